Context: an optimization exercise on an open-source flow, tuned for small area, a short achievable clock period and few clock cycles. The choices shown serve that exercise and are no tape-out recipe.
At most, simulation tests tie the RTL to the original design; equivalence was not proved.
The runs stand in the order in which they began. Some may have run side by side, so a run need not build on the results above it, and the first need not be the original design.
Not every run is shown, and edits may drop behaviour that the tests do not exercise.
For runs 2 to 7, 10 and 14, only the layout was checked, not whether the RTL still works.

===== design/flow/design.v =====
`timescale 1ns/100ps
`default_nettype none
package armPkg;
	typedef logic [32-1:0] word_t;
	typedef logic [$clog2(16)-1:0] regAddr_t;
	typedef logic [3:0] cond_t;
	typedef logic [3:0] flags_t;
	typedef logic [2:0] aluCtrl_t;
	typedef logic [1:0] srcSel_t;
	typedef enum logic [3:0] {
		FETCH,
		DECODE,
		MEMADR,
		MEMRD,
		MEMWB,
		MEMWR,
		EXECUTER,
		EXECUTEI,
		ALUWB,
		BRANCH
	} fsmState_t;
endpackage
`default_nettype wire
`timescale 1ns/100ps
`default_nettype none
module alu (
	input  armPkg::word_t    a,
	input  armPkg::word_t    b,
	input  armPkg::aluCtrl_t aluControl,
	output armPkg::word_t    result,
	output armPkg::flags_t   aluFlags
);
	logic          isSub;
	logic          isAdder;
	armPkg::word_t         bInv;
	logic [32:0] sum;
	logic          carry;
	logic          overflow;
	assign isSub = (aluControl == 3'b001);
	assign isAdder = (aluControl == 3'b000) || isSub;
	assign bInv = isSub ? ~b : b;
	assign sum = {1'b0, a} + {1'b0, bInv} + {{32{1'b0}}, isSub};
	always_comb begin
		case (aluControl)
			3'b010: result = a & b;
			3'b011: result = a | b;
			3'b100: result = a ^ b;
			3'b101: result = a * b;
			default: result = sum[32-1:0];
		endcase
	end
	assign carry = isAdder && sum[32];
	assign overflow = isAdder && !(a[32-1] ^ b[32-1] ^ isSub)
		&& (a[32-1] ^ sum[32-1]);
	assign aluFlags = {result[32-1], result == '0, carry, overflow};
endmodule
`default_nettype wire
`timescale 1ns/100ps
`default_nettype none
module mainFsm (
	input  logic          clk,
	input  logic          reset,
	input  armPkg::word_t instr,
	output logic          nextPc,
	output logic          branch,
	output logic          regW,
	output logic          memW,
	output logic          aluOp,
	output logic          irWrite,
	output logic          adrSrc,
	output armPkg::srcSel_t aluSrcA,
	output armPkg::srcSel_t aluSrcB,
	output armPkg::srcSel_t resultSrc
);
	armPkg::fsmState_t   state;
	armPkg::fsmState_t   nextState;
	logic [1:0]  op;
	logic [12:0] ctrl;
	assign op = instr[27:26];
	always_ff @(posedge clk or posedge reset) begin
		if (reset) begin
			state <= armPkg::FETCH;
		end else begin
			state <= nextState;
		end
	end
	always_comb begin
		case (state)
			armPkg::FETCH: nextState = armPkg::DECODE;
			armPkg::DECODE: begin
				case (op)
					2'b00: nextState = instr[25] ? armPkg::EXECUTEI : armPkg::EXECUTER;
					2'b01: nextState = armPkg::MEMADR;
					2'b10: nextState = armPkg::BRANCH;
					default: nextState = armPkg::FETCH;
				endcase
			end
			armPkg::MEMADR: nextState = instr[20] ? armPkg::MEMRD : armPkg::MEMWR;
			armPkg::MEMRD: nextState = armPkg::MEMWB;
			armPkg::EXECUTER: nextState = armPkg::ALUWB;
			armPkg::EXECUTEI: nextState = armPkg::ALUWB;
			default: nextState = armPkg::FETCH;
		endcase
	end
	always_comb begin
		case (state)
			armPkg::FETCH: ctrl = 13'b1_0_0_0_1_0_10_01_10_0;
			armPkg::DECODE: ctrl = 13'b0_0_0_0_0_0_10_01_10_0;
			armPkg::MEMADR: ctrl = 13'b0_0_0_0_0_0_00_00_01_0;
			armPkg::MEMRD: ctrl = 13'b0_0_0_0_0_1_00_00_00_0;
			armPkg::MEMWB: ctrl = 13'b0_0_0_1_0_0_01_00_00_0;
			armPkg::MEMWR: ctrl = 13'b0_0_1_0_0_1_00_00_00_0;
			armPkg::EXECUTER: ctrl = 13'b0_0_0_0_0_0_00_00_00_1;
			armPkg::EXECUTEI: ctrl = 13'b0_0_0_0_0_0_00_00_01_1;
			armPkg::ALUWB: ctrl = 13'b0_0_0_1_0_0_00_00_00_0;
			armPkg::BRANCH: ctrl = 13'b0_1_0_0_0_0_10_10_01_0;
			default: ctrl = 13'b0;
		endcase
	end
	assign {nextPc, branch, memW, regW, irWrite, adrSrc, resultSrc, aluSrcA,
		aluSrcB, aluOp} = ctrl;
endmodule
`default_nettype wire
`timescale 1ns/100ps
`default_nettype none
module instrDecoder (
	input  armPkg::word_t instr,
	input  logic          branch,
	input  logic          aluOp,
	output logic [1:0]    regSrc,
	output armPkg::srcSel_t  immSrc,
	output armPkg::aluCtrl_t aluControl,
	output logic          mulSel,
	output logic [1:0]    flagW,
	output logic          pcs
);
	logic [1:0] op;
	logic [5:0] funct;
	logic       isMul;
	logic       writesReg;
	armPkg::regAddr_t   destReg;
	armPkg::aluCtrl_t   aluCtl;
	assign op = instr[27:26];
	assign funct = instr[25:20];
	assign isMul = (op == 2'b00) && !funct[5] && (funct[4:1] == 4'b0000)
		&& (instr[7:4] == 4'b1001);
	always_comb begin
		aluCtl = 3'b000;
		flagW = 2'b00;
		if (aluOp) begin
			if (isMul) begin
				aluCtl = 3'b101;
			end else begin
				case (funct[4:1])
					4'b0100: aluCtl = 3'b000;
					4'b0010: aluCtl = 3'b001;
					4'b0000: aluCtl = 3'b010;
					4'b1100: aluCtl = 3'b011;
					4'b0001: aluCtl = 3'b100;
					default: aluCtl = 3'b000;
				endcase
			end
			flagW[1] = funct[0];
			flagW[0] = funct[0] && ((aluCtl == 3'b000) || (aluCtl == 3'b001));
		end
	end
	assign writesReg = (op == 2'b00) || ((op == 2'b01) && funct[0]);
	assign destReg = isMul ? instr[19:16] : instr[15:12];
	assign pcs = branch || (writesReg && (destReg == armPkg::regAddr_t'(15)));
	assign aluControl = aluCtl;
	assign immSrc = armPkg::srcSel_t'(op);
	assign regSrc = {op == 2'b01, op == 2'b10};
	assign mulSel = isMul;
endmodule
`default_nettype wire
`timescale 1ns/100ps
`default_nettype none
module condLogic (
	input  logic           clk,
	input  logic           reset,
	input  armPkg::word_t  instr,
	input  armPkg::flags_t aluFlags,
	input  logic [1:0]     flagW,
	input  logic           pcs,
	input  logic           nextPc,
	input  logic           branch,
	input  logic           regW,
	input  logic           memW,
	output logic           pcWrite,
	output logic           regWrite,
	output logic           memWrite
);
	armPkg::cond_t      cond;
	armPkg::flags_t     flags;
	logic       condEx;
	logic       condExReg;
	logic [1:0] flagWrite;
	logic       n, z, c, v;
	logic       ge;
	assign cond = instr[31:28];
	assign {n, z, c, v} = flags;
	assign ge = (n == v);
	always_comb begin
		case (cond)
			4'b0000: condEx = z;
			4'b0001: condEx = !z;
			4'b0010: condEx = c;
			4'b0011: condEx = !c;
			4'b0100: condEx = n;
			4'b0101: condEx = !n;
			4'b0110: condEx = v;
			4'b0111: condEx = !v;
			4'b1000: condEx = c && !z;
			4'b1001: condEx = !(c && !z);
			4'b1010: condEx = ge;
			4'b1011: condEx = !ge;
			4'b1100: condEx = !z && ge;
			4'b1101: condEx = !(!z && ge);
			4'b1110: condEx = 1'b1;
			default: condEx = 1'b0;
		endcase
	end
	assign flagWrite = flagW & {2{condEx}};
	always_ff @(posedge clk or posedge reset) begin
		if (reset) begin
			flags <= '0;
			condExReg <= 1'b0;
		end else begin
			if (flagWrite[1]) begin
				flags[3:2] <= aluFlags[3:2];
			end
			if (flagWrite[0]) begin
				flags[1:0] <= aluFlags[1:0];
			end
			condExReg <= condEx;
		end
	end
	assign regWrite = regW && condExReg;
	assign memWrite = memW && condExReg;
	assign pcWrite = (pcs && (branch || regW) && condExReg)
		|| nextPc;
endmodule
`default_nettype wire
`timescale 1ns/100ps
`default_nettype none
module datapath (
	input  logic           clk,
	input  logic           reset,
	input  armPkg::word_t  readData,
	output armPkg::word_t  memAdr,
	output armPkg::word_t  writeData,
	output armPkg::word_t  instr,
	output armPkg::flags_t aluFlags,
	input  logic           irWrite,
	input  logic           adrSrc,
	input  armPkg::srcSel_t  aluSrcA,
	input  armPkg::srcSel_t  aluSrcB,
	input  armPkg::srcSel_t  resultSrc,
	input  logic [1:0]     regSrc,
	input  armPkg::srcSel_t  immSrc,
	input  armPkg::aluCtrl_t aluControl,
	input  logic           mulSel,
	input  logic           pcWrite,
	input  logic           regWrite
);
	armPkg::word_t    pc;
	armPkg::word_t    data;
	armPkg::word_t    aReg;
	armPkg::word_t    aluOut;
	armPkg::word_t    aluResult;
	armPkg::word_t    result;
	armPkg::word_t    extImm;
	armPkg::word_t    srcA;
	armPkg::word_t    srcB;
	armPkg::word_t    rd1;
	armPkg::word_t    rd2;
	armPkg::regAddr_t ra1;
	armPkg::regAddr_t ra2;
	armPkg::regAddr_t a3;
	armPkg::word_t regFile [16-2:0];
	always_ff @(posedge clk or posedge reset) begin
		if (reset) begin
			pc <= '0;
			instr <= '0;
		end else begin
			if (pcWrite) begin
				pc <= result;
			end
			if (irWrite) begin
				instr <= readData;
			end
		end
	end
	assign memAdr = adrSrc ? result : pc;
	always_ff @(posedge clk) begin
		data <= readData;
		aReg <= rd1;
		writeData <= rd2;
		aluOut <= aluResult;
	end
	always_comb begin
		if (regSrc[0]) begin
			ra1 = armPkg::regAddr_t'(15);
		end else begin
			ra1 = mulSel ? instr[3:0] : instr[19:16];
		end
		if (regSrc[1]) begin
			ra2 = instr[15:12];
		end else begin
			ra2 = mulSel ? instr[11:8] : instr[3:0];
		end
		a3 = mulSel ? instr[19:16] : instr[15:12];
	end
	always_ff @(posedge clk) begin
		if (regWrite && (a3 != armPkg::regAddr_t'(15))) begin
			regFile[a3] <= result;
		end
	end
	assign rd1 = (ra1 == armPkg::regAddr_t'(15)) ? result : regFile[ra1];
	assign rd2 = (ra2 == armPkg::regAddr_t'(15)) ? result : regFile[ra2];
	always_comb begin
		case (immSrc)
			2'b00: extImm = {24'b0, instr[7:0]};
			2'b01: extImm = {20'b0, instr[11:0]};
			2'b10: extImm = {{6{instr[23]}}, instr[23:0], 2'b00};
			default: extImm = '0;
		endcase
	end
	always_comb begin
		case (aluSrcA)
			2'b00: srcA = aReg;
			2'b01: srcA = pc;
			default: srcA = aluOut;
		endcase
		case (aluSrcB)
			2'b00: srcB = writeData;
			2'b01: srcB = extImm;
			default: srcB = armPkg::word_t'(4);
		endcase
		case (resultSrc)
			2'b00: result = aluOut;
			2'b01: result = data;
			default: result = aluResult;
		endcase
	end
	alu alu_inst (
		.a(srcA),
		.b(srcB),
		.aluControl(aluControl),
		.result(aluResult),
		.aluFlags(aluFlags)
	);
endmodule
`default_nettype wire
`timescale 1ns/100ps
`default_nettype none
module armCpu (
	input  logic          clk,
	input  logic          reset,
	input  armPkg::word_t readData,
	output armPkg::word_t memAdr,
	output armPkg::word_t writeData,
	output logic          memWrite
);
	armPkg::word_t      instr;
	armPkg::flags_t     aluFlags;
	logic [1:0] flagW;
	logic       pcs;
	logic       nextPc;
	logic       branch;
	logic       regW;
	logic       memW;
	logic       aluOp;
	logic       irWrite;
	logic       adrSrc;
	armPkg::srcSel_t    aluSrcA;
	armPkg::srcSel_t    aluSrcB;
	armPkg::srcSel_t    resultSrc;
	logic [1:0] regSrc;
	armPkg::srcSel_t    immSrc;
	armPkg::aluCtrl_t   aluControl;
	logic       mulSel;
	logic       pcWrite;
	logic       regWrite;
	mainFsm mainFsm_inst (
		.clk(clk),
		.reset(reset),
		.instr(instr),
		.nextPc(nextPc),
		.branch(branch),
		.regW(regW),
		.memW(memW),
		.aluOp(aluOp),
		.irWrite(irWrite),
		.adrSrc(adrSrc),
		.aluSrcA(aluSrcA),
		.aluSrcB(aluSrcB),
		.resultSrc(resultSrc)
	);
	instrDecoder instrDecoder_inst (
		.instr(instr),
		.branch(branch),
		.aluOp(aluOp),
		.regSrc(regSrc),
		.immSrc(immSrc),
		.aluControl(aluControl),
		.mulSel(mulSel),
		.flagW(flagW),
		.pcs(pcs)
	);
	condLogic condLogic_inst (
		.clk(clk),
		.reset(reset),
		.instr(instr),
		.aluFlags(aluFlags),
		.flagW(flagW),
		.pcs(pcs),
		.nextPc(nextPc),
		.branch(branch),
		.regW(regW),
		.memW(memW),
		.pcWrite(pcWrite),
		.regWrite(regWrite),
		.memWrite(memWrite)
	);
	datapath datapath_inst (
		.clk(clk),
		.reset(reset),
		.readData(readData),
		.memAdr(memAdr),
		.writeData(writeData),
		.instr(instr),
		.aluFlags(aluFlags),
		.irWrite(irWrite),
		.adrSrc(adrSrc),
		.aluSrcA(aluSrcA),
		.aluSrcB(aluSrcB),
		.resultSrc(resultSrc),
		.regSrc(regSrc),
		.immSrc(immSrc),
		.aluControl(aluControl),
		.mulSel(mulSel),
		.pcWrite(pcWrite),
		.regWrite(regWrite)
	);
endmodule
`default_nettype wire

===== design/flow/config.mk =====
export PLATFORM = sky130hd
export DESIGN_NAME = armCpu
export DESIGN_NICKNAME = armCpu
export VERILOG_FILES = /design/flow/design.v
export SDC_FILE = /design/flow/constraint.sdc
export NUM_CORES = 4
export LEC_CHECK = 0
export CAP_MARGIN = 20
export CORE_MARGIN = 2
export CORE_UTILIZATION = 40
export SLEW_MARGIN = 20

===== design/flow/run.sh =====
#!/bin/bash
# synth_recipe.tcl (not shown) runs the flow's synth.tcl, then flattens the netlist and writes it again
# the make line also repeats each setting of config.mk as NAME=value (left out here)
make -C /OpenROAD-flow-scripts/flow DESIGN_CONFIG=/design/flow/config.mk WORK_HOME=/design/flow/orfs CLKGATE_MAP_FILE= SYNTH_SCRIPT=/design/flow/synth_recipe.tcl finish

===== design/flow/constraint.sdc =====
create_clock -name core_clock -period 15.0 [get_ports {clk}]
set_input_delay 3.0000 -clock core_clock [delete_from_list [all_inputs] [get_ports {clk}]]
set_output_delay 3.0000 -clock core_clock [all_outputs]
set_load 0.01 [all_outputs]

==> impl_metrics.csv, run 1 <==
group,metric,value,unit
timing,setup_viol,0,
finish,drive_gt1_share,10.4,%
timing,finalSetupTns,0,ns
synth,yosys.area.top_type,"edfxtp_1",
synth,synth_area_per_cell,10.0,µm²
routing,wl_per_cell,26.8,µm
clock_network,htree_levels,3,
routing,route.detailed.vias_per_inst,5.87,
worst_setup_path,max_stage_delay,0.86,ns
worst_setup_path,worstSetupEndpointType,"output pin",
floorplan,coreArea,125000,µm²
synth,synth_area_leaders,"edfxtp_1 (29%), fa_1 (16%), nand2_1 (7.2%)",
timing,fin_crit,14.57,ns
floorplan,fp.dieArea,129000,µm²
grt,grt_pass1_wl,266000,µm
timing,rsz0062_at_grt,"false",
clock_network,cts_tree,"built",
worst_setup_path,ff2ff_path_depth,27,
synth,syn-cell-area,50400,µm²
routing,drt-total-wl,180000,µm
hold_path,min_path_cells,1,
floorplan,rows,130,
worst_setup_path,cp_slowest_cell,"dfrtp_1",
clock_network,worstSkewPairLatency,0.62,ns
job,maxCapViolations,0,
clock_network,postCtsSetupBuffers,0,
routing,postRouteAntennaNets,0,
synth,synthDistinctLibCells,94,
grt,gr-usage-met1,36.7,%
finish,diodes,0,
finish,area_growth,10.6,%
timing,relSlewSlack,25.2,%
routing,dr.pass1.iters,8,
synth,syn_inst,5034,
timing,slew_violations,0,
clock_network,root_buffer,"clkbuf_16",
clock_network,clkSinkCount,681,
finish,fin_nets,5684,
synth,synth-seq-cells,681,
grt,busiest_layer,"met2",
floorplan,die_x,359,µm
clock_network,cts_buffers,67,
floorplan,start_util,40.2,%
routing,via_count,39500,
placement,finalWeightedCongestion,0.970,
grt,grt_max_degree,99,
grt,use_met3,4.39,%
status,status,"no timing/DRC/antenna violations",
placement,hpwlAfterDp,124000,µm
worst_setup_path,critPathKind,"reg2out",
worst_setup_path,startpoint_type,"register",
worst_setup_path,crit_arrival,11.57,ns
synth,ys_warn_count,5,
timing,clock.fmax,0.0686,GHz
clock_network,clkTransAtPathRegs,0.07,ns
synth,seq_area_frac_synth,37.3,%
hold_path,hold_path.class,"reg2reg",
routing,initialDrtViolationCount,4500,
clock_network,cts_resized,0,
grt,grt.met2_usage,44.1,%
timing,fin_crit_sh,97.1,%
grt,grt_usage,27.7,%
routing,remaining_drc_errors,0,
clock_network,postCtsHoldBufs,0,
synth,async_flop_share,10.7,%
timing,tightest_slew,1.12,ns
synth,synth_nets,5695,
grt,grt_pass1_vias,39200,
placement,port_buffers,98,
worst_setup_path,crit_required,12.00,ns
grt,antenna_found_initial,3,
clock_network,cts_buffer_depth,3,
floorplan,die_height,359,µm
worst_setup_path,crit_top_cell,"fa_1",
synth,yosysTopAreaCellShare,28.6,%
synth,ys.flop_type,"edfxtp_1",
floorplan,ios,99,
timing,finalHoldViolations,0,
grt,grt.overflow.total,0,
worst_setup_path,path_max_fanout,19,
synth,synth_edf_count,480,
timing,clock_skew,0.0204,ns
## layout by cell type (no fill, tap or decap), types with 69 or more instances in the layout
cell type and n:
dfxtp_1 128, a21oi_1 138, mux2i_1 80, xnor2_1 97, nor2_1 443, fa_1 409, clkbuf_16 69, ha_1 218
edfxtp_1 480, dfrtp_1 73, buf_4 145, a311oi_1 92, o21ai_0 143, nand3_1 288, nand2_1 961, mux4_2 97
inv_1 431, clkdlybuf4s50_1 98
## routing by layer
metal  part of all wire (%)  vias up
met3                    9.2      456
li1                       -    17100
met1                     39    19800
met2                     45     2092
met4                    5.9        0
met5                      0        -
## critical path: cells and delay by family (launching register included)
family,cells,cell delay [ns]
adder cells (fa/ha/maj),9,4.35
flip-flops,1,0.86
XOR/XNOR,1,0.36
AND/OR/NAND/NOR,7,1.17
AO/OA/AOI/OAI,8,2.86
buffers and inverters,7,1.32
## cell families (layout without fill, tap and decap cells)
| family | after synthesis | after routing | share of synthesized area [%] |
|---|---|---|---|
| xor gates and xnor gates | 137 | 137 | 2.44 |
| muxes | 249 | 249 | 7.53 |
| buffers and inverters | 788 | 829 | 6.10 |
| and+or+nand+nor | 1852 | 1852 | 15.3 |
| adders and majority gates | 627 | 627 | 21.7 |
| DFF | 681 | 681 | 37.3 |
| AOI/OAI and AO/OA | 700 | 700 | 9.68 |
## path summary, 6_finish.rpt
kind / start / endpoint / slack (ns)
max: mainFsm_inst.state[2]$_DFF_PP0_ / memAdr[25] / 0.43
min: datapath_inst.pc[17]$_DFFE_PP0P_ / datapath_inst.pc[17]$_DFFE_PP0P_ / 0.51
max reg2reg: mainFsm_inst.state[3]$_DFF_PP0_ / condLogic_inst.flags[2]$_DFFE_PP0P_ / 4.15
min reg2reg: datapath_inst.pc[17]$_DFFE_PP0P_ / datapath_inst.pc[17]$_DFFE_PP0P_ / 0.51
max in group asynchronous: reset / datapath_inst.pc[11]$_DFFE_PP0P_ / 11.14
min in group asynchronous: reset / datapath_inst.pc[15]$_DFFE_PP0P_ / 2.65
## registers in the layout (all words and copies together) (netlist names)
name,count
datapath_inst.regFile,480
datapath_inst.aReg,32
datapath_inst.aluOut,32
datapath_inst.data,32
datapath_inst.instr,32
datapath_inst.pc,32
datapath_inst.writeData,32
condLogic_inst.flags,4
mainFsm_inst.state,4
condLogic_inst.condExReg,1
## cells in the mapped netlist, types with 19 or more instances
cell type and number:
nand2_1 964, edfxtp_1 480, nor2_1 459, inv_1 432, fa_1 409, nand3_1 289, clkbuf_1 218, ha_1 218
o21ai_0 161, a21oi_1 140, dfxtp_1 128, mux4_2 97, xnor2_1 97, a311oi_1 92, mux2i_1 82, dfrtp_1 73
mux2_2 65, a21o_1 56, buf_2 54, buf_1 41, xor2_1 38, inv_2 25, nand2b_1 23, o211ai_1 22
a221oi_1 21, o21ai_1 19
## layout make-up
type / count / area, µm²
Inverter: 465 / 1750
Timing Repair Buffer: 243 / 2070
Clock inverter: 38 / 399
Tap cell: 1650 / 2060
Sequential cell: 681 / 18800
Clock buffer: 83 / 1840
Fill cell: 11800 / 69700
Multi-Input combinational cell: 3565 / 28800
## stage by stage
stage / util [%] / area (µm²) / worst slack (ns) / cells / hold slack, ns
after floorplan: - / 50400 / 3.28 / 5034 / 0.462
after global placement: 42.6 / 53500 / 0.884 / 6604 / 0.488
after detailed placement: 42.6 / 53500 / 0.811 / 6604 / 0.497
after CTS: 44.4 / 55700 / 0.116 / 6725 / 0.515
after global routing: 44.4 / 55700 / 0.130 / 6725 / 0.531
final: 44.4 / 55700 / 0.433 / 6725 / 0.511
Testbench counts, summed over its fixed seeds: cycles 48,903.
Power of run 1 is left out: the tool's default activity adds up to more than one toggle a clock period on the data nets, which glitch-free logic cannot reach.
==> inputs of run 2 (changes only) <==
==> design/flow/design.v (replaced) <==
`timescale 1ns/100ps
`default_nettype none
package armPkg;
	typedef logic [32-1:0] word_t;
	typedef logic [$clog2(16)-1:0] regAddr_t;
	typedef logic [3:0] cond_t;
	typedef logic [3:0] flags_t;
	typedef logic [2:0] aluCtrl_t;
	typedef logic [1:0] srcSel_t;
	typedef enum logic [3:0] {
		FETCH,
		DECODE,
		MEMADR,
		MEMRD,
		MEMWB,
		MEMWR,
		EXECUTER,
		EXECUTEI,
		ALUWB,
		BRANCH
	} fsmState_t;
endpackage
`default_nettype wire
`timescale 1ns/100ps
`default_nettype none
module alu (
	input  logic [31:0] a,
	input  logic [31:0] b,
	input  logic [2:0]  op,        
	input  logic        isSub,
	input  logic [1:0]  logicSel,  
	output logic [31:0] sum,
	output logic [31:0] result,
	output logic [3:0]  flags
);
	logic [32:0] s;
	logic [31:0] bx;
	assign bx = isSub ? ~b : b;
	assign s = {1'b0, a} + {1'b0, bx} + {32'b0, isSub};
	assign sum = s[31:0];
	always_comb begin
		case (logicSel)
			2'b00: result = s[31:0];
			2'b01: result = a & b;
			2'b10: result = a | b;
			default: result = a ^ b;
		endcase
	end
	assign flags = {result[31], result == 32'b0, s[32],
		(a[31] ^ bx[31] ^ 1'b1) & (a[31] ^ s[31])};
endmodule
`default_nettype wire
`timescale 1ns/100ps
`default_nettype none
module mulLow (
	input  logic [31:0] a,
	input  logic [31:0] b,
	output logic [31:0] y
);
	logic [15:0] one, two, neg;
	logic [32:0] bx;
	assign bx = {b, 1'b0};
	genvar gi;
	generate for (gi = 0; gi < 16; gi++) begin : g_enc
		assign one[gi] = bx[2*gi+1] ^ bx[2*gi];
		assign two[gi] = (bx[2*gi+2] & ~bx[2*gi+1] & ~bx[2*gi]) | (~bx[2*gi+2] & bx[2*gi+1] & bx[2*gi]);
		assign neg[gi] = bx[2*gi+2];
	end endgenerate
	logic pp0_0;
	assign pp0_0 = ((one[0] & a[0]) | (two[0] & 1'b0)) ^ neg[0];
	logic pp0_1;
	assign pp0_1 = ((one[0] & a[1]) | (two[0] & a[0])) ^ neg[0];
	logic pp0_2;
	assign pp0_2 = ((one[0] & a[2]) | (two[0] & a[1])) ^ neg[0];
	logic pp0_3;
	assign pp0_3 = ((one[0] & a[3]) | (two[0] & a[2])) ^ neg[0];
	logic pp0_4;
	assign pp0_4 = ((one[0] & a[4]) | (two[0] & a[3])) ^ neg[0];
	logic pp0_5;
	assign pp0_5 = ((one[0] & a[5]) | (two[0] & a[4])) ^ neg[0];
	logic pp0_6;
	assign pp0_6 = ((one[0] & a[6]) | (two[0] & a[5])) ^ neg[0];
	logic pp0_7;
	assign pp0_7 = ((one[0] & a[7]) | (two[0] & a[6])) ^ neg[0];
	logic pp0_8;
	assign pp0_8 = ((one[0] & a[8]) | (two[0] & a[7])) ^ neg[0];
	logic pp0_9;
	assign pp0_9 = ((one[0] & a[9]) | (two[0] & a[8])) ^ neg[0];
	logic pp0_10;
	assign pp0_10 = ((one[0] & a[10]) | (two[0] & a[9])) ^ neg[0];
	logic pp0_11;
	assign pp0_11 = ((one[0] & a[11]) | (two[0] & a[10])) ^ neg[0];
	logic pp0_12;
	assign pp0_12 = ((one[0] & a[12]) | (two[0] & a[11])) ^ neg[0];
	logic pp0_13;
	assign pp0_13 = ((one[0] & a[13]) | (two[0] & a[12])) ^ neg[0];
	logic pp0_14;
	assign pp0_14 = ((one[0] & a[14]) | (two[0] & a[13])) ^ neg[0];
	logic pp0_15;
	assign pp0_15 = ((one[0] & a[15]) | (two[0] & a[14])) ^ neg[0];
	logic pp0_16;
	assign pp0_16 = ((one[0] & a[16]) | (two[0] & a[15])) ^ neg[0];
	logic pp0_17;
	assign pp0_17 = ((one[0] & a[17]) | (two[0] & a[16])) ^ neg[0];
	logic pp0_18;
	assign pp0_18 = ((one[0] & a[18]) | (two[0] & a[17])) ^ neg[0];
	logic pp0_19;
	assign pp0_19 = ((one[0] & a[19]) | (two[0] & a[18])) ^ neg[0];
	logic pp0_20;
	assign pp0_20 = ((one[0] & a[20]) | (two[0] & a[19])) ^ neg[0];
	logic pp0_21;
	assign pp0_21 = ((one[0] & a[21]) | (two[0] & a[20])) ^ neg[0];
	logic pp0_22;
	assign pp0_22 = ((one[0] & a[22]) | (two[0] & a[21])) ^ neg[0];
	logic pp0_23;
	assign pp0_23 = ((one[0] & a[23]) | (two[0] & a[22])) ^ neg[0];
	logic pp0_24;
	assign pp0_24 = ((one[0] & a[24]) | (two[0] & a[23])) ^ neg[0];
	logic pp0_25;
	assign pp0_25 = ((one[0] & a[25]) | (two[0] & a[24])) ^ neg[0];
	logic pp0_26;
	assign pp0_26 = ((one[0] & a[26]) | (two[0] & a[25])) ^ neg[0];
	logic pp0_27;
	assign pp0_27 = ((one[0] & a[27]) | (two[0] & a[26])) ^ neg[0];
	logic pp0_28;
	assign pp0_28 = ((one[0] & a[28]) | (two[0] & a[27])) ^ neg[0];
	logic pp0_29;
	assign pp0_29 = ((one[0] & a[29]) | (two[0] & a[28])) ^ neg[0];
	logic pp0_30;
	assign pp0_30 = ((one[0] & a[30]) | (two[0] & a[29])) ^ neg[0];
	logic pp0_31;
	assign pp0_31 = ((one[0] & a[31]) | (two[0] & a[30])) ^ neg[0];
	logic pp1_0;
	assign pp1_0 = ((one[1] & a[0]) | (two[1] & 1'b0)) ^ neg[1];
	logic pp1_1;
	assign pp1_1 = ((one[1] & a[1]) | (two[1] & a[0])) ^ neg[1];
	logic pp1_2;
	assign pp1_2 = ((one[1] & a[2]) | (two[1] & a[1])) ^ neg[1];
	logic pp1_3;
	assign pp1_3 = ((one[1] & a[3]) | (two[1] & a[2])) ^ neg[1];
	logic pp1_4;
	assign pp1_4 = ((one[1] & a[4]) | (two[1] & a[3])) ^ neg[1];
	logic pp1_5;
	assign pp1_5 = ((one[1] & a[5]) | (two[1] & a[4])) ^ neg[1];
	logic pp1_6;
	assign pp1_6 = ((one[1] & a[6]) | (two[1] & a[5])) ^ neg[1];
	logic pp1_7;
	assign pp1_7 = ((one[1] & a[7]) | (two[1] & a[6])) ^ neg[1];
	logic pp1_8;
	assign pp1_8 = ((one[1] & a[8]) | (two[1] & a[7])) ^ neg[1];
	logic pp1_9;
	assign pp1_9 = ((one[1] & a[9]) | (two[1] & a[8])) ^ neg[1];
	logic pp1_10;
	assign pp1_10 = ((one[1] & a[10]) | (two[1] & a[9])) ^ neg[1];
	logic pp1_11;
	assign pp1_11 = ((one[1] & a[11]) | (two[1] & a[10])) ^ neg[1];
	logic pp1_12;
	assign pp1_12 = ((one[1] & a[12]) | (two[1] & a[11])) ^ neg[1];
	logic pp1_13;
	assign pp1_13 = ((one[1] & a[13]) | (two[1] & a[12])) ^ neg[1];
	logic pp1_14;
	assign pp1_14 = ((one[1] & a[14]) | (two[1] & a[13])) ^ neg[1];
	logic pp1_15;
	assign pp1_15 = ((one[1] & a[15]) | (two[1] & a[14])) ^ neg[1];
	logic pp1_16;
	assign pp1_16 = ((one[1] & a[16]) | (two[1] & a[15])) ^ neg[1];
	logic pp1_17;
	assign pp1_17 = ((one[1] & a[17]) | (two[1] & a[16])) ^ neg[1];
	logic pp1_18;
	assign pp1_18 = ((one[1] & a[18]) | (two[1] & a[17])) ^ neg[1];
	logic pp1_19;
	assign pp1_19 = ((one[1] & a[19]) | (two[1] & a[18])) ^ neg[1];
	logic pp1_20;
	assign pp1_20 = ((one[1] & a[20]) | (two[1] & a[19])) ^ neg[1];
	logic pp1_21;
	assign pp1_21 = ((one[1] & a[21]) | (two[1] & a[20])) ^ neg[1];
	logic pp1_22;
	assign pp1_22 = ((one[1] & a[22]) | (two[1] & a[21])) ^ neg[1];
	logic pp1_23;
	assign pp1_23 = ((one[1] & a[23]) | (two[1] & a[22])) ^ neg[1];
	logic pp1_24;
	assign pp1_24 = ((one[1] & a[24]) | (two[1] & a[23])) ^ neg[1];
	logic pp1_25;
	assign pp1_25 = ((one[1] & a[25]) | (two[1] & a[24])) ^ neg[1];
	logic pp1_26;
	assign pp1_26 = ((one[1] & a[26]) | (two[1] & a[25])) ^ neg[1];
	logic pp1_27;
	assign pp1_27 = ((one[1] & a[27]) | (two[1] & a[26])) ^ neg[1];
	logic pp1_28;
	assign pp1_28 = ((one[1] & a[28]) | (two[1] & a[27])) ^ neg[1];
	logic pp1_29;
	assign pp1_29 = ((one[1] & a[29]) | (two[1] & a[28])) ^ neg[1];
	logic pp2_0;
	assign pp2_0 = ((one[2] & a[0]) | (two[2] & 1'b0)) ^ neg[2];
	logic pp2_1;
	assign pp2_1 = ((one[2] & a[1]) | (two[2] & a[0])) ^ neg[2];
	logic pp2_2;
	assign pp2_2 = ((one[2] & a[2]) | (two[2] & a[1])) ^ neg[2];
	logic pp2_3;
	assign pp2_3 = ((one[2] & a[3]) | (two[2] & a[2])) ^ neg[2];
	logic pp2_4;
	assign pp2_4 = ((one[2] & a[4]) | (two[2] & a[3])) ^ neg[2];
	logic pp2_5;
	assign pp2_5 = ((one[2] & a[5]) | (two[2] & a[4])) ^ neg[2];
	logic pp2_6;
	assign pp2_6 = ((one[2] & a[6]) | (two[2] & a[5])) ^ neg[2];
	logic pp2_7;
	assign pp2_7 = ((one[2] & a[7]) | (two[2] & a[6])) ^ neg[2];
	logic pp2_8;
	assign pp2_8 = ((one[2] & a[8]) | (two[2] & a[7])) ^ neg[2];
	logic pp2_9;
	assign pp2_9 = ((one[2] & a[9]) | (two[2] & a[8])) ^ neg[2];
	logic pp2_10;
	assign pp2_10 = ((one[2] & a[10]) | (two[2] & a[9])) ^ neg[2];
	logic pp2_11;
	assign pp2_11 = ((one[2] & a[11]) | (two[2] & a[10])) ^ neg[2];
	logic pp2_12;
	assign pp2_12 = ((one[2] & a[12]) | (two[2] & a[11])) ^ neg[2];
	logic pp2_13;
	assign pp2_13 = ((one[2] & a[13]) | (two[2] & a[12])) ^ neg[2];
	logic pp2_14;
	assign pp2_14 = ((one[2] & a[14]) | (two[2] & a[13])) ^ neg[2];
	logic pp2_15;
	assign pp2_15 = ((one[2] & a[15]) | (two[2] & a[14])) ^ neg[2];
	logic pp2_16;
	assign pp2_16 = ((one[2] & a[16]) | (two[2] & a[15])) ^ neg[2];
	logic pp2_17;
	assign pp2_17 = ((one[2] & a[17]) | (two[2] & a[16])) ^ neg[2];
	logic pp2_18;
	assign pp2_18 = ((one[2] & a[18]) | (two[2] & a[17])) ^ neg[2];
	logic pp2_19;
	assign pp2_19 = ((one[2] & a[19]) | (two[2] & a[18])) ^ neg[2];
	logic pp2_20;
	assign pp2_20 = ((one[2] & a[20]) | (two[2] & a[19])) ^ neg[2];
	logic pp2_21;
	assign pp2_21 = ((one[2] & a[21]) | (two[2] & a[20])) ^ neg[2];
	logic pp2_22;
	assign pp2_22 = ((one[2] & a[22]) | (two[2] & a[21])) ^ neg[2];
	logic pp2_23;
	assign pp2_23 = ((one[2] & a[23]) | (two[2] & a[22])) ^ neg[2];
	logic pp2_24;
	assign pp2_24 = ((one[2] & a[24]) | (two[2] & a[23])) ^ neg[2];
	logic pp2_25;
	assign pp2_25 = ((one[2] & a[25]) | (two[2] & a[24])) ^ neg[2];
	logic pp2_26;
	assign pp2_26 = ((one[2] & a[26]) | (two[2] & a[25])) ^ neg[2];
	logic pp2_27;
	assign pp2_27 = ((one[2] & a[27]) | (two[2] & a[26])) ^ neg[2];
	logic pp3_0;
	assign pp3_0 = ((one[3] & a[0]) | (two[3] & 1'b0)) ^ neg[3];
	logic pp3_1;
	assign pp3_1 = ((one[3] & a[1]) | (two[3] & a[0])) ^ neg[3];
	logic pp3_2;
	assign pp3_2 = ((one[3] & a[2]) | (two[3] & a[1])) ^ neg[3];
	logic pp3_3;
	assign pp3_3 = ((one[3] & a[3]) | (two[3] & a[2])) ^ neg[3];
	logic pp3_4;
	assign pp3_4 = ((one[3] & a[4]) | (two[3] & a[3])) ^ neg[3];
	logic pp3_5;
	assign pp3_5 = ((one[3] & a[5]) | (two[3] & a[4])) ^ neg[3];
	logic pp3_6;
	assign pp3_6 = ((one[3] & a[6]) | (two[3] & a[5])) ^ neg[3];
	logic pp3_7;
	assign pp3_7 = ((one[3] & a[7]) | (two[3] & a[6])) ^ neg[3];
	logic pp3_8;
	assign pp3_8 = ((one[3] & a[8]) | (two[3] & a[7])) ^ neg[3];
	logic pp3_9;
	assign pp3_9 = ((one[3] & a[9]) | (two[3] & a[8])) ^ neg[3];
	logic pp3_10;
	assign pp3_10 = ((one[3] & a[10]) | (two[3] & a[9])) ^ neg[3];
	logic pp3_11;
	assign pp3_11 = ((one[3] & a[11]) | (two[3] & a[10])) ^ neg[3];
	logic pp3_12;
	assign pp3_12 = ((one[3] & a[12]) | (two[3] & a[11])) ^ neg[3];
	logic pp3_13;
	assign pp3_13 = ((one[3] & a[13]) | (two[3] & a[12])) ^ neg[3];
	logic pp3_14;
	assign pp3_14 = ((one[3] & a[14]) | (two[3] & a[13])) ^ neg[3];
	logic pp3_15;
	assign pp3_15 = ((one[3] & a[15]) | (two[3] & a[14])) ^ neg[3];
	logic pp3_16;
	assign pp3_16 = ((one[3] & a[16]) | (two[3] & a[15])) ^ neg[3];
	logic pp3_17;
	assign pp3_17 = ((one[3] & a[17]) | (two[3] & a[16])) ^ neg[3];
	logic pp3_18;
	assign pp3_18 = ((one[3] & a[18]) | (two[3] & a[17])) ^ neg[3];
	logic pp3_19;
	assign pp3_19 = ((one[3] & a[19]) | (two[3] & a[18])) ^ neg[3];
	logic pp3_20;
	assign pp3_20 = ((one[3] & a[20]) | (two[3] & a[19])) ^ neg[3];
	logic pp3_21;
	assign pp3_21 = ((one[3] & a[21]) | (two[3] & a[20])) ^ neg[3];
	logic pp3_22;
	assign pp3_22 = ((one[3] & a[22]) | (two[3] & a[21])) ^ neg[3];
	logic pp3_23;
	assign pp3_23 = ((one[3] & a[23]) | (two[3] & a[22])) ^ neg[3];
	logic pp3_24;
	assign pp3_24 = ((one[3] & a[24]) | (two[3] & a[23])) ^ neg[3];
	logic pp3_25;
	assign pp3_25 = ((one[3] & a[25]) | (two[3] & a[24])) ^ neg[3];
	logic pp4_0;
	assign pp4_0 = ((one[4] & a[0]) | (two[4] & 1'b0)) ^ neg[4];
	logic pp4_1;
	assign pp4_1 = ((one[4] & a[1]) | (two[4] & a[0])) ^ neg[4];
	logic pp4_2;
	assign pp4_2 = ((one[4] & a[2]) | (two[4] & a[1])) ^ neg[4];
	logic pp4_3;
	assign pp4_3 = ((one[4] & a[3]) | (two[4] & a[2])) ^ neg[4];
	logic pp4_4;
	assign pp4_4 = ((one[4] & a[4]) | (two[4] & a[3])) ^ neg[4];
	logic pp4_5;
	assign pp4_5 = ((one[4] & a[5]) | (two[4] & a[4])) ^ neg[4];
	logic pp4_6;
	assign pp4_6 = ((one[4] & a[6]) | (two[4] & a[5])) ^ neg[4];
	logic pp4_7;
	assign pp4_7 = ((one[4] & a[7]) | (two[4] & a[6])) ^ neg[4];
	logic pp4_8;
	assign pp4_8 = ((one[4] & a[8]) | (two[4] & a[7])) ^ neg[4];
	logic pp4_9;
	assign pp4_9 = ((one[4] & a[9]) | (two[4] & a[8])) ^ neg[4];
	logic pp4_10;
	assign pp4_10 = ((one[4] & a[10]) | (two[4] & a[9])) ^ neg[4];
	logic pp4_11;
	assign pp4_11 = ((one[4] & a[11]) | (two[4] & a[10])) ^ neg[4];
	logic pp4_12;
	assign pp4_12 = ((one[4] & a[12]) | (two[4] & a[11])) ^ neg[4];
	logic pp4_13;
	assign pp4_13 = ((one[4] & a[13]) | (two[4] & a[12])) ^ neg[4];
	logic pp4_14;
	assign pp4_14 = ((one[4] & a[14]) | (two[4] & a[13])) ^ neg[4];
	logic pp4_15;
	assign pp4_15 = ((one[4] & a[15]) | (two[4] & a[14])) ^ neg[4];
	logic pp4_16;
	assign pp4_16 = ((one[4] & a[16]) | (two[4] & a[15])) ^ neg[4];
	logic pp4_17;
	assign pp4_17 = ((one[4] & a[17]) | (two[4] & a[16])) ^ neg[4];
	logic pp4_18;
	assign pp4_18 = ((one[4] & a[18]) | (two[4] & a[17])) ^ neg[4];
	logic pp4_19;
	assign pp4_19 = ((one[4] & a[19]) | (two[4] & a[18])) ^ neg[4];
	logic pp4_20;
	assign pp4_20 = ((one[4] & a[20]) | (two[4] & a[19])) ^ neg[4];
	logic pp4_21;
	assign pp4_21 = ((one[4] & a[21]) | (two[4] & a[20])) ^ neg[4];
	logic pp4_22;
	assign pp4_22 = ((one[4] & a[22]) | (two[4] & a[21])) ^ neg[4];
	logic pp4_23;
	assign pp4_23 = ((one[4] & a[23]) | (two[4] & a[22])) ^ neg[4];
	logic pp5_0;
	assign pp5_0 = ((one[5] & a[0]) | (two[5] & 1'b0)) ^ neg[5];
	logic pp5_1;
	assign pp5_1 = ((one[5] & a[1]) | (two[5] & a[0])) ^ neg[5];
	logic pp5_2;
	assign pp5_2 = ((one[5] & a[2]) | (two[5] & a[1])) ^ neg[5];
	logic pp5_3;
	assign pp5_3 = ((one[5] & a[3]) | (two[5] & a[2])) ^ neg[5];
	logic pp5_4;
	assign pp5_4 = ((one[5] & a[4]) | (two[5] & a[3])) ^ neg[5];
	logic pp5_5;
	assign pp5_5 = ((one[5] & a[5]) | (two[5] & a[4])) ^ neg[5];
	logic pp5_6;
	assign pp5_6 = ((one[5] & a[6]) | (two[5] & a[5])) ^ neg[5];
	logic pp5_7;
	assign pp5_7 = ((one[5] & a[7]) | (two[5] & a[6])) ^ neg[5];
	logic pp5_8;
	assign pp5_8 = ((one[5] & a[8]) | (two[5] & a[7])) ^ neg[5];
	logic pp5_9;
	assign pp5_9 = ((one[5] & a[9]) | (two[5] & a[8])) ^ neg[5];
	logic pp5_10;
	assign pp5_10 = ((one[5] & a[10]) | (two[5] & a[9])) ^ neg[5];
	logic pp5_11;
	assign pp5_11 = ((one[5] & a[11]) | (two[5] & a[10])) ^ neg[5];
	logic pp5_12;
	assign pp5_12 = ((one[5] & a[12]) | (two[5] & a[11])) ^ neg[5];
	logic pp5_13;
	assign pp5_13 = ((one[5] & a[13]) | (two[5] & a[12])) ^ neg[5];
	logic pp5_14;
	assign pp5_14 = ((one[5] & a[14]) | (two[5] & a[13])) ^ neg[5];
	logic pp5_15;
	assign pp5_15 = ((one[5] & a[15]) | (two[5] & a[14])) ^ neg[5];
	logic pp5_16;
	assign pp5_16 = ((one[5] & a[16]) | (two[5] & a[15])) ^ neg[5];
	logic pp5_17;
	assign pp5_17 = ((one[5] & a[17]) | (two[5] & a[16])) ^ neg[5];
	logic pp5_18;
	assign pp5_18 = ((one[5] & a[18]) | (two[5] & a[17])) ^ neg[5];
	logic pp5_19;
	assign pp5_19 = ((one[5] & a[19]) | (two[5] & a[18])) ^ neg[5];
	logic pp5_20;
	assign pp5_20 = ((one[5] & a[20]) | (two[5] & a[19])) ^ neg[5];
	logic pp5_21;
	assign pp5_21 = ((one[5] & a[21]) | (two[5] & a[20])) ^ neg[5];
	logic pp6_0;
	assign pp6_0 = ((one[6] & a[0]) | (two[6] & 1'b0)) ^ neg[6];
	logic pp6_1;
	assign pp6_1 = ((one[6] & a[1]) | (two[6] & a[0])) ^ neg[6];
	logic pp6_2;
	assign pp6_2 = ((one[6] & a[2]) | (two[6] & a[1])) ^ neg[6];
	logic pp6_3;
	assign pp6_3 = ((one[6] & a[3]) | (two[6] & a[2])) ^ neg[6];
	logic pp6_4;
	assign pp6_4 = ((one[6] & a[4]) | (two[6] & a[3])) ^ neg[6];
	logic pp6_5;
	assign pp6_5 = ((one[6] & a[5]) | (two[6] & a[4])) ^ neg[6];
	logic pp6_6;
	assign pp6_6 = ((one[6] & a[6]) | (two[6] & a[5])) ^ neg[6];
	logic pp6_7;
	assign pp6_7 = ((one[6] & a[7]) | (two[6] & a[6])) ^ neg[6];
	logic pp6_8;
	assign pp6_8 = ((one[6] & a[8]) | (two[6] & a[7])) ^ neg[6];
	logic pp6_9;
	assign pp6_9 = ((one[6] & a[9]) | (two[6] & a[8])) ^ neg[6];
	logic pp6_10;
	assign pp6_10 = ((one[6] & a[10]) | (two[6] & a[9])) ^ neg[6];
	logic pp6_11;
	assign pp6_11 = ((one[6] & a[11]) | (two[6] & a[10])) ^ neg[6];
	logic pp6_12;
	assign pp6_12 = ((one[6] & a[12]) | (two[6] & a[11])) ^ neg[6];
	logic pp6_13;
	assign pp6_13 = ((one[6] & a[13]) | (two[6] & a[12])) ^ neg[6];
	logic pp6_14;
	assign pp6_14 = ((one[6] & a[14]) | (two[6] & a[13])) ^ neg[6];
	logic pp6_15;
	assign pp6_15 = ((one[6] & a[15]) | (two[6] & a[14])) ^ neg[6];
	logic pp6_16;
	assign pp6_16 = ((one[6] & a[16]) | (two[6] & a[15])) ^ neg[6];
	logic pp6_17;
	assign pp6_17 = ((one[6] & a[17]) | (two[6] & a[16])) ^ neg[6];
	logic pp6_18;
	assign pp6_18 = ((one[6] & a[18]) | (two[6] & a[17])) ^ neg[6];
	logic pp6_19;
	assign pp6_19 = ((one[6] & a[19]) | (two[6] & a[18])) ^ neg[6];
	logic pp7_0;
	assign pp7_0 = ((one[7] & a[0]) | (two[7] & 1'b0)) ^ neg[7];
	logic pp7_1;
	assign pp7_1 = ((one[7] & a[1]) | (two[7] & a[0])) ^ neg[7];
	logic pp7_2;
	assign pp7_2 = ((one[7] & a[2]) | (two[7] & a[1])) ^ neg[7];
	logic pp7_3;
	assign pp7_3 = ((one[7] & a[3]) | (two[7] & a[2])) ^ neg[7];
	logic pp7_4;
	assign pp7_4 = ((one[7] & a[4]) | (two[7] & a[3])) ^ neg[7];
	logic pp7_5;
	assign pp7_5 = ((one[7] & a[5]) | (two[7] & a[4])) ^ neg[7];
	logic pp7_6;
	assign pp7_6 = ((one[7] & a[6]) | (two[7] & a[5])) ^ neg[7];
	logic pp7_7;
	assign pp7_7 = ((one[7] & a[7]) | (two[7] & a[6])) ^ neg[7];
	logic pp7_8;
	assign pp7_8 = ((one[7] & a[8]) | (two[7] & a[7])) ^ neg[7];
	logic pp7_9;
	assign pp7_9 = ((one[7] & a[9]) | (two[7] & a[8])) ^ neg[7];
	logic pp7_10;
	assign pp7_10 = ((one[7] & a[10]) | (two[7] & a[9])) ^ neg[7];
	logic pp7_11;
	assign pp7_11 = ((one[7] & a[11]) | (two[7] & a[10])) ^ neg[7];
	logic pp7_12;
	assign pp7_12 = ((one[7] & a[12]) | (two[7] & a[11])) ^ neg[7];
	logic pp7_13;
	assign pp7_13 = ((one[7] & a[13]) | (two[7] & a[12])) ^ neg[7];
	logic pp7_14;
	assign pp7_14 = ((one[7] & a[14]) | (two[7] & a[13])) ^ neg[7];
	logic pp7_15;
	assign pp7_15 = ((one[7] & a[15]) | (two[7] & a[14])) ^ neg[7];
	logic pp7_16;
	assign pp7_16 = ((one[7] & a[16]) | (two[7] & a[15])) ^ neg[7];
	logic pp7_17;
	assign pp7_17 = ((one[7] & a[17]) | (two[7] & a[16])) ^ neg[7];
	logic pp8_0;
	assign pp8_0 = ((one[8] & a[0]) | (two[8] & 1'b0)) ^ neg[8];
	logic pp8_1;
	assign pp8_1 = ((one[8] & a[1]) | (two[8] & a[0])) ^ neg[8];
	logic pp8_2;
	assign pp8_2 = ((one[8] & a[2]) | (two[8] & a[1])) ^ neg[8];
	logic pp8_3;
	assign pp8_3 = ((one[8] & a[3]) | (two[8] & a[2])) ^ neg[8];
	logic pp8_4;
	assign pp8_4 = ((one[8] & a[4]) | (two[8] & a[3])) ^ neg[8];
	logic pp8_5;
	assign pp8_5 = ((one[8] & a[5]) | (two[8] & a[4])) ^ neg[8];
	logic pp8_6;
	assign pp8_6 = ((one[8] & a[6]) | (two[8] & a[5])) ^ neg[8];
	logic pp8_7;
	assign pp8_7 = ((one[8] & a[7]) | (two[8] & a[6])) ^ neg[8];
	logic pp8_8;
	assign pp8_8 = ((one[8] & a[8]) | (two[8] & a[7])) ^ neg[8];
	logic pp8_9;
	assign pp8_9 = ((one[8] & a[9]) | (two[8] & a[8])) ^ neg[8];
	logic pp8_10;
	assign pp8_10 = ((one[8] & a[10]) | (two[8] & a[9])) ^ neg[8];
	logic pp8_11;
	assign pp8_11 = ((one[8] & a[11]) | (two[8] & a[10])) ^ neg[8];
	logic pp8_12;
	assign pp8_12 = ((one[8] & a[12]) | (two[8] & a[11])) ^ neg[8];
	logic pp8_13;
	assign pp8_13 = ((one[8] & a[13]) | (two[8] & a[12])) ^ neg[8];
	logic pp8_14;
	assign pp8_14 = ((one[8] & a[14]) | (two[8] & a[13])) ^ neg[8];
	logic pp8_15;
	assign pp8_15 = ((one[8] & a[15]) | (two[8] & a[14])) ^ neg[8];
	logic pp9_0;
	assign pp9_0 = ((one[9] & a[0]) | (two[9] & 1'b0)) ^ neg[9];
	logic pp9_1;
	assign pp9_1 = ((one[9] & a[1]) | (two[9] & a[0])) ^ neg[9];
	logic pp9_2;
	assign pp9_2 = ((one[9] & a[2]) | (two[9] & a[1])) ^ neg[9];
	logic pp9_3;
	assign pp9_3 = ((one[9] & a[3]) | (two[9] & a[2])) ^ neg[9];
	logic pp9_4;
	assign pp9_4 = ((one[9] & a[4]) | (two[9] & a[3])) ^ neg[9];
	logic pp9_5;
	assign pp9_5 = ((one[9] & a[5]) | (two[9] & a[4])) ^ neg[9];
	logic pp9_6;
	assign pp9_6 = ((one[9] & a[6]) | (two[9] & a[5])) ^ neg[9];
	logic pp9_7;
	assign pp9_7 = ((one[9] & a[7]) | (two[9] & a[6])) ^ neg[9];
	logic pp9_8;
	assign pp9_8 = ((one[9] & a[8]) | (two[9] & a[7])) ^ neg[9];
	logic pp9_9;
	assign pp9_9 = ((one[9] & a[9]) | (two[9] & a[8])) ^ neg[9];
	logic pp9_10;
	assign pp9_10 = ((one[9] & a[10]) | (two[9] & a[9])) ^ neg[9];
	logic pp9_11;
	assign pp9_11 = ((one[9] & a[11]) | (two[9] & a[10])) ^ neg[9];
	logic pp9_12;
	assign pp9_12 = ((one[9] & a[12]) | (two[9] & a[11])) ^ neg[9];
	logic pp9_13;
	assign pp9_13 = ((one[9] & a[13]) | (two[9] & a[12])) ^ neg[9];
	logic pp10_0;
	assign pp10_0 = ((one[10] & a[0]) | (two[10] & 1'b0)) ^ neg[10];
	logic pp10_1;
	assign pp10_1 = ((one[10] & a[1]) | (two[10] & a[0])) ^ neg[10];
	logic pp10_2;
	assign pp10_2 = ((one[10] & a[2]) | (two[10] & a[1])) ^ neg[10];
	logic pp10_3;
	assign pp10_3 = ((one[10] & a[3]) | (two[10] & a[2])) ^ neg[10];
	logic pp10_4;
	assign pp10_4 = ((one[10] & a[4]) | (two[10] & a[3])) ^ neg[10];
	logic pp10_5;
	assign pp10_5 = ((one[10] & a[5]) | (two[10] & a[4])) ^ neg[10];
	logic pp10_6;
	assign pp10_6 = ((one[10] & a[6]) | (two[10] & a[5])) ^ neg[10];
	logic pp10_7;
	assign pp10_7 = ((one[10] & a[7]) | (two[10] & a[6])) ^ neg[10];
	logic pp10_8;
	assign pp10_8 = ((one[10] & a[8]) | (two[10] & a[7])) ^ neg[10];
	logic pp10_9;
	assign pp10_9 = ((one[10] & a[9]) | (two[10] & a[8])) ^ neg[10];
	logic pp10_10;
	assign pp10_10 = ((one[10] & a[10]) | (two[10] & a[9])) ^ neg[10];
	logic pp10_11;
	assign pp10_11 = ((one[10] & a[11]) | (two[10] & a[10])) ^ neg[10];
	logic pp11_0;
	assign pp11_0 = ((one[11] & a[0]) | (two[11] & 1'b0)) ^ neg[11];
	logic pp11_1;
	assign pp11_1 = ((one[11] & a[1]) | (two[11] & a[0])) ^ neg[11];
	logic pp11_2;
	assign pp11_2 = ((one[11] & a[2]) | (two[11] & a[1])) ^ neg[11];
	logic pp11_3;
	assign pp11_3 = ((one[11] & a[3]) | (two[11] & a[2])) ^ neg[11];
	logic pp11_4;
	assign pp11_4 = ((one[11] & a[4]) | (two[11] & a[3])) ^ neg[11];
	logic pp11_5;
	assign pp11_5 = ((one[11] & a[5]) | (two[11] & a[4])) ^ neg[11];
	logic pp11_6;
	assign pp11_6 = ((one[11] & a[6]) | (two[11] & a[5])) ^ neg[11];
	logic pp11_7;
	assign pp11_7 = ((one[11] & a[7]) | (two[11] & a[6])) ^ neg[11];
	logic pp11_8;
	assign pp11_8 = ((one[11] & a[8]) | (two[11] & a[7])) ^ neg[11];
	logic pp11_9;
	assign pp11_9 = ((one[11] & a[9]) | (two[11] & a[8])) ^ neg[11];
	logic pp12_0;
	assign pp12_0 = ((one[12] & a[0]) | (two[12] & 1'b0)) ^ neg[12];
	logic pp12_1;
	assign pp12_1 = ((one[12] & a[1]) | (two[12] & a[0])) ^ neg[12];
	logic pp12_2;
	assign pp12_2 = ((one[12] & a[2]) | (two[12] & a[1])) ^ neg[12];
	logic pp12_3;
	assign pp12_3 = ((one[12] & a[3]) | (two[12] & a[2])) ^ neg[12];
	logic pp12_4;
	assign pp12_4 = ((one[12] & a[4]) | (two[12] & a[3])) ^ neg[12];
	logic pp12_5;
	assign pp12_5 = ((one[12] & a[5]) | (two[12] & a[4])) ^ neg[12];
	logic pp12_6;
	assign pp12_6 = ((one[12] & a[6]) | (two[12] & a[5])) ^ neg[12];
	logic pp12_7;
	assign pp12_7 = ((one[12] & a[7]) | (two[12] & a[6])) ^ neg[12];
	logic pp13_0;
	assign pp13_0 = ((one[13] & a[0]) | (two[13] & 1'b0)) ^ neg[13];
	logic pp13_1;
	assign pp13_1 = ((one[13] & a[1]) | (two[13] & a[0])) ^ neg[13];
	logic pp13_2;
	assign pp13_2 = ((one[13] & a[2]) | (two[13] & a[1])) ^ neg[13];
	logic pp13_3;
	assign pp13_3 = ((one[13] & a[3]) | (two[13] & a[2])) ^ neg[13];
	logic pp13_4;
	assign pp13_4 = ((one[13] & a[4]) | (two[13] & a[3])) ^ neg[13];
	logic pp13_5;
	assign pp13_5 = ((one[13] & a[5]) | (two[13] & a[4])) ^ neg[13];
	logic pp14_0;
	assign pp14_0 = ((one[14] & a[0]) | (two[14] & 1'b0)) ^ neg[14];
	logic pp14_1;
	assign pp14_1 = ((one[14] & a[1]) | (two[14] & a[0])) ^ neg[14];
	logic pp14_2;
	assign pp14_2 = ((one[14] & a[2]) | (two[14] & a[1])) ^ neg[14];
	logic pp14_3;
	assign pp14_3 = ((one[14] & a[3]) | (two[14] & a[2])) ^ neg[14];
	logic pp15_0;
	assign pp15_0 = ((one[15] & a[0]) | (two[15] & 1'b0)) ^ neg[15];
	logic pp15_1;
	assign pp15_1 = ((one[15] & a[1]) | (two[15] & a[0])) ^ neg[15];
	logic w1, w2;
	assign w1 = pp0_24 ^ pp1_22;
	assign w2 = pp0_24 & pp1_22;
	logic w3, w4;
	assign w3 = pp0_25 ^ pp1_23;
	assign w4 = pp0_25 & pp1_23;
	logic w5, w6;
	assign w5 = pp0_26 ^ pp1_24 ^ pp2_22;
	assign w6 = (pp0_26 & pp1_24) | (pp0_26 & pp2_22) | (pp1_24 & pp2_22);
	logic w7, w8;
	assign w7 = pp3_20 ^ pp4_18;
	assign w8 = pp3_20 & pp4_18;
	logic w9, w10;
	assign w9 = pp0_27 ^ pp1_25 ^ pp2_23;
	assign w10 = (pp0_27 & pp1_25) | (pp0_27 & pp2_23) | (pp1_25 & pp2_23);
	logic w11, w12;
	assign w11 = pp3_21 ^ pp4_19;
	assign w12 = pp3_21 & pp4_19;
	logic w13, w14;
	assign w13 = pp0_28 ^ pp1_26 ^ pp2_24;
	assign w14 = (pp0_28 & pp1_26) | (pp0_28 & pp2_24) | (pp1_26 & pp2_24);
	logic w15, w16;
	assign w15 = pp3_22 ^ pp4_20 ^ pp5_18;
	assign w16 = (pp3_22 & pp4_20) | (pp3_22 & pp5_18) | (pp4_20 & pp5_18);
	logic w17, w18;
	assign w17 = pp6_16 ^ pp7_14;
	assign w18 = pp6_16 & pp7_14;
	logic w19, w20;
	assign w19 = pp0_29 ^ pp1_27 ^ pp2_25;
	assign w20 = (pp0_29 & pp1_27) | (pp0_29 & pp2_25) | (pp1_27 & pp2_25);
	logic w21, w22;
	assign w21 = pp3_23 ^ pp4_21 ^ pp5_19;
	assign w22 = (pp3_23 & pp4_21) | (pp3_23 & pp5_19) | (pp4_21 & pp5_19);
	logic w23, w24;
	assign w23 = pp6_17 ^ pp7_15;
	assign w24 = pp6_17 & pp7_15;
	logic w25, w26;
	assign w25 = pp0_30 ^ pp1_28 ^ pp2_26;
	assign w26 = (pp0_30 & pp1_28) | (pp0_30 & pp2_26) | (pp1_28 & pp2_26);
	logic w27, w28;
	assign w27 = pp3_24 ^ pp4_22 ^ pp5_20;
	assign w28 = (pp3_24 & pp4_22) | (pp3_24 & pp5_20) | (pp4_22 & pp5_20);
	logic w29, w30;
	assign w29 = pp6_18 ^ pp7_16 ^ pp8_14;
	assign w30 = (pp6_18 & pp7_16) | (pp6_18 & pp8_14) | (pp7_16 & pp8_14);
	logic w31, w32;
	assign w31 = pp9_12 ^ pp10_10;
	assign w32 = pp9_12 & pp10_10;
	logic w33, w34;
	assign w33 = pp0_31 ^ pp1_29 ^ pp2_27;
	assign w34 = (pp0_31 & pp1_29) | (pp0_31 & pp2_27) | (pp1_29 & pp2_27);
	logic w35, w36;
	assign w35 = pp3_25 ^ pp4_23 ^ pp5_21;
	assign w36 = (pp3_25 & pp4_23) | (pp3_25 & pp5_21) | (pp4_23 & pp5_21);
	logic w37, w38;
	assign w37 = pp6_19 ^ pp7_17 ^ pp8_15;
	assign w38 = (pp6_19 & pp7_17) | (pp6_19 & pp8_15) | (pp7_17 & pp8_15);
	logic w39, w40;
	assign w39 = pp9_13 ^ pp10_11;
	assign w40 = pp9_13 & pp10_11;
	logic w41, w42;
	assign w41 = pp0_16 ^ pp1_14;
	assign w42 = pp0_16 & pp1_14;
	logic w43, w44;
	assign w43 = pp0_17 ^ pp1_15;
	assign w44 = pp0_17 & pp1_15;
	logic w45, w46;
	assign w45 = pp0_18 ^ pp1_16 ^ pp2_14;
	assign w46 = (pp0_18 & pp1_16) | (pp0_18 & pp2_14) | (pp1_16 & pp2_14);
	logic w47, w48;
	assign w47 = pp3_12 ^ pp4_10;
	assign w48 = pp3_12 & pp4_10;
	logic w49, w50;
	assign w49 = pp0_19 ^ pp1_17 ^ pp2_15;
	assign w50 = (pp0_19 & pp1_17) | (pp0_19 & pp2_15) | (pp1_17 & pp2_15);
	logic w51, w52;
	assign w51 = pp3_13 ^ pp4_11;
	assign w52 = pp3_13 & pp4_11;
	logic w53, w54;
	assign w53 = pp0_20 ^ pp1_18 ^ pp2_16;
	assign w54 = (pp0_20 & pp1_18) | (pp0_20 & pp2_16) | (pp1_18 & pp2_16);
	logic w55, w56;
	assign w55 = pp3_14 ^ pp4_12 ^ pp5_10;
	assign w56 = (pp3_14 & pp4_12) | (pp3_14 & pp5_10) | (pp4_12 & pp5_10);
	logic w57, w58;
	assign w57 = pp6_8 ^ pp7_6;
	assign w58 = pp6_8 & pp7_6;
	logic w59, w60;
	assign w59 = pp0_21 ^ pp1_19 ^ pp2_17;
	assign w60 = (pp0_21 & pp1_19) | (pp0_21 & pp2_17) | (pp1_19 & pp2_17);
	logic w61, w62;
	assign w61 = pp3_15 ^ pp4_13 ^ pp5_11;
	assign w62 = (pp3_15 & pp4_13) | (pp3_15 & pp5_11) | (pp4_13 & pp5_11);
	logic w63, w64;
	assign w63 = pp6_9 ^ pp7_7;
	assign w64 = pp6_9 & pp7_7;
	logic w65, w66;
	assign w65 = pp0_22 ^ pp1_20 ^ pp2_18;
	assign w66 = (pp0_22 & pp1_20) | (pp0_22 & pp2_18) | (pp1_20 & pp2_18);
	logic w67, w68;
	assign w67 = pp3_16 ^ pp4_14 ^ pp5_12;
	assign w68 = (pp3_16 & pp4_14) | (pp3_16 & pp5_12) | (pp4_14 & pp5_12);
	logic w69, w70;
	assign w69 = pp6_10 ^ pp7_8 ^ pp8_6;
	assign w70 = (pp6_10 & pp7_8) | (pp6_10 & pp8_6) | (pp7_8 & pp8_6);
	logic w71, w72;
	assign w71 = pp9_4 ^ pp10_2;
	assign w72 = pp9_4 & pp10_2;
	logic w73, w74;
	assign w73 = pp0_23 ^ pp1_21 ^ pp2_19;
	assign w74 = (pp0_23 & pp1_21) | (pp0_23 & pp2_19) | (pp1_21 & pp2_19);
	logic w75, w76;
	assign w75 = pp3_17 ^ pp4_15 ^ pp5_13;
	assign w76 = (pp3_17 & pp4_15) | (pp3_17 & pp5_13) | (pp4_15 & pp5_13);
	logic w77, w78;
	assign w77 = pp6_11 ^ pp7_9 ^ pp8_7;
	assign w78 = (pp6_11 & pp7_9) | (pp6_11 & pp8_7) | (pp7_9 & pp8_7);
	logic w79, w80;
	assign w79 = pp9_5 ^ pp10_3;
	assign w80 = pp9_5 & pp10_3;
	logic w81, w82;
	assign w81 = pp2_20 ^ pp3_18 ^ pp4_16;
	assign w82 = (pp2_20 & pp3_18) | (pp2_20 & pp4_16) | (pp3_18 & pp4_16);
	logic w83, w84;
	assign w83 = pp5_14 ^ pp6_12 ^ pp7_10;
	assign w84 = (pp5_14 & pp6_12) | (pp5_14 & pp7_10) | (pp6_12 & pp7_10);
	logic w85, w86;
	assign w85 = pp8_8 ^ pp9_6 ^ pp10_4;
	assign w86 = (pp8_8 & pp9_6) | (pp8_8 & pp10_4) | (pp9_6 & pp10_4);
	logic w87, w88;
	assign w87 = pp11_2 ^ pp12_0 ^ neg[12];
	assign w88 = (pp11_2 & pp12_0) | (pp11_2 & neg[12]) | (pp12_0 & neg[12]);
	logic w89, w90;
	assign w89 = pp2_21 ^ pp3_19 ^ pp4_17;
	assign w90 = (pp2_21 & pp3_19) | (pp2_21 & pp4_17) | (pp3_19 & pp4_17);
	logic w91, w92;
	assign w91 = pp5_15 ^ pp6_13 ^ pp7_11;
	assign w92 = (pp5_15 & pp6_13) | (pp5_15 & pp7_11) | (pp6_13 & pp7_11);
	logic w93, w94;
	assign w93 = pp8_9 ^ pp9_7 ^ pp10_5;
	assign w94 = (pp8_9 & pp9_7) | (pp8_9 & pp10_5) | (pp9_7 & pp10_5);
	logic w95, w96;
	assign w95 = pp11_3 ^ pp12_1 ^ w2;
	assign w96 = (pp11_3 & pp12_1) | (pp11_3 & w2) | (pp12_1 & w2);
	logic w97, w98;
	assign w97 = pp5_16 ^ pp6_14 ^ pp7_12;
	assign w98 = (pp5_16 & pp6_14) | (pp5_16 & pp7_12) | (pp6_14 & pp7_12);
	logic w99, w100;
	assign w99 = pp8_10 ^ pp9_8 ^ pp10_6;
	assign w100 = (pp8_10 & pp9_8) | (pp8_10 & pp10_6) | (pp9_8 & pp10_6);
	logic w101, w102;
	assign w101 = pp11_4 ^ pp12_2 ^ pp13_0;
	assign w102 = (pp11_4 & pp12_2) | (pp11_4 & pp13_0) | (pp12_2 & pp13_0);
	logic w103, w104;
	assign w103 = neg[13] ^ w4 ^ w5;
	assign w104 = (neg[13] & w4) | (neg[13] & w5) | (w4 & w5);
	logic w105, w106;
	assign w105 = pp5_17 ^ pp6_15 ^ pp7_13;
	assign w106 = (pp5_17 & pp6_15) | (pp5_17 & pp7_13) | (pp6_15 & pp7_13);
	logic w107, w108;
	assign w107 = pp8_11 ^ pp9_9 ^ pp10_7;
	assign w108 = (pp8_11 & pp9_9) | (pp8_11 & pp10_7) | (pp9_9 & pp10_7);
	logic w109, w110;
	assign w109 = pp11_5 ^ pp12_3 ^ pp13_1;
	assign w110 = (pp11_5 & pp12_3) | (pp11_5 & pp13_1) | (pp12_3 & pp13_1);
	logic w111, w112;
	assign w111 = w6 ^ w8 ^ w9;
	assign w112 = (w6 & w8) | (w6 & w9) | (w8 & w9);
	logic w113, w114;
	assign w113 = pp8_12 ^ pp9_10 ^ pp10_8;
	assign w114 = (pp8_12 & pp9_10) | (pp8_12 & pp10_8) | (pp9_10 & pp10_8);
	logic w115, w116;
	assign w115 = pp11_6 ^ pp12_4 ^ pp13_2;
	assign w116 = (pp11_6 & pp12_4) | (pp11_6 & pp13_2) | (pp12_4 & pp13_2);
	logic w117, w118;
	assign w117 = pp14_0 ^ neg[14] ^ w10;
	assign w118 = (pp14_0 & neg[14]) | (pp14_0 & w10) | (neg[14] & w10);
	logic w119, w120;
	assign w119 = w12 ^ w13 ^ w15;
	assign w120 = (w12 & w13) | (w12 & w15) | (w13 & w15);
	logic w121, w122;
	assign w121 = pp8_13 ^ pp9_11 ^ pp10_9;
	assign w122 = (pp8_13 & pp9_11) | (pp8_13 & pp10_9) | (pp9_11 & pp10_9);
	logic w123, w124;
	assign w123 = pp11_7 ^ pp12_5 ^ pp13_3;
	assign w124 = (pp11_7 & pp12_5) | (pp11_7 & pp13_3) | (pp12_5 & pp13_3);
	logic w125, w126;
	assign w125 = pp14_1 ^ w14 ^ w16;
	assign w126 = (pp14_1 & w14) | (pp14_1 & w16) | (w14 & w16);
	logic w127, w128;
	assign w127 = w18 ^ w19 ^ w21;
	assign w128 = (w18 & w19) | (w18 & w21) | (w19 & w21);
	logic w129, w130;
	assign w129 = pp11_8 ^ pp12_6 ^ pp13_4;
	assign w130 = (pp11_8 & pp12_6) | (pp11_8 & pp13_4) | (pp12_6 & pp13_4);
	logic w131, w132;
	assign w131 = pp14_2 ^ pp15_0 ^ neg[15];
	assign w132 = (pp14_2 & pp15_0) | (pp14_2 & neg[15]) | (pp15_0 & neg[15]);
	logic w133, w134;
	assign w133 = w20 ^ w22 ^ w24;
	assign w134 = (w20 & w22) | (w20 & w24) | (w22 & w24);
	logic w135, w136;
	assign w135 = w25 ^ w27 ^ w29;
	assign w136 = (w25 & w27) | (w25 & w29) | (w27 & w29);
	logic w137, w138;
	assign w137 = pp11_9 ^ pp12_7 ^ pp13_5;
	assign w138 = (pp11_9 & pp12_7) | (pp11_9 & pp13_5) | (pp12_7 & pp13_5);
	logic w139, w140;
	assign w139 = pp14_3 ^ pp15_1 ^ w26;
	assign w140 = (pp14_3 & pp15_1) | (pp14_3 & w26) | (pp15_1 & w26);
	logic w141, w142;
	assign w141 = w28 ^ w30 ^ w32;
	assign w142 = (w28 & w30) | (w28 & w32) | (w30 & w32);
	logic w143, w144;
	assign w143 = w33 ^ w35 ^ w37;
	assign w144 = (w33 & w35) | (w33 & w37) | (w35 & w37);
	logic w145, w146;
	assign w145 = pp0_10 ^ pp1_8;
	assign w146 = pp0_10 & pp1_8;
	logic w147, w148;
	assign w147 = pp0_11 ^ pp1_9;
	assign w148 = pp0_11 & pp1_9;
	logic w149, w150;
	assign w149 = pp0_12 ^ pp1_10 ^ pp2_8;
	assign w150 = (pp0_12 & pp1_10) | (pp0_12 & pp2_8) | (pp1_10 & pp2_8);
	logic w151, w152;
	assign w151 = pp3_6 ^ pp4_4;
	assign w152 = pp3_6 & pp4_4;
	logic w153, w154;
	assign w153 = pp0_13 ^ pp1_11 ^ pp2_9;
	assign w154 = (pp0_13 & pp1_11) | (pp0_13 & pp2_9) | (pp1_11 & pp2_9);
	logic w155, w156;
	assign w155 = pp3_7 ^ pp4_5;
	assign w156 = pp3_7 & pp4_5;
	logic w157, w158;
	assign w157 = pp0_14 ^ pp1_12 ^ pp2_10;
	assign w158 = (pp0_14 & pp1_12) | (pp0_14 & pp2_10) | (pp1_12 & pp2_10);
	logic w159, w160;
	assign w159 = pp3_8 ^ pp4_6 ^ pp5_4;
	assign w160 = (pp3_8 & pp4_6) | (pp3_8 & pp5_4) | (pp4_6 & pp5_4);
	logic w161, w162;
	assign w161 = pp6_2 ^ pp7_0;
	assign w162 = pp6_2 & pp7_0;
	logic w163, w164;
	assign w163 = pp0_15 ^ pp1_13 ^ pp2_11;
	assign w164 = (pp0_15 & pp1_13) | (pp0_15 & pp2_11) | (pp1_13 & pp2_11);
	logic w165, w166;
	assign w165 = pp3_9 ^ pp4_7 ^ pp5_5;
	assign w166 = (pp3_9 & pp4_7) | (pp3_9 & pp5_5) | (pp4_7 & pp5_5);
	logic w167, w168;
	assign w167 = pp6_3 ^ pp7_1;
	assign w168 = pp6_3 & pp7_1;
	logic w169, w170;
	assign w169 = pp2_12 ^ pp3_10 ^ pp4_8;
	assign w170 = (pp2_12 & pp3_10) | (pp2_12 & pp4_8) | (pp3_10 & pp4_8);
	logic w171, w172;
	assign w171 = pp5_6 ^ pp6_4 ^ pp7_2;
	assign w172 = (pp5_6 & pp6_4) | (pp5_6 & pp7_2) | (pp6_4 & pp7_2);
	logic w173, w174;
	assign w173 = pp8_0 ^ neg[8] ^ w41;
	assign w174 = (pp8_0 & neg[8]) | (pp8_0 & w41) | (neg[8] & w41);
	logic w175, w176;
	assign w175 = pp2_13 ^ pp3_11 ^ pp4_9;
	assign w176 = (pp2_13 & pp3_11) | (pp2_13 & pp4_9) | (pp3_11 & pp4_9);
	logic w177, w178;
	assign w177 = pp5_7 ^ pp6_5 ^ pp7_3;
	assign w178 = (pp5_7 & pp6_5) | (pp5_7 & pp7_3) | (pp6_5 & pp7_3);
	logic w179, w180;
	assign w179 = pp8_1 ^ w42 ^ w43;
	assign w180 = (pp8_1 & w42) | (pp8_1 & w43) | (w42 & w43);
	logic w181, w182;
	assign w181 = pp5_8 ^ pp6_6 ^ pp7_4;
	assign w182 = (pp5_8 & pp6_6) | (pp5_8 & pp7_4) | (pp6_6 & pp7_4);
	logic w183, w184;
	assign w183 = pp8_2 ^ pp9_0 ^ neg[9];
	assign w184 = (pp8_2 & pp9_0) | (pp8_2 & neg[9]) | (pp9_0 & neg[9]);
	logic w185, w186;
	assign w185 = w44 ^ w45 ^ w47;
	assign w186 = (w44 & w45) | (w44 & w47) | (w45 & w47);
	logic w187, w188;
	assign w187 = pp5_9 ^ pp6_7 ^ pp7_5;
	assign w188 = (pp5_9 & pp6_7) | (pp5_9 & pp7_5) | (pp6_7 & pp7_5);
	logic w189, w190;
	assign w189 = pp8_3 ^ pp9_1 ^ w46;
	assign w190 = (pp8_3 & pp9_1) | (pp8_3 & w46) | (pp9_1 & w46);
	logic w191, w192;
	assign w191 = w48 ^ w49 ^ w51;
	assign w192 = (w48 & w49) | (w48 & w51) | (w49 & w51);
	logic w193, w194;
	assign w193 = pp8_4 ^ pp9_2 ^ pp10_0;
	assign w194 = (pp8_4 & pp9_2) | (pp8_4 & pp10_0) | (pp9_2 & pp10_0);
	logic w195, w196;
	assign w195 = neg[10] ^ w50 ^ w52;
	assign w196 = (neg[10] & w50) | (neg[10] & w52) | (w50 & w52);
	logic w197, w198;
	assign w197 = w53 ^ w55 ^ w57;
	assign w198 = (w53 & w55) | (w53 & w57) | (w55 & w57);
	logic w199, w200;
	assign w199 = pp8_5 ^ pp9_3 ^ pp10_1;
	assign w200 = (pp8_5 & pp9_3) | (pp8_5 & pp10_1) | (pp9_3 & pp10_1);
	logic w201, w202;
	assign w201 = w54 ^ w56 ^ w58;
	assign w202 = (w54 & w56) | (w54 & w58) | (w56 & w58);
	logic w203, w204;
	assign w203 = w59 ^ w61 ^ w63;
	assign w204 = (w59 & w61) | (w59 & w63) | (w61 & w63);
	logic w205, w206;
	assign w205 = pp11_0 ^ neg[11] ^ w60;
	assign w206 = (pp11_0 & neg[11]) | (pp11_0 & w60) | (neg[11] & w60);
	logic w207, w208;
	assign w207 = w62 ^ w64 ^ w65;
	assign w208 = (w62 & w64) | (w62 & w65) | (w64 & w65);
	logic w209, w210;
	assign w209 = w67 ^ w69 ^ w71;
	assign w210 = (w67 & w69) | (w67 & w71) | (w69 & w71);
	logic w211, w212;
	assign w211 = pp11_1 ^ w66 ^ w68;
	assign w212 = (pp11_1 & w66) | (pp11_1 & w68) | (w66 & w68);
	logic w213, w214;
	assign w213 = w70 ^ w72 ^ w73;
	assign w214 = (w70 & w72) | (w70 & w73) | (w72 & w73);
	logic w215, w216;
	assign w215 = w75 ^ w77 ^ w79;
	assign w216 = (w75 & w77) | (w75 & w79) | (w77 & w79);
	logic w217, w218;
	assign w217 = w1 ^ w74 ^ w76;
	assign w218 = (w1 & w74) | (w1 & w76) | (w74 & w76);
	logic w219, w220;
	assign w219 = w78 ^ w80 ^ w81;
	assign w220 = (w78 & w80) | (w78 & w81) | (w80 & w81);
	logic w221, w222;
	assign w221 = w83 ^ w85 ^ w87;
	assign w222 = (w83 & w85) | (w83 & w87) | (w85 & w87);
	logic w223, w224;
	assign w223 = w3 ^ w82 ^ w84;
	assign w224 = (w3 & w82) | (w3 & w84) | (w82 & w84);
	logic w225, w226;
	assign w225 = w86 ^ w88 ^ w89;
	assign w226 = (w86 & w88) | (w86 & w89) | (w88 & w89);
	logic w227, w228;
	assign w227 = w91 ^ w93 ^ w95;
	assign w228 = (w91 & w93) | (w91 & w95) | (w93 & w95);
	logic w229, w230;
	assign w229 = w7 ^ w90 ^ w92;
	assign w230 = (w7 & w90) | (w7 & w92) | (w90 & w92);
	logic w231, w232;
	assign w231 = w94 ^ w96 ^ w97;
	assign w232 = (w94 & w96) | (w94 & w97) | (w96 & w97);
	logic w233, w234;
	assign w233 = w99 ^ w101 ^ w103;
	assign w234 = (w99 & w101) | (w99 & w103) | (w101 & w103);
	logic w235, w236;
	assign w235 = w11 ^ w98 ^ w100;
	assign w236 = (w11 & w98) | (w11 & w100) | (w98 & w100);
	logic w237, w238;
	assign w237 = w102 ^ w104 ^ w105;
	assign w238 = (w102 & w104) | (w102 & w105) | (w104 & w105);
	logic w239, w240;
	assign w239 = w107 ^ w109 ^ w111;
	assign w240 = (w107 & w109) | (w107 & w111) | (w109 & w111);
	logic w241, w242;
	assign w241 = w17 ^ w106 ^ w108;
	assign w242 = (w17 & w106) | (w17 & w108) | (w106 & w108);
	logic w243, w244;
	assign w243 = w110 ^ w112 ^ w113;
	assign w244 = (w110 & w112) | (w110 & w113) | (w112 & w113);
	logic w245, w246;
	assign w245 = w115 ^ w117 ^ w119;
	assign w246 = (w115 & w117) | (w115 & w119) | (w117 & w119);
	logic w247, w248;
	assign w247 = w23 ^ w114 ^ w116;
	assign w248 = (w23 & w114) | (w23 & w116) | (w114 & w116);
	logic w249, w250;
	assign w249 = w118 ^ w120 ^ w121;
	assign w250 = (w118 & w120) | (w118 & w121) | (w120 & w121);
	logic w251, w252;
	assign w251 = w123 ^ w125 ^ w127;
	assign w252 = (w123 & w125) | (w123 & w127) | (w125 & w127);
	logic w253, w254;
	assign w253 = w31 ^ w122 ^ w124;
	assign w254 = (w31 & w122) | (w31 & w124) | (w122 & w124);
	logic w255, w256;
	assign w255 = w126 ^ w128 ^ w129;
	assign w256 = (w126 & w128) | (w126 & w129) | (w128 & w129);
	logic w257, w258;
	assign w257 = w131 ^ w133 ^ w135;
	assign w258 = (w131 & w133) | (w131 & w135) | (w133 & w135);
	logic w259, w260;
	assign w259 = w39 ^ w130 ^ w132;
	assign w260 = (w39 & w130) | (w39 & w132) | (w130 & w132);
	logic w261, w262;
	assign w261 = w134 ^ w136 ^ w137;
	assign w262 = (w134 & w136) | (w134 & w137) | (w136 & w137);
	logic w263, w264;
	assign w263 = w139 ^ w141 ^ w143;
	assign w264 = (w139 & w141) | (w139 & w143) | (w141 & w143);
	logic w265, w266;
	assign w265 = pp0_6 ^ pp1_4;
	assign w266 = pp0_6 & pp1_4;
	logic w267, w268;
	assign w267 = pp0_7 ^ pp1_5;
	assign w268 = pp0_7 & pp1_5;
	logic w269, w270;
	assign w269 = pp0_8 ^ pp1_6 ^ pp2_4;
	assign w270 = (pp0_8 & pp1_6) | (pp0_8 & pp2_4) | (pp1_6 & pp2_4);
	logic w271, w272;
	assign w271 = pp3_2 ^ pp4_0;
	assign w272 = pp3_2 & pp4_0;
	logic w273, w274;
	assign w273 = pp0_9 ^ pp1_7 ^ pp2_5;
	assign w274 = (pp0_9 & pp1_7) | (pp0_9 & pp2_5) | (pp1_7 & pp2_5);
	logic w275, w276;
	assign w275 = pp3_3 ^ pp4_1;
	assign w276 = pp3_3 & pp4_1;
	logic w277, w278;
	assign w277 = pp2_6 ^ pp3_4 ^ pp4_2;
	assign w278 = (pp2_6 & pp3_4) | (pp2_6 & pp4_2) | (pp3_4 & pp4_2);
	logic w279, w280;
	assign w279 = pp5_0 ^ neg[5] ^ w145;
	assign w280 = (pp5_0 & neg[5]) | (pp5_0 & w145) | (neg[5] & w145);
	logic w281, w282;
	assign w281 = pp2_7 ^ pp3_5 ^ pp4_3;
	assign w282 = (pp2_7 & pp3_5) | (pp2_7 & pp4_3) | (pp3_5 & pp4_3);
	logic w283, w284;
	assign w283 = pp5_1 ^ w146 ^ w147;
	assign w284 = (pp5_1 & w146) | (pp5_1 & w147) | (w146 & w147);
	logic w285, w286;
	assign w285 = pp5_2 ^ pp6_0 ^ neg[6];
	assign w286 = (pp5_2 & pp6_0) | (pp5_2 & neg[6]) | (pp6_0 & neg[6]);
	logic w287, w288;
	assign w287 = w148 ^ w149 ^ w151;
	assign w288 = (w148 & w149) | (w148 & w151) | (w149 & w151);
	logic w289, w290;
	assign w289 = pp5_3 ^ pp6_1 ^ w150;
	assign w290 = (pp5_3 & pp6_1) | (pp5_3 & w150) | (pp6_1 & w150);
	logic w291, w292;
	assign w291 = w152 ^ w153 ^ w155;
	assign w292 = (w152 & w153) | (w152 & w155) | (w153 & w155);
	logic w293, w294;
	assign w293 = neg[7] ^ w154 ^ w156;
	assign w294 = (neg[7] & w154) | (neg[7] & w156) | (w154 & w156);
	logic w295, w296;
	assign w295 = w157 ^ w159 ^ w161;
	assign w296 = (w157 & w159) | (w157 & w161) | (w159 & w161);
	logic w297, w298;
	assign w297 = w158 ^ w160 ^ w162;
	assign w298 = (w158 & w160) | (w158 & w162) | (w160 & w162);
	logic w299, w300;
	assign w299 = w163 ^ w165 ^ w167;
	assign w300 = (w163 & w165) | (w163 & w167) | (w165 & w167);
	logic w301, w302;
	assign w301 = w164 ^ w166 ^ w168;
	assign w302 = (w164 & w166) | (w164 & w168) | (w166 & w168);
	logic w303, w304;
	assign w303 = w169 ^ w171 ^ w173;
	assign w304 = (w169 & w171) | (w169 & w173) | (w171 & w173);
	logic w305, w306;
	assign w305 = w170 ^ w172 ^ w174;
	assign w306 = (w170 & w172) | (w170 & w174) | (w172 & w174);
	logic w307, w308;
	assign w307 = w175 ^ w177 ^ w179;
	assign w308 = (w175 & w177) | (w175 & w179) | (w177 & w179);
	logic w309, w310;
	assign w309 = w176 ^ w178 ^ w180;
	assign w310 = (w176 & w178) | (w176 & w180) | (w178 & w180);
	logic w311, w312;
	assign w311 = w181 ^ w183 ^ w185;
	assign w312 = (w181 & w183) | (w181 & w185) | (w183 & w185);
	logic w313, w314;
	assign w313 = w182 ^ w184 ^ w186;
	assign w314 = (w182 & w184) | (w182 & w186) | (w184 & w186);
	logic w315, w316;
	assign w315 = w187 ^ w189 ^ w191;
	assign w316 = (w187 & w189) | (w187 & w191) | (w189 & w191);
	logic w317, w318;
	assign w317 = w188 ^ w190 ^ w192;
	assign w318 = (w188 & w190) | (w188 & w192) | (w190 & w192);
	logic w319, w320;
	assign w319 = w193 ^ w195 ^ w197;
	assign w320 = (w193 & w195) | (w193 & w197) | (w195 & w197);
	logic w321, w322;
	assign w321 = w194 ^ w196 ^ w198;
	assign w322 = (w194 & w196) | (w194 & w198) | (w196 & w198);
	logic w323, w324;
	assign w323 = w199 ^ w201 ^ w203;
	assign w324 = (w199 & w201) | (w199 & w203) | (w201 & w203);
	logic w325, w326;
	assign w325 = w200 ^ w202 ^ w204;
	assign w326 = (w200 & w202) | (w200 & w204) | (w202 & w204);
	logic w327, w328;
	assign w327 = w205 ^ w207 ^ w209;
	assign w328 = (w205 & w207) | (w205 & w209) | (w207 & w209);
	logic w329, w330;
	assign w329 = w206 ^ w208 ^ w210;
	assign w330 = (w206 & w208) | (w206 & w210) | (w208 & w210);
	logic w331, w332;
	assign w331 = w211 ^ w213 ^ w215;
	assign w332 = (w211 & w213) | (w211 & w215) | (w213 & w215);
	logic w333, w334;
	assign w333 = w212 ^ w214 ^ w216;
	assign w334 = (w212 & w214) | (w212 & w216) | (w214 & w216);
	logic w335, w336;
	assign w335 = w217 ^ w219 ^ w221;
	assign w336 = (w217 & w219) | (w217 & w221) | (w219 & w221);
	logic w337, w338;
	assign w337 = w218 ^ w220 ^ w222;
	assign w338 = (w218 & w220) | (w218 & w222) | (w220 & w222);
	logic w339, w340;
	assign w339 = w223 ^ w225 ^ w227;
	assign w340 = (w223 & w225) | (w223 & w227) | (w225 & w227);
	logic w341, w342;
	assign w341 = w224 ^ w226 ^ w228;
	assign w342 = (w224 & w226) | (w224 & w228) | (w226 & w228);
	logic w343, w344;
	assign w343 = w229 ^ w231 ^ w233;
	assign w344 = (w229 & w231) | (w229 & w233) | (w231 & w233);
	logic w345, w346;
	assign w345 = w230 ^ w232 ^ w234;
	assign w346 = (w230 & w232) | (w230 & w234) | (w232 & w234);
	logic w347, w348;
	assign w347 = w235 ^ w237 ^ w239;
	assign w348 = (w235 & w237) | (w235 & w239) | (w237 & w239);
	logic w349, w350;
	assign w349 = w236 ^ w238 ^ w240;
	assign w350 = (w236 & w238) | (w236 & w240) | (w238 & w240);
	logic w351, w352;
	assign w351 = w241 ^ w243 ^ w245;
	assign w352 = (w241 & w243) | (w241 & w245) | (w243 & w245);
	logic w353, w354;
	assign w353 = w242 ^ w244 ^ w246;
	assign w354 = (w242 & w244) | (w242 & w246) | (w244 & w246);
	logic w355, w356;
	assign w355 = w247 ^ w249 ^ w251;
	assign w356 = (w247 & w249) | (w247 & w251) | (w249 & w251);
	logic w357, w358;
	assign w357 = w248 ^ w250 ^ w252;
	assign w358 = (w248 & w250) | (w248 & w252) | (w250 & w252);
	logic w359, w360;
	assign w359 = w253 ^ w255 ^ w257;
	assign w360 = (w253 & w255) | (w253 & w257) | (w255 & w257);
	logic w361, w362;
	assign w361 = w254 ^ w256 ^ w258;
	assign w362 = (w254 & w256) | (w254 & w258) | (w256 & w258);
	logic w363, w364;
	assign w363 = w259 ^ w261 ^ w263;
	assign w364 = (w259 & w261) | (w259 & w263) | (w261 & w263);
	logic w365, w366;
	assign w365 = pp0_4 ^ pp1_2;
	assign w366 = pp0_4 & pp1_2;
	logic w367, w368;
	assign w367 = pp0_5 ^ pp1_3;
	assign w368 = pp0_5 & pp1_3;
	logic w369, w370;
	assign w369 = pp2_2 ^ pp3_0 ^ neg[3];
	assign w370 = (pp2_2 & pp3_0) | (pp2_2 & neg[3]) | (pp3_0 & neg[3]);
	logic w371, w372;
	assign w371 = pp2_3 ^ pp3_1 ^ w266;
	assign w372 = (pp2_3 & pp3_1) | (pp2_3 & w266) | (pp3_1 & w266);
	logic w373, w374;
	assign w373 = neg[4] ^ w268 ^ w269;
	assign w374 = (neg[4] & w268) | (neg[4] & w269) | (w268 & w269);
	logic w375, w376;
	assign w375 = w270 ^ w272 ^ w273;
	assign w376 = (w270 & w272) | (w270 & w273) | (w272 & w273);
	logic w377, w378;
	assign w377 = w274 ^ w276 ^ w277;
	assign w378 = (w274 & w276) | (w274 & w277) | (w276 & w277);
	logic w379, w380;
	assign w379 = w278 ^ w280 ^ w281;
	assign w380 = (w278 & w280) | (w278 & w281) | (w280 & w281);
	logic w381, w382;
	assign w381 = w282 ^ w284 ^ w285;
	assign w382 = (w282 & w284) | (w282 & w285) | (w284 & w285);
	logic w383, w384;
	assign w383 = w286 ^ w288 ^ w289;
	assign w384 = (w286 & w288) | (w286 & w289) | (w288 & w289);
	logic w385, w386;
	assign w385 = w290 ^ w292 ^ w293;
	assign w386 = (w290 & w292) | (w290 & w293) | (w292 & w293);
	logic w387, w388;
	assign w387 = w294 ^ w296 ^ w297;
	assign w388 = (w294 & w296) | (w294 & w297) | (w296 & w297);
	logic w389, w390;
	assign w389 = w298 ^ w300 ^ w301;
	assign w390 = (w298 & w300) | (w298 & w301) | (w300 & w301);
	logic w391, w392;
	assign w391 = w302 ^ w304 ^ w305;
	assign w392 = (w302 & w304) | (w302 & w305) | (w304 & w305);
	logic w393, w394;
	assign w393 = w306 ^ w308 ^ w309;
	assign w394 = (w306 & w308) | (w306 & w309) | (w308 & w309);
	logic w395, w396;
	assign w395 = w310 ^ w312 ^ w313;
	assign w396 = (w310 & w312) | (w310 & w313) | (w312 & w313);
	logic w397, w398;
	assign w397 = w314 ^ w316 ^ w317;
	assign w398 = (w314 & w316) | (w314 & w317) | (w316 & w317);
	logic w399, w400;
	assign w399 = w318 ^ w320 ^ w321;
	assign w400 = (w318 & w320) | (w318 & w321) | (w320 & w321);
	logic w401, w402;
	assign w401 = w322 ^ w324 ^ w325;
	assign w402 = (w322 & w324) | (w322 & w325) | (w324 & w325);
	logic w403, w404;
	assign w403 = w326 ^ w328 ^ w329;
	assign w404 = (w326 & w328) | (w326 & w329) | (w328 & w329);
	logic w405, w406;
	assign w405 = w330 ^ w332 ^ w333;
	assign w406 = (w330 & w332) | (w330 & w333) | (w332 & w333);
	logic w407, w408;
	assign w407 = w334 ^ w336 ^ w337;
	assign w408 = (w334 & w336) | (w334 & w337) | (w336 & w337);
	logic w409, w410;
	assign w409 = w338 ^ w340 ^ w341;
	assign w410 = (w338 & w340) | (w338 & w341) | (w340 & w341);
	logic w411, w412;
	assign w411 = w342 ^ w344 ^ w345;
	assign w412 = (w342 & w344) | (w342 & w345) | (w344 & w345);
	logic w413, w414;
	assign w413 = w346 ^ w348 ^ w349;
	assign w414 = (w346 & w348) | (w346 & w349) | (w348 & w349);
	logic w415, w416;
	assign w415 = w350 ^ w352 ^ w353;
	assign w416 = (w350 & w352) | (w350 & w353) | (w352 & w353);
	logic w417, w418;
	assign w417 = w354 ^ w356 ^ w357;
	assign w418 = (w354 & w356) | (w354 & w357) | (w356 & w357);
	logic w419, w420;
	assign w419 = w358 ^ w360 ^ w361;
	assign w420 = (w358 & w360) | (w358 & w361) | (w360 & w361);
	logic w421, w422;
	assign w421 = pp0_2 ^ pp1_0;
	assign w422 = pp0_2 & pp1_0;
	logic w423, w424;
	assign w423 = pp0_3 ^ pp1_1;
	assign w424 = pp0_3 & pp1_1;
	logic w425, w426;
	assign w425 = pp2_0 ^ neg[2] ^ w365;
	assign w426 = (pp2_0 & neg[2]) | (pp2_0 & w365) | (neg[2] & w365);
	logic w427, w428;
	assign w427 = pp2_1 ^ w366 ^ w367;
	assign w428 = (pp2_1 & w366) | (pp2_1 & w367) | (w366 & w367);
	logic w429, w430;
	assign w429 = w265 ^ w368 ^ w369;
	assign w430 = (w265 & w368) | (w265 & w369) | (w368 & w369);
	logic w431, w432;
	assign w431 = w267 ^ w370 ^ w371;
	assign w432 = (w267 & w370) | (w267 & w371) | (w370 & w371);
	logic w433, w434;
	assign w433 = w271 ^ w372 ^ w373;
	assign w434 = (w271 & w372) | (w271 & w373) | (w372 & w373);
	logic w435, w436;
	assign w435 = w275 ^ w374 ^ w375;
	assign w436 = (w275 & w374) | (w275 & w375) | (w374 & w375);
	logic w437, w438;
	assign w437 = w279 ^ w376 ^ w377;
	assign w438 = (w279 & w376) | (w279 & w377) | (w376 & w377);
	logic w439, w440;
	assign w439 = w283 ^ w378 ^ w379;
	assign w440 = (w283 & w378) | (w283 & w379) | (w378 & w379);
	logic w441, w442;
	assign w441 = w287 ^ w380 ^ w381;
	assign w442 = (w287 & w380) | (w287 & w381) | (w380 & w381);
	logic w443, w444;
	assign w443 = w291 ^ w382 ^ w383;
	assign w444 = (w291 & w382) | (w291 & w383) | (w382 & w383);
	logic w445, w446;
	assign w445 = w295 ^ w384 ^ w385;
	assign w446 = (w295 & w384) | (w295 & w385) | (w384 & w385);
	logic w447, w448;
	assign w447 = w299 ^ w386 ^ w387;
	assign w448 = (w299 & w386) | (w299 & w387) | (w386 & w387);
	logic w449, w450;
	assign w449 = w303 ^ w388 ^ w389;
	assign w450 = (w303 & w388) | (w303 & w389) | (w388 & w389);
	logic w451, w452;
	assign w451 = w307 ^ w390 ^ w391;
	assign w452 = (w307 & w390) | (w307 & w391) | (w390 & w391);
	logic w453, w454;
	assign w453 = w311 ^ w392 ^ w393;
	assign w454 = (w311 & w392) | (w311 & w393) | (w392 & w393);
	logic w455, w456;
	assign w455 = w315 ^ w394 ^ w395;
	assign w456 = (w315 & w394) | (w315 & w395) | (w394 & w395);
	logic w457, w458;
	assign w457 = w319 ^ w396 ^ w397;
	assign w458 = (w319 & w396) | (w319 & w397) | (w396 & w397);
	logic w459, w460;
	assign w459 = w323 ^ w398 ^ w399;
	assign w460 = (w323 & w398) | (w323 & w399) | (w398 & w399);
	logic w461, w462;
	assign w461 = w327 ^ w400 ^ w401;
	assign w462 = (w327 & w400) | (w327 & w401) | (w400 & w401);
	logic w463, w464;
	assign w463 = w331 ^ w402 ^ w403;
	assign w464 = (w331 & w402) | (w331 & w403) | (w402 & w403);
	logic w465, w466;
	assign w465 = w335 ^ w404 ^ w405;
	assign w466 = (w335 & w404) | (w335 & w405) | (w404 & w405);
	logic w467, w468;
	assign w467 = w339 ^ w406 ^ w407;
	assign w468 = (w339 & w406) | (w339 & w407) | (w406 & w407);
	logic w469, w470;
	assign w469 = w343 ^ w408 ^ w409;
	assign w470 = (w343 & w408) | (w343 & w409) | (w408 & w409);
	logic w471, w472;
	assign w471 = w347 ^ w410 ^ w411;
	assign w472 = (w347 & w410) | (w347 & w411) | (w410 & w411);
	logic w473, w474;
	assign w473 = w351 ^ w412 ^ w413;
	assign w474 = (w351 & w412) | (w351 & w413) | (w412 & w413);
	logic w475, w476;
	assign w475 = w355 ^ w414 ^ w415;
	assign w476 = (w355 & w414) | (w355 & w415) | (w414 & w415);
	logic w477, w478;
	assign w477 = w359 ^ w416 ^ w417;
	assign w478 = (w359 & w416) | (w359 & w417) | (w416 & w417);
	logic w479, w480;
	assign w479 = w363 ^ w418 ^ w419;
	assign w480 = (w363 & w418) | (w363 & w419) | (w418 & w419);
	logic [31:0] r0, r1;
	assign r0 = {w478, w476, w474, w472, w470, w468, w466, w464, w462, w460, w458, w456, w454, w452, w450, w448, w446, w444, w442, w440, w438, w436, w434, w432, w430, w428, w426, w424, w422, neg[1], pp0_1, pp0_0};
	assign r1 = {w479, w477, w475, w473, w471, w469, w467, w465, w463, w461, w459, w457, w455, w453, w451, w449, w447, w445, w443, w441, w439, w437, w435, w433, w431, w429, w427, w425, w423, w421, 1'b0, neg[0]};
	assign y = r0 + r1;
endmodule
`default_nettype wire
`timescale 1ns/100ps
`default_nettype none
module armCpu (
	input  logic          clk,
	input  logic          reset,
	input  armPkg::word_t readData,
	output armPkg::word_t memAdr,
	output armPkg::word_t writeData,
	output logic          memWrite
);
	localparam logic [1:0] PH_EXEC = 2'd0;
	localparam logic [1:0] PH_LOAD = 2'd1;
	localparam logic [1:0] PH_STORE = 2'd2;
	localparam logic [1:0] PH_MUL = 2'd3;
	logic [31:0] pcF;         
	logic [31:0] brTarget;    
	logic        irValid;
	logic [1:0]  phase;
	logic        memPh;       
	logic [3:0]  flags;       
	logic [3:0]  cond;
	logic [11:0] imm12;
	logic [3:0]  raIdx, rbIdx, wIdx;
	logic        dIsDp, dIsMul, dIsMem, dIsLoad, dIsBr;
	logic        dUseImm, dIsSub, dSetNZ, dSetCV;
	logic [1:0]  dLogicSel;
	logic [31:0] adrReg;
	logic [31:0] wdReg;
	logic [3:0]  pendIdx;
	logic        pendSetNZ;
	logic [31:0] regFile [0:14];
	logic [1:0] fOp;
	logic       fIsMul;
	assign fOp = readData[27:26];
	assign fIsMul = (fOp == 2'b00) && !readData[25] && (readData[24:21] == 4'b0000)
		&& (readData[7:4] == 4'b1001);
	logic condEx;
	always_comb begin
		case (cond)
			4'b0000: condEx = flags[2];
			4'b0001: condEx = !flags[2];
			4'b0010: condEx = flags[1];
			4'b0011: condEx = !flags[1];
			4'b0100: condEx = flags[3];
			4'b0101: condEx = !flags[3];
			4'b0110: condEx = flags[0];
			4'b0111: condEx = !flags[0];
			4'b1000: condEx = flags[1] && !flags[2];
			4'b1001: condEx = !(flags[1] && !flags[2]);
			4'b1010: condEx = flags[3] == flags[0];
			4'b1011: condEx = flags[3] != flags[0];
			4'b1100: condEx = !flags[2] && (flags[3] == flags[0]);
			4'b1101: condEx = !(!flags[2] && (flags[3] == flags[0]));
			4'b1110: condEx = 1'b1;
			default: condEx = 1'b0;
		endcase
	end
	logic exec, go;
	assign exec = irValid && (phase == PH_EXEC);
	assign go = exec && condEx;
	logic taken;
	assign taken = go && dIsBr;
	logic [31:0] pc8;
	assign pc8 = pcF + 32'd4;
	logic [31:0] ra, rb;
	assign ra = (raIdx == 4'hF) ? pc8 : regFile[raIdx];
	assign rb = (rbIdx == 4'hF) ? pc8 : regFile[rbIdx];
	logic [31:0] srcB, sum, aluResult;
	logic [3:0]  aluFlags;
	assign srcB = dUseImm ? {20'b0, imm12} : rb;
	alu alu_inst (
		.a(ra),
		.b(srcB),
		.op(3'b0),
		.isSub(dIsSub),
		.logicSel(dLogicSel),
		.sum(sum),
		.result(aluResult),
		.flags(aluFlags)
	);
	logic [31:0] product;
	mulLow mulLow_inst (
		.a(adrReg),
		.b(wdReg),
		.y(product)
	);
	logic [31:0] fetchAdr;
	assign fetchAdr = taken ? brTarget : pcF;
	assign memAdr = memPh ? adrReg : fetchAdr;
	assign writeData = wdReg;
	always_ff @(posedge clk or posedge reset) begin
		if (reset) begin
			pcF <= '0;
			irValid <= 1'b0;
			phase <= PH_EXEC;
			memPh <= 1'b0;
			flags <= '0;
			memWrite <= 1'b0;
		end else begin
			memWrite <= 1'b0;
			memPh <= 1'b0;
			case (phase)
				PH_EXEC: begin
					pcF <= fetchAdr + 32'd4;
					irValid <= 1'b1;
					if (go && dIsDp) begin
						if (dSetNZ) flags[3:2] <= aluFlags[3:2];
						if (dSetCV) flags[1:0] <= aluFlags[1:0];
					end
					if (go && dIsMem) begin
						phase <= dIsLoad ? PH_LOAD : PH_STORE;
						memWrite <= !dIsLoad;
						memPh <= 1'b1;
					end
					if (go && dIsMul) phase <= PH_MUL;
				end
				PH_MUL: begin
					if (pendSetNZ) flags[3:2] <= {product[31], product == 32'b0};
					phase <= PH_EXEC;
				end
				default: phase <= PH_EXEC;
			endcase
		end
	end
	always_ff @(posedge clk) begin
		if (phase == PH_EXEC) begin
			cond <= readData[31:28];
			imm12 <= readData[11:0];
			dIsMul <= fIsMul;
			dIsDp <= (fOp == 2'b00) && !fIsMul;
			dIsMem <= (fOp == 2'b01);
			dIsLoad <= readData[20];
			dIsBr <= (fOp == 2'b10);
			raIdx <= fIsMul ? readData[11:8] : readData[19:16];
			rbIdx <= (fOp == 2'b01) ? readData[15:12] : readData[3:0];
			wIdx <= fIsMul ? readData[19:16] : readData[15:12];
			dUseImm <= (fOp == 2'b01) || readData[25];
			dIsSub <= (fOp == 2'b00) && (readData[24:21] == 4'b0010);
			dSetNZ <= readData[20];
			dSetCV <= readData[20] && (readData[24:21] == 4'b0100 || readData[24:21] == 4'b0010);
			case (readData[24:21])
				4'b0000: dLogicSel <= (fOp == 2'b00) ? 2'b01 : 2'b00;
				4'b1100: dLogicSel <= (fOp == 2'b00) ? 2'b10 : 2'b00;
				4'b0001: dLogicSel <= (fOp == 2'b00) ? 2'b11 : 2'b00;
				default: dLogicSel <= 2'b00;
			endcase
			brTarget <= fetchAdr + 32'd8 + {{6{readData[23]}}, readData[23:0], 2'b00};
		end
		if (go && (dIsMem || dIsMul)) begin
			adrReg <= dIsMul ? ra : sum;
			wdReg <= rb;
			pendIdx <= wIdx;
			pendSetNZ <= dSetNZ;
		end
	end
	logic        rfWe;
	logic [3:0]  rfWa;
	logic [31:0] rfWd;
	always_comb begin
		rfWe = go && dIsDp;
		rfWa = wIdx;
		rfWd = aluResult;
		if (phase == PH_LOAD) begin
			rfWe = 1'b1;
			rfWa = pendIdx;
			rfWd = readData;
		end else if (phase == PH_MUL) begin
			rfWe = 1'b1;
			rfWa = pendIdx;
			rfWd = product;
		end
	end
	always_ff @(posedge clk) begin
		if (rfWe && rfWa != 4'hF) regFile[rfWa] <= rfWd;
	end
endmodule
`default_nettype wire
--- a/design/flow/config.mk
+++ b/design/flow/config.mk
@@ -5,7 +5,9 @@
 export SDC_FILE = /design/flow/constraint.sdc
 export NUM_CORES = 4
 export LEC_CHECK = 0
+export ABC_CLOCK_PERIOD_IN_PS = 4000
 export CAP_MARGIN = 20
 export CORE_MARGIN = 2
 export CORE_UTILIZATION = 40
+export SETUP_SLACK_MARGIN = 5
 export SLEW_MARGIN = 20
==> impl_metrics.csv, run 2 <==
group,metric,value,unit
synth,ys.flop_type,"edfxtp_1",
floorplan,coreArea,136000,µm²
grt,grt.overflow.total,0,
routing,drt-total-wl,193000,µm
clock_network,clkTransAtPathRegs,0.06,ns
routing,top_layer,"met5",
finish,fill_cells,12900,
finish,area_growth,8.78,%
timing,finalHoldViolations,0,
synth,synth-seq-cells,668,
worst_setup_path,crit_required,12.00,ns
timing,finalSetupTns,0,ns
routing,wl_met1,77800,µm
timing,clock.fmax,0.112,GHz
worst_setup_path,cp_cell_sequence,"inv_1 -> nand2_2 -> buf_4 -> clkinv_2 -> nand3b_1 -> mux2i_1 -> and2_2 -> mux2i_1 -> inv_1 -> mux2_2 -> clkdlybuf4s50_1",
finish,final_common_cell,"nand2_1",
synth,syn_inst,5501,
clock_network,cts_buffers,74,
routing,wl_per_cell,26.9,µm
worst_setup_path,critPathKind,"reg2out",
synth,synth_area_leaders,"edfxtp_1 (34%), mux4_2 (11%), fa_1 (6.9%)",
finish,top_register,"regFile",
routing,remaining_drc_errors,0,
synth,seq_area_frac_synth,36.0,%
finish,largest_reg_flops,480,
hold_path,hold_path.class,"reg2reg",
clock_network,clkSinkCount,668,
grt,grt_max_degree,93,
placement,finalWeightedCongestion,0.968,
clock_network,root_buffer,"clkbuf_16",
timing,tightest_slew,1.33,ns
timing,rsz0062_at_grt,"false",
worst_setup_path,cp_slowest_cell,"and2_2",
timing,setup_viol,0,
placement,port_buffers,98,
floorplan,die_height,375,µm
synth,synth_edf_count,619,
synth,ys_warn_count,2,
clock_network,htree_levels,3,
worst_setup_path,max_stage_delay,0.96,ns
synth,yosysMostFrequentCell,"nand2_1",
finish,fin_nets,5758,
job,maxCapViolations,0,
synth,synthDistinctLibCells,90,
worst_setup_path,crit_arrival,5.95,ns
floorplan,fp.dieArea,140000,µm²
synth,synth_common_cells,"nand2_1 (798), edfxtp_1 (619), o21ai_0 (404)",
routing,initialDrtViolationCount,5165,
routing,wl_met3,17200,µm
clock_network,cts_resized,0,
synth,synth_area_per_cell,9.98,µm²
clock_network,worstSkewPairLatency,0.65,ns
finish,drive_gt1_share,11.4,%
grt,grt_pass1_vias,41400,
floorplan,die_x,375,µm
timing,clock_skew,0.0430,ns
clock_network,postCtsSetupBuffers,0,
synth,async_flop_share,6.14,%
clock_network,postCtsHoldBufs,0,
routing,route.detailed.vias_per_inst,6.17,
routing,wl_met2,88300,µm
timing,slew_violations,0,
routing,via_count,44200,
floorplan,start_util,40.4,%
grt,grt_usage,27.0,%
grt,grt_pass1_wl,283000,µm
floorplan,rows,135,
status,status,"no timing/DRC/antenna violations",
synth,yosys.area.top_type,"edfxtp_1",
synth,syn-cell-area,54900,µm²
clock_network,cts_buffer_depth,3,
finish,layout_common_cells,"nand2_1 (797), edfxtp_1 (619), o21ai_0 (402)",
grt,antenna_found_initial,8,
synth,yosysTopAreaCellShare,33.8,%
clock_network,cts_tree,"built",
placement,hpwlAfterDp,134000,µm
worst_setup_path,path_max_fanout,65,
routing,postRouteAntennaNets,0,
worst_setup_path,worstSetupEndpointType,"output pin",
timing,relSlewSlack,10.2,%
timing,fin_crit_sh,59.6,%
synth,synth_nets,5937,
worst_setup_path,startpoint_type,"register",
timing,fin_crit,8.95,ns
floorplan,ios,99,
routing,dr.pass1.iters,8,
## run 2: changes by cell type after synthesis, sizes merged, moves of 93 or more
| cell | delta |
|---|---|
| a21oi | +234 |
| clkbuf | +136 |
| dfxtp | -120 |
| edfxtp | +139 |
| fa | -221 |
| inv | -105 |
| maj3 | +93 |
| mux4 | +160 |
| nand2 | -166 |
| nand3 | -219 |
| nor2 | -160 |
| nor2b | +114 |
| o21ai | +218 |
## run 2: cell type report
cell class	count	area (µm²)	area share, %
multi-input cells	4002	32200	53.9
well taps	1781	2230	3.73
clock buffers	98	1980	3.32
flip-flops and latches	668	19800	33.1
repair buffers	220	1910	3.20
inverters	356	1340	2.24
clock inverters	35	300	0.503
diodes	5	12.5	0.0209
## run 2: layer usage
| layer | GRT usage (%) | up-vias |
|---|---|---|
| met4 | 11.8 | 6 |
| met2 | 42.1 | 2180 |
| met1 | 37.2 | 22100 |
| met3 | 4.25 | 373 |
| met5 | 0 | - |
| li1 | - | 19600 |
## run 2: cells by family after synthesis
group / after synthesis / synth area share (%)
buf+inv: 831 / 5.70
flops: 668 / 36.0
simple gates: 1482 / 11.8
mux: 437 / 14.0
xor+xnor: 246 / 3.92
fa+ha+maj: 495 / 13.4
compound gates: 1342 / 15.1
## run 2: path summary, 6_finish.rpt
kind	slack, ns	cells past startpoint	endpoint	start
max	6.05	11	memAdr[27]	phase[1]$_DFFE_PP0P_
min	0.47	2	pcF[1]$_DFFE_PP0N_	brTarget[1]$_DFFE_PN_
max reg2reg	6.68	21	regFile[12][29]$_DFFE_PP_	wdReg[1]$_DFFE_PP_
min reg2reg	0.47	2	pcF[1]$_DFFE_PP0N_	brTarget[1]$_DFFE_PN_
max in group asynchronous	11.85	3	phase[1]$_DFFE_PP0P_	reset
min in group asynchronous	2.63	2	pcF[1]$_DFFE_PP0N_	reset
## run 2: through the flow
step                      setup WS, ns  std cells  utilization [%]  hold slack, ns  instance area [µm²]
after floorplan                   7.87       5501                -           0.433                54900
after global placement            6.80       7026             42.3           0.448                57400
after detailed placement          6.82       7026             42.3           0.457                57400
after CTS                         6.11       7159             44.0           0.476                59700
after global routing              5.72       7160             44.0           0.488                59700
final                             6.05       7165             44.0           0.473                59700
## run 2: worst max-delay path: cells and delay by family, from the launching register on
kind                   cells  cell delay (ns)
buffers and inverters      5             1.84
DFF                        1             0.74
muxes                      3             1.53
and+or+nand+nor            3             1.16
Power of run 2 is left out for the same reason.
==> inputs of run 3 (changes only) <==
==> design/flow/flow/run.sh (new file) <==
#!/bin/bash
# The standard layout, with timing repair aiming for setup slack well above zero
# at the design's clock period (the constraints themselves are unchanged).
set -euo pipefail
bash standard.sh SETUP_SLACK_MARGIN=10 finish > make_finish.log 2>&1
==> design/flow/standard.sh (new file) <==
#!/bin/bash
# synth_recipe.tcl (not shown) runs the flow's synth.tcl, then flattens the netlist and writes it again
# the make line also repeats each setting of config.mk as NAME=value (left out here)
make -C /OpenROAD-flow-scripts/flow DESIGN_CONFIG=/design/flow/config.mk WORK_HOME=/design/flow/orfs CLKGATE_MAP_FILE= SYNTH_SCRIPT=/design/flow/synth_recipe.tcl "${@:-finish}"
==> design/flow/config.mk (replaced) <==
export PLATFORM = sky130hd
export DESIGN_NAME = armCpu
export DESIGN_NICKNAME = armCpu
export VERILOG_FILES = /design/flow/design.v
export SDC_FILE = /design/flow/constraint.sdc
export NUM_CORES = 4
export LEC_CHECK = 0
export CAP_MARGIN = 20
export CORE_MARGIN = 2
export CORE_UTILIZATION = 40
export SLEW_MARGIN = 20
removed: design/flow/run.sh
==> impl_metrics.csv, run 3 <==
group,metric,value,unit
status,status,"no timing/DRC/antenna violations",
clock_network,cts_tree,"built",
placement,hpwlAfterDp,129000,µm
synth,async_flop_share,6.14,%
clock_network,clkTransAtPathRegs,0.06,ns
finish,final_common_cell,"nand2_1",
worst_setup_path,startpoint_type,"register",
finish,fin_nets,6243,
routing,via_count,48600,
timing,setup_viol,0,
synth,seq_area_frac_synth,36.0,%
clock_network,cts_buffer_depth,3,
worst_setup_path,worstReg2RegStart,"wdReg[3]$_DFFE_PP_",
synth,synth-seq-cells,668,
clock_network,htree_levels,3,
grt,grt_pass1_vias,45500,
clock_network,worstSkewPairLatency,0.67,ns
timing,hold_slack,0.519,ns
finish,fill_cells,11500,
synth,ys_warn_count,2,
floorplan,rows,135,
finish,largest_reg_flops,480,
floorplan,fp.dieArea,140000,µm²
synth,synth_area_per_cell,9.98,µm²
worst_setup_path,critPathKind,"reg2reg",
worst_setup_path,worstSetupEndpointType,"register",
synth,synth_area_leaders,"edfxtp_1 (34%), mux4_2 (11%), fa_1 (6.9%)",
worst_setup_path,crit_arrival,7.18,ns
grt,grt.overflow.total,0,
synth,yosys.area.top_type,"edfxtp_1",
timing,finalSetupTns,0,ns
grt,antenna_found_initial,10,
floorplan,coreArea,136000,µm²
synth,yosysMostFrequentCell,"nand2_1",
routing,dr.pass1.iters,6,
routing,route.detailed.vias_per_inst,6.36,
worst_setup_path,crit_required,15.38,ns
grt,grt_usage,30.3,%
timing,fin_crit,6.80,ns
timing,clock.fmax,0.147,GHz
grt,grt_max_degree,64,
synth,synth_nets,5937,
grt,grt_pass1_wl,316000,µm
finish,multi_input_area,36300,µm²
finish,top_register,"regFile",
timing,fin_crit_sh,45.4,%
worst_setup_path,path_max_fanout,8,
routing,wl_per_cell,29.0,µm
hold_path,hold_path.class,"reg2reg",
synth,synthDistinctLibCells,90,
worst_setup_path,r2r_slack,8.20,ns
floorplan,ios,99,
floorplan,start_util,40.4,%
timing,rsz0062_at_grt,"true",
timing,finalHoldViolations,0,
worst_setup_path,max_stage_delay,0.55,ns
clock_network,clkSinkCount,668,
worst_setup_path,endpoint,"regFile[7][25]$_DFFE_PP_",
synth,syn_inst,5501,
finish,layout_common_cells,"nand2_1 (707), edfxtp_1 (619), o21ai_0 (324)",
floorplan,die_height,375,µm
routing,initialDrtViolationCount,6546,
finish,drive_gt1_share,29.4,%
synth,yosysTopAreaCellShare,33.8,%
floorplan,die_x,375,µm
clock_network,cts_buffers,75,
synth,synth_edf_count,619,
timing,tightest_slew,1.11,ns
synth,synth_common_cells,"nand2_1 (798), edfxtp_1 (619), o21ai_0 (404)",
worst_setup_path,crit_start,"wdReg[3]$_DFFE_PP_",
finish,area_growth,28.9,%
synth,syn-cell-area,54900,µm²
worst_setup_path,cp_slowest_cell,"fa_2",
routing,drt-total-wl,222000,µm
routing,remaining_drc_errors,0,
routing,postRouteAntennaNets,0,
placement,port_buffers,98,
synth,ys.flop_type,"edfxtp_1",
finish,regArea,19800,µm²
timing,relSlewSlack,25.7,%
clock_network,root_buffer,"clkbuf_16",
worst_setup_path,ff2ff_path_depth,29,
timing,slew_violations,0,
job,maxCapViolations,0,
worst_setup_path,reg2reg_to,"regFile[7][25]$_DFFE_PP_",
timing,clock_skew,0.0425,ns
placement,finalWeightedCongestion,0.944,
==> run 3: cell counts after synthesis <==
Identical to the previous run, type by type.
==> run 3: routing by layer <==
metal | part of all wire (%) | global-route usage, % | routed length, µm
met5 | 0.017 | 0 | 38
met4 | 6.8 | 16.5 | 15200
met3 | 11 | 5.44 | 24000
met2 | 45 | 46.8 | 99200
met1 | 38 | 40.4 | 83300
==> run 3: critical path: cells and delay by family (launching register included) <==
| kind | cells | cell delay (ns) |
|---|---|---|
| flops | 1 | 0.44 |
| buf+inv | 11 | 1.36 |
| xor+xnor | 1 | 0.15 |
| fa+ha+maj | 6 | 2.55 |
| compound gates | 9 | 1.64 |
| simple gates | 2 | 0.37 |
==> run 3: cell families after synthesis <==
family                     Yosys count  synth area share (%)
buffers and inverters              831                  5.70
DFF                                668                  36.0
xor gates and xnor gates           246                  3.92
and+or+nand+nor                   1482                  11.8
adders and majority gates          495                  13.4
AOI/OAI and AO/OA                 1342                  15.1
muxes                              437                  14.0
==> run 3: layout make-up <==
cell class              count  area share [%]
diodes                      3          0.0106
repair buffers            692            12.1
well taps                1781            3.15
flip-flops and latches    668            28.0
clock inverters            36           0.566
multi-input cells        4014            51.3
clock buffers             100            2.86
inverters                 356            1.96
==> run 3: how the worst min path moves through the flow <==
stage,startpoint,to,depth (start not counted)
6_report,dSetNZ$_DFFE_PN_,pendSetNZ$_DFFE_PP_,0
5_1_grt,dSetNZ$_DFFE_PN_,pendSetNZ$_DFFE_PP_,0
4_1_cts,brTarget[1]$_DFFE_PN_,pcF[1]$_DFFE_PP0N_,2
3_5_place_dp,brTarget[1]$_DFFE_PN_,pcF[1]$_DFFE_PP0N_,2
3_3_place_gp,rbIdx[0]$_DFFE_PN_,register,2
2_1_floorplan,rbIdx[3]$_DFFE_PN_,register,2
==> run 3: stage by stage <==
stage	worst slack [ns]	util, %	area, µm²	cells
finish	8.20	52.1	70800	7650
global route	8.16	52.1	70800	7647
CTS	8.42	50.4	68400	7545
detailed placement	6.62	43.0	58400	7011
global placement	6.77	43.0	58400	7010
floorplan	8.73	-	56600	5501
==> run 3: what timing repair did <==
action / 4_1_cts / 5_1_grt
setup buffers: 321 / 94
setup endpoints to repair: 952 / 469
pin swaps: 189 / 152
gates cloned: 77 / 8
hold buffers: 0 / 0
resized for setup: 860 / 333
Power of run 3 is left out for the same reason.
==> inputs of run 4 (changes only) <==
--- a/design/flow/design.v
+++ b/design/flow/design.v
@@ -26,7 +26,6 @@
 module alu (
 	input  logic [31:0] a,
 	input  logic [31:0] b,
-	input  logic [2:0]  op,        
 	input  logic        isSub,
 	input  logic [1:0]  logicSel,  
 	output logic [31:0] sum,
@@ -35,9 +34,11 @@
 );
 	logic [32:0] s;
 	logic [31:0] bx;
+	logic        zSum;
 	assign bx = isSub ? ~b : b;
 	assign s = {1'b0, a} + {1'b0, bx} + {32'b0, isSub};
 	assign sum = s[31:0];
+	assign zSum = ((a ^ bx) == {a[30:0] | bx[30:0], isSub});
 	always_comb begin
 		case (logicSel)
 			2'b00: result = s[31:0];
@@ -46,16 +47,17 @@
 			default: result = a ^ b;
 		endcase
 	end
-	assign flags = {result[31], result == 32'b0, s[32],
+	assign flags = {result[31], (logicSel == 2'b00) ? zSum : (result == 32'b0), s[32],
 		(a[31] ^ bx[31] ^ 1'b1) & (a[31] ^ s[31])};
 endmodule
 `default_nettype wire
 `timescale 1ns/100ps
 `default_nettype none
-module mulLow (
+module mulCsa (
 	input  logic [31:0] a,
 	input  logic [31:0] b,
-	output logic [31:0] y
+	output logic [31:0] y0,
+	output logic [31:0] y1
 );
 	logic [15:0] one, two, neg;
 	logic [32:0] bx;
@@ -1330,10 +1332,8 @@
 	logic w479, w480;
 	assign w479 = w363 ^ w418 ^ w419;
 	assign w480 = (w363 & w418) | (w363 & w419) | (w418 & w419);
-	logic [31:0] r0, r1;
-	assign r0 = {w478, w476, w474, w472, w470, w468, w466, w464, w462, w460, w458, w456, w454, w452, w450, w448, w446, w444, w442, w440, w438, w436, w434, w432, w430, w428, w426, w424, w422, neg[1], pp0_1, pp0_0};
-	assign r1 = {w479, w477, w475, w473, w471, w469, w467, w465, w463, w461, w459, w457, w455, w453, w451, w449, w447, w445, w443, w441, w439, w437, w435, w433, w431, w429, w427, w425, w423, w421, 1'b0, neg[0]};
-	assign y = r0 + r1;
+	assign y0 = {w478, w476, w474, w472, w470, w468, w466, w464, w462, w460, w458, w456, w454, w452, w450, w448, w446, w444, w442, w440, w438, w436, w434, w432, w430, w428, w426, w424, w422, neg[1], pp0_1, pp0_0};
+	assign y1 = {w479, w477, w475, w473, w471, w469, w467, w465, w463, w461, w459, w457, w455, w453, w451, w449, w447, w445, w443, w441, w439, w437, w435, w433, w431, w429, w427, w425, w423, w421, 1'b0, neg[0]};
 endmodule
 `default_nettype wire
 `timescale 1ns/100ps
@@ -1346,15 +1346,13 @@
 	output armPkg::word_t writeData,
 	output logic          memWrite
 );
-	localparam logic [1:0] PH_EXEC = 2'd0;
-	localparam logic [1:0] PH_LOAD = 2'd1;
-	localparam logic [1:0] PH_STORE = 2'd2;
-	localparam logic [1:0] PH_MUL = 2'd3;
 	logic [31:0] pcF;         
 	logic [31:0] brTarget;    
-	logic        irValid;
-	logic [1:0]  phase;
-	logic        memPh;       
+	logic        phExec;      
+	logic        phLoad;      
+	logic        phStore;     
+	logic        phMul1;      
+	logic        phMul2;      
 	logic [3:0]  flags;       
 	logic [3:0]  cond;
 	logic [11:0] imm12;
@@ -1393,75 +1391,70 @@
 			default: condEx = 1'b0;
 		endcase
 	end
-	logic exec, go;
-	assign exec = irValid && (phase == PH_EXEC);
-	assign go = exec && condEx;
-	logic taken;
+	logic go, taken, stallStart, fetchEn;
+	assign go = phExec && condEx;
 	assign taken = go && dIsBr;
-	logic [31:0] pc8;
-	assign pc8 = pcF + 32'd4;
+	assign stallStart = go && (dIsMem || dIsMul);
+	assign fetchEn = !(phLoad || phStore || phMul1 || phMul2);
+	logic [31:0] pc4, pc8f, bt4, bt8;
+	assign pc4 = pcF + 32'd4;       
+	assign pc8f = pcF + 32'd8;
+	assign bt4 = brTarget + 32'd4;
+	assign bt8 = brTarget + 32'd8;
 	logic [31:0] ra, rb;
-	assign ra = (raIdx == 4'hF) ? pc8 : regFile[raIdx];
-	assign rb = (rbIdx == 4'hF) ? pc8 : regFile[rbIdx];
+	assign ra = (raIdx == 4'hF) ? pc4 : regFile[raIdx];
+	assign rb = (rbIdx == 4'hF) ? pc4 : regFile[rbIdx];
 	logic [31:0] srcB, sum, aluResult;
 	logic [3:0]  aluFlags;
 	assign srcB = dUseImm ? {20'b0, imm12} : rb;
 	alu alu_inst (
 		.a(ra),
 		.b(srcB),
-		.op(3'b0),
 		.isSub(dIsSub),
 		.logicSel(dLogicSel),
 		.sum(sum),
 		.result(aluResult),
 		.flags(aluFlags)
 	);
-	logic [31:0] product;
-	mulLow mulLow_inst (
+	logic [31:0] csSum, csCarry, product;
+	logic        productZ;
+	mulCsa mulCsa_inst (
 		.a(adrReg),
 		.b(wdReg),
-		.y(product)
+		.y0(csSum),
+		.y1(csCarry)
 	);
-	logic [31:0] fetchAdr;
-	assign fetchAdr = taken ? brTarget : pcF;
-	assign memAdr = memPh ? adrReg : fetchAdr;
+	assign product = adrReg + wdReg;
+	assign productZ = ((adrReg ^ wdReg) == {adrReg[30:0] | wdReg[30:0], 1'b0});
+	assign memAdr = taken ? brTarget : ((phLoad || phStore) ? adrReg : pcF);
 	assign writeData = wdReg;
 	always_ff @(posedge clk or posedge reset) begin
 		if (reset) begin
 			pcF <= '0;
-			irValid <= 1'b0;
-			phase <= PH_EXEC;
-			memPh <= 1'b0;
+			phExec <= 1'b0;
+			phLoad <= 1'b0;
+			phStore <= 1'b0;
+			phMul1 <= 1'b0;
+			phMul2 <= 1'b0;
 			flags <= '0;
 			memWrite <= 1'b0;
 		end else begin
-			memWrite <= 1'b0;
-			memPh <= 1'b0;
-			case (phase)
-				PH_EXEC: begin
-					pcF <= fetchAdr + 32'd4;
-					irValid <= 1'b1;
-					if (go && dIsDp) begin
-						if (dSetNZ) flags[3:2] <= aluFlags[3:2];
-						if (dSetCV) flags[1:0] <= aluFlags[1:0];
-					end
-					if (go && dIsMem) begin
-						phase <= dIsLoad ? PH_LOAD : PH_STORE;
-						memWrite <= !dIsLoad;
-						memPh <= 1'b1;
-					end
-					if (go && dIsMul) phase <= PH_MUL;
-				end
-				PH_MUL: begin
-					if (pendSetNZ) flags[3:2] <= {product[31], product == 32'b0};
-					phase <= PH_EXEC;
-				end
-				default: phase <= PH_EXEC;
-			endcase
+			phExec <= (fetchEn && !stallStart) || phLoad || phStore || phMul2;
+			phLoad <= stallStart && dIsMem && dIsLoad;
+			phStore <= stallStart && dIsMem && !dIsLoad;
+			memWrite <= stallStart && dIsMem && !dIsLoad;
+			phMul1 <= stallStart && dIsMul;
+			phMul2 <= phMul1;
+			if (fetchEn) pcF <= taken ? bt4 : pc4;
+			if (go && dIsDp) begin
+				if (dSetNZ) flags[3:2] <= aluFlags[3:2];
+				if (dSetCV) flags[1:0] <= aluFlags[1:0];
+			end
+			if (phMul2 && pendSetNZ) flags[3:2] <= {product[31], productZ};
 		end
 	end
 	always_ff @(posedge clk) begin
-		if (phase == PH_EXEC) begin
+		if (fetchEn) begin
 			cond <= readData[31:28];
 			imm12 <= readData[11:0];
 			dIsMul <= fIsMul;
@@ -1482,14 +1475,18 @@
 				4'b0001: dLogicSel <= (fOp == 2'b00) ? 2'b11 : 2'b00;
 				default: dLogicSel <= 2'b00;
 			endcase
-			brTarget <= fetchAdr + 32'd8 + {{6{readData[23]}}, readData[23:0], 2'b00};
+			brTarget <= (taken ? bt8 : pc8f) + {{6{readData[23]}}, readData[23:0], 2'b00};
 		end
-		if (go && (dIsMem || dIsMul)) begin
+		if (stallStart) begin
 			adrReg <= dIsMul ? ra : sum;
 			wdReg <= rb;
 			pendIdx <= wIdx;
 			pendSetNZ <= dSetNZ;
 		end
+		if (phMul1) begin
+			adrReg <= csSum;
+			wdReg <= csCarry;
+		end
 	end
 	logic        rfWe;
 	logic [3:0]  rfWa;
@@ -1498,11 +1495,11 @@
 		rfWe = go && dIsDp;
 		rfWa = wIdx;
 		rfWd = aluResult;
-		if (phase == PH_LOAD) begin
+		if (phLoad) begin
 			rfWe = 1'b1;
 			rfWa = pendIdx;
 			rfWd = readData;
-		end else if (phase == PH_MUL) begin
+		end else if (phMul2) begin
 			rfWe = 1'b1;
 			rfWa = pendIdx;
 			rfWd = product;
==> design/flow/flow/run.sh (replaced) <==
#!/bin/bash
# The standard layout, with timing repair aiming for setup slack well above zero
# at the design's clock period (the constraints themselves are unchanged).
set -euo pipefail
bash standard.sh SETUP_SLACK_MARGIN=8 finish > make_finish.log 2>&1
==> impl_metrics.csv, run 4 <==
group,metric,value,unit
worst_setup_path,cp_slowest_cell,"clkdlybuf4s50_1",
worst_setup_path,worstSetupEndpointType,"output pin",
timing,fin_crit_sh,45.2,%
timing,tightest_slew,1.19,ns
clock_network,clkTransAtPathRegs,0.06,ns
synth,synth_edf_count,618,
grt,grt_usage,31.0,%
finish,largest_reg_flops,480,
grt,grt_max_degree,80,
clock_network,postCtsHoldBufs,0,
timing,clock.fmax,0.147,GHz
synth,synth_area_leaders,"edfxtp_1 (32%), mux4_2 (10%), fa_1 (6.5%)",
worst_setup_path,crit_required,12.00,ns
timing,finalHoldViolations,0,
floorplan,die_x,386,µm
routing,via_count,50900,
worst_setup_path,max_stage_delay,0.64,ns
finish,final_common_cell,"nand2_1",
worst_setup_path,critPathBufInv,3,
clock_network,cts_buffers,73,
hold_path,hold_path.class,"reg2reg",
timing,setup_viol,0,
worst_setup_path,critPathKind,"reg2out",
synth,syn_inst,6257,
floorplan,rows,140,
floorplan,die_height,386,µm
finish,drive_gt1_share,11.0,%
worst_setup_path,cp_top_family,"compound AO/OA/AOI/OAI gates",
clock_network,htree_levels,3,
placement,post-place-ws,6.42,ns
routing,dr.pass1.iters,9,
worst_setup_path,startpoint_type,"register",
finish,utilization,44.0,%
synth,ys.flop_type,"edfxtp_1",
worst_setup_path,path_max_fanout,49,
timing,fin_crit,6.78,ns
synth,yosys.area.top_type,"edfxtp_1",
timing,rsz0062_at_grt,"false",
worst_setup_path,crit_top_cell,"o21a_1",
hold_path,hold_start,"wIdx[3]$_DFFE_PN_",
finish,layout_common_cells,"nand2_1 (685), o21ai_0 (639), a21oi_1 (630)",
floorplan,coreArea,145000,µm²
grt,busiest_layer,"met2",
finish,area_growth,9.44,%
routing,drt-total-wl,236000,µm
worst_setup_path,crit_arrival,3.78,ns
finish,fin_nets,6497,
clock_network,cts_tree,"built",
synth,synth_area_per_cell,9.33,µm²
timing,clock_skew,0.0356,ns
worst_setup_path,cp_cell_sequence,"or3b_2 -> a21oi_1 -> o21a_1 -> o21a_1 -> nor4_4 -> buf_12 -> buf_16 -> o21ai_0 -> clkdlybuf4s50_1",
placement,hpwlAfterDp,163000,µm
routing,wl_per_cell,29.4,µm
clock_network,cts_buffer_depth,3,
routing,route.detailed.vias_per_inst,6.36,
finish,fill_cells,13800,
grt,grt_pass1_wl,336000,µm
timing,finalSetupTns,0,ns
floorplan,fp.dieArea,149000,µm²
timing,relSlewSlack,20.5,%
placement,finalWeightedCongestion,1.02,
worst_setup_path,worstReg2RegStart,"wdReg[1]$_SDFFE_PP0P_",
grt,grt.overflow.total,0,
grt,antenna_found_initial,9,
synth,async_flop_share,6.14,%
job,maxCapViolations,0,
routing,remaining_drc_errors,0,
timing,finalWorstSetupSlack,8.22,ns
synth,synth_nets,6729,
routing,postRouteAntennaNets,0,
finish,top_register,"regFile",
synth,synthDistinctLibCells,81,
clock_network,clkSinkCount,668,
routing,initialDrtViolationCount,7244,
grt,grt_pass1_vias,47000,
placement,port_buffers,98,
synth,ys_warn_count,2,
synth,synth-seq-cells,668,
synth,seq_area_frac_synth,33.8,%
clock_network,root_buffer,"clkbuf_16",
timing,hold_slack,0.494,ns
floorplan,start_util,40.2,%
synth,yosysTopAreaCellShare,31.8,%
synth,synth_common_cells,"nand2_1 (686), o21ai_0 (647), a21oi_1 (636)",
worst_setup_path,crit_start,"flags[0]$_DFFE_PP0P_",
timing,slew_violations,0,
grt,grt.met2_usage,46.5,%
floorplan,ios,99,
synth,syn-cell-area,58400,µm²
clock_network,worstSkewPairLatency,0.65,ns
grt,use_met3,6.41,%
status,status,"no timing/DRC/antenna violations",
synth,yosysMostFrequentCell,"nand2_1",
grt,gr-usage-met1,41.6,%
run 4: cell types whose count changed in the layout (fill, tap and decap cells not counted), sizes merged, moves of 42 or more:
cell,previous run,this run
buf,595,177
a21oi,376,636
o21ai,412,651
nor2,302,433
nand3,71,192
nand2,799,686
nor2b,123,17
maj3,93,4
xnor2,158,247
o211ai,46,119
clkdlybuf4s50,31,98
nor3,23,66
xor2,88,130
run 4: cell type report:
| class | count | area [µm²] | share of cell area, % |
|---|---|---|---|
| repair buffers | 278 | 2610 | 4.08 |
| flip-flops and latches | 668 | 19800 | 31.0 |
| inverters | 394 | 1480 | 2.32 |
| well taps | 1917 | 2400 | 3.75 |
| clock inverters | 41 | 377 | 0.589 |
| clock buffers | 94 | 2020 | 3.16 |
| diodes | 4 | 10.0 | 0.0157 |
| multi-input cells | 4610 | 35200 | 55.1 |
run 4: repair_timing:
| item | 4_1_cts | 5_1_grt |
|---|---|---|
| resized for setup | 25 | 25 |
| endpoints found under the setup margin | 286 | 162 |
| setup buffers | 7 | 4 |
| gates cloned | 1 | 1 |
| pin swaps | 0 | 2 |
run 4: kinds of logic after synthesis:
logic type	Yosys count	share of synthesized area, %
compound gates	1828	18.0
simple gates	1540	11.3
buf+inv	979	6.31
flops	668	33.8
fa+ha+maj	442	11.9
mux	423	13.0
xor+xnor	377	5.65
run 4: per-stage QoR:
stage | std cells | area [µm²]
after floorplan | 6257 | 58400
after global placement | 7852 | 61000
after detailed placement | 7853 | 61000
after CTS | 7996 | 63700
after global routing | 8002 | 63900
final | 8006 | 63900
run 4: final timing paths:
check                                        to  slack, ns  depth (start not counted)
min                        pendIdx[3]$_DFFE_PP_       0.49                          0
max reg2reg                 wdReg[31]$_DFFE_PP_       8.30                         21
max in group asynchronous      phMul1$_DFF_PP0_      11.55                          3
min reg2reg                pendIdx[3]$_DFFE_PP_       0.49                          0
min in group asynchronous   pcF[28]$_DFFE_PP0N_       2.86                          3
max                                   memAdr[1]       8.22                          9
run 4: layer usage:
layer  share of wire (%)  vias to the layer above
li1                    -                    22100
met1                  39                    24800
met2                  43                     3258
met3                  11                      721
met4                 7.0                       14
met5               0.034                        -
Power of run 4 is left out for the same reason.
==> inputs of run 5 (changes only) <==
==> design/flow/flow/run.sh (replaced) <==
#!/bin/bash
# The standard layout, with timing repair aiming for setup slack well above zero
# at the design's clock period (the constraints themselves are unchanged).
set -euo pipefail
bash standard.sh SETUP_SLACK_MARGIN=10 finish > make_finish.log 2>&1
==> impl_metrics.csv, run 5 <==
group,metric,value,unit
synth,yosysMostFrequentCell,"nand2_1",
clock_network,clkSinkCount,668,
finish,largest_reg_flops,480,
worst_setup_path,crit_arrival,2.95,ns
worst_setup_path,startpoint_type,"register",
synth,synth_nets,6729,
grt,grt_usage,34.3,%
finish,stdcell_count,8405,
placement,placedCellCount,7834,
clock_network,cts_buffer_depth,3,
finish,final_area,72600,µm²
timing,clock.fmax,0.168,GHz
floorplan,die_height,386,µm
floorplan,ios,99,
synth,ys.flop_type,"edfxtp_1",
synth,synth_area_per_cell,9.33,µm²
hold_path,hold_path.class,"reg2reg",
synth,syn_inst,6257,
worst_setup_path,r2r_slack,9.12,ns
placement,port_buffers,98,
timing,finalHoldViolations,0,
synth,ys_warn_count,2,
clock_network,root_buffer,"clkbuf_16",
floorplan,rows,140,
grt,grt.overflow.total,0,
worst_setup_path,endpoint,"memAdr[15]",
routing,via_count,55300,
finish,layout_common_cells,"nand2_1 (641), edfxtp_1 (618), a21oi_1 (550)",
routing,drt-total-wl,265000,µm
timing,fin_crit_sh,39.7,%
clock_network,cts_buffers,71,
routing,wl_per_cell,31.5,µm
worst_setup_path,crit_start,"cond[3]$_DFFE_PN_",
placement,hpwlAfterDp,162000,µm
grt,grt_pass1_wl,370000,µm
synth,async_flop_share,6.14,%
synth,synth_area_leaders,"edfxtp_1 (32%), mux4_2 (10%), fa_1 (6.5%)",
worst_setup_path,path_max_fanout,6,
finish,fill_cells,12800,
routing,postRouteAntennaNets,0,
timing,finalSetupTns,0,ns
routing,route.detailed.vias_per_inst,6.58,
routing,initialDrtViolationCount,8402,
synth,seq_area_frac_synth,33.8,%
floorplan,coreArea,145000,µm²
job,maxCapViolations,0,
clock_network,clkTransAtPathRegs,0.06,ns
timing,setup_viol,0,
synth,syn-cell-area,58400,µm²
synth,yosysTopAreaCellShare,31.8,%
timing,finalWorstSetupSlack,9.05,ns
clock_network,htree_levels,3,
worst_setup_path,reg2reg_to,"regFile[10][28]$_DFFE_PP_",
worst_setup_path,worstSetupEndpointType,"output pin",
timing,fin_crit,5.95,ns
finish,drive_gt1_share,25.0,%
status,status,"no timing/DRC/antenna violations",
worst_setup_path,crit_required,12.00,ns
finish,fin_nets,6902,
floorplan,fp.dieArea,149000,µm²
grt,grt_pass1_vias,50700,
finish,final_common_cell,"nand2_1",
timing,tightest_slew,1.12,ns
synth,synth_common_cells,"nand2_1 (686), o21ai_0 (647), a21oi_1 (636)",
timing,clock_skew,0.0512,ns
placement,finalWeightedCongestion,1.04,
timing,relSlewSlack,24.3,%
floorplan,start_util,40.2,%
grt,grt_max_degree,75,
worst_setup_path,critPathKind,"reg2out",
synth,synth-seq-cells,668,
floorplan,die_x,386,µm
finish,top_register,"regFile",
worst_setup_path,ff2ff_path_depth,24,
placement,dpl_cell_area,61300,µm²
synth,yosys.area.top_type,"edfxtp_1",
clock_network,worstSkewPairLatency,0.67,ns
timing,rsz0062_at_grt,"true",
finish,area_growth,24.2,%
routing,dr.pass1.iters,8,
routing,remaining_drc_errors,0,
timing,slew_violations,0,
synth,synth_edf_count,618,
placement,post-place-ws,7.64,ns
synth,synthDistinctLibCells,81,
clock_network,cts_tree,"built",
grt,antenna_found_initial,15,
## run 5: cell counts after synthesis
No cell type changed its count.
## run 5: critical path, cell delays in order (launching register included)
cell and delay, ns:
edfxtp_1 0.44, buf_4 0.17, mux2i_2 0.19, a211oi_2 0.13, o21a_4 0.26, nor4_4 0.31, buf_12 0.20, buf_12 0.15
buf_12 0.11, buf_16 0.13, o21ai_2 0.07, buf_2 0.14
## run 5: layout make-up
type,count,area [µm²],area share (%)
sequential,668,19800,27.3
multi-input combinational,4620,38600,53.2
inverter,394,1570,2.16
timing repair buffer,675,7870,10.8
tap,1917,2400,3.31
antenna,5,12.5,0.0172
clock inverter,40,394,0.543
clock buffer,86,1860,2.57
## run 5: cells by family (layout without fill, tap and decap cells)
| logic type | Yosys count | after routing | share of synthesized area (%) |
|---|---|---|---|
| and+or+nand+nor | 1540 | 1541 | 11.3 |
| muxes | 423 | 428 | 13.0 |
| buffers and inverters | 979 | 1195 | 6.31 |
| other | 0 | 5 | 0 |
| DFF | 668 | 668 | 33.8 |
| AOI/OAI and AO/OA | 1828 | 1832 | 18.0 |
| xor gates and xnor gates | 377 | 377 | 5.65 |
| adders and majority gates | 442 | 442 | 11.9 |
## run 5: how the worst min path moves through the flow
stage	startpoint	slack, ns	cells after the start	end
after floorplan	phMul1$_DFF_PP0_	0.35	0	phMul2$_DFF_PP0_
after global placement	wIdx[0]$_DFFE_PN_	0.47	0	pendIdx[0]$_DFFE_PP_
after detailed placement	wIdx[3]$_DFFE_PN_	0.47	0	pendIdx[3]$_DFFE_PP_
after CTS	wIdx[3]$_DFFE_PN_	0.48	0	pendIdx[3]$_DFFE_PP_
after global routing	wIdx[0]$_DFFE_PN_	0.51	0	pendIdx[0]$_DFFE_PP_
final	wIdx[3]$_DFFE_PN_	0.49	0	pendIdx[3]$_DFFE_PP_
## run 5: what timing repair did
action | in CTS | in global routing
cloned | 58 | 11
gates resized for setup | 830 | 307
pin swaps | 139 | 158
endpoints found under the setup margin | 602 | 528
hold buffers | 0 | 0
setup buffers | 271 | 99
## run 5: metal layers
metal	track usage, %	share of wire, %	vias to the layer above
li1	-	-	23000
met1	44.5	36	27000
met2	50.0	42	4297
met3	9.57	14	1072
met4	22.9	8.8	18
met5	0	0.047	-
## run 5: stage by stage
step	utilization, %	hold WS [ns]
2_1_floorplan	-	0.352
3_3_place_gp	42.2	0.468
3_5_place_dp	42.2	0.469
4_1_cts	48.4	0.483
5_1_grt	50.0	0.506
6_report	50.0	0.488
Power of run 5 is left out for the same reason.
==> inputs of run 6 (changes only) <==
--- a/design/flow/design.v
+++ b/design/flow/design.v
@@ -1370,37 +1370,39 @@
 	assign fOp = readData[27:26];
 	assign fIsMul = (fOp == 2'b00) && !readData[25] && (readData[24:21] == 4'b0000)
 		&& (readData[7:4] == 4'b1001);
-	logic condEx;
-	always_comb begin
-		case (cond)
-			4'b0000: condEx = flags[2];
-			4'b0001: condEx = !flags[2];
-			4'b0010: condEx = flags[1];
-			4'b0011: condEx = !flags[1];
-			4'b0100: condEx = flags[3];
-			4'b0101: condEx = !flags[3];
-			4'b0110: condEx = flags[0];
-			4'b0111: condEx = !flags[0];
-			4'b1000: condEx = flags[1] && !flags[2];
-			4'b1001: condEx = !(flags[1] && !flags[2]);
-			4'b1010: condEx = flags[3] == flags[0];
-			4'b1011: condEx = flags[3] != flags[0];
-			4'b1100: condEx = !flags[2] && (flags[3] == flags[0]);
-			4'b1101: condEx = !(!flags[2] && (flags[3] == flags[0]));
-			4'b1110: condEx = 1'b1;
-			default: condEx = 1'b0;
+	function automatic logic condHolds(input logic [3:0] c, input logic [3:0] f);
+		case (c)
+			4'b0000: condHolds = f[2];
+			4'b0001: condHolds = !f[2];
+			4'b0010: condHolds = f[1];
+			4'b0011: condHolds = !f[1];
+			4'b0100: condHolds = f[3];
+			4'b0101: condHolds = !f[3];
+			4'b0110: condHolds = f[0];
+			4'b0111: condHolds = !f[0];
+			4'b1000: condHolds = f[1] && !f[2];
+			4'b1001: condHolds = !(f[1] && !f[2]);
+			4'b1010: condHolds = f[3] == f[0];
+			4'b1011: condHolds = f[3] != f[0];
+			4'b1100: condHolds = !f[2] && (f[3] == f[0]);
+			4'b1101: condHolds = !(!f[2] && (f[3] == f[0]));
+			4'b1110: condHolds = 1'b1;
+			default: condHolds = 1'b0;
 		endcase
-	end
+	endfunction
+	logic condEx;       
+	logic takenR;       
+	logic memPh;        
 	logic go, taken, stallStart, fetchEn;
 	assign go = phExec && condEx;
-	assign taken = go && dIsBr;
+	assign taken = takenR;
 	assign stallStart = go && (dIsMem || dIsMul);
 	assign fetchEn = !(phLoad || phStore || phMul1 || phMul2);
-	logic [31:0] pc4, pc8f, bt4, bt8;
+	logic [31:0] pc4, fetchAdr, fetchAdr4, fetchAdr8;
 	assign pc4 = pcF + 32'd4;       
-	assign pc8f = pcF + 32'd8;
-	assign bt4 = brTarget + 32'd4;
-	assign bt8 = brTarget + 32'd8;
+	assign fetchAdr = taken ? brTarget : pcF;
+	assign fetchAdr4 = fetchAdr + 32'd4;
+	assign fetchAdr8 = fetchAdr + 32'd8;
 	logic [31:0] ra, rb;
 	assign ra = (raIdx == 4'hF) ? pc4 : regFile[raIdx];
 	assign rb = (rbIdx == 4'hF) ? pc4 : regFile[rbIdx];
@@ -1426,8 +1428,21 @@
 	);
 	assign product = adrReg + wdReg;
 	assign productZ = ((adrReg ^ wdReg) == {adrReg[30:0] | wdReg[30:0], 1'b0});
-	assign memAdr = taken ? brTarget : ((phLoad || phStore) ? adrReg : pcF);
+	assign memAdr = taken ? brTarget : (memPh ? adrReg : pcF);
 	assign writeData = wdReg;
+	logic [3:0] flagsN;
+	always_comb begin
+		flagsN = flags;
+		if (go && dIsDp) begin
+			if (dSetNZ) flagsN[3:2] = aluFlags[3:2];
+			if (dSetCV) flagsN[1:0] = aluFlags[1:0];
+		end
+		if (phMul2 && pendSetNZ) flagsN[3:2] = {product[31], productZ};
+	end
+	logic phExecN, condN, isBrN;
+	assign phExecN = (fetchEn && !stallStart) || phLoad || phStore || phMul2;
+	assign condN = condHolds(fetchEn ? readData[31:28] : cond, flagsN);
+	assign isBrN = fetchEn ? (fOp == 2'b10) : dIsBr;
 	always_ff @(posedge clk or posedge reset) begin
 		if (reset) begin
 			pcF <= '0;
@@ -1436,21 +1451,23 @@
 			phStore <= 1'b0;
 			phMul1 <= 1'b0;
 			phMul2 <= 1'b0;
+			memPh <= 1'b0;
+			condEx <= 1'b0;
+			takenR <= 1'b0;
 			flags <= '0;
 			memWrite <= 1'b0;
 		end else begin
-			phExec <= (fetchEn && !stallStart) || phLoad || phStore || phMul2;
+			phExec <= phExecN;
+			condEx <= condN;
+			takenR <= phExecN && isBrN && condN;
+			memPh <= stallStart && dIsMem;
 			phLoad <= stallStart && dIsMem && dIsLoad;
 			phStore <= stallStart && dIsMem && !dIsLoad;
 			memWrite <= stallStart && dIsMem && !dIsLoad;
 			phMul1 <= stallStart && dIsMul;
 			phMul2 <= phMul1;
-			if (fetchEn) pcF <= taken ? bt4 : pc4;
-			if (go && dIsDp) begin
-				if (dSetNZ) flags[3:2] <= aluFlags[3:2];
-				if (dSetCV) flags[1:0] <= aluFlags[1:0];
-			end
-			if (phMul2 && pendSetNZ) flags[3:2] <= {product[31], productZ};
+			if (fetchEn) pcF <= fetchAdr4;
+			flags <= flagsN;
 		end
 	end
 	always_ff @(posedge clk) begin
@@ -1475,7 +1492,7 @@
 				4'b0001: dLogicSel <= (fOp == 2'b00) ? 2'b11 : 2'b00;
 				default: dLogicSel <= 2'b00;
 			endcase
-			brTarget <= (taken ? bt8 : pc8f) + {{6{readData[23]}}, readData[23:0], 2'b00};
+			brTarget <= fetchAdr8 + {{6{readData[23]}}, readData[23:0], 2'b00};
 		end
 		if (stallStart) begin
 			adrReg <= dIsMul ? ra : sum;
==> design/flow/flow/run.sh (replaced) <==
#!/bin/bash
# The standard layout, with timing repair aiming for setup slack well above zero
# at the design's clock period (the constraints themselves are unchanged), and
# plain buffers on the ports.
set -euo pipefail
bash standard.sh SETUP_SLACK_MARGIN=10 "BUFFER_PORTS_ARGS=-buffer_cell sky130_fd_sc_hd__buf_4" finish > make_finish.log 2>&1
--- a/design/flow/config.mk
+++ b/design/flow/config.mk
@@ -9,3 +9,4 @@
 export CORE_MARGIN = 2
 export CORE_UTILIZATION = 40
 export SLEW_MARGIN = 20
+export TNS_END_PERCENT = 5
==> impl_metrics.csv, run 6 <==
group,metric,value,unit
status,status,"no timing/DRC/antenna violations",
clock_network,clkTransAtPathRegs,0.07,ns
synth,synth_area_per_cell,9.40,µm²
finish,regArea,19800,µm²
synth,syn-cell-area,58200,µm²
synth,yosysTopAreaCellShare,31.6,%
synth,synthDistinctLibCells,79,
worst_setup_path,crit_required,15.53,ns
routing,wl_per_cell,30.5,µm
hold_path,min_to,"dIsBr$_DFF_P_",
clock_network,clkSinkCount,671,
floorplan,fp.dieArea,149000,µm²
placement,hpwlAfterDp,163000,µm
worst_setup_path,critPathKind,"reg2reg",
synth,synth-seq-cells,671,
finish,final_common_cell,"nand2_1",
job,maxCapViolations,0,
finish,largest_reg_flops,480,
grt,grt_usage,31.5,%
grt,antenna_found_initial,13,
synth,synth_common_cells,"o21ai_0 (687), nand2_1 (662), edfxtp_1 (613)",
floorplan,die_height,385,µm
timing,clock.fmax,0.153,GHz
routing,postRouteAntennaNets,0,
timing,finalSetupTns,0,ns
worst_setup_path,reg2reg_to,"takenR$_DFF_PP0_",
clock_network,cts_buffer_depth,3,
floorplan,rows,139,
placement,port_buffers,98,
synth,ys.flop_type,"edfxtp_1",
floorplan,start_util,40.4,%
worst_setup_path,cp_slowest_cell,"mux4_2",
floorplan,coreArea,144000,µm²
worst_setup_path,r2r_slack,8.47,ns
synth,async_flop_share,6.56,%
synth,ys_warn_count,2,
timing,clock_skew,0.0375,ns
worst_setup_path,cp_top_family,"compound AO/OA/AOI/OAI gates",
synth,seq_area_frac_synth,34.0,%
timing,setup_viol,0,
worst_setup_path,path_max_fanout,5,
worst_setup_path,startpoint_type,"register",
clock_network,root_buffer,"clkbuf_16",
routing,initialDrtViolationCount,7756,
grt,grt_max_degree,78,
floorplan,ios,99,
timing,slew_violations,0,
finish,layout_common_cells,"nand2_1 (649), o21ai_0 (636), edfxtp_1 (613)",
synth,syn_inst,6194,
grt,grt_pass1_wl,341000,µm
timing,relSlewSlack,22.4,%
finish,drive_gt1_share,17.7,%
grt,grt.overflow.total,0,
timing,finalHoldViolations,0,
routing,remaining_drc_errors,0,
hold_path,hold_start,"dIsBr$_DFF_P_",
hold_path,min_path_cells,2,
floorplan,die_x,385,µm
clock_network,worstSkewPairLatency,0.66,ns
timing,fin_crit_sh,43.5,%
hold_path,hold_path.class,"reg2reg",
finish,top_register,"regFile",
clock_network,postCtsHoldBufs,0,
synth,yosys.area.top_type,"edfxtp_1",
worst_setup_path,crit_top_cell,"mux4_2",
clock_network,cts_buffers,76,
finish,fin_nets,6671,
grt,grt_pass1_vias,47800,
worst_setup_path,crit_arrival,7.06,ns
worst_setup_path,ff2ff_path_depth,25,
finish,fill_cells,13500,
clock_network,cts_tree,"built",
timing,fin_crit,6.53,ns
finish,area_growth,15.4,%
routing,via_count,52500,
routing,route.detailed.vias_per_inst,6.46,
synth,yosysMostFrequentCell,"o21ai_0",
worst_setup_path,max_stage_delay,0.54,ns
synth,synth_edf_count,613,
synth,synth_nets,6693,
timing,tightest_slew,1.16,ns
clock_network,htree_levels,3,
routing,drt-total-wl,248000,µm
finish,multi_input_area,35900,µm²
worst_setup_path,worstSetupEndpointType,"register",
timing,rsz0062_at_grt,"true",
routing,dr.pass1.iters,9,
worst_setup_path,critPathBufInv,4,
placement,finalWeightedCongestion,1.01,
synth,synth_area_leaders,"edfxtp_1 (32%), mux4_2 (9.9%), fa_1 (6.5%)",
-- run 6: cell count changes after synthesis, moves of 31 or more --
cell / change
a21oi_1: -43
inv_1: +51
nor2_1: -85
o21ai_0: +40
o31ai_1: -31
xnor2_1: -55
-- run 6: how the worst max path moves through the flow --
stage / end / slack (ns) / depth (start not counted)
after floorplan: brTarget[27]$_DFFE_PP_ / 8.53 / 21
after global placement: takenR$_DFF_PP0_ / 6.61 / 22
after detailed placement: takenR$_DFF_PP0_ / 6.59 / 22
after CTS: takenR$_DFF_PP0_ / 8.43 / 24
after global routing: takenR$_DFF_PP0_ / 8.26 / 23
final: takenR$_DFF_PP0_ / 8.47 / 25
-- run 6: final cells by class --
type                            count  area share (%)
Clock buffer                       95            2.97
Antenna cell                        7          0.0261
Tap cell                         1903            3.55
Sequential cell                   671            29.5
Multi-Input combinational cell   4519            53.4
Inverter                          433            2.52
Timing Repair Buffer              471            7.23
Clock inverter                     40           0.803
-- run 6: kinds of logic after synthesis --
family / Yosys count / share of synthesized area [%]
XOR/XNOR: 296 / 4.45
adder cells (fa/ha/maj): 469 / 12.5
flip-flops: 671 / 34.0
buffers and inverters: 1005 / 6.49
AND/OR/NAND/NOR: 1446 / 10.8
multiplexers: 410 / 12.6
AO/OA/AOI/OAI: 1897 / 19.2
-- run 6: tightest hold or removal path: cells and delay by family (launching register included) --
kind | cells | cell delay [ns]
simple gates | 2 | 0.10
flops | 1 | 0.31
-- run 6: metrics by stage --
stage / worst slack [ns] / instance area (µm²) / std cells / utilization [%] / hold WS (ns)
2_1_floorplan: 8.53 / 58500 / 6194 / - / 0.352
3_5_place_dp: 6.59 / 60700 / 7794 / 42.2 / 0.427
3_3_place_gp: 6.61 / 60700 / 7794 / 42.2 / 0.423
4_1_cts: 8.43 / 64400 / 7978 / 44.7 / 0.444
6_report: 8.47 / 67200 / 8139 / 46.6 / 0.444
5_1_grt: 8.26 / 67100 / 8133 / 46.6 / 0.480
-- run 6: what timing repair did --
item | 4_1_cts | 5_1_grt
pin swaps | 14 | 90
gates cloned | 6 | 26
setup endpoints to repair | 549 | 531
gates resized for setup | 104 | 300
setup buffers | 43 | 127
-- run 6: metal layers --
metal  GRT usage [%]  vias to the layer above  part of all wire (%)  routed length [µm]
met3            5.89                      844                    11               27300
met1            41.6                    25800                    38               94200
met4            16.7                       12                   6.6               16300
li1                -                    22400                     -                   -
met2            49.2                     3484                    44              110000
met5               0                        -                 0.035                  87
Power of run 6 is left out for the same reason.
==> inputs of run 7 (changes only) <==
--- a/design/flow/design.v
+++ b/design/flow/design.v
@@ -24,17 +24,42 @@
 `timescale 1ns/100ps
 `default_nettype none
 module alu (
-	input  logic [31:0] a,
-	input  logic [31:0] b,
+	input  logic [14:0][31:0] rf,
+	input  logic [31:0] pc8,        
+	input  logic [15:0] raSel,      
+	input  logic [15:0] rbSel,      
+	input  logic [11:0] imm12,
+	input  logic        useImm,
 	input  logic        isSub,
-	input  logic [1:0]  logicSel,  
+	input  logic [1:0]  logicSel,   
+	input  logic [3:0]  flags,      
+	input  logic        wrNZ,       
+	input  logic        wrCV,       
+	input  logic        mulWr,      
+	input  logic        mulN,
+	input  logic        mulZ,
+	input  logic [3:0]  condNext,   
+	output logic [31:0] ra,
+	output logic [31:0] rb,
 	output logic [31:0] sum,
 	output logic [31:0] result,
-	output logic [3:0]  flags
+	output logic [3:0]  flagsN,
+	output logic        condN       
 );
+	always_comb begin
+		ra = pc8 & {32{raSel[15]}};
+		rb = pc8 & {32{rbSel[15]}};
+		for (int k = 0; k < 15; k++) begin
+			ra = ra | (rf[k] & {32{raSel[k]}});
+			rb = rb | (rf[k] & {32{rbSel[k]}});
+		end
+	end
+	logic [31:0] a, b;
 	logic [32:0] s;
 	logic [31:0] bx;
 	logic        zSum;
+	assign a = ra;
+	assign b = useImm ? {20'b0, imm12} : rb;
 	assign bx = isSub ? ~b : b;
 	assign s = {1'b0, a} + {1'b0, bx} + {32'b0, isSub};
 	assign sum = s[31:0];
@@ -47,8 +72,56 @@
 			default: result = a ^ b;
 		endcase
 	end
-	assign flags = {result[31], (logicSel == 2'b00) ? zSum : (result == 32'b0), s[32],
-		(a[31] ^ bx[31] ^ 1'b1) & (a[31] ^ s[31])};
+	always_comb begin
+		flagsN = flags;
+		if (wrNZ) flagsN[3:2] = {result[31], (logicSel == 2'b00) ? zSum : (result == 32'b0)};
+		if (wrCV) flagsN[1:0] = {s[32], (a[31] ^ bx[31] ^ 1'b1) & (a[31] ^ s[31])};
+		if (mulWr) flagsN[3:2] = {mulN, mulZ};
+	end
+	logic n, z, c, v;
+	assign {n, z, c, v} = flagsN;
+	always_comb begin
+		case (condNext)
+			4'b0000: condN = z;
+			4'b0001: condN = !z;
+			4'b0010: condN = c;
+			4'b0011: condN = !c;
+			4'b0100: condN = n;
+			4'b0101: condN = !n;
+			4'b0110: condN = v;
+			4'b0111: condN = !v;
+			4'b1000: condN = c && !z;
+			4'b1001: condN = !(c && !z);
+			4'b1010: condN = n == v;
+			4'b1011: condN = n != v;
+			4'b1100: condN = !z && (n == v);
+			4'b1101: condN = !(!z && (n == v));
+			4'b1110: condN = 1'b1;
+			default: condN = 1'b0;
+		endcase
+	end
+endmodule
+`default_nettype wire
+`timescale 1ns/100ps
+`default_nettype none
+module add32 (
+	input  logic [31:0] a,
+	input  logic [31:0] b,
+	output logic [31:0] y,
+	output logic        zero
+);
+	assign y = a + b;
+	assign zero = ((a ^ b) == {a[30:0] | b[30:0], 1'b0});
+endmodule
+`default_nettype wire
+`timescale 1ns/100ps
+`default_nettype none
+module brAdd (
+	input  logic [31:0] base,    
+	input  logic [23:0] off,
+	output logic [31:0] target
+);
+	assign target = base + {{6{off[23]}}, off, 2'b00};
 endmodule
 `default_nettype wire
 `timescale 1ns/100ps
@@ -1348,6 +1421,7 @@
 );
 	logic [31:0] pcF;         
 	logic [31:0] brTarget;    
+	logic [31:0] pc8;         
 	logic        phExec;      
 	logic        phLoad;      
 	logic        phStore;     
@@ -1356,7 +1430,8 @@
 	logic [3:0]  flags;       
 	logic [3:0]  cond;
 	logic [11:0] imm12;
-	logic [3:0]  raIdx, rbIdx, wIdx;
+	logic [15:0] raSel, rbSel;    
+	logic [3:0]  wIdx;
 	logic        dIsDp, dIsMul, dIsMem, dIsLoad, dIsBr;
 	logic        dUseImm, dIsSub, dSetNZ, dSetCV;
 	logic [1:0]  dLogicSel;
@@ -1364,32 +1439,12 @@
 	logic [31:0] wdReg;
 	logic [3:0]  pendIdx;
 	logic        pendSetNZ;
-	logic [31:0] regFile [0:14];
+	logic [14:0][31:0] regFile;
 	logic [1:0] fOp;
 	logic       fIsMul;
 	assign fOp = readData[27:26];
 	assign fIsMul = (fOp == 2'b00) && !readData[25] && (readData[24:21] == 4'b0000)
 		&& (readData[7:4] == 4'b1001);
-	function automatic logic condHolds(input logic [3:0] c, input logic [3:0] f);
-		case (c)
-			4'b0000: condHolds = f[2];
-			4'b0001: condHolds = !f[2];
-			4'b0010: condHolds = f[1];
-			4'b0011: condHolds = !f[1];
-			4'b0100: condHolds = f[3];
-			4'b0101: condHolds = !f[3];
-			4'b0110: condHolds = f[0];
-			4'b0111: condHolds = !f[0];
-			4'b1000: condHolds = f[1] && !f[2];
-			4'b1001: condHolds = !(f[1] && !f[2]);
-			4'b1010: condHolds = f[3] == f[0];
-			4'b1011: condHolds = f[3] != f[0];
-			4'b1100: condHolds = !f[2] && (f[3] == f[0]);
-			4'b1101: condHolds = !(!f[2] && (f[3] == f[0]));
-			4'b1110: condHolds = 1'b1;
-			default: condHolds = 1'b0;
-		endcase
-	endfunction
 	logic condEx;       
 	logic takenR;       
 	logic memPh;        
@@ -1398,50 +1453,60 @@
 	assign taken = takenR;
 	assign stallStart = go && (dIsMem || dIsMul);
 	assign fetchEn = !(phLoad || phStore || phMul1 || phMul2);
-	logic [31:0] pc4, fetchAdr, fetchAdr4, fetchAdr8;
-	assign pc4 = pcF + 32'd4;       
+	logic [31:0] fetchAdr, fetchAdr4, fetchAdr8;
 	assign fetchAdr = taken ? brTarget : pcF;
 	assign fetchAdr4 = fetchAdr + 32'd4;
 	assign fetchAdr8 = fetchAdr + 32'd8;
-	logic [31:0] ra, rb;
-	assign ra = (raIdx == 4'hF) ? pc4 : regFile[raIdx];
-	assign rb = (rbIdx == 4'hF) ? pc4 : regFile[rbIdx];
-	logic [31:0] srcB, sum, aluResult;
-	logic [3:0]  aluFlags;
-	assign srcB = dUseImm ? {20'b0, imm12} : rb;
+	logic [31:0] ra, rb, sum, aluResult;
+	logic [3:0]  flagsN;
+	logic        condN;
+	logic [31:0] csSum, csCarry, product;
+	logic        productZ;
 	alu alu_inst (
-		.a(ra),
-		.b(srcB),
+		.rf(regFile),
+		.pc8(pc8),
+		.raSel(raSel),
+		.rbSel(rbSel),
+		.imm12(imm12),
+		.useImm(dUseImm),
 		.isSub(dIsSub),
 		.logicSel(dLogicSel),
+		.ra(ra),
+		.rb(rb),
 		.sum(sum),
+		.flags(flags),
+		.wrNZ(go && dIsDp && dSetNZ),
+		.wrCV(go && dIsDp && dSetCV),
+		.mulWr(phMul2 && pendSetNZ),
+		.mulN(product[31]),
+		.mulZ(productZ),
+		.condNext(fetchEn ? readData[31:28] : cond),
 		.result(aluResult),
-		.flags(aluFlags)
+		.flagsN(flagsN),
+		.condN(condN)
 	);
-	logic [31:0] csSum, csCarry, product;
-	logic        productZ;
 	mulCsa mulCsa_inst (
 		.a(adrReg),
 		.b(wdReg),
 		.y0(csSum),
 		.y1(csCarry)
 	);
-	assign product = adrReg + wdReg;
-	assign productZ = ((adrReg ^ wdReg) == {adrReg[30:0] | wdReg[30:0], 1'b0});
+	add32 add32_inst (
+		.a(adrReg),
+		.b(wdReg),
+		.y(product),
+		.zero(productZ)
+	);
+	logic [31:0] brNext;
+	brAdd brAdd_inst (
+		.base(fetchAdr8),
+		.off(readData[23:0]),
+		.target(brNext)
+	);
 	assign memAdr = taken ? brTarget : (memPh ? adrReg : pcF);
 	assign writeData = wdReg;
-	logic [3:0] flagsN;
-	always_comb begin
-		flagsN = flags;
-		if (go && dIsDp) begin
-			if (dSetNZ) flagsN[3:2] = aluFlags[3:2];
-			if (dSetCV) flagsN[1:0] = aluFlags[1:0];
-		end
-		if (phMul2 && pendSetNZ) flagsN[3:2] = {product[31], productZ};
-	end
-	logic phExecN, condN, isBrN;
+	logic phExecN, isBrN;
 	assign phExecN = (fetchEn && !stallStart) || phLoad || phStore || phMul2;
-	assign condN = condHolds(fetchEn ? readData[31:28] : cond, flagsN);
 	assign isBrN = fetchEn ? (fOp == 2'b10) : dIsBr;
 	always_ff @(posedge clk or posedge reset) begin
 		if (reset) begin
@@ -1479,8 +1544,8 @@
 			dIsMem <= (fOp == 2'b01);
 			dIsLoad <= readData[20];
 			dIsBr <= (fOp == 2'b10);
-			raIdx <= fIsMul ? readData[11:8] : readData[19:16];
-			rbIdx <= (fOp == 2'b01) ? readData[15:12] : readData[3:0];
+			raSel <= 16'b1 << (fIsMul ? readData[11:8] : readData[19:16]);
+			rbSel <= 16'b1 << ((fOp == 2'b01) ? readData[15:12] : readData[3:0]);
 			wIdx <= fIsMul ? readData[19:16] : readData[15:12];
 			dUseImm <= (fOp == 2'b01) || readData[25];
 			dIsSub <= (fOp == 2'b00) && (readData[24:21] == 4'b0010);
@@ -1492,7 +1557,8 @@
 				4'b0001: dLogicSel <= (fOp == 2'b00) ? 2'b11 : 2'b00;
 				default: dLogicSel <= 2'b00;
 			endcase
-			brTarget <= fetchAdr8 + {{6{readData[23]}}, readData[23:0], 2'b00};
+			pc8 <= fetchAdr8;
+			brTarget <= brNext;
 		end
 		if (stallStart) begin
 			adrReg <= dIsMul ? ra : sum;
@@ -1523,7 +1589,9 @@
 		end
 	end
 	always_ff @(posedge clk) begin
-		if (rfWe && rfWa != 4'hF) regFile[rfWa] <= rfWd;
+		for (int k = 0; k < 15; k++) begin
+			if (rfWe && rfWa == 4'(k)) regFile[k] <= rfWd;
+		end
 	end
 endmodule
 `default_nettype wire
--- a/design/flow/config.mk
+++ b/design/flow/config.mk
@@ -9,4 +9,5 @@
 export CORE_MARGIN = 2
 export CORE_UTILIZATION = 40
 export SLEW_MARGIN = 20
+export SYNTH_HIERARCHICAL = 1
 export TNS_END_PERCENT = 5
==> impl_metrics.csv, run 7 <==
group,metric,value,unit
timing,relSlewSlack,22.0,%
synth,synth_common_cells,"edfxtp_1 (670), nand2_1 (572), a22oi_1 (503)",
synth,ys.flop_type,"edfxtp_1",
timing,setup_viol,0,
timing,finalSetupTns,0,ns
clock_network,cts_buffer_depth,3,
routing,wl_per_cell,31.9,µm
timing,slew_violations,0,
timing,clock_skew,0.0351,ns
floorplan,die_height,383,µm
synth,synth_area_per_cell,9.51,µm²
clock_network,worstSkewPairLatency,0.70,ns
synth,synth-seq-cells,719,
finish,drive_gt1_share,16.8,%
synth,synth_nets,6519,
placement,finalWeightedCongestion,1.02,
placement,hpwlAfterDp,162000,µm
timing,clock.fmax,0.165,GHz
finish,fin_nets,6529,
floorplan,ios,99,
finish,final_common_cell,"edfxtp_1",
finish,largest_reg_flops,480,
timing,finalHoldViolations,0,
timing,rsz0062_at_grt,"true",
worst_setup_path,max_stage_delay,0.59,ns
synth,async_flop_share,6.12,%
grt,grt_usage,33.6,%
routing,dr.pass1.iters,8,
worst_setup_path,worstSetupEndpointType,"register",
clock_network,clkTransAtPathRegs,0.07,ns
finish,top_register,"regFile",
routing,initialDrtViolationCount,9306,
placement,port_buffers,98,
synth,synthDistinctLibCells,127,
worst_setup_path,critPathKind,"reg2reg",
clock_network,postCtsHoldBufs,0,
grt,antenna_found_initial,14,
worst_setup_path,crit_arrival,6.66,ns
routing,postRouteAntennaNets,0,
floorplan,fp.dieArea,147000,µm²
synth,yosysTopAreaCellShare,35.0,%
routing,remaining_drc_errors,0,
finish,area_growth,16.4,%
worst_setup_path,crit_required,15.58,ns
clock_network,htree_levels,3,
synth,yosys.area.top_type,"edfxtp_1",
routing,drt-total-wl,256000,µm
grt,grt.overflow.total,0,
synth,syn-cell-area,57500,µm²
hold_path,hold_path.class,"reg2reg",
grt,grt_max_degree,91,
status,status,"no timing/DRC/antenna violations",
timing,fin_crit,6.08,ns
finish,layout_common_cells,"edfxtp_1 (670), nand2_1 (564), a22oi_1 (495)",
timing,tightest_slew,1.17,ns
synth,synth_edf_count,670,
grt,grt_pass1_vias,48800,
clock_network,cts_tree,"built",
synth,syn_inst,6048,
synth,synth_area_leaders,"edfxtp_1 (35%), fa_1 (6.6%), a22oi_1 (6.6%)",
job,maxCapViolations,0,
synth,ys_warn_count,8,
routing,via_count,53500,
worst_setup_path,cp_cell_sequence,"buf_12 -> buf_4 -> a22o_1 -> a221oi_2 -> nand4_1 -> buf_6 -> mux2_4 -> xor2_4 -> ha_4 -> o211ai_1 -> a21oi_4 -> nor2_4 -> o31a_1 -> o21bai_1 -> xor2_1 -> mux4_2 -> nor4_4 -> nor4b_2 -> nand4b_1 -> o31ai_4 -> mux2_4 -> or4_4 -> and3_4",
worst_setup_path,startpoint_type,"register",
floorplan,rows,139,
synth,seq_area_frac_synth,37.1,%
synth,yosysMostFrequentCell,"edfxtp_1",
finish,fill_cells,13200,
worst_setup_path,cp_slowest_cell,"or4_4",
clock_network,cts_buffers,77,
floorplan,start_util,40.2,%
timing,fin_crit_sh,40.5,%
clock_network,clkSinkCount,719,
floorplan,coreArea,143000,µm²
routing,route.detailed.vias_per_inst,6.67,
grt,grt_pass1_wl,358000,µm
clock_network,root_buffer,"clkbuf_16",
worst_setup_path,path_max_fanout,8,
worst_setup_path,crit_top_cell,"mux2_4",
floorplan,die_x,383,µm
-- run 7: final cells by class --
| type | instances | area (µm²) | area share (%) |
|---|---|---|---|
| Multi-Input combinational cell | 4322 | 33700 | 50.3 |
| Sequential cell | 719 | 21300 | 31.9 |
| Timing Repair Buffer | 524 | 5470 | 8.17 |
| Tap cell | 1903 | 2380 | 3.56 |
| Clock buffer | 103 | 2060 | 3.07 |
| Inverter | 414 | 1580 | 2.36 |
| Clock inverter | 38 | 425 | 0.635 |
| Antenna cell | 6 | 15.0 | 0.0224 |
-- run 7: what timing repair did --
action | in CTS | in global routing
setup buffers | 164 | 61
pin swaps | 116 | 39
setup endpoints to repair | 489 | 372
resized for setup | 405 | 87
cloned | 27 | 7
-- run 7: per-module statistics from Yosys, one instance, submodules excluded --
module / flops+latches / times used
add32: 0 / 1
alu: 0 / 1
armCpu: 719 / 1
brAdd: 0 / 1
mulCsa: 0 / 1
-- run 7: cell families after synthesis --
kind of cell | count (synthesis) | synth area share, %
fa+ha+maj | 484 | 12.8
buf+inv | 1007 | 7.28
flops | 719 | 37.1
simple gates | 1499 | 12.5
other cells | 1 | 0.00652
mux | 210 | 3.98
xor+xnor | 287 | 4.44
compound gates | 1841 | 22.0
-- run 7: metal layers --
metal	share of wire (%)	global-route usage [%]	wire, µm	up-vias
met5	0.060	0	153	-
met4	8.2	22.8	21100	14
met3	13	8.02	33900	1017
met2	41	48.4	106000	4398
met1	37	44.6	95200	25900
li1	-	-	-	22200
-- run 7: metrics by stage --
stage | hold slack, ns | cells | worst slack [ns] | utilization, % | cell area [µm²]
2_1_floorplan | 0.352 | 6048 | 9.60 | - | 57700
3_3_place_gp | 0.447 | 7620 | 8.14 | 41.5 | 59400
5_1_grt | 0.494 | 8023 | 8.84 | 46.8 | 66900
6_report | 0.479 | 8029 | 8.92 | 46.8 | 67000
3_5_place_dp | 0.442 | 7623 | 8.11 | 41.6 | 59500
4_1_cts | 0.466 | 7955 | 9.18 | 46.0 | 65900
-- run 7: critical path: cells and delay by family (launching register included) --
| kind | cells | cell delay (ns) |
|---|---|---|
| AOI/OAI and AO/OA | 7 | 1.58 |
| xor gates and xnor gates | 2 | 0.29 |
| adders and majority gates | 1 | 0.33 |
| buffers and inverters | 3 | 0.49 |
| DFF | 1 | 0.45 |
| muxes | 3 | 1.16 |
| and+or+nand+nor | 7 | 1.66 |
-- run 7: final timing paths --
| check | from | endpoint | slack (ns) | cells after the start |
|---|---|---|---|---|
| min in group asynchronous | reset | pcF[30]$_DFFE_PP0P_ | 2.53 | 3 |
| max in group asynchronous | reset | memPh$_DFF_PP0_ | 11.86 | 3 |
| worst min register to register | dIsBr$_DFF_P_ | dIsBr$_DFF_P_ | 0.48 | 2 |
| worst max register to register | rbSel[11]$_SDFFCE_PN0P_ | takenR$_DFF_PP0_ | 8.92 | 23 |
| worst min-delay path | dIsBr$_DFF_P_ | dIsBr$_DFF_P_ | 0.48 | 2 |
| worst max-delay path | rbSel[11]$_SDFFCE_PN0P_ | takenR$_DFF_PP0_ | 8.92 | 23 |
Power of run 7 is left out for the same reason.
==> inputs of run 8 (changes only) <==
--- a/design/flow/design.v
+++ b/design/flow/design.v
@@ -25,30 +25,22 @@
 `default_nettype none
 module alu (
 	input  logic [14:0][31:0] rf,
-	input  logic [31:0] pc8,        
+	input  logic [31:0] pc4,        
 	input  logic [15:0] raSel,      
 	input  logic [15:0] rbSel,      
 	input  logic [11:0] imm12,
 	input  logic        useImm,
 	input  logic        isSub,
 	input  logic [1:0]  logicSel,   
-	input  logic [3:0]  flags,      
-	input  logic        wrNZ,       
-	input  logic        wrCV,       
-	input  logic        mulWr,      
-	input  logic        mulN,
-	input  logic        mulZ,
-	input  logic [3:0]  condNext,   
 	output logic [31:0] ra,
 	output logic [31:0] rb,
 	output logic [31:0] sum,
 	output logic [31:0] result,
-	output logic [3:0]  flagsN,
-	output logic        condN       
+	output logic [3:0]  flags
 );
 	always_comb begin
-		ra = pc8 & {32{raSel[15]}};
-		rb = pc8 & {32{rbSel[15]}};
+		ra = pc4 & {32{raSel[15]}};
+		rb = pc4 & {32{rbSel[15]}};
 		for (int k = 0; k < 15; k++) begin
 			ra = ra | (rf[k] & {32{raSel[k]}});
 			rb = rb | (rf[k] & {32{rbSel[k]}});
@@ -72,56 +64,8 @@
 			default: result = a ^ b;
 		endcase
 	end
-	always_comb begin
-		flagsN = flags;
-		if (wrNZ) flagsN[3:2] = {result[31], (logicSel == 2'b00) ? zSum : (result == 32'b0)};
-		if (wrCV) flagsN[1:0] = {s[32], (a[31] ^ bx[31] ^ 1'b1) & (a[31] ^ s[31])};
-		if (mulWr) flagsN[3:2] = {mulN, mulZ};
-	end
-	logic n, z, c, v;
-	assign {n, z, c, v} = flagsN;
-	always_comb begin
-		case (condNext)
-			4'b0000: condN = z;
-			4'b0001: condN = !z;
-			4'b0010: condN = c;
-			4'b0011: condN = !c;
-			4'b0100: condN = n;
-			4'b0101: condN = !n;
-			4'b0110: condN = v;
-			4'b0111: condN = !v;
-			4'b1000: condN = c && !z;
-			4'b1001: condN = !(c && !z);
-			4'b1010: condN = n == v;
-			4'b1011: condN = n != v;
-			4'b1100: condN = !z && (n == v);
-			4'b1101: condN = !(!z && (n == v));
-			4'b1110: condN = 1'b1;
-			default: condN = 1'b0;
-		endcase
-	end
-endmodule
-`default_nettype wire
-`timescale 1ns/100ps
-`default_nettype none
-module add32 (
-	input  logic [31:0] a,
-	input  logic [31:0] b,
-	output logic [31:0] y,
-	output logic        zero
-);
-	assign y = a + b;
-	assign zero = ((a ^ b) == {a[30:0] | b[30:0], 1'b0});
-endmodule
-`default_nettype wire
-`timescale 1ns/100ps
-`default_nettype none
-module brAdd (
-	input  logic [31:0] base,    
-	input  logic [23:0] off,
-	output logic [31:0] target
-);
-	assign target = base + {{6{off[23]}}, off, 2'b00};
+	assign flags = {result[31], (logicSel == 2'b00) ? zSum : (result == 32'b0), s[32],
+		(a[31] ^ bx[31] ^ 1'b1) & (a[31] ^ s[31])};
 endmodule
 `default_nettype wire
 `timescale 1ns/100ps
@@ -1445,6 +1389,26 @@
 	assign fOp = readData[27:26];
 	assign fIsMul = (fOp == 2'b00) && !readData[25] && (readData[24:21] == 4'b0000)
 		&& (readData[7:4] == 4'b1001);
+	function automatic logic condHolds(input logic [3:0] c, input logic [3:0] f);
+		case (c)
+			4'b0000: condHolds = f[2];
+			4'b0001: condHolds = !f[2];
+			4'b0010: condHolds = f[1];
+			4'b0011: condHolds = !f[1];
+			4'b0100: condHolds = f[3];
+			4'b0101: condHolds = !f[3];
+			4'b0110: condHolds = f[0];
+			4'b0111: condHolds = !f[0];
+			4'b1000: condHolds = f[1] && !f[2];
+			4'b1001: condHolds = !(f[1] && !f[2]);
+			4'b1010: condHolds = f[3] == f[0];
+			4'b1011: condHolds = f[3] != f[0];
+			4'b1100: condHolds = !f[2] && (f[3] == f[0]);
+			4'b1101: condHolds = !(!f[2] && (f[3] == f[0]));
+			4'b1110: condHolds = 1'b1;
+			default: condHolds = 1'b0;
+		endcase
+	endfunction
 	logic condEx;       
 	logic takenR;       
 	logic memPh;        
@@ -1458,13 +1422,10 @@
 	assign fetchAdr4 = fetchAdr + 32'd4;
 	assign fetchAdr8 = fetchAdr + 32'd8;
 	logic [31:0] ra, rb, sum, aluResult;
-	logic [3:0]  flagsN;
-	logic        condN;
-	logic [31:0] csSum, csCarry, product;
-	logic        productZ;
+	logic [3:0]  aluFlags;
 	alu alu_inst (
 		.rf(regFile),
-		.pc8(pc8),
+		.pc4(pc8),
 		.raSel(raSel),
 		.rbSel(rbSel),
 		.imm12(imm12),
@@ -1474,39 +1435,33 @@
 		.ra(ra),
 		.rb(rb),
 		.sum(sum),
-		.flags(flags),
-		.wrNZ(go && dIsDp && dSetNZ),
-		.wrCV(go && dIsDp && dSetCV),
-		.mulWr(phMul2 && pendSetNZ),
-		.mulN(product[31]),
-		.mulZ(productZ),
-		.condNext(fetchEn ? readData[31:28] : cond),
 		.result(aluResult),
-		.flagsN(flagsN),
-		.condN(condN)
+		.flags(aluFlags)
 	);
+	logic [31:0] csSum, csCarry, product;
+	logic        productZ;
 	mulCsa mulCsa_inst (
 		.a(adrReg),
 		.b(wdReg),
 		.y0(csSum),
 		.y1(csCarry)
 	);
-	add32 add32_inst (
-		.a(adrReg),
-		.b(wdReg),
-		.y(product),
-		.zero(productZ)
-	);
-	logic [31:0] brNext;
-	brAdd brAdd_inst (
-		.base(fetchAdr8),
-		.off(readData[23:0]),
-		.target(brNext)
-	);
+	assign product = adrReg + wdReg;
+	assign productZ = ((adrReg ^ wdReg) == {adrReg[30:0] | wdReg[30:0], 1'b0});
 	assign memAdr = taken ? brTarget : (memPh ? adrReg : pcF);
 	assign writeData = wdReg;
-	logic phExecN, isBrN;
+	logic [3:0] flagsN;
+	always_comb begin
+		flagsN = flags;
+		if (go && dIsDp) begin
+			if (dSetNZ) flagsN[3:2] = aluFlags[3:2];
+			if (dSetCV) flagsN[1:0] = aluFlags[1:0];
+		end
+		if (phMul2 && pendSetNZ) flagsN[3:2] = {product[31], productZ};
+	end
+	logic phExecN, condN, isBrN;
 	assign phExecN = (fetchEn && !stallStart) || phLoad || phStore || phMul2;
+	assign condN = condHolds(fetchEn ? readData[31:28] : cond, flagsN);
 	assign isBrN = fetchEn ? (fOp == 2'b10) : dIsBr;
 	always_ff @(posedge clk or posedge reset) begin
 		if (reset) begin
@@ -1558,7 +1513,7 @@
 				default: dLogicSel <= 2'b00;
 			endcase
 			pc8 <= fetchAdr8;
-			brTarget <= brNext;
+			brTarget <= fetchAdr8 + {{6{readData[23]}}, readData[23:0], 2'b00};
 		end
 		if (stallStart) begin
 			adrReg <= dIsMul ? ra : sum;
--- a/design/flow/config.mk
+++ b/design/flow/config.mk
@@ -9,5 +9,4 @@
 export CORE_MARGIN = 2
 export CORE_UTILIZATION = 40
 export SLEW_MARGIN = 20
-export SYNTH_HIERARCHICAL = 1
 export TNS_END_PERCENT = 5
==> impl_metrics.csv, run 8 <==
group,metric,value,unit
status,status,"no timing/DRC/antenna violations",
timing,fin_crit_sh,38.5,%
grt,use_met3,10.3,%
worst_setup_path,path_max_fanout,32,
floorplan,die_x,382,µm
finish,largest_reg_flops,480,
finish,final_area,66300,µm²
floorplan,fp.dieArea,146000,µm²
worst_setup_path,cp_cell_sequence,"buf_6 -> a22o_1 -> a221oi_1 -> nand3_1 -> nor2_1 -> inv_1 -> ha_1 -> nand3_2 -> o211a_4 -> o211ai_4 -> nand2_1 -> o21ai_0 -> a2111oi_0 -> nor3_1 -> a21oi_1 -> nand3_1 -> nor4_1 -> and4b_1 -> a21bo_4 -> nor4_4 -> nor4_4 -> o31ai_2",
finish,top_register,"regFile",
synth,synth_area_per_cell,8.98,µm²
synth,async_flop_share,6.14,%
placement,post-place-ws,8.34,ns
synth,ys_warn_count,2,
job,maxCapViolations,0,
placement,dpl_cell_area,59700,µm²
floorplan,die_height,382,µm
grt,grt.met2_usage,52.5,%
routing,dr.pass1.iters,9,
synth,syn-cell-area,57100,µm²
synth,synthDistinctLibCells,91,
timing,rsz0062_at_grt,"true",
finish,final_common_cell,"edfxtp_1",
grt,grt_usage,35.9,%
worst_setup_path,cp_slowest_cell,"nor2_1",
timing,finalSetupTns,0,ns
clock_network,clkSinkCount,717,
placement,finalWeightedCongestion,1.01,
grt,grt_pass1_vias,50700,
floorplan,coreArea,142000,µm²
timing,clock_skew,0.0451,ns
finish,drive_gt1_share,14.7,%
floorplan,start_util,40.3,%
timing,clock.fmax,0.173,GHz
worst_setup_path,crit_required,15.56,ns
routing,drt-total-wl,275000,µm
clock_network,cts_buffers,76,
clock_network,postCtsHoldBufs,0,
grt,grt_pass1_wl,378000,µm
finish,fin_nets,6825,
grt,grt_max_degree,102,
routing,wl_per_cell,33.1,µm
synth,yosysTopAreaCellShare,35.1,%
timing,setup_viol,0,
routing,via_count,55700,
clock_network,worstSkewPairLatency,0.70,ns
hold_path,min_path_cells,2,
routing,remaining_drc_errors,0,
worst_setup_path,ff2ff_path_depth,22,
synth,syn_inst,6354,
routing,route.detailed.vias_per_inst,6.70,
finish,layout_common_cells,"edfxtp_1 (667), a21oi_1 (597), o21ai_0 (551)",
synth,seq_area_frac_synth,37.2,%
timing,slew_violations,0,
worst_setup_path,worstSetupEndpointType,"register",
timing,finalHoldViolations,0,
synth,yosysMostFrequentCell,"edfxtp_1",
synth,ys.flop_type,"edfxtp_1",
placement,hpwlAfterDp,177000,µm
timing,fin_crit,5.77,ns
timing,relSlewSlack,23.8,%
placement,port_buffers,98,
routing,initialDrtViolationCount,8978,
worst_setup_path,crit_arrival,6.33,ns
clock_network,root_buffer,"clkbuf_16",
synth,synth_common_cells,"edfxtp_1 (667), a21oi_1 (623), o21ai_0 (591)",
synth,synth_edf_count,667,
timing,finalWorstSetupSlack,9.23,ns
clock_network,clkTransAtPathRegs,0.06,ns
synth,synth_area_leaders,"edfxtp_1 (35%), fa_1 (6.6%), a21oi_1 (5.5%)",
clock_network,htree_levels,3,
routing,postRouteAntennaNets,0,
worst_setup_path,max_stage_delay,0.50,ns
clock_network,cts_tree,"built",
floorplan,ios,99,
finish,utilization,46.8,%
hold_path,hold_path.class,"reg2reg",
worst_setup_path,startpoint_type,"register",
synth,yosys.area.top_type,"edfxtp_1",
grt,grt.overflow.total,0,
grt,gr-usage-met1,45.8,%
grt,antenna_found_initial,12,
floorplan,rows,138,
clock_network,cts_buffer_depth,3,
grt,busiest_layer,"met2",
synth,synth_nets,6825,
synth,synth-seq-cells,717,
worst_setup_path,critPathKind,"reg2reg",
finish,area_growth,16.2,%
timing,tightest_slew,1.13,ns
==> run 8: cell types whose count changed after synthesis, sizes merged, moves of 37 or more <==
cell,delta
a21oi,+268
o21ai,+258
nand3,+157
a22oi,-134
nor2,+102
nand2,-101
o211ai,+95
buf,-92
mux2i,-62
clkbuf,+59
o22ai,-52
maj3,-44
a211oi,+37
==> run 8: worst paths after layout <==
| kind | from | end | slack, ns |
|---|---|---|---|
| setup / recovery | raSel[7]$_SDFFCE_PP0P_ | takenR$_DFF_PP0_ | 9.23 |
| hold / removal | dIsBr$_DFF_P_ | dIsBr$_DFF_P_ | 0.47 |
| setup reg to reg | raSel[7]$_SDFFCE_PP0P_ | takenR$_DFF_PP0_ | 9.23 |
| hold reg to reg | dIsBr$_DFF_P_ | dIsBr$_DFF_P_ | 0.47 |
| max in group asynchronous | reset | takenR$_DFF_PP0_ | 11.79 |
| min in group asynchronous | reset | pcF[30]$_DFFE_PP0P_ | 2.57 |
==> run 8: cells by family after synthesis <==
kind of cell | synth area share [%]
DFF | 37.2
AOI/OAI and AO/OA | 25.2
xor gates and xnor gates | 4.93
and+or+nand+nor | 12.0
buffers and inverters | 6.35
adders and majority gates | 12.1
muxes | 2.12
==> run 8: cell type report <==
class                      count  area [µm²]
fill                       13200       75300
antenna                        3        7.51
inverter                     404        1630
clock buffer                  90        2030
sequential                   717       21300
timing repair inverter         3        17.5
timing repair buffer         477        4700
tap                         1890        2360
multi-input combinational   4675       33800
clock inverter                48         504
==> run 8: routing by layer <==
layer | part of all wire [%] | up-vias
met5 | 0.063 | -
met4 | 8.6 | 8
met3 | 14 | 1134
met2 | 42 | 4459
met1 | 36 | 26700
li1 | - | 23300
==> run 8: repair_timing <==
item | 4_1_cts | 5_1_grt
endpoints found under the setup margin | 534 | 439
pin swaps | 67 | 29
resized for setup | 403 | 91
setup buffers | 135 | 46
cloned | 18 | 7
==> run 8: stage by stage <==
step	hold WS (ns)	std cells
6_report	0.469	8307
5_1_grt	0.527	8304
4_1_cts	0.471	8251
3_5_place_dp	0.455	7960
3_3_place_gp	0.431	7959
2_1_floorplan	0.422	6354
==> run 8: critical path, delay by kind of cell, from the launching register on <==
family / cells / cell delay [ns]
flops: 1 / 0.38
buf+inv: 2 / 0.41
fa+ha+maj: 1 / 0.37
compound gates: 9 / 2.33
simple gates: 10 / 2.06
Testbench counts for the RTL of run 8, summed over its fixed seeds: cycles 16,953.
Power of run 8 is left out for the same reason.
==> inputs of run 9 (changes only) <==
--- a/design/flow/design.v
+++ b/design/flow/design.v
@@ -23,49 +23,12 @@
 `default_nettype wire
 `timescale 1ns/100ps
 `default_nettype none
-module alu (
-	input  logic [14:0][31:0] rf,
-	input  logic [31:0] pc4,        
-	input  logic [15:0] raSel,      
-	input  logic [15:0] rbSel,      
-	input  logic [11:0] imm12,
-	input  logic        useImm,
-	input  logic        isSub,
-	input  logic [1:0]  logicSel,   
-	output logic [31:0] ra,
-	output logic [31:0] rb,
-	output logic [31:0] sum,
-	output logic [31:0] result,
-	output logic [3:0]  flags
+module brAdd (
+	input  logic [31:0] base,    
+	input  logic [23:0] off,
+	output logic [31:0] target
 );
-	always_comb begin
-		ra = pc4 & {32{raSel[15]}};
-		rb = pc4 & {32{rbSel[15]}};
-		for (int k = 0; k < 15; k++) begin
-			ra = ra | (rf[k] & {32{raSel[k]}});
-			rb = rb | (rf[k] & {32{rbSel[k]}});
-		end
-	end
-	logic [31:0] a, b;
-	logic [32:0] s;
-	logic [31:0] bx;
-	logic        zSum;
-	assign a = ra;
-	assign b = useImm ? {20'b0, imm12} : rb;
-	assign bx = isSub ? ~b : b;
-	assign s = {1'b0, a} + {1'b0, bx} + {32'b0, isSub};
-	assign sum = s[31:0];
-	assign zSum = ((a ^ bx) == {a[30:0] | bx[30:0], isSub});
-	always_comb begin
-		case (logicSel)
-			2'b00: result = s[31:0];
-			2'b01: result = a & b;
-			2'b10: result = a | b;
-			default: result = a ^ b;
-		endcase
-	end
-	assign flags = {result[31], (logicSel == 2'b00) ? zSum : (result == 32'b0), s[32],
-		(a[31] ^ bx[31] ^ 1'b1) & (a[31] ^ s[31])};
+	assign target = base + {{6{off[23]}}, off, 2'b00};
 endmodule
 `default_nettype wire
 `timescale 1ns/100ps
@@ -1365,91 +1328,109 @@
 );
 	logic [31:0] pcF;         
 	logic [31:0] brTarget;    
-	logic [31:0] pc8;         
 	logic        phExec;      
 	logic        phLoad;      
 	logic        phStore;     
-	logic        phMul1;      
-	logic        phMul2;      
+	logic        phMul;       
+	logic        memPh;       
+	logic        condEx;      
+	logic        takenR;      
 	logic [3:0]  flags;       
 	logic [3:0]  cond;
 	logic [11:0] imm12;
-	logic [15:0] raSel, rbSel;    
-	logic [3:0]  wIdx;
+	logic [3:0]  raIdx, rbIdx, wIdx;
 	logic        dIsDp, dIsMul, dIsMem, dIsLoad, dIsBr;
 	logic        dUseImm, dIsSub, dSetNZ, dSetCV;
 	logic [1:0]  dLogicSel;
+	logic [31:0] opA, opB;
 	logic [31:0] adrReg;
 	logic [31:0] wdReg;
 	logic [3:0]  pendIdx;
 	logic        pendSetNZ;
 	logic [14:0][31:0] regFile;
-	logic [1:0] fOp;
-	logic       fIsMul;
-	assign fOp = readData[27:26];
-	assign fIsMul = (fOp == 2'b00) && !readData[25] && (readData[24:21] == 4'b0000)
-		&& (readData[7:4] == 4'b1001);
-	function automatic logic condHolds(input logic [3:0] c, input logic [3:0] f);
-		case (c)
-			4'b0000: condHolds = f[2];
-			4'b0001: condHolds = !f[2];
-			4'b0010: condHolds = f[1];
-			4'b0011: condHolds = !f[1];
-			4'b0100: condHolds = f[3];
-			4'b0101: condHolds = !f[3];
-			4'b0110: condHolds = f[0];
-			4'b0111: condHolds = !f[0];
-			4'b1000: condHolds = f[1] && !f[2];
-			4'b1001: condHolds = !(f[1] && !f[2]);
-			4'b1010: condHolds = f[3] == f[0];
-			4'b1011: condHolds = f[3] != f[0];
-			4'b1100: condHolds = !f[2] && (f[3] == f[0]);
-			4'b1101: condHolds = !(!f[2] && (f[3] == f[0]));
-			4'b1110: condHolds = 1'b1;
-			default: condHolds = 1'b0;
-		endcase
-	endfunction
-	logic condEx;       
-	logic takenR;       
-	logic memPh;        
-	logic go, taken, stallStart, fetchEn;
+	logic go, stallStart, fetchEn;
 	assign go = phExec && condEx;
-	assign taken = takenR;
 	assign stallStart = go && (dIsMem || dIsMul);
-	assign fetchEn = !(phLoad || phStore || phMul1 || phMul2);
+	assign fetchEn = !(phLoad || phStore || phMul);
 	logic [31:0] fetchAdr, fetchAdr4, fetchAdr8;
-	assign fetchAdr = taken ? brTarget : pcF;
+	assign fetchAdr = takenR ? brTarget : pcF;
 	assign fetchAdr4 = fetchAdr + 32'd4;
-	assign fetchAdr8 = fetchAdr + 32'd8;
-	logic [31:0] ra, rb, sum, aluResult;
+	assign fetchAdr8 = fetchAdr + 32'd8;    
+	assign memAdr = takenR ? brTarget : (memPh ? adrReg : pcF);
+	assign writeData = wdReg;
+	logic [31:0] aluB, aluBx, sum, aluResult;
+	logic [32:0] aluS;
+	logic        zSum;
 	logic [3:0]  aluFlags;
-	alu alu_inst (
-		.rf(regFile),
-		.pc4(pc8),
-		.raSel(raSel),
-		.rbSel(rbSel),
-		.imm12(imm12),
-		.useImm(dUseImm),
-		.isSub(dIsSub),
-		.logicSel(dLogicSel),
-		.ra(ra),
-		.rb(rb),
-		.sum(sum),
-		.result(aluResult),
-		.flags(aluFlags)
-	);
+	assign aluB = dUseImm ? {20'b0, imm12} : opB;
+	assign aluBx = dIsSub ? ~aluB : aluB;
+	assign aluS = {1'b0, opA} + {1'b0, aluBx} + {32'b0, dIsSub};
+	assign sum = aluS[31:0];
+	assign zSum = ((opA ^ aluBx) == {opA[30:0] | aluBx[30:0], dIsSub});
+	always_comb begin
+		case (dLogicSel)
+			2'b00: aluResult = aluS[31:0];
+			2'b01: aluResult = opA & aluB;
+			2'b10: aluResult = opA | aluB;
+			default: aluResult = opA ^ aluB;
+		endcase
+	end
+	assign aluFlags = {aluResult[31], (dLogicSel == 2'b00) ? zSum : (aluResult == 32'b0), aluS[32],
+		(opA[31] ^ aluBx[31] ^ 1'b1) & (opA[31] ^ aluS[31])};
 	logic [31:0] csSum, csCarry, product;
 	logic        productZ;
 	mulCsa mulCsa_inst (
-		.a(adrReg),
-		.b(wdReg),
+		.a(opA),
+		.b(opB),
 		.y0(csSum),
 		.y1(csCarry)
 	);
 	assign product = adrReg + wdReg;
 	assign productZ = ((adrReg ^ wdReg) == {adrReg[30:0] | wdReg[30:0], 1'b0});
-	assign memAdr = taken ? brTarget : (memPh ? adrReg : pcF);
-	assign writeData = wdReg;
+	logic        rfWe;
+	logic [3:0]  rfWa;
+	logic [31:0] rfWd;
+	always_comb begin
+		rfWe = go && dIsDp;
+		rfWa = wIdx;
+		rfWd = aluResult;
+		if (phLoad) begin
+			rfWe = 1'b1;
+			rfWa = pendIdx;
+			rfWd = readData;
+		end else if (phMul) begin
+			rfWe = 1'b1;
+			rfWa = pendIdx;
+			rfWd = product;
+		end
+	end
+	always_ff @(posedge clk) begin
+		for (int k = 0; k < 15; k++) begin
+			if (rfWe && rfWa == 4'(k)) regFile[k] <= rfWd;
+		end
+	end
+	logic [1:0]  fOp;
+	logic        fIsMul, fIsMem;
+	logic [3:0]  fRa, fRb;
+	logic [15:0] fRaSel, fRbSel;
+	logic [31:0] fRdA, fRdB;
+	assign fOp = readData[27:26];
+	assign fIsMul = (readData[27:25] == 3'b000) && readData[4];
+	assign fIsMem = (fOp == 2'b01);
+	assign fRa = fIsMul ? readData[11:8] : readData[19:16];
+	assign fRb = fIsMem ? readData[15:12] : readData[3:0];
+	assign fRaSel = 16'b1 << fRa;
+	assign fRbSel = 16'b1 << fRb;
+	always_comb begin
+		fRdA = fetchAdr8 & {32{fRaSel[15]}};
+		fRdB = fetchAdr8 & {32{fRbSel[15]}};
+		for (int k = 0; k < 15; k++) begin
+			fRdA = fRdA | (regFile[k] & {32{fRaSel[k]}});
+			fRdB = fRdB | (regFile[k] & {32{fRbSel[k]}});
+		end
+	end
+	logic eWrites;
+	assign eWrites = go && dIsDp;
 	logic [3:0] flagsN;
 	always_comb begin
 		flagsN = flags;
@@ -1457,20 +1438,47 @@
 			if (dSetNZ) flagsN[3:2] = aluFlags[3:2];
 			if (dSetCV) flagsN[1:0] = aluFlags[1:0];
 		end
-		if (phMul2 && pendSetNZ) flagsN[3:2] = {product[31], productZ};
+		if (phMul && pendSetNZ) flagsN[3:2] = {product[31], productZ};
 	end
+	function automatic logic condHolds(input logic [3:0] c, input logic [3:0] f);
+		logic n, z, cf, v;
+		{n, z, cf, v} = f;
+		case (c)
+			4'b0000: condHolds = z;
+			4'b0001: condHolds = !z;
+			4'b0010: condHolds = cf;
+			4'b0011: condHolds = !cf;
+			4'b0100: condHolds = n;
+			4'b0101: condHolds = !n;
+			4'b0110: condHolds = v;
+			4'b0111: condHolds = !v;
+			4'b1000: condHolds = cf && !z;
+			4'b1001: condHolds = !(cf && !z);
+			4'b1010: condHolds = n == v;
+			4'b1011: condHolds = n != v;
+			4'b1100: condHolds = !z && (n == v);
+			4'b1101: condHolds = !(!z && (n == v));
+			4'b1110: condHolds = 1'b1;
+			default: condHolds = 1'b0;
+		endcase
+	endfunction
 	logic phExecN, condN, isBrN;
-	assign phExecN = (fetchEn && !stallStart) || phLoad || phStore || phMul2;
+	assign phExecN = (fetchEn && !stallStart) || phLoad || phStore || phMul;
 	assign condN = condHolds(fetchEn ? readData[31:28] : cond, flagsN);
 	assign isBrN = fetchEn ? (fOp == 2'b10) : dIsBr;
+	logic [31:0] brNext;
+	brAdd brAdd_inst (
+		.base(fetchAdr8),
+		.off(readData[23:0]),
+		.target(brNext)
+	);
 	always_ff @(posedge clk or posedge reset) begin
 		if (reset) begin
 			pcF <= '0;
 			phExec <= 1'b0;
 			phLoad <= 1'b0;
 			phStore <= 1'b0;
-			phMul1 <= 1'b0;
-			phMul2 <= 1'b0;
+			phMul <= 1'b0;
 			memPh <= 1'b0;
 			condEx <= 1'b0;
 			takenR <= 1'b0;
@@ -1480,12 +1488,11 @@
 			phExec <= phExecN;
 			condEx <= condN;
 			takenR <= phExecN && isBrN && condN;
-			memPh <= stallStart && dIsMem;
 			phLoad <= stallStart && dIsMem && dIsLoad;
 			phStore <= stallStart && dIsMem && !dIsLoad;
 			memWrite <= stallStart && dIsMem && !dIsLoad;
-			phMul1 <= stallStart && dIsMul;
-			phMul2 <= phMul1;
+			memPh <= stallStart && dIsMem;
+			phMul <= stallStart && dIsMul;
 			if (fetchEn) pcF <= fetchAdr4;
 			flags <= flagsN;
 		end
@@ -1494,15 +1501,15 @@
 		if (fetchEn) begin
 			cond <= readData[31:28];
 			imm12 <= readData[11:0];
+			raIdx <= fRa;
+			rbIdx <= fRb;
+			wIdx <= fIsMul ? readData[19:16] : readData[15:12];
 			dIsMul <= fIsMul;
 			dIsDp <= (fOp == 2'b00) && !fIsMul;
-			dIsMem <= (fOp == 2'b01);
+			dIsMem <= fIsMem;
 			dIsLoad <= readData[20];
 			dIsBr <= (fOp == 2'b10);
-			raSel <= 16'b1 << (fIsMul ? readData[11:8] : readData[19:16]);
-			rbSel <= 16'b1 << ((fOp == 2'b01) ? readData[15:12] : readData[3:0]);
-			wIdx <= fIsMul ? readData[19:16] : readData[15:12];
-			dUseImm <= (fOp == 2'b01) || readData[25];
+			dUseImm <= fIsMem || readData[25];
 			dIsSub <= (fOp == 2'b00) && (readData[24:21] == 4'b0010);
 			dSetNZ <= readData[20];
 			dSetCV <= readData[20] && (readData[24:21] == 4'b0100 || readData[24:21] == 4'b0010);
@@ -1512,41 +1519,19 @@
 				4'b0001: dLogicSel <= (fOp == 2'b00) ? 2'b11 : 2'b00;
 				default: dLogicSel <= 2'b00;
 			endcase
-			pc8 <= fetchAdr8;
-			brTarget <= fetchAdr8 + {{6{readData[23]}}, readData[23:0], 2'b00};
+			brTarget <= brNext;
+			opA <= (eWrites && wIdx == fRa) ? aluResult : fRdA;
+			opB <= (eWrites && wIdx == fRb) ? aluResult : fRdB;
+		end else if (phLoad || phMul) begin
+			if (raIdx == pendIdx) opA <= rfWd;
+			if (rbIdx == pendIdx) opB <= rfWd;
 		end
 		if (stallStart) begin
-			adrReg <= dIsMul ? ra : sum;
-			wdReg <= rb;
+			adrReg <= dIsMul ? csSum : sum;
+			wdReg <= dIsMul ? csCarry : opB;
 			pendIdx <= wIdx;
 			pendSetNZ <= dSetNZ;
 		end
-		if (phMul1) begin
-			adrReg <= csSum;
-			wdReg <= csCarry;
-		end
-	end
-	logic        rfWe;
-	logic [3:0]  rfWa;
-	logic [31:0] rfWd;
-	always_comb begin
-		rfWe = go && dIsDp;
-		rfWa = wIdx;
-		rfWd = aluResult;
-		if (phLoad) begin
-			rfWe = 1'b1;
-			rfWa = pendIdx;
-			rfWd = readData;
-		end else if (phMul2) begin
-			rfWe = 1'b1;
-			rfWa = pendIdx;
-			rfWd = product;
-		end
-	end
-	always_ff @(posedge clk) begin
-		for (int k = 0; k < 15; k++) begin
-			if (rfWe && rfWa == 4'(k)) regFile[k] <= rfWd;
-		end
 	end
 endmodule
 `default_nettype wire
==> impl_metrics.csv, run 9 <==
group,metric,value,unit
clock_network,postCtsHoldBufs,0,
floorplan,ios,99,
grt,busiest_layer,"met2",
timing,clock.fmax,0.179,GHz
routing,initialDrtViolationCount,10800,
finish,utilization,47.7,%
routing,route.detailed.vias_per_inst,6.74,
grt,grt.met2_usage,53.4,%
hold_path,hold_path.class,"reg2reg",
clock_network,clkTransAtPathRegs,0.07,ns
timing,rsz0062_at_grt,"true",
synth,synth_nets,6856,
finish,multi_input_area,34300,µm²
synth,yosys.area.top_type,"edfxtp_1",
floorplan,coreArea,143000,µm²
grt,grt_max_degree,68,
timing,relSlewSlack,17.1,%
finish,layout_common_cells,"edfxtp_1 (678), nand2_1 (551), a21oi_1 (540)",
synth,ys.flop_type,"edfxtp_1",
worst_setup_path,crit_required,15.42,ns
timing,fin_crit_sh,37.3,%
clock_network,cts_tree,"built",
synth,seq_area_frac_synth,37.4,%
synth,synth_edf_count,678,
grt,grt_usage,37.1,%
floorplan,start_util,40.2,%
synth,syn_inst,6385,
grt,antenna_found_initial,16,
synth,async_flop_share,5.92,%
routing,dr.pass1.iters,11,
clock_network,root_buffer,"clkbuf_16",
routing,remaining_drc_errors,0,
routing,drt-total-wl,283000,µm
placement,port_buffers,98,
floorplan,fp.dieArea,147000,µm²
routing,via_count,56800,
timing,finalSetupTns,0,ns
worst_setup_path,ff2ff_path_depth,17,
floorplan,die_height,384,µm
synth,yosysTopAreaCellShare,35.3,%
floorplan,die_x,384,µm
synth,synthDistinctLibCells,94,
finish,largest_reg_flops,480,
timing,finalHoldViolations,0,
worst_setup_path,startpoint_type,"register",
hold_path,min_path_cells,0,
worst_setup_path,critPathKind,"reg2reg",
synth,yosysMostFrequentCell,"edfxtp_1",
worst_setup_path,path_max_fanout,35,
routing,postRouteAntennaNets,0,
worst_setup_path,worstSetupEndpointType,"register",
synth,synth_area_leaders,"edfxtp_1 (35%), fa_1 (6.6%), ha_1 (5.4%)",
timing,fin_crit,5.59,ns
status,status,"no timing/DRC/antenna violations",
grt,gr-usage-met1,48.4,%
grt,grt_pass1_vias,52100,
grt,use_met3,12.4,%
grt,grt.overflow.total,0,
job,maxCapViolations,0,
synth,ys_warn_count,1,
placement,hpwlAfterDp,186000,µm
finish,top_register,"regFile",
synth,synth_common_cells,"edfxtp_1 (678), nand2_1 (571), a21oi_1 (562)",
worst_setup_path,crit_arrival,6.00,ns
floorplan,rows,139,
timing,tightest_slew,1.24,ns
clock_network,cts_buffer_depth,3,
synth,synth-seq-cells,726,
finish,fill_cells,13200,
finish,area_growth,18.6,%
clock_network,htree_levels,3,
finish,drive_gt1_share,15.9,%
clock_network,worstSkewPairLatency,0.70,ns
finish,fin_nets,6926,
synth,syn-cell-area,57600,µm²
clock_network,clkSinkCount,726,
timing,slew_violations,0,
synth,synth_area_per_cell,9.03,µm²
placement,finalWeightedCongestion,1.02,
finish,final_common_cell,"edfxtp_1",
clock_network,cts_buffers,74,
timing,clock_skew,0.0577,ns
finish,regArea,21500,µm²
timing,setup_viol,0,
grt,grt_pass1_wl,393000,µm
routing,wl_per_cell,33.5,µm
[run 9: cell count changes in the layout (fill, tap and decap cells not counted), sizes merged, moves of 29 or more]
cell    previous run  this run
nand3            271       101
o22ai             58       208
nand2            473       571
buf              460       543
o21ai            598       525
o211ai           122        59
a21oi            624       562
nor2             465       523
a22o              98        47
a211oi            61        23
a222oi             0        36
xor2             123        87
maj3               3        34
mux2              13        42
[run 9: final cells by class]
| type | count | area share (%) |
|---|---|---|
| Clock buffer | 87 | 2.78 |
| Clock inverter | 48 | 0.763 |
| Sequential cell | 726 | 31.5 |
| Inverter | 403 | 2.28 |
| Tap cell | 1903 | 3.48 |
| Antenna cell | 11 | 0.0403 |
| Multi-Input combinational cell | 4681 | 50.2 |
| Timing Repair Buffer | 569 | 8.96 |
[run 9: critical path: stages (launching register included)]
cell,delay [ns]
edfxtp_1,0.32
buf_4,0.40
inv_1,0.38
ha_1,0.51
and3_1,0.33
a221oi_2,0.39
o21a_1,0.25
a21boi_2,0.07
buf_4,0.18
a21bo_2,0.22
xnor2_1,0.22
a21oi_4,0.58
mux2i_1,0.15
nor2_1,0.12
a21oi_1,0.06
inv_1,0.64
nand2_1,0.20
o31ai_2,0.23
[run 9: final timing paths]
check / startpoint / end / slack, ns
worst max-delay path: opA[3]$_DFFE_PP_ / opB[21]$_DFFE_PP_ / 9.41
worst min-delay path: wIdx[3]$_DFFE_PP_ / pendIdx[3]$_DFFE_PP_ / 0.49
max in group asynchronous: reset / takenR$_DFF_PP0_ / 11.91
min in group asynchronous: reset / pcF[7]$_DFFE_PP0P_ / 2.51
worst min register to register: wIdx[3]$_DFFE_PP_ / pendIdx[3]$_DFFE_PP_ / 0.49
worst max register to register: opA[3]$_DFFE_PP_ / opB[21]$_DFFE_PP_ / 9.41
[run 9: through the flow]
step	std cells	instance area, µm²	setup WS [ns]	hold slack [ns]
after floorplan	6385	58000	9.36	0.423
after global placement	8028	60800	7.17	0.467
after detailed placement	8028	60800	7.09	0.480
after CTS	8371	67300	9.49	0.490
after global routing	8417	68300	9.25	0.508
final	8428	68400	9.41	0.492
[run 9: repair_timing]
| action | in CTS | in global routing |
|---|---|---|
| setup buffers | 181 | 43 |
| cloned | 27 | 3 |
| endpoints found under the setup margin | 493 | 447 |
| pin swaps | 114 | 52 |
| gates resized for setup | 412 | 149 |
[run 9: kinds of logic (layout without fill, tap and decap cells)]
kind of cell,after synthesis,count (layout),synth area share (%)
AO/OA/AOI/OAI,2224,2224,24.7
adder cells (fa/ha/maj),471,471,12.5
AND/OR/NAND/NOR,1541,1542,11.7
multiplexers,137,137,2.62
flip-flops,726,726,37.4
buffers and inverters,979,1107,6.41
other,0,11,0
XOR/XNOR,307,307,4.67
[run 9: metal layers]
layer / vias up / wire (µm) / part of all wire (%)
met5: - / 244 / 0.086
met4: 22 / 20400 / 7.2
met3: 1099 / 41500 / 15
met2: 4839 / 117000 / 41
met1: 27200 / 103000 / 37
li1: 23700 / - / -
Testbench counts for the RTL of run 9, summed over its fixed seeds: cycles 16,171.
Power of run 9 is left out for the same reason.
==> inputs of run 10 (changes only) <==
--- a/design/flow/design.v
+++ b/design/flow/design.v
@@ -46,7 +46,7 @@
 	generate for (gi = 0; gi < 16; gi++) begin : g_enc
 		assign one[gi] = bx[2*gi+1] ^ bx[2*gi];
 		assign two[gi] = (bx[2*gi+2] & ~bx[2*gi+1] & ~bx[2*gi]) | (~bx[2*gi+2] & bx[2*gi+1] & bx[2*gi]);
-		assign neg[gi] = bx[2*gi+2];
+		assign neg[gi] = bx[2*gi+2] & ~(bx[2*gi+1] & bx[2*gi]);
 	end endgenerate
 	logic pp0_0;
 	assign pp0_0 = ((one[0] & a[0]) | (two[0] & 1'b0)) ^ neg[0];
==> impl_metrics.csv, run 10 <==
group,metric,value,unit
status,status,"no timing/DRC/antenna violations",
timing,tightest_slew,1.29,ns
clock_network,htree_levels,3,
clock_network,worstSkewPairLatency,0.71,ns
placement,port_buffers,98,
clock_network,root_buffer,"clkbuf_16",
routing,dr.pass1.iters,9,
grt,grt_usage,35.6,%
timing,rsz0062_at_grt,"true",
worst_setup_path,critPathBufInv,4,
timing,slew_violations,0,
worst_setup_path,worstSetupEndpointType,"register",
floorplan,coreArea,133000,µm²
synth,synth_common_cells,"edfxtp_1 (678), a22oi_1 (515), inv_1 (395)",
worst_setup_path,crit_required,15.43,ns
finish,largest_reg_flops,480,
worst_setup_path,cp_slowest_cell,"nor3_1",
worst_setup_path,path_max_fanout,14,
worst_setup_path,crit_start,"readData[27]",
clock_network,clkTransAtPathRegs,0.06,ns
synth,synth_area_per_cell,10.2,µm²
finish,final_area,64600,µm²
placement,hpwlAfterDp,165000,µm
routing,route.detailed.vias_per_inst,6.66,
synth,yosysTopAreaCellShare,37.9,%
finish,regArea,21500,µm²
clock_network,cts_buffer_depth,3,
synth,synth_nets,5762,
worst_setup_path,cp_top_family,"simple AND/OR/NAND/NOR gates",
finish,drive_gt1_share,18.4,%
synth,syn-cell-area,53800,µm²
floorplan,rows,134,
timing,fin_crit,5.59,ns
worst_setup_path,max_stage_delay,0.82,ns
finish,fill_cells,12100,
grt,grt_pass1_wl,348000,µm
worst_setup_path,startpoint_type,"input port",
synth,syn_inst,5276,
synth,synthDistinctLibCells,101,
timing,clock.fmax,0.179,GHz
floorplan,fp.dieArea,137000,µm²
worst_setup_path,crit_arrival,6.02,ns
routing,via_count,48800,
routing,drt-total-wl,252000,µm
floorplan,die_x,371,µm
hold_path,hold_start,"dIsBr$_DFF_P_",
timing,finalSetupTns,0,ns
finish,top_register,"regFile",
synth,async_flop_share,5.92,%
hold_path,hold_path.class,"reg2reg",
finish,final_common_cell,"edfxtp_1",
routing,postRouteAntennaNets,0,
placement,finalWeightedCongestion,1.01,
synth,yosys.area.top_type,"edfxtp_1",
timing,finalHoldViolations,0,
synth,ys.flop_type,"edfxtp_1",
synth,seq_area_frac_synth,40.1,%
grt,antenna_found_initial,13,
grt,grt_pass1_vias,46000,
synth,synth_area_leaders,"edfxtp_1 (38%), a22oi_1 (7.2%), fa_1 (7.0%)",
routing,remaining_drc_errors,0,
worst_setup_path,critPathKind,"in2reg",
synth,synth-seq-cells,726,
placement,dpl_cell_area,57100,µm²
synth,yosysMostFrequentCell,"edfxtp_1",
finish,area_growth,20.1,%
routing,initialDrtViolationCount,8717,
grt,grt_max_degree,77,
clock_network,cts_buffers,79,
floorplan,die_height,371,µm
grt,grt.overflow.total,0,
clock_network,clkSinkCount,726,
clock_network,cts_tree,"built",
floorplan,ios,99,
floorplan,start_util,40.3,%
finish,multi_input_area,31000,µm²
timing,relSlewSlack,13.6,%
timing,setup_viol,0,
job,maxCapViolations,0,
synth,ys_warn_count,1,
worst_setup_path,worstReg2RegStart,"opB[10]$_DFFE_PP_",
finish,fin_nets,5979,
synth,synth_edf_count,678,
finish,layout_common_cells,"edfxtp_1 (678), a22oi_1 (502), inv_1 (377)",
timing,fin_crit_sh,37.3,%
worst_setup_path,cp_cell_sequence,"buf_8 -> nand2b_4 -> mux2i_4 -> buf_4 -> buf_4 -> xnor2_1 -> and3_1 -> buf_4 -> nor3_1 -> o21ai_0 -> o21ai_0 -> o21ai_0",
timing,clock_skew,0.0358,ns
routing,wl_per_cell,34.4,µm
==> run 10: cell types whose count changed in the layout (fill, tap and decap cells not counted), sizes merged, moves of 16 or more <==
| cell | previous run | this run |
|---|---|---|
| a22o | 47 | 68 |
| xnor2 | 220 | 300 |
| nor2 | 523 | 250 |
| nand2 | 571 | 389 |
| o211ai | 59 | 38 |
| a221oi | 127 | 74 |
| o22ai | 208 | 22 |
| maj3 | 34 | 0 |
| a22oi | 349 | 515 |
| buf | 543 | 496 |
| o21ai | 525 | 295 |
| a222oi | 36 | 20 |
| xor2 | 87 | 203 |
| a21oi | 562 | 246 |
==> run 10: layout make-up <==
| class | count | share of cell area, % |
|---|---|---|
| well taps | 1768 | 3.43 |
| clock buffers | 97 | 3.31 |
| multi-input cells | 3769 | 48.1 |
| flip-flops and latches | 726 | 33.4 |
| diodes | 9 | 0.0349 |
| inverters | 403 | 2.41 |
| repair buffers | 514 | 8.48 |
| clock inverters | 46 | 0.884 |
==> run 10: final timing paths <==
check / endpoint / slack [ns] / cells after the start
setup / recovery: opB[25]$_DFFE_PP_ / 9.41 / 12
hold / removal: dIsBr$_DFF_P_ / 0.50 / 2
setup reg to reg: wdReg[31]$_DFFE_PP_ / 9.50 / 22
hold reg to reg: dIsBr$_DFF_P_ / 0.50 / 2
max in group asynchronous: memPh$_DFF_PP0_ / 11.96 / 3
min in group asynchronous: pcF[12]$_DFFE_PP0P_ / 2.50 / 3
==> run 10: cell families after synthesis <==
group                      count (synthesis)  share of synthesized area [%]
AOI/OAI and AO/OA                       1587                           20.5
xor gates and xnor gates                 503                           8.19
adders and majority gates                452                           13.2
buffers and inverters                    781                           5.60
DFF                                      726                           40.1
muxes                                    157                           3.23
and+or+nand+nor                         1070                           9.26
==> run 10: per-stage QoR <==
step / setup WS [ns] / hold slack (ns) / instances / utilization, %
CTS: 9.57 / 0.493 / 7273 / 47.7
global placement: 7.44 / 0.477 / 6929 / 42.8
global route: 9.34 / 0.520 / 7323 / 48.4
finish: 9.41 / 0.502 / 7332 / 48.4
detailed placement: 7.22 / 0.475 / 6930 / 42.8
floorplan: 9.32 / 0.424 / 5276 / -
==> run 10: metal layers <==
layer / up-vias / part of all wire, % / GRT usage, %
met3: 1090 / 15 / 13.7
met1: 23800 / 36 / 45.2
met5: - / 0.029 / 0
met4: 12 / 7.8 / 21.4
met2: 4123 / 41 / 51.3
li1: 19800 / - / -
==> run 10: what timing repair did <==
| action | 4_1_cts | 5_1_grt |
|---|---|---|
| hold buffers | 0 | 0 |
| cloned | 22 | 4 |
| endpoints found under the setup margin | 407 | 410 |
| gates resized for setup | 363 | 92 |
| pin swaps | 131 | 41 |
| setup buffers | 178 | 46 |
==> run 10: tightest hold or removal path, stage by stage, from the launching register on <==
cell and delay (ns):
dfxtp_1 0.31, nand2_1 0.04, o21ai_0 0.11
Power of run 10 is left out for the same reason.
==> inputs of run 11 (changes only) <==
--- a/design/flow/design.v
+++ b/design/flow/design.v
@@ -1522,9 +1522,12 @@
 			brTarget <= brNext;
 			opA <= (eWrites && wIdx == fRa) ? aluResult : fRdA;
 			opB <= (eWrites && wIdx == fRb) ? aluResult : fRdB;
-		end else if (phLoad || phMul) begin
-			if (raIdx == pendIdx) opA <= rfWd;
-			if (rbIdx == pendIdx) opB <= rfWd;
+		end else if (phLoad) begin
+			if (raIdx == pendIdx) opA <= readData;
+			if (rbIdx == pendIdx) opB <= readData;
+		end else if (phMul) begin
+			if (raIdx == pendIdx) opA <= product;
+			if (rbIdx == pendIdx) opB <= product;
 		end
 		if (stallStart) begin
 			adrReg <= dIsMul ? csSum : sum;
==> impl_metrics.csv, run 11 <==
group,metric,value,unit
status,status,"no timing/DRC/antenna violations",
grt,grt_pass1_vias,45900,
grt,grt_usage,35.9,%
synth,yosysTopAreaCellShare,38.3,%
worst_setup_path,cp_slowest_cell,"o32ai_1",
floorplan,coreArea,132000,µm²
routing,wl_met1,90600,µm
job,maxCapViolations,0,
worst_setup_path,path_max_fanout,32,
clock_network,worstSkewPairLatency,0.70,ns
finish,top_register,"regFile",
grt,antenna_found_initial,21,
clock_network,cts_tree,"built",
clock_network,htree_levels,3,
finish,multi_input_area,31100,µm²
placement,port_buffers,98,
synth,async_flop_share,5.92,%
synth,synth_area_leaders,"edfxtp_1 (38%), fa_1 (7.1%), a22oi_1 (6.8%)",
timing,setup_viol,0,
finish,largest_reg_flops,480,
synth,syn-cell-area,53200,µm²
synth,ys.flop_type,"edfxtp_1",
clock_network,root_buffer,"clkbuf_16",
synth,syn_inst,5204,
routing,via_count,48700,
clock_network,cts_buffers,78,
timing,fin_crit,5.52,ns
synth,synthDistinctLibCells,86,
synth,synth_common_cells,"edfxtp_1 (678), a22oi_1 (484), nand2_1 (415)",
routing,dr.pass1.iters,10,
finish,fill_cells,11700,
finish,area_growth,22.3,%
synth,ys_warn_count,1,
worst_setup_path,ff2ff_path_depth,20,
worst_setup_path,startpoint_type,"input port",
worst_setup_path,critPathKind,"in2reg",
worst_setup_path,worstSetupEndpointType,"register",
timing,clock.fmax,0.181,GHz
worst_setup_path,critPathBufInv,4,
grt,grt.overflow.total,0,
floorplan,fp.dieArea,136000,µm²
synth,yosysMostFrequentCell,"edfxtp_1",
floorplan,die_x,369,µm
worst_setup_path,cp.depth,12,
floorplan,ios,99,
routing,postRouteAntennaNets,0,
synth,synth_area_per_cell,10.2,µm²
timing,finalSetupTns,0,ns
synth,seq_area_frac_synth,40.5,%
worst_setup_path,max_stage_delay,0.51,ns
worst_setup_path,crit_required,15.39,ns
timing,finalHoldViolations,0,
hold_path,min_path_cells,0,
finish,fin_nets,5952,
worst_setup_path,crit_top_cell,"buf_4",
worst_setup_path,crit_arrival,5.91,ns
finish,final_common_cell,"edfxtp_1",
timing,rsz0062_at_grt,"true",
synth,synth-seq-cells,726,
finish,regArea,21500,µm²
synth,synth_nets,5690,
routing,initialDrtViolationCount,9436,
routing,wl_per_cell,34.7,µm
grt,grt_max_degree,66,
hold_path,hold_path.class,"reg2reg",
routing,route.detailed.vias_per_inst,6.67,
placement,hpwlAfterDp,162000,µm
timing,relSlewSlack,10.6,%
worst_setup_path,cp_top_family,"simple AND/OR/NAND/NOR gates",
clock_network,clkTransAtPathRegs,0.06,ns
grt,grt_pass1_wl,348000,µm
synth,synth_edf_count,678,
finish,drive_gt1_share,19.7,%
clock_network,postCtsHoldBufs,0,
routing,wl_met3,39600,µm
routing,remaining_drc_errors,0,
floorplan,start_util,40.4,%
finish,layout_common_cells,"edfxtp_1 (678), a22oi_1 (463), nand2_1 (394)",
timing,tightest_slew,1.33,ns
floorplan,rows,133,
synth,yosys.area.top_type,"edfxtp_1",
timing,fin_crit_sh,36.8,%
routing,drt-total-wl,253000,µm
timing,slew_violations,0,
clock_network,cts_buffer_depth,3,
floorplan,die_height,369,µm
placement,finalWeightedCongestion,0.974,
clock_network,clkSinkCount,726,
worst_setup_path,cp_cell_sequence,"buf_8 -> nand2b_4 -> mux2i_4 -> buf_4 -> buf_4 -> xnor2_1 -> nor3_4 -> nand3_1 -> buf_6 -> nand4_1 -> o32ai_1 -> o21ai_0",
timing,clock_skew,0.0402,ns
routing,wl_met2,102000,µm
routing,top_layer,"met5",
[run 11: layer usage]
| layer | GRT usage (%) | vias to the layer above |
|---|---|---|
| met5 | 0.178 | - |
| met4 | 22.0 | 32 |
| met3 | 14.7 | 1201 |
| met2 | 50.5 | 4320 |
| met1 | 45.7 | 23500 |
| li1 | - | 19600 |
[run 11: worst paths after layout]
| kind | startpoint | endpoint | slack [ns] |
|---|---|---|---|
| max | readData[27] | opB[30]$_DFFE_PP_ | 9.48 |
| min | wIdx[3]$_DFFE_PP_ | pendIdx[3]$_DFFE_PP_ | 0.50 |
| max reg2reg | dUseImm$_DFFE_PP_ | takenR$_DFF_PP0_ | 9.56 |
| min reg2reg | wIdx[3]$_DFFE_PP_ | pendIdx[3]$_DFFE_PP_ | 0.50 |
| max in group asynchronous | reset | takenR$_DFF_PP0_ | 11.92 |
| min in group asynchronous | reset | pcF[21]$_DFFE_PP0P_ | 2.52 |
[run 11: final cells by class]
cell class	instances	share of cell area, %
Antenna cell	9	0.0346
Clock buffer	93	3.17
Clock inverter	51	1.00
Inverter	391	2.36
Multi-Input combinational cell	3725	47.8
Sequential cell	726	33.1
Tap cell	1755	3.38
Timing Repair Buffer	544	9.13
[run 11: logic make-up after synthesis]
logic type                 synth area share (%)
AOI/OAI and AO/OA                          19.1
and+or+nand+nor                            9.76
buffers and inverters                      5.36
DFF                                        40.5
xor gates and xnor gates                   8.25
adders and majority gates                  13.3
muxes                                      3.74
[run 11: what timing repair did]
item,CTS,global route
endpoints found under the hold margin,0,0
resized for setup,441,159
setup buffers,202,41
gates cloned,34,4
setup endpoints to repair,391,372
pin swaps,150,79
[run 11: per-stage QoR]
| step | util, % | area (µm²) | std cells | hold WS (ns) | worst slack, ns |
|---|---|---|---|---|---|
| 2_1_floorplan | - | 53400 | 5204 | 0.434 | 9.31 |
| 3_3_place_gp | 43.0 | 56600 | 6860 | 0.470 | 7.08 |
| 3_5_place_dp | 43.0 | 56600 | 6860 | 0.485 | 7.02 |
| 4_1_cts | 48.5 | 63800 | 7240 | 0.496 | 9.62 |
| 5_1_grt | 49.4 | 65000 | 7289 | 0.537 | 9.43 |
| 6_report | 49.4 | 65000 | 7294 | 0.504 | 9.48 |
Testbench counts for the RTL of run 11, summed over its fixed seeds: cycles 16,171.
Power of run 11 is left out for the same reason.
==> inputs of run 12 (changes only) <==
--- a/design/flow/config.mk
+++ b/design/flow/config.mk
@@ -8,5 +8,7 @@
 export CAP_MARGIN = 20
 export CORE_MARGIN = 2
 export CORE_UTILIZATION = 40
+export CTS_BUF_LIST = sky130_fd_sc_hd__clkbuf_8
+export CTS_CLUSTER_SIZE = 20
 export SLEW_MARGIN = 20
 export TNS_END_PERCENT = 5
==> impl_metrics.csv, run 12 <==
group,metric,value,unit
floorplan,die_height,369,µm
worst_setup_path,max_stage_delay,0.67,ns
floorplan,ios,99,
routing,route.detailed.vias_per_inst,6.63,
timing,tightest_slew,1.27,ns
timing,rsz0062_at_grt,"true",
timing,finalHoldViolations,0,
routing,remaining_drc_errors,0,
timing,clock_skew,0.0537,ns
synth,synthDistinctLibCells,86,
routing,postRouteAntennaNets,0,
synth,synth_nets,5690,
worst_setup_path,worstSetupEndpointType,"register",
worst_setup_path,cp_slowest_cell,"o21ai_0",
finish,top_register,"regFile",
worst_setup_path,cp_cell_sequence,"buf_8 -> nand2b_4 -> mux2i_4 -> nand2_1 -> nor2_4 -> buf_4 -> a22oi_1 -> nand4_1 -> a21oi_1 -> nand4_1 -> o21ai_0 -> o21ai_0",
routing,dr.pass1.iters,12,
timing,fin_crit,5.54,ns
placement,finalWeightedCongestion,0.974,
routing,initialDrtViolationCount,8978,
worst_setup_path,reg2reg_to,"wdReg[31]$_DFFE_PP_",
synth,synth-seq-cells,726,
worst_setup_path,startpoint_type,"input port",
clock_network,clkSinkCount,726,
finish,fin_nets,5896,
synth,synth_common_cells,"edfxtp_1 (678), a22oi_1 (484), nand2_1 (415)",
timing,setup_viol,0,
synth,async_flop_share,5.92,%
synth,seq_area_frac_synth,40.5,%
finish,layout_common_cells,"edfxtp_1 (678), a22oi_1 (479), inv_1 (410)",
clock_network,htree_levels,3,
floorplan,fp.dieArea,136000,µm²
grt,grt_max_degree,66,
timing,finalSetupTns,0,ns
routing,drt-total-wl,247000,µm
synth,synth_area_per_cell,10.2,µm²
clock_network,cts_buffer_depth,3,
finish,largest_reg_flops,480,
job,maxCapViolations,0,
worst_setup_path,critPathKind,"in2reg",
synth,yosys.area.top_type,"edfxtp_1",
worst_setup_path,r2r_slack,9.58,ns
timing,fin_crit_sh,37.0,%
grt,busiest_layer,"met2",
finish,drive_gt1_share,18.0,%
timing,relSlewSlack,15.0,%
routing,via_count,48200,
synth,yosysTopAreaCellShare,38.3,%
grt,use_met3,14.2,%
synth,syn-cell-area,53200,µm²
floorplan,rows,133,
status,status,"no timing/DRC/antenna violations",
placement,hpwlAfterDp,162000,µm
hold_path,hold_path.class,"reg2reg",
grt,grt_pass1_wl,344000,µm
worst_setup_path,path_max_fanout,32,
worst_setup_path,critPathBufInv,2,
floorplan,coreArea,132000,µm²
clock_network,worstSkewPairLatency,0.89,ns
clock_network,root_buffer,"clkbuf_8",
synth,yosysMostFrequentCell,"edfxtp_1",
worst_setup_path,crit_start,"readData[27]",
grt,antenna_found_initial,20,
floorplan,start_util,40.4,%
grt,grt.met2_usage,50.1,%
grt,gr-usage-met1,45.2,%
hold_path,min_path_cells,0,
synth,synth_edf_count,678,
hold_path,hold_start,"wIdx[3]$_DFFE_PP_",
finish,area_growth,18.7,%
grt,grt_pass1_vias,45700,
synth,syn_inst,5204,
synth,ys_warn_count,1,
synth,ys.flop_type,"edfxtp_1",
worst_setup_path,ff2ff_path_depth,20,
worst_setup_path,crit_required,15.54,ns
clock_network,cts_buffers,117,
finish,utilization,47.9,%
finish,final_common_cell,"edfxtp_1",
placement,port_buffers,98,
grt,grt_usage,35.4,%
synth,synth_area_leaders,"edfxtp_1 (38%), fa_1 (7.1%), a22oi_1 (6.8%)",
floorplan,die_x,369,µm
worst_setup_path,crit_arrival,6.09,ns
clock_network,clkTransAtPathRegs,0.07,ns
timing,clock.fmax,0.180,GHz
hold_path,min_to,"pendIdx[3]$_DFFE_PP_",
worst_setup_path,cp_top_family,"simple AND/OR/NAND/NOR gates",
grt,grt.overflow.total,0,
worst_setup_path,worstReg2RegStart,"opB[11]$_DFFE_PP_",
clock_network,cts_tree,"built",
routing,wl_per_cell,33.9,µm
timing,slew_violations,0,
-- run 12: cell counts after synthesis --
No cell type changed its count.
-- run 12: cells by family (layout without fill, tap and decap cells) --
| kind of cell | Yosys count | after routing | share of synthesized area [%] |
|---|---|---|---|
| AO/OA/AOI/OAI | 1488 | 1488 | 19.1 |
| other | 0 | 15 | 0 |
| AND/OR/NAND/NOR | 1104 | 1106 | 9.76 |
| flip-flops | 726 | 726 | 40.5 |
| adder cells (fa/ha/maj) | 452 | 452 | 13.3 |
| buffers and inverters | 756 | 1060 | 5.36 |
| multiplexers | 177 | 177 | 3.74 |
| XOR/XNOR | 501 | 501 | 8.25 |
-- run 12: worst max path at each step --
stage	end	slack (ns)	cells after the start
after global routing	wdReg[31]$_DFFE_PP_	9.43	26
after global placement	opA[20]$_DFFE_PP_	7.08	15
after floorplan	wdReg[31]$_DFFE_PP_	9.31	21
after detailed placement	opA[14]$_DFFE_PP_	7.02	15
after CTS	wdReg[31]$_DFFE_PP_	9.65	21
final	opB[13]$_DFFE_PP_	9.46	12
-- run 12: layer usage --
layer  wire (µm)  vias to the layer above
met4       18200                       10
li1            -                    19500
met5         243                        -
met2      101000                     4255
met3       37600                     1050
met1       90200                    23400
-- run 12: layout make-up --
cell class	instances	area [µm²]
inverters	391	1520
clock buffers	127	1750
flip-flops and latches	726	21500
multi-input cells	3724	30700
well taps	1755	2200
clock inverters	92	716
repair buffers	450	4610
diodes	15	37.5
fillers	12000	68500
-- run 12: timing repair --
| item | CTS | global route |
|---|---|---|
| endpoints found under the setup margin | 388 | 371 |
| pin swaps | 94 | 30 |
| setup buffers | 141 | 18 |
| cloned | 27 | 0 |
| hold buffers | 0 | 0 |
| hold endpoints to repair | 0 | 0 |
| resized for setup | 364 | 76 |
-- run 12: stage by stage --
stage	hold slack (ns)	setup slack (ns)	cell area, µm²	instances
floorplan	0.434	9.31	53400	5204
global placement	0.470	7.08	56600	6860
CTS	0.499	9.65	62500	7247
global route	0.539	9.43	63100	7267
finish	0.500	9.46	63100	7280
detailed placement	0.485	7.02	56600	6860
Power of run 12 is left out for the same reason.
==> inputs of run 13 (changes only) <==
--- a/design/flow/config.mk
+++ b/design/flow/config.mk
@@ -7,8 +7,9 @@
 export LEC_CHECK = 0
 export CAP_MARGIN = 20
 export CORE_MARGIN = 2
-export CORE_UTILIZATION = 40
+export CORE_UTILIZATION = 60
 export CTS_BUF_LIST = sky130_fd_sc_hd__clkbuf_8
 export CTS_CLUSTER_SIZE = 20
 export SLEW_MARGIN = 20
+export SYNTH_HIERARCHICAL = 1
 export TNS_END_PERCENT = 5
==> impl_metrics.csv, run 13 <==
group,metric,value,unit
grt,grt.overflow.total,0,
synth,ys.flop_type,"edfxtp_1",
clock_network,cts_tree,"built",
placement,post-place-ws,8.09,ns
synth,synth_edf_count,678,
synth,syn-cell-area,54900,µm²
clock_network,htree_levels,3,
timing,setup_viol,0,
clock_network,clkTransAtPathRegs,0.06,ns
worst_setup_path,crit_required,15.54,ns
finish,top_register,"regFile",
synth,synth_comb_area_leader,"compound AO/OA/AOI/OAI gates",
status,status,"no timing/DRC/antenna violations",
clock_network,cts_buffers,117,
grt,grt_pass1_wl,334000,µm
synth,synth-seq-cells,726,
routing,wl_met3,37700,µm
routing,top_layer,"met5",
grt,grt_pass1_vias,46800,
finish,area_growth,15.3,%
floorplan,fp.dieArea,93900,µm²
placement,hpwlAfterDp,154000,µm
routing,wl_met2,97100,µm
finish,fill_cells,6826,
timing,relSlewSlack,16.6,%
timing,finalWorstSetupSlack,9.53,ns
clock_network,worstSkewPairLatency,0.85,ns
synth,synth-adder-area-share,12.9,%
worst_setup_path,critPathKind,"in2reg",
routing,via_count,49700,
clock_network,postCtsHoldBufs,0,
timing,clock.fmax,0.183,GHz
finish,regArea,21500,µm²
timing,finalHoldViolations,0,
clock_network,cts_buffer_depth,3,
worst_setup_path,worstSetupEndpointType,"register",
routing,drt-total-wl,238000,µm
floorplan,rows,110,
finish,final_common_cell,"edfxtp_1",
floorplan,die_height,306,µm
placement,finalWeightedCongestion,1.02,
timing,hold_slack,0.514,ns
finish,drive_gt1_share,17.7,%
timing,clock_skew,0.0722,ns
clock_network,clkSinkCount,726,
synth,yosysTopAreaCellShare,37.1,%
floorplan,start_util,60.8,%
routing,initialDrtViolationCount,9327,
timing,slew_violations,0,
routing,wl_per_cell,35.1,µm
grt,grt_max_degree,69,
placement,port_buffers,98,
job,maxCapViolations,0,
synth,synth_common_cells,"edfxtp_1 (678), a22oi_1 (520), inv_1 (417)",
floorplan,coreArea,90300,µm²
timing,fin_crit,5.47,ns
routing,postRouteAntennaNets,0,
finish,multi_input_area,31900,µm²
finish,largest_reg_flops,480,
floorplan,ios,99,
timing,tightest_slew,1.25,ns
finish,utilization,70.1,%
timing,rsz0062_at_grt,"true",
synth,synth_xor_area_share,8.62,%
synth,synth_area_per_cell,10.2,µm²
worst_setup_path,startpoint_type,"input port",
clock_network,root_buffer,"clkbuf_8",
synth,ys_warn_count,7,
floorplan,die_x,306,µm
synth,synth_nets,5891,
synth,synth_mux_area_share,3.28,%
synth,synth_compound_area_share,20.1,%
finish,fin_nets,5991,
synth,syn_inst,5405,
routing,wl_met1,80700,µm
synth,async_flop_share,5.92,%
worst_setup_path,crit_arrival,6.01,ns
routing,remaining_drc_errors,0,
timing,finalSetupTns,0,ns
synth,yosys.area_share.simple,9.33,%
worst_setup_path,path_max_fanout,32,
synth,synth_area_leaders,"edfxtp_1 (37%), a22oi_1 (7.1%), fa_1 (6.9%)",
finish,layout_common_cells,"edfxtp_1 (678), a22oi_1 (510), inv_1 (440)",
hold_path,hold_path.class,"reg2reg",
synth,synthDistinctLibCells,102,
timing,fin_crit_sh,36.4,%
routing,dr.pass1.iters,12,
synth,yosys.area.top_type,"edfxtp_1",
routing,route.detailed.vias_per_inst,7.33,
grt,antenna_found_initial,20,
synth,seq_area_frac_synth,39.2,%
grt,grt_usage,49.7,%
synth,yosysMostFrequentCell,"edfxtp_1",
## run 13: per-layer routing
layer | global-route usage [%] | vias to the layer above
met5 | 0 | -
met4 | 37.3 | 20
met3 | 18.3 | 1349
met2 | 70.6 | 4723
met1 | 61.6 | 23600
li1 | - | 20000
## run 13: cell families after synthesis
group | count (synthesis)
compound gates | 1594
xor+xnor | 532
fa+ha+maj | 452
buf+inv | 868
flops | 726
mux | 163
other cells | 1
simple gates | 1069
## run 13: path summary, 6_finish.rpt
path                                          start             endpoint  slack, ns  depth (start not counted)
worst max-delay path                   readData[27]    opB[26]$_DFFE_PP_       9.53                         12
worst min-delay path            pcF[14]$_DFFE_PP0P_  pcF[14]$_DFFE_PP0P_       0.51                          2
worst max register to register     opB[1]$_DFFE_PP_  wdReg[20]$_DFFE_PP_       9.58                         13
worst min register to register  pcF[14]$_DFFE_PP0P_  pcF[14]$_DFFE_PP0P_       0.51                          2
max in group asynchronous                     reset     takenR$_DFF_PP0_      12.06                          3
min in group asynchronous                     reset  pcF[19]$_DFFE_PP0P_       2.36                          3
## run 13: cell type report
| type | count | share of cell area [%] |
|---|---|---|
| timing repair buffer | 425 | 6.74 |
| antenna | 9 | 0.0356 |
| multi-input combinational | 3811 | 50.4 |
| inverter | 423 | 2.59 |
| timing repair inverter | 1 | 0.0138 |
| sequential | 726 | 34.0 |
| clock buffer | 122 | 2.65 |
| clock inverter | 90 | 1.16 |
| tap | 1176 | 2.33 |
## run 13: critical path, cell delays in order
cell       delay [ns]
buf_4            0.12
nand2b_4         0.20
nand2_1          0.10
a21boi_4         0.26
inv_1            0.12
nand2_2          0.21
nor2_4           0.04
buf_4            0.35
a222oi_1         0.41
nand3_1          0.11
a2111oi_0        0.84
o21ai_0          0.20
## run 13: through the flow
step,instances,cell area (µm²)
after detailed placement,6393,57100
after global placement,6392,57000
after CTS,6738,62700
after floorplan,5405,55500
after global routing,6778,63300
final,6783,63300
## run 13: what timing repair did
action | 4_1_cts | 5_1_grt
cloned | 21 | 2
setup endpoints to repair | 342 | 269
setup buffers | 112 | 33
pin swaps | 62 | 29
resized for setup | 361 | 42
## run 13: modules after synthesis, one instance, submodules excluded
| module | flops+latches | cell area, µm² | copies in the design |
|---|---|---|---|
| brAdd | 0 | 1590 | 1 |
| armCpu | 726 | 42100 | 1 |
| mulCsa | 0 | 11300 | 1 |
Power of run 13 is left out for the same reason.
==> inputs of run 14 (changes only) <==
--- a/design/flow/design.v
+++ b/design/flow/design.v
@@ -1419,8 +1419,13 @@
 	assign fIsMem = (fOp == 2'b01);
 	assign fRa = fIsMul ? readData[11:8] : readData[19:16];
 	assign fRb = fIsMem ? readData[15:12] : readData[3:0];
-	assign fRaSel = 16'b1 << fRa;
-	assign fRbSel = 16'b1 << fRb;
+	logic [15:0] ohRn, ohRs, ohRm, ohRd;
+	assign ohRn = 16'b1 << readData[19:16];
+	assign ohRs = 16'b1 << readData[11:8];
+	assign ohRm = 16'b1 << readData[3:0];
+	assign ohRd = 16'b1 << readData[15:12];
+	assign fRaSel = fIsMul ? ohRs : ohRn;
+	assign fRbSel = fIsMem ? ohRd : ohRm;
 	always_comb begin
 		fRdA = fetchAdr8 & {32{fRaSel[15]}};
 		fRdB = fetchAdr8 & {32{fRbSel[15]}};
--- a/design/flow/config.mk
+++ b/design/flow/config.mk
@@ -7,7 +7,7 @@
 export LEC_CHECK = 0
 export CAP_MARGIN = 20
 export CORE_MARGIN = 2
-export CORE_UTILIZATION = 60
+export CORE_UTILIZATION = 40
 export CTS_BUF_LIST = sky130_fd_sc_hd__clkbuf_8
 export CTS_CLUSTER_SIZE = 20
 export SLEW_MARGIN = 20
==> impl_metrics.csv, run 14 <==
group,metric,value,unit
status,status,"no timing/DRC/antenna violations",
timing,rsz0062_at_grt,"true",
routing,dr.pass1.iters,10,
floorplan,ios,99,
placement,finalWeightedCongestion,0.998,
worst_setup_path,reg2reg_to,"wdReg[31]$_DFFE_PP_",
synth,yosysMostFrequentCell,"edfxtp_1",
synth,yosys.area.top_type,"edfxtp_1",
grt,grt_max_degree,100,
floorplan,rows,135,
placement,port_buffers,98,
worst_setup_path,worstReg2RegStart,"opB[21]$_DFFE_PP_",
timing,slew_violations,0,
timing,setup_viol,0,
grt,grt_usage,35.0,%
clock_network,cts_buffer_depth,3,
floorplan,fp.dieArea,140000,µm²
finish,regArea,21500,µm²
timing,relSlewSlack,11.7,%
timing,tightest_slew,1.31,ns
synth,synth_area_leaders,"edfxtp_1 (37%), a22oi_1 (7.1%), fa_1 (6.9%)",
worst_setup_path,r2r_slack,9.73,ns
clock_network,worstSkewPairLatency,0.87,ns
timing,finalSetupTns,0,ns
routing,route.detailed.vias_per_inst,6.68,
finish,area_growth,18.9,%
routing,via_count,49800,
timing,fin_crit,5.27,ns
finish,final_common_cell,"edfxtp_1",
synth,synth_nets,5891,
clock_network,cts_buffers,119,
synth,synth-seq-cells,726,
worst_setup_path,crit_start,"readData[27]",
worst_setup_path,critPathKind,"in2reg",
grt,grt_pass1_vias,47200,
routing,wl_per_cell,34.2,µm
routing,drt-total-wl,255000,µm
finish,multi_input_area,32300,µm²
finish,largest_reg_flops,480,
floorplan,coreArea,136000,µm²
timing,clock.fmax,0.190,GHz
routing,remaining_drc_errors,0,
finish,fin_nets,6058,
clock_network,postCtsHoldBufs,0,
hold_path,min_path_cells,2,
finish,layout_common_cells,"edfxtp_1 (678), a22oi_1 (503), inv_1 (441)",
synth,synth_area_per_cell,10.2,µm²
clock_network,clkSinkCount,726,
worst_setup_path,worstSetupEndpointType,"register",
worst_setup_path,crit_required,15.61,ns
floorplan,start_util,40.4,%
job,maxCapViolations,0,
synth,synthDistinctLibCells,102,
synth,ys_warn_count,7,
grt,grt_pass1_wl,353000,µm
synth,yosysTopAreaCellShare,37.1,%
hold_path,hold_path.class,"reg2reg",
synth,syn_inst,5405,
placement,hpwlAfterDp,164000,µm
finish,fill_cells,12400,
grt,grt.overflow.total,0,
synth,synth_common_cells,"edfxtp_1 (678), a22oi_1 (520), inv_1 (417)",
grt,antenna_found_initial,13,
synth,seq_area_frac_synth,39.2,%
finish,top_register,"regFile",
routing,postRouteAntennaNets,0,
floorplan,die_height,374,µm
worst_setup_path,path_max_fanout,25,
worst_setup_path,ff2ff_path_depth,19,
synth,synth_edf_count,678,
worst_setup_path,endpoint,"opA[25]$_DFFE_PP_",
clock_network,htree_levels,3,
finish,drive_gt1_share,19.3,%
synth,async_flop_share,5.92,%
timing,clock_skew,0.0760,ns
clock_network,cts_tree,"built",
clock_network,root_buffer,"clkbuf_8",
timing,finalHoldViolations,0,
floorplan,die_x,374,µm
routing,initialDrtViolationCount,9454,
worst_setup_path,startpoint_type,"input port",
timing,fin_crit_sh,35.1,%
synth,syn-cell-area,54900,µm²
worst_setup_path,crit_arrival,5.88,ns
synth,ys.flop_type,"edfxtp_1",
clock_network,clkTransAtPathRegs,0.06,ns
[run 14: cell types whose count changed in the layout (fill, tap and decap cells not counted), moves of 8 or more]
cell / delta
nand2_4: +8
o21ai_1: +13
buf_6: +11
buf_12: +23
nand2_2: -8
o21ai_0: -18
buf_4: +29
[run 14: layout make-up]
cell class,instances,share of cell area [%]
Timing Repair inverter,1,0.0249
Clock inverter,97,1.06
Clock buffer,124,2.62
Multi-Input combinational cell,3812,49.4
Inverter,423,2.53
Tap cell,1781,3.42
Antenna cell,3,0.0115
Sequential cell,726,33.0
Timing Repair Buffer,489,7.89
[run 14: per-stage QoR]
stage	setup WS, ns	util [%]	hold slack [ns]	instance area (µm²)	std cells
after detailed placement	7.78	42.7	0.481	57900	7012
after global placement	7.54	42.7	0.455	57900	7012
after floorplan	9.49	-	0.424	55500	5405
after global routing	9.64	48.0	0.534	65200	7455
after CTS	9.78	47.4	0.494	64300	7416
final	9.73	48.0	0.515	65200	7456
[run 14: routing by layer]
layer / routed length (µm) / GRT usage [%]
met5: 63 / 0
met4: 20200 / 21.9
met3: 37800 / 12.1
met2: 103000 / 49.7
met1: 93500 / 45.5
[run 14: timing repair]
action / 4_1_cts / 5_1_grt
pin swaps: 80 / 43
endpoints found under the setup margin: 340 / 247
gates resized for setup: 429 / 117
setup buffers: 159 / 34
gates cloned: 24 / 3
[run 14: per-module statistics from Yosys, one instance, submodules excluded]
module  area (µm²)  cells
mulCsa       11300   1288
brAdd         1590    223
armCpu       42100   3894
[run 14: worst max-delay path, cell delays in order]
cell,delay (ns)
buf_8,0.11
or2_4,0.26
nor3b_4,0.20
buf_6,0.19
mux2i_4,0.28
buf_12,0.19
xnor2_1,0.19
nor3_4,0.08
nand3_4,0.20
buf_8,0.27
o21ai_1,0.11
a2111oi_1,0.48
a21oi_1,0.13
o21ai_1,0.10
nand2_1,0.06
[run 14: cells by family after synthesis]
kind of cell	synth area share (%)
flops	39.2
mux	3.28
xor+xnor	8.62
other cells	0.00683
fa+ha+maj	12.9
simple gates	9.33
compound gates	20.1
buf+inv	6.54
[run 14: worst min-delay path by stage]
stage | start | end
6_report | dIsBr$_DFF_P_ | dIsBr$_DFF_P_
3_3_place_gp | dIsBr$_DFF_P_ | dIsBr$_DFF_P_
2_1_floorplan | wIdx[0]$_DFFE_PP_ | pendIdx[0]$_DFFE_PP_
3_5_place_dp | dIsBr$_DFF_P_ | dIsBr$_DFF_P_
5_1_grt | dIsBr$_DFF_P_ | dIsBr$_DFF_P_
4_1_cts | dIsBr$_DFF_P_ | dIsBr$_DFF_P_
Power of run 14 is left out for the same reason.
==> inputs of run 15 (changes only) <==
--- a/design/flow/design.v
+++ b/design/flow/design.v
@@ -1419,13 +1419,8 @@
 	assign fIsMem = (fOp == 2'b01);
 	assign fRa = fIsMul ? readData[11:8] : readData[19:16];
 	assign fRb = fIsMem ? readData[15:12] : readData[3:0];
-	logic [15:0] ohRn, ohRs, ohRm, ohRd;
-	assign ohRn = 16'b1 << readData[19:16];
-	assign ohRs = 16'b1 << readData[11:8];
-	assign ohRm = 16'b1 << readData[3:0];
-	assign ohRd = 16'b1 << readData[15:12];
-	assign fRaSel = fIsMul ? ohRs : ohRn;
-	assign fRbSel = fIsMem ? ohRd : ohRm;
+	assign fRaSel = 16'b1 << fRa;
+	assign fRbSel = 16'b1 << fRb;
 	always_comb begin
 		fRdA = fetchAdr8 & {32{fRaSel[15]}};
 		fRdB = fetchAdr8 & {32{fRbSel[15]}};
==> design/flow/flow/run.sh (replaced) <==
#!/bin/bash
# The standard layout, with timing repair aiming for setup slack well above zero
# at the design's clock period (the constraints themselves are unchanged), and
# plain buffers on the ports.
set -euo pipefail
bash standard.sh SETUP_SLACK_MARGIN=11 "BUFFER_PORTS_ARGS=-buffer_cell sky130_fd_sc_hd__buf_4" finish > make_finish.log 2>&1
==> impl_metrics.csv, run 15 <==
group,metric,value,unit
hold_path,hold_path.class,"reg2reg",
timing,setup_viol,0,
synth,synth_mux_area_share,3.28,%
timing,relSlewSlack,21.4,%
synth,synth-adder-area-share,12.9,%
worst_setup_path,crit_arrival,5.95,ns
synth,seq_area_frac_synth,39.2,%
finish,drive_gt1_share,22.2,%
finish,multi_input_area,32900,µm²
worst_setup_path,r2r_slack,9.68,ns
floorplan,rows,135,
grt,grt_pass1_wl,358000,µm
synth,yosys.area_share.simple,9.33,%
worst_setup_path,cp_slowest_cell,"a211oi_1",
synth,synth_area_leaders,"edfxtp_1 (37%), a22oi_1 (7.1%), fa_1 (6.9%)",
routing,drt-total-wl,256000,µm
grt,grt.overflow.total,0,
finish,top_register,"regFile",
worst_setup_path,cp_cell_sequence,"buf_6 -> nand2b_4 -> mux2i_4 -> inv_1 -> nand2_2 -> nor2_4 -> buf_4 -> a222oi_1 -> nand4_1 -> a211oi_1 -> o22ai_1",
finish,largest_reg_flops,480,
synth,syn_inst,5405,
worst_setup_path,worstSetupEndpointType,"register",
synth,ys_warn_count,7,
job,maxCapViolations,0,
worst_setup_path,startpoint_type,"input port",
worst_setup_path,cp_top_family,"compound AO/OA/AOI/OAI gates",
synth,yosysTopAreaCellShare,37.1,%
clock_network,worstSkewPairLatency,0.91,ns
timing,tightest_slew,1.18,ns
worst_setup_path,path_max_fanout,31,
clock_network,cts_buffers,117,
finish,fin_nets,6142,
routing,initialDrtViolationCount,9722,
floorplan,die_height,374,µm
synth,synth_edf_count,678,
timing,finalHoldViolations,0,
synth,synth_area_per_cell,10.2,µm²
synth,synth_nets,5891,
routing,postRouteAntennaNets,0,
grt,grt_usage,35.5,%
finish,final_common_cell,"edfxtp_1",
status,status,"no timing/DRC/antenna violations",
timing,slew_violations,0,
grt,grt_pass1_vias,48200,
routing,wl_per_cell,33.9,µm
timing,finalSetupTns,0,ns
floorplan,fp.dieArea,140000,µm²
synth,async_flop_share,5.92,%
floorplan,coreArea,136000,µm²
floorplan,ios,99,
synth,synth_comb_area_leader,"compound AO/OA/AOI/OAI gates",
floorplan,start_util,40.4,%
worst_setup_path,critPathBufInv,3,
synth,yosys.area.top_type,"edfxtp_1",
timing,clock_skew,0.0655,ns
timing,fin_crit_sh,35.8,%
clock_network,cts_buffer_depth,3,
placement,hpwlAfterDp,164000,µm
synth,synth_xor_area_share,8.62,%
synth,ys.flop_type,"edfxtp_1",
finish,fill_cells,12300,
clock_network,htree_levels,3,
floorplan,die_x,374,µm
finish,regArea,21500,µm²
clock_network,clkTransAtPathRegs,0.08,ns
worst_setup_path,crit_required,15.57,ns
synth,yosysMostFrequentCell,"edfxtp_1",
synth,synthDistinctLibCells,102,
synth,syn-cell-area,54900,µm²
grt,grt_max_degree,72,
finish,area_growth,22.0,%
timing,fin_crit,5.37,ns
worst_setup_path,max_stage_delay,0.68,ns
synth,synth-seq-cells,726,
timing,clock.fmax,0.186,GHz
routing,via_count,50500,
synth,synth_compound_area_share,20.1,%
placement,finalWeightedCongestion,1.01,
worst_setup_path,critPathKind,"in2reg",
routing,dr.pass1.iters,8,
routing,remaining_drc_errors,0,
clock_network,clkSinkCount,726,
clock_network,cts_tree,"built",
synth,synth_common_cells,"edfxtp_1 (678), a22oi_1 (520), inv_1 (417)",
grt,antenna_found_initial,14,
routing,route.detailed.vias_per_inst,6.69,
finish,layout_common_cells,"edfxtp_1 (678), a22oi_1 (493), inv_1 (438)",
placement,port_buffers,98,
timing,rsz0062_at_grt,"true",
clock_network,root_buffer,"clkbuf_8",
## run 15: cell counts after synthesis
No cell type changed its count.
## run 15: final cells by class
type | instances | share of cell area (%)
inverter | 423 | 2.47
sequential | 726 | 32.2
tap | 1781 | 3.33
timing repair buffer | 575 | 9.12
multi-input combinational | 3812 | 49.1
antenna | 11 | 0.0411
timing repair inverter | 1 | 0.0243
clock inverter | 91 | 1.08
clock buffer | 131 | 2.69
## run 15: path summary, 6_finish.rpt
path / startpoint / to / cells after the start
max: readData[27] / opB[12]$_DFFE_PP_ / 11
min: dIsBr$_DFF_P_ / dIsBr$_DFF_P_ / 2
max reg2reg: opB[14]$_DFFE_PP_ / wdReg[31]$_DFFE_PP_ / 17
min reg2reg: dIsBr$_DFF_P_ / dIsBr$_DFF_P_ / 2
max in group asynchronous: reset / takenR$_DFF_PP0_ / 3
min in group asynchronous: reset / pcF[28]$_DFFE_PP0P_ / 3
## run 15: cells by family after synthesis
| logic type | Yosys count |
|---|---|
| AO/OA/AOI/OAI | 1594 |
| XOR/XNOR | 532 |
| adder cells (fa/ha/maj) | 452 |
| buffers and inverters | 868 |
| flip-flops | 726 |
| multiplexers | 163 |
| other | 1 |
| AND/OR/NAND/NOR | 1069 |
## run 15: worst reg2reg max path: stages, from the launching register on
cell and delay, ns:
edfxtp_1 0.57, buf_4 0.24, o22ai_2 0.19, buf_6 0.24, a22oi_1 0.14, xnor2_1 0.17
fa_1 0.59, fa_2 0.49, fa_1 0.60, inv_1 0.08, fa_2 0.40, xnor2_2 0.23
xnor2_2 0.12, xnor2_2 0.16, xnor2_1 0.19, xnor2_1 0.14, xnor3_1 0.23, mux2_2 0.27
## run 15: modules after synthesis (local to each module, per instance)
module / cell area, µm² / flops+latches / cells inside / times used
mulCsa: 11300 / 0 / 1288 / 1
brAdd: 1590 / 0 / 223 / 1
armCpu: 42100 / 726 / 3894 / 1
## run 15: what timing repair did
action / CTS / global route
setup buffers: 265 / 8
hold buffers: 0 / 0
resized for setup: 632 / 54
gates cloned: 38 / 1
pin swaps: 168 / 24
endpoints found under the setup margin: 648 / 635
endpoints found under the hold margin: 0 / 0
## run 15: per-stage QoR
| step | area, µm² | utilization, % | cells | hold WS, ns | worst slack (ns) |
|---|---|---|---|---|---|
| CTS | 66600 | 49.1 | 7530 | 0.486 | 9.75 |
| detailed placement | 57900 | 42.6 | 7005 | 0.469 | 7.59 |
| global route | 67000 | 49.3 | 7544 | 0.548 | 9.59 |
| global placement | 57900 | 42.6 | 7005 | 0.461 | 7.64 |
| finish | 67000 | 49.3 | 7551 | 0.497 | 9.63 |
| floorplan | 55500 | - | 5405 | 0.424 | 9.49 |
## run 15: routing by layer
layer | vias up | global-route usage, % | part of all wire [%] | wire length (µm)
li1 | 20400 | - | - | -
met1 | 24300 | 44.1 | 35 | 90800
met2 | 4511 | 49.5 | 40 | 103000
met3 | 1346 | 15.1 | 16 | 39900
met4 | 14 | 24.9 | 8.9 | 22800
met5 | - | 0 | 0.037 | 96
Testbench counts for the RTL of run 15, summed over its fixed seeds: cycles 16,171.
Power of run 15 is left out for the same reason.
==> inputs of run 16 (changes only) <==
==> design/flow/flow/run.sh (replaced) <==
#!/bin/bash
# The standard layout, with timing repair aiming for setup slack well above zero
# at the design's clock period (the constraints themselves are unchanged), and
# plain buffers on the ports.
set -euo pipefail
bash standard.sh SETUP_SLACK_MARGIN=10 "BUFFER_PORTS_ARGS=-buffer_cell sky130_fd_sc_hd__buf_4" finish > make_finish.log 2>&1
==> impl_metrics.csv, run 16 <==
group,metric,value,unit
floorplan,start_util,40.4,%
synth,syn_inst,5405,
timing,fin_crit,5.27,ns
grt,antenna_found_initial,13,
synth,synth_common_cells,"edfxtp_1 (678), a22oi_1 (520), inv_1 (417)",
job,maxCapViolations,0,
clock_network,htree_levels,3,
routing,wl_met2,103000,µm
routing,wl_per_cell,34.2,µm
timing,setup_viol,0,
hold_path,min_to,"dIsBr$_DFF_P_",
synth,ys_warn_count,7,
placement,finalWeightedCongestion,0.998,
clock_network,cts_buffer_depth,3,
synth,synth_mux_area_share,3.28,%
grt,grt_max_degree,100,
timing,rsz0062_at_grt,"true",
grt,grt_usage,35.0,%
finish,largest_reg_flops,480,
clock_network,clkSinkCount,726,
finish,final_common_cell,"edfxtp_1",
synth,async_flop_share,5.92,%
worst_setup_path,startpoint_type,"input port",
timing,fin_crit_sh,35.1,%
synth,synth-seq-cells,726,
timing,finalSetupTns,0,ns
floorplan,die_height,374,µm
worst_setup_path,r2r_slack,9.73,ns
worst_setup_path,crit_required,15.61,ns
floorplan,fp.dieArea,140000,µm²
routing,wl_met3,37800,µm
routing,top_layer,"met5",
synth,yosysMostFrequentCell,"edfxtp_1",
synth,synth-adder-area-share,12.9,%
synth,yosysTopAreaCellShare,37.1,%
synth,synth_compound_area_share,20.1,%
synth,yosys.area.top_type,"edfxtp_1",
synth,ys.flop_type,"edfxtp_1",
routing,dr.pass1.iters,10,
synth,synth_nets,5891,
worst_setup_path,ff2ff_path_depth,19,
worst_setup_path,critPathKind,"in2reg",
floorplan,rows,135,
worst_setup_path,worstSetupEndpointType,"register",
finish,area_growth,18.9,%
timing,tightest_slew,1.31,ns
timing,slew_violations,0,
status,status,"no timing/DRC/antenna violations",
clock_network,clkTransAtPathRegs,0.06,ns
routing,postRouteAntennaNets,0,
routing,route.detailed.vias_per_inst,6.68,
finish,layout_common_cells,"edfxtp_1 (678), a22oi_1 (503), inv_1 (441)",
routing,drt-total-wl,255000,µm
synth,synth_edf_count,678,
clock_network,worstSkewPairLatency,0.87,ns
clock_network,postCtsHoldBufs,0,
timing,clock_skew,0.0760,ns
timing,relSlewSlack,11.7,%
synth,synth_area_per_cell,10.2,µm²
floorplan,die_x,374,µm
synth,yosys.area_share.simple,9.33,%
finish,top_register,"regFile",
grt,grt_pass1_wl,353000,µm
grt,grt_pass1_vias,47200,
placement,port_buffers,98,
synth,synth_comb_area_leader,"compound AO/OA/AOI/OAI gates",
worst_setup_path,reg2reg_to,"wdReg[31]$_DFFE_PP_",
floorplan,coreArea,136000,µm²
synth,synth_area_leaders,"edfxtp_1 (37%), a22oi_1 (7.1%), fa_1 (6.9%)",
timing,finalHoldViolations,0,
finish,fin_nets,6058,
synth,synthDistinctLibCells,102,
routing,initialDrtViolationCount,9454,
synth,synth_xor_area_share,8.62,%
grt,grt.overflow.total,0,
routing,remaining_drc_errors,0,
floorplan,ios,99,
routing,via_count,49800,
hold_path,hold_path.class,"reg2reg",
synth,seq_area_frac_synth,39.2,%
worst_setup_path,worstReg2RegStart,"opB[21]$_DFFE_PP_",
clock_network,cts_tree,"built",
clock_network,root_buffer,"clkbuf_8",
worst_setup_path,path_max_fanout,25,
clock_network,cts_buffers,119,
synth,syn-cell-area,54900,µm²
timing,clock.fmax,0.190,GHz
placement,hpwlAfterDp,164000,µm
finish,drive_gt1_share,19.3,%
hold_path,min_path_cells,2,
worst_setup_path,crit_arrival,5.88,ns
routing,wl_met1,93500,µm
hold_path,hold_start,"dIsBr$_DFF_P_",
[run 16: cell counts after synthesis]
Identical to the previous run, type by type.
[run 16: metrics by stage]
step	hold WS, ns	instances	cell area, µm²	setup WS, ns	util [%]
CTS	0.494	7416	64300	9.78	47.4
global placement	0.455	7012	57900	7.54	42.7
detailed placement	0.481	7012	57900	7.78	42.7
global route	0.534	7455	65200	9.64	48.0
finish	0.515	7456	65200	9.73	48.0
floorplan	0.424	5405	55500	9.49	-
[run 16: area by class of cell]
class                      instances  area, µm²
antenna                            3       7.51
clock buffer                     124       1710
clock inverter                    97        694
fill                           12400      70600
inverter                         423       1650
multi-input combinational       3812      32300
sequential                       726      21500
tap                             1781       2230
timing repair buffer             489       5150
timing repair inverter             1       16.3
[run 16: how the worst max path moves through the flow]
stage | start | to | slack (ns)
after global placement | readData[27] | opB[21]$_DFFE_PP_ | 7.54
after floorplan | readData[27] | opA[21]$_DFFE_PP_ | 9.49
final | readData[27] | opA[25]$_DFFE_PP_ | 9.73
after detailed placement | readData[27] | opB[21]$_DFFE_PP_ | 7.78
after CTS | opB[8]$_DFFE_PP_ | wdReg[31]$_DFFE_PP_ | 9.78
after global routing | opB[2]$_DFFE_PP_ | wdReg[27]$_DFFE_PP_ | 9.64
[run 16: per-module statistics from Yosys (local to each module, per instance)]
module / cells inside / times used
armCpu: 3894 / 1
brAdd: 223 / 1
mulCsa: 1288 / 1
[run 16: kinds of logic after synthesis]
family | count (synthesis)
AO/OA/AOI/OAI | 1594
buffers and inverters | 868
flip-flops | 726
XOR/XNOR | 532
adder cells (fa/ha/maj) | 452
AND/OR/NAND/NOR | 1069
multiplexers | 163
other | 1
[run 16: critical path: stages]
cell       delay, ns
buf_8           0.11
or2_4           0.26
nor3b_4         0.20
buf_6           0.19
mux2i_4         0.28
buf_12          0.19
xnor2_1         0.19
nor3_4          0.08
nand3_4         0.20
buf_8           0.27
o21ai_1         0.11
a2111oi_1       0.48
a21oi_1         0.13
o21ai_1         0.10
nand2_1         0.06
[run 16: routing by layer]
metal  global-route usage, %  vias to the layer above
met5                       0                        -
met4                    21.9                        8
met3                    12.1                     1113
met2                    49.7                     4444
met1                    45.5                    24100
li1                        -                    20200
[run 16: what timing repair did]
item | CTS | global route
gates resized for setup | 429 | 117
setup endpoints to repair | 340 | 247
setup buffers | 159 | 34
pin swaps | 80 | 43
cloned | 24 | 3
Power of run 16 is left out for the same reason.
==> inputs of run 17 (changes only) <==
--- a/design/flow/config.mk
+++ b/design/flow/config.mk
@@ -12,4 +12,4 @@
 export CTS_CLUSTER_SIZE = 20
 export SLEW_MARGIN = 20
 export SYNTH_HIERARCHICAL = 1
-export TNS_END_PERCENT = 5
+export TNS_END_PERCENT = 15
==> impl_metrics.csv, run 17 <==
group,metric,value,unit
worst_setup_path,startpoint_type,"input port",
worst_setup_path,crit_required,15.50,ns
timing,finalSetupTns,0,ns
routing,initialDrtViolationCount,8925,
grt,antenna_found_initial,21,
clock_network,cts_buffers,114,
finish,layout_common_cells,"edfxtp_1 (678), a22oi_1 (503), inv_1 (437)",
finish,multi_input_area,31700,µm²
grt,grt.overflow.total,0,
timing,rsz0062_at_grt,"true",
finish,final_common_cell,"edfxtp_1",
synth,synth-seq-cells,726,
timing,tightest_slew,1.20,ns
synth,synth_nets,5891,
routing,drt-total-wl,255000,µm
synth,ys_warn_count,7,
clock_network,htree_levels,3,
routing,postRouteAntennaNets,0,
finish,largest_reg_flops,480,
placement,finalWeightedCongestion,1.01,
timing,finalHoldViolations,0,
status,status,"no timing/DRC/antenna violations",
clock_network,root_buffer,"clkbuf_8",
timing,slew_violations,0,
synth,syn-cell-area,54900,µm²
synth,synth_area_per_cell,10.2,µm²
grt,grt_max_degree,82,
synth,synth_area_leaders,"edfxtp_1 (37%), a22oi_1 (7.1%), fa_1 (6.9%)",
grt,grt_pass1_wl,355000,µm
worst_setup_path,worstSetupEndpointType,"register",
finish,top_register,"regFile",
worst_setup_path,path_max_fanout,17,
finish,regArea,21500,µm²
routing,remaining_drc_errors,0,
timing,relSlewSlack,19.3,%
synth,syn_inst,5405,
timing,fin_crit_sh,37.6,%
finish,area_growth,17.9,%
grt,grt_usage,35.4,%
floorplan,die_height,374,µm
floorplan,coreArea,136000,µm²
synth,synthDistinctLibCells,102,
finish,fill_cells,12400,
synth,ys.flop_type,"edfxtp_1",
routing,route.detailed.vias_per_inst,6.66,
synth,synth_common_cells,"edfxtp_1 (678), a22oi_1 (520), inv_1 (417)",
clock_network,clkSinkCount,726,
placement,placedCellCount,7016,
placement,hpwlAfterDp,166000,µm
worst_setup_path,critPathKind,"in2reg",
routing,wl_per_cell,34.2,µm
synth,yosysMostFrequentCell,"edfxtp_1",
floorplan,rows,135,
clock_network,cts_tree,"built",
synth,yosysTopAreaCellShare,37.1,%
synth,async_flop_share,5.92,%
finish,drive_gt1_share,18.7,%
floorplan,start_util,40.4,%
routing,via_count,49700,
finish,fin_nets,6060,
timing,clock_skew,0.111,ns
worst_setup_path,crit_arrival,6.14,ns
job,maxCapViolations,0,
clock_network,cts_buffer_depth,3,
finish,stdcell_count,7463,
timing,clock.fmax,0.177,GHz
timing,setup_viol,0,
synth,synth_edf_count,678,
placement,port_buffers,98,
synth,yosys.area.top_type,"edfxtp_1",
floorplan,fp.dieArea,140000,µm²
floorplan,die_x,374,µm
synth,seq_area_frac_synth,39.2,%
clock_network,clkTransAtPathRegs,0.07,ns
timing,fin_crit,5.64,ns
grt,grt_pass1_vias,47000,
routing,dr.pass1.iters,10,
hold_path,hold_path.class,"reg2reg",
floorplan,ios,99,
clock_network,worstSkewPairLatency,0.90,ns
## run 17: cell counts after synthesis
No cell type changed its count.
## run 17: path summary, 6_finish.rpt
| path | startpoint | end | slack (ns) | cells after the start |
|---|---|---|---|---|
| max in group asynchronous | reset | phStore$_DFF_PP0_ | 12.07 | 3 |
| hold reg to reg | dIsBr$_DFF_P_ | dIsBr$_DFF_P_ | 0.49 | 2 |
| setup / recovery | readData[27] | opB[11]$_DFFE_PP_ | 9.36 | 11 |
| hold / removal | dIsBr$_DFF_P_ | dIsBr$_DFF_P_ | 0.49 | 2 |
| min in group asynchronous | reset | pcF[6]$_DFFE_PP0P_ | 2.34 | 3 |
| setup reg to reg | opB[20]$_DFFE_PP_ | wdReg[31]$_DFFE_PP_ | 9.42 | 16 |
## run 17: routing by layer
layer	routed length (µm)	vias up	global-route usage (%)
met2	104000	4314	50.6
met4	19700	14	22.6
met3	38100	1128	12.3
met5	135	-	0
met1	92700	24100	45.5
li1	-	20200	-
## run 17: worst max-delay path, cell delays in order
cell and delay (ns):
buf_8 0.09, nand2b_4 0.21, mux2i_4 0.31, buf_4 0.20, nand2_2 0.15, nor2_4 0.65, buf_4 0.45, a222oi_1 0.18
nand4_1 0.13, o21ai_0 0.11, o21ai_0 0.60
## run 17: cell families (layout without fill, tap and decap cells)
logic type	Yosys count	after routing	synth area share [%]
XOR/XNOR	532	532	8.62
flip-flops	726	726	39.2
multiplexers	163	163	3.28
buffers and inverters	868	1132	6.54
other	1	14	0.00683
AND/OR/NAND/NOR	1069	1069	9.33
adder cells (fa/ha/maj)	452	452	12.9
AO/OA/AOI/OAI	1594	1594	20.1
## run 17: what timing repair did
action | 4_1_cts | 5_1_grt
setup buffers | 186 | 6
gates cloned | 30 | 0
gates resized for setup | 394 | 17
endpoints found under the hold margin | 0 | 0
pin swaps | 93 | 15
setup endpoints to repair | 340 | 296
hold buffers | 0 | 0
## run 17: layout make-up
class | count | share of cell area [%]
Tap cell | 1781 | 3.44
Clock buffer | 116 | 2.47
Antenna cell | 13 | 0.0502
Inverter | 423 | 2.56
Clock inverter | 95 | 1.19
Sequential cell | 726 | 33.3
Timing Repair Buffer | 497 | 8.02
Timing Repair inverter | 1 | 0.0251
Multi-Input combinational cell | 3811 | 49.0
## run 17: modules after synthesis (local to each module, per instance)
module / cells inside / flip-flops and latches / cell area [µm²]
brAdd: 223 / 0 / 1590
mulCsa: 1288 / 0 / 11300
armCpu: 3894 / 726 / 42100
## run 17: through the flow
step | setup slack [ns] | util (%) | cell area (µm²) | hold slack (ns)
2_1_floorplan | 9.49 | - | 55500 | 0.424
3_3_place_gp | 7.03 | 42.7 | 58000 | 0.457
3_5_place_dp | 7.68 | 42.7 | 58000 | 0.465
4_1_cts | 9.56 | 47.5 | 64500 | 0.479
5_1_grt | 9.31 | 47.7 | 64700 | 0.531
6_report | 9.36 | 47.7 | 64800 | 0.492
Power of run 17 is left out for the same reason.
==> inputs of run 18 (changes only) <==
--- a/design/flow/config.mk
+++ b/design/flow/config.mk
@@ -8,8 +8,8 @@
 export CAP_MARGIN = 20
 export CORE_MARGIN = 2
 export CORE_UTILIZATION = 40
-export CTS_BUF_LIST = sky130_fd_sc_hd__clkbuf_8
+export CTS_BUF_LIST = sky130_fd_sc_hd__clkbuf_4
 export CTS_CLUSTER_SIZE = 20
 export SLEW_MARGIN = 20
 export SYNTH_HIERARCHICAL = 1
-export TNS_END_PERCENT = 15
+export TNS_END_PERCENT = 5
==> impl_metrics.csv, run 18 <==
group,metric,value,unit
finish,largest_reg_flops,480,
floorplan,die_height,374,µm
synth,async_flop_share,5.92,%
synth,yosysMostFrequentCell,"edfxtp_1",
hold_path,hold_start,"dIsBr$_DFF_P_",
routing,remaining_drc_errors,0,
synth,synthDistinctLibCells,102,
floorplan,rows,135,
grt,grt_max_degree,100,
timing,slew_violations,0,
synth,ys.flop_type,"edfxtp_1",
routing,dr.pass1.iters,9,
synth,synth-seq-cells,726,
timing,rsz0062_at_grt,"true",
routing,via_count,49600,
synth,ys_warn_count,7,
timing,clock.fmax,0.181,GHz
clock_network,cts_buffer_depth,3,
finish,drive_gt1_share,19.1,%
clock_network,clkTransAtPathRegs,0.06,ns
finish,fill_cells,12600,
worst_setup_path,cp_slowest_cell,"edfxtp_1",
finish,top_register,"regFile",
clock_network,worstSkewPairLatency,1.23,ns
synth,yosysTopAreaCellShare,37.1,%
status,status,"no timing/DRC/antenna violations",
routing,drt-total-wl,249000,µm
worst_setup_path,r2r_slack,9.59,ns
synth,yosys.area.top_type,"edfxtp_1",
timing,tightest_slew,1.32,ns
floorplan,coreArea,136000,µm²
timing,fin_crit_sh,36.8,%
clock_network,clkSinkCount,726,
placement,finalWeightedCongestion,0.998,
synth,synth_nets,5891,
grt,grt_pass1_wl,343000,µm
worst_setup_path,cp_cell_sequence,"mux2i_1 -> o21ai_2 -> buf_4",
worst_setup_path,crit_required,12.00,ns
worst_setup_path,critPathKind,"reg2out",
timing,clock_skew,0.121,ns
grt,antenna_found_initial,20,
finish,layout_common_cells,"edfxtp_1 (678), a22oi_1 (506), inv_1 (410)",
worst_setup_path,crit_arrival,2.52,ns
worst_setup_path,worstSetupEndpointType,"output pin",
worst_setup_path,max_stage_delay,0.66,ns
timing,fin_crit,5.52,ns
grt,grt.overflow.total,0,
floorplan,ios,99,
clock_network,root_buffer,"clkbuf_4",
synth,syn_inst,5405,
synth,synth_common_cells,"edfxtp_1 (678), a22oi_1 (520), inv_1 (417)",
synth,seq_area_frac_synth,39.2,%
worst_setup_path,crit_start,"adrReg[17]$_DFFE_PP_",
clock_network,htree_levels,4,
finish,final_common_cell,"edfxtp_1",
synth,synth_edf_count,678,
routing,route.detailed.vias_per_inst,6.60,
worst_setup_path,startpoint_type,"register",
job,maxCapViolations,0,
clock_network,cts_buffers,186,
timing,setup_viol,0,
finish,fin_nets,6061,
synth,synth_area_per_cell,10.2,µm²
timing,finalHoldViolations,0,
synth,syn-cell-area,54900,µm²
timing,relSlewSlack,10.9,%
routing,initialDrtViolationCount,8889,
synth,synth_area_leaders,"edfxtp_1 (37%), a22oi_1 (7.1%), fa_1 (6.9%)",
placement,placedCellCount,7012,
clock_network,cts_tree,"built",
floorplan,fp.dieArea,140000,µm²
grt,grt_usage,34.0,%
placement,port_buffers,98,
floorplan,die_x,374,µm
grt,grt_pass1_vias,46600,
worst_setup_path,worstReg2RegStart,"opB[6]$_DFFE_PP_",
hold_path,hold_path.class,"reg2reg",
finish,area_growth,15.9,%
placement,hpwlAfterDp,164000,µm
finish,stdcell_count,7512,
routing,wl_per_cell,33.2,µm
routing,postRouteAntennaNets,0,
timing,finalSetupTns,0,ns
worst_setup_path,path_max_fanout,3,
floorplan,start_util,40.4,%
==> run 18: through the flow <==
| step | setup slack, ns | hold WS, ns | instance area, µm² | utilization, % |
|---|---|---|---|---|
| after floorplan | 9.49 | 0.424 | 55500 | - |
| after global placement | 7.54 | 0.455 | 57900 | 42.7 |
| after detailed placement | 7.78 | 0.481 | 57900 | 42.7 |
| after CTS | 9.45 | 0.495 | 61900 | 45.6 |
| after global routing | 9.44 | 0.530 | 63600 | 46.8 |
| final | 9.48 | 0.495 | 63600 | 46.9 |
==> run 18: worst paths after layout <==
| path | endpoint | cells after the start |
|---|---|---|
| min in group asynchronous | pcF[4]$_DFFE_PP0P_ | 3 |
| max in group asynchronous | phLoad$_DFF_PP0_ | 3 |
| setup reg to reg | wdReg[31]$_DFFE_PP_ | 19 |
| hold reg to reg | dIsBr$_DFF_P_ | 2 |
| setup / recovery | memAdr[17] | 3 |
| hold / removal | dIsBr$_DFF_P_ | 2 |
==> run 18: kinds of logic after synthesis <==
group | after synthesis | synth area share, %
xor+xnor | 532 | 8.62
buf+inv | 868 | 6.54
fa+ha+maj | 452 | 12.9
flops | 726 | 39.2
mux | 163 | 3.28
simple gates | 1069 | 9.33
compound gates | 1594 | 20.1
other cells | 1 | 0.00683
==> run 18: layer usage <==
layer | up-vias | part of all wire [%] | track usage, % | wire [µm]
met5 | - | 0.026 | 0 | 64
met4 | 10 | 6.8 | 19.4 | 16900
met3 | 1064 | 15 | 11.6 | 37400
met2 | 4265 | 41 | 48.6 | 103000
met1 | 24000 | 37 | 44.6 | 92300
li1 | 20300 | - | - | -
==> run 18: what timing repair did <==
action                                  in CTS  in global routing
gates cloned                                10                 11
pin swaps                                   21                 27
hold buffers                                 0                  0
gates resized for setup                    202                181
setup buffers                               59                 76
endpoints found under the setup margin     327                310
==> run 18: area by class of cell <==
| type | count | area [µm²] | area share (%) |
|---|---|---|---|
| multi-input combinational | 3813 | 31600 | 49.6 |
| inverter | 423 | 1660 | 2.61 |
| clock buffer | 265 | 1990 | 3.13 |
| sequential | 726 | 21500 | 33.9 |
| tap | 1781 | 2230 | 3.50 |
| timing repair inverter | 1 | 11.3 | 0.0177 |
| antenna | 22 | 55.1 | 0.0865 |
| timing repair buffer | 424 | 4240 | 6.67 |
| clock inverter | 57 | 329 | 0.517 |
==> run 18: modules after synthesis, one instance, submodules excluded <==
module,cells inside,cell area (µm²),flops+latches
brAdd,223,1590,0
mulCsa,1288,11300,0
armCpu,3894,42100,726
==> run 18: worst max-delay path: cells and delay by family (launching register included) <==
| family | cells | cell delay [ns] |
|---|---|---|
| muxes | 1 | 0.17 |
| AOI/OAI and AO/OA | 1 | 0.28 |
| buffers and inverters | 1 | 0.18 |
| DFF | 1 | 0.66 |
Power of run 18 is left out for the same reason.

## what the ideal ports hide
In the flow no input, the clock included, has a driving cell. The finished layouts below were timed again as built, in two steps. Step 1 assumes that a clkbuf_16 drives the clock port and a buf_2 every other input. Step 2, shift: input delay + t, output delay - t, t = (earliest + latest rising clock arrival at the registers) / 2. This alone moves slack from input paths to output paths. Three values: ideal, step 1, step 2; two values: the first two.
run	t, ns	setup WS [ns]	worst register clock-pin slew, ns	worst data-port slew with drivers (ns)
run 1	0.675	0.433 / 0.369 / 1.044	0.07 / 0.07	0.04
run 2	0.699	6.054 / 5.985 / 6.684	0.07 / 0.07	0.18
run 3	0.719	8.196 / 8.196 / 8.196	0.07 / 0.07	0.17
run 4	0.702	8.218 / 8.154 / 7.594	0.07 / 0.07	0.12
run 5	0.718	9.046 / 8.976 / 8.651	0.07 / 0.07	0.10
run 6	0.720	8.471 / 8.471 / 8.174	0.07 / 0.07	0.12
run 7	0.758	8.924 / 8.924 / 8.924	0.07 / 0.07	0.04
run 8	0.752	9.226 / 9.226 / 8.787	0.07 / 0.07	0.22
run 9	0.750	9.412 / 9.274 / 8.524	0.07 / 0.07	0.24
run 10	0.771	9.410 / 9.233 / 8.462	0.07 / 0.07	0.27
run 11	0.759	9.483 / 9.493 / 8.760	0.07 / 0.07	0.22
run 12	0.943	9.456 / 9.482 / 8.539	0.07 / 0.07	0.21
run 13	0.889	9.533 / 9.571 / 8.682	0.08 / 0.08	0.04
run 14	0.903	9.731 / 9.618 / 8.714	0.07 / 0.07	0.24
run 15	0.947	9.626 / 9.450 / 8.503	0.08 / 0.08	0.25
run 16	0.903	9.731 / 9.618 / 8.714	0.07 / 0.07	0.24
run 17	0.916	9.362 / 9.188 / 8.272	0.07 / 0.07	0.26
run 18	1.242	9.478 / 9.406 / 8.380	0.08 / 0.08	0.22
After both steps every run listed still meets setup and hold. The setup slack of run 15, which loses most, moves by -0.176 ns with the drivers and by -1.123 ns with both steps.
